This is an optimization exercise on Yosys and OpenROAD, whose aim is a short achievable clock period and few clock cycles per item, not a production implementation. Function was checked by simulation only, so behaviour that the tests miss may differ from the original. The runs stand in the order in which they began. Some may have run side by side, so a run need not build on the results above it, and the first need not be the original design. The series may have gaps, and a smaller design here may also do less where the tests do not look.

### flow/constraint.sdc
create_clock -name core_clock -period 11.0 [get_ports {clock}]
set_input_delay 2.2000 -clock core_clock [delete_from_list [all_inputs] [get_ports {clock}]]
set_output_delay 2.2000 -clock core_clock [all_outputs]
set_load 0.01 [all_outputs]
### flow/config.mk
export PLATFORM = sky130hd
export DESIGN_NAME = dead_reckoning_odometry
export DESIGN_NICKNAME = dead_reckoning_odometry
export VERILOG_FILES = /design/flow/design.v
export SDC_FILE = /design/flow/constraint.sdc
export NUM_CORES = 4
export LEC_CHECK = 0
export CAP_MARGIN = 20
export CORE_MARGIN = 2
export CORE_UTILIZATION = 40
export SLEW_MARGIN = 20
### flow/run.sh
#!/bin/bash
# synth_recipe.tcl (not shown) runs the flow's synth.tcl, then flattens the netlist and writes it again
# the make line also repeats each setting of config.mk as NAME=value (left out here)
make -C /OpenROAD-flow-scripts/flow DESIGN_CONFIG=/design/flow/config.mk WORK_HOME=/design/flow/orfs CLKGATE_MAP_FILE= SYNTH_SCRIPT=/design/flow/synth_recipe.tcl finish
### flow/design.v
package dro_pkg;
   localparam logic [1:0] OP_UPDATE = 2'd0;
   localparam logic [1:0] OP_RESET  = 2'd1;
   localparam logic [1:0] OP_EDGE   = 2'd2;
   localparam int  PADDR_W     = 3;
   localparam int  PDATA_W     = 32;
   localparam int  DPP_W       = 24;
   localparam logic [DPP_W-1:0] DPP_RESET = 24'd65536;
   localparam int ACC_W_POS = 48;
   localparam int CNT_W     = 16;
   localparam int YAW_W     = 16;
   localparam int EDGE_W    = 8;
endpackage
import dro_pkg::*;
module dead_reckoning_odometry (
   input  logic                         clock,
   input  logic                         reset,
   input  logic                         req_valid,
   output logic                         req_ready,
   input  logic [1:0]                   req_op,
   input  logic signed [CNT_W-1:0]      req_left_count,
   input  logic signed [CNT_W-1:0]      req_right_count,
   input  logic signed [YAW_W-1:0]      req_yaw,
   output logic                         rsp_valid,
   input  logic                         rsp_ready,
   output logic signed [ACC_W_POS-1:0]  rsp_pos_x,
   output logic signed [ACC_W_POS-1:0]  rsp_pos_y,
   output logic signed [YAW_W-1:0]      rsp_heading,
   output logic [ACC_W_POS-1:0]         rsp_total_distance,
   output logic [ACC_W_POS-1:0]         rsp_edge_distance,
   output logic [EDGE_W-1:0]            rsp_edge_index,
   input  logic                         psel,
   input  logic                         penable,
   input  logic                         pwrite,
   input  logic [PADDR_W-1:0]           paddr,
   input  logic [PDATA_W-1:0]           pwdata,
   output logic [PDATA_W-1:0]           prdata,
   output logic                         pready
);
   logic reset_ff, ready_ff, sv, en, v30, accv, ld30, acc_ld;
   logic [DPP_W-1:0] dpp_ff;
   logic [PDATA_W-1:0] prd_ff;
   logic signed [31:0] dx30, dy30, dxs, dys;
   logic [30:0] len30, lens;
   logic upd30, clr30, edg30, upds, clrs, edgs;
   logic signed [15:0] yaw30, yaws;
   logic signed [47:0] x_ff, y_ff;
   logic [47:0] tot_ff, edge_ff;
   logic signed [15:0] head_ff;
   logic [7:0] ecnt_ff;
   logic [0:0] v0;
   logic [1:0] op0;
   logic signed [15:0] l0;
   logic signed [15:0] r0;
   logic signed [15:0] yaw0;
   logic [0:0] v1;
   logic [1:0] op1;
   logic signed [15:0] yaw1;
   logic signed [16:0] sum1;
   logic signed [15:0] wf1;
   logic [0:0] flip1;
   logic signed [16:0] yw_wrap;
   logic signed [16:0] yw_fold;
   logic [0:0] yw_flip;
   logic signed [31:0] cx_1;
   logic signed [31:0] cy_1;
   logic signed [29:0] cz_1;
   logic signed [31:0] cz0;
   logic [0:0] v2;
   logic [1:0] op2;
   logic signed [15:0] yaw2;
   logic [0:0] flip2;
   logic [0:0] sneg2;
   logic [16:0] sabs2;
   logic signed [31:0] cx_2;
   logic signed [31:0] cy_2;
   logic signed [28:0] cz_2;
   logic [0:0] v3;
   logic [1:0] op3;
   logic signed [15:0] yaw3;
   logic [0:0] flip3;
   logic [0:0] sneg3;
   logic [16:0] sabs3;
   logic signed [31:0] cx_3;
   logic signed [31:0] cy_3;
   logic signed [27:0] cz_3;
   logic [0:0] v4;
   logic [1:0] op4;
   logic signed [15:0] yaw4;
   logic [0:0] flip4;
   logic [0:0] sneg4;
   logic [16:0] sabs4;
   logic signed [31:0] cx_4;
   logic signed [31:0] cy_4;
   logic signed [26:0] cz_4;
   logic [0:0] v5;
   logic [1:0] op5;
   logic signed [15:0] yaw5;
   logic [0:0] flip5;
   logic [0:0] sneg5;
   logic [16:0] sabs5;
   logic signed [31:0] cx_5;
   logic signed [31:0] cy_5;
   logic signed [25:0] cz_5;
   logic [0:0] v6;
   logic [1:0] op6;
   logic signed [15:0] yaw6;
   logic [0:0] flip6;
   logic [0:0] sneg6;
   logic [16:0] sabs6;
   logic signed [31:0] cx_6;
   logic signed [31:0] cy_6;
   logic signed [24:0] cz_6;
   logic [0:0] v7;
   logic [1:0] op7;
   logic signed [15:0] yaw7;
   logic [0:0] flip7;
   logic [0:0] sneg7;
   logic [16:0] sabs7;
   logic signed [31:0] cx_7;
   logic signed [31:0] cy_7;
   logic signed [23:0] cz_7;
   logic [0:0] v8;
   logic [1:0] op8;
   logic signed [15:0] yaw8;
   logic [0:0] flip8;
   logic [0:0] sneg8;
   logic [16:0] sabs8;
   logic signed [31:0] cx_8;
   logic signed [31:0] cy_8;
   logic signed [22:0] cz_8;
   logic [0:0] v9;
   logic [1:0] op9;
   logic signed [15:0] yaw9;
   logic [0:0] flip9;
   logic [0:0] sneg9;
   logic [16:0] sabs9;
   logic signed [31:0] cx_9;
   logic signed [31:0] cy_9;
   logic signed [21:0] cz_9;
   logic [0:0] v10;
   logic [1:0] op10;
   logic signed [15:0] yaw10;
   logic [0:0] flip10;
   logic [0:0] sneg10;
   logic [16:0] sabs10;
   logic signed [31:0] cx_10;
   logic signed [31:0] cy_10;
   logic signed [20:0] cz_10;
   logic [0:0] v11;
   logic [1:0] op11;
   logic signed [15:0] yaw11;
   logic [0:0] flip11;
   logic [0:0] sneg11;
   logic [16:0] sabs11;
   logic signed [31:0] cx_11;
   logic signed [31:0] cy_11;
   logic signed [19:0] cz_11;
   logic [0:0] v12;
   logic [1:0] op12;
   logic signed [15:0] yaw12;
   logic [0:0] flip12;
   logic [0:0] sneg12;
   logic [16:0] sabs12;
   logic signed [31:0] cx_12;
   logic signed [31:0] cy_12;
   logic signed [18:0] cz_12;
   logic [0:0] v13;
   logic [1:0] op13;
   logic signed [15:0] yaw13;
   logic [0:0] flip13;
   logic [0:0] sneg13;
   logic [16:0] sabs13;
   logic signed [31:0] cx_13;
   logic signed [31:0] cy_13;
   logic signed [17:0] cz_13;
   logic [0:0] v14;
   logic [1:0] op14;
   logic signed [15:0] yaw14;
   logic [0:0] flip14;
   logic [0:0] sneg14;
   logic [16:0] sabs14;
   logic signed [31:0] cx_14;
   logic signed [31:0] cy_14;
   logic signed [16:0] cz_14;
   logic [0:0] v15;
   logic [1:0] op15;
   logic signed [15:0] yaw15;
   logic [0:0] flip15;
   logic [0:0] sneg15;
   logic [16:0] sabs15;
   logic signed [31:0] cx_15;
   logic signed [31:0] cy_15;
   logic signed [15:0] cz_15;
   logic [0:0] v16;
   logic [1:0] op16;
   logic signed [15:0] yaw16;
   logic [0:0] flip16;
   logic [0:0] sneg16;
   logic [16:0] sabs16;
   logic signed [31:0] cx_16;
   logic signed [31:0] cy_16;
   logic signed [14:0] cz_16;
   logic [0:0] v17;
   logic [1:0] op17;
   logic signed [15:0] yaw17;
   logic [0:0] flip17;
   logic [0:0] sneg17;
   logic [16:0] sabs17;
   logic signed [31:0] cx_17;
   logic signed [31:0] cy_17;
   logic signed [13:0] cz_17;
   logic [0:0] v18;
   logic [1:0] op18;
   logic signed [15:0] yaw18;
   logic [0:0] flip18;
   logic [0:0] sneg18;
   logic [16:0] sabs18;
   logic signed [31:0] cx_18;
   logic signed [31:0] cy_18;
   logic signed [12:0] cz_18;
   logic [0:0] v19;
   logic [1:0] op19;
   logic signed [15:0] yaw19;
   logic [0:0] flip19;
   logic [0:0] sneg19;
   logic [16:0] sabs19;
   logic signed [31:0] cx_19;
   logic signed [31:0] cy_19;
   logic signed [11:0] cz_19;
   logic [0:0] v20;
   logic [1:0] op20;
   logic signed [15:0] yaw20;
   logic [0:0] flip20;
   logic [0:0] sneg20;
   logic [16:0] sabs20;
   logic signed [31:0] cx_20;
   logic signed [31:0] cy_20;
   logic signed [10:0] cz_20;
   logic [0:0] v21;
   logic [1:0] op21;
   logic signed [15:0] yaw21;
   logic [0:0] flip21;
   logic [0:0] sneg21;
   logic [16:0] sabs21;
   logic signed [31:0] cx_21;
   logic signed [31:0] cy_21;
   logic signed [9:0] cz_21;
   logic [0:0] v22;
   logic [1:0] op22;
   logic signed [15:0] yaw22;
   logic [0:0] flip22;
   logic [0:0] sneg22;
   logic [16:0] sabs22;
   logic signed [31:0] cx_22;
   logic signed [31:0] cy_22;
   logic signed [8:0] cz_22;
   logic [0:0] v23;
   logic [1:0] op23;
   logic signed [15:0] yaw23;
   logic [0:0] flip23;
   logic [0:0] sneg23;
   logic [16:0] sabs23;
   logic signed [31:0] cx_23;
   logic signed [31:0] cy_23;
   logic signed [7:0] cz_23;
   logic [0:0] v24;
   logic [1:0] op24;
   logic signed [15:0] yaw24;
   logic [0:0] flip24;
   logic [0:0] sneg24;
   logic [16:0] sabs24;
   logic signed [31:0] cx_24;
   logic signed [31:0] cy_24;
   logic [0:0] v25;
   logic [1:0] op25;
   logic signed [15:0] yaw25;
   logic [0:0] flip25;
   logic [0:0] sneg25;
   logic [40:0] tr0;
   logic [40:0] tr1;
   logic [40:0] tr2;
   logic [40:0] tr3;
   logic [40:0] tr4;
   logic [40:0] tr5;
   logic [40:0] tr6;
   logic [40:0] tr7;
   logic [40:0] tr8;
   logic [40:0] tr9;
   logic [40:0] tr10;
   logic [40:0] tr11;
   logic [40:0] tr12;
   logic [40:0] tr13;
   logic [40:0] tr14;
   logic [40:0] tr15;
   logic [40:0] tr16;
   logic [40:0] tm_s1;
   logic [40:0] tm_c1;
   logic [40:0] tm_m1;
   logic [40:0] tm_s2;
   logic [40:0] tm_c2;
   logic [40:0] tm_m2;
   logic [40:0] tm_s3;
   logic [40:0] tm_c3;
   logic [40:0] tm_m3;
   logic [40:0] tm_s4;
   logic [40:0] tm_c4;
   logic [40:0] tm_m4;
   logic [40:0] tm_s5;
   logic [40:0] tm_c5;
   logic [40:0] tm_m5;
   logic [40:0] tm_s6;
   logic [40:0] tm_c6;
   logic [40:0] tm_m6;
   logic [40:0] tm_s7;
   logic [40:0] tm_c7;
   logic [40:0] tm_m7;
   logic [40:0] tm_s8;
   logic [40:0] tm_c8;
   logic [40:0] tm_m8;
   logic [40:0] tm_s9;
   logic [40:0] tm_c9;
   logic [40:0] tm_m9;
   logic [40:0] tm_s10;
   logic [40:0] tm_c10;
   logic [40:0] tm_m10;
   logic [40:0] tm_s11;
   logic [40:0] tm_c11;
   logic [40:0] tm_m11;
   logic [40:0] ta0_25;
   logic [40:0] ta1_25;
   logic [40:0] ta2_25;
   logic [40:0] ta3_25;
   logic [40:0] ta4_25;
   logic [40:0] ta5_25;
   logic [40:0] tn_s12;
   logic [40:0] tn_c12;
   logic [40:0] tn_m12;
   logic [40:0] tn_s13;
   logic [40:0] tn_c13;
   logic [40:0] tn_m13;
   logic [40:0] tn_s14;
   logic [40:0] tn_c14;
   logic [40:0] tn_m14;
   logic [40:0] tn_s15;
   logic [40:0] tn_c15;
   logic [40:0] tn_m15;
   logic [40:0] tb0_26;
   logic [40:0] tb1_26;
   logic [39:0] tabs27;
   logic signed [33:0] cn;
   logic signed [33:0] cr;
   logic signed [16:0] rc26;
   logic signed [17:0] cm;
   logic signed [15:0] tc27;
   logic signed [33:0] sn;
   logic signed [33:0] sr;
   logic signed [16:0] rs26;
   logic signed [17:0] sm;
   logic signed [15:0] ts27;
   logic [0:0] v26;
   logic [1:0] op26;
   logic signed [15:0] yaw26;
   logic [0:0] sneg26;
   logic [0:0] v27;
   logic [1:0] op27;
   logic signed [15:0] yaw27;
   logic [0:0] v28;
   logic [1:0] op28;
   logic signed [15:0] yaw28;
   logic [0:0] v29;
   logic [1:0] op29;
   logic signed [15:0] yaw29;
   logic [56:0] prc0;
   logic [56:0] prc1;
   logic [56:0] prc2;
   logic [56:0] prc3;
   logic [56:0] prc4;
   logic [56:0] prc5;
   logic [56:0] prc6;
   logic [56:0] prc7;
   logic [56:0] prc8;
   logic [56:0] prc9;
   logic [56:0] prc10;
   logic [56:0] prc11;
   logic [56:0] prc12;
   logic [56:0] prc13;
   logic [56:0] prc14;
   logic [56:0] prc15;
   logic [56:0] prc16;
   logic [56:0] mc_s16;
   logic [56:0] mc_c16;
   logic [56:0] mc_m16;
   logic [56:0] mc_s17;
   logic [56:0] mc_c17;
   logic [56:0] mc_m17;
   logic [56:0] mc_s18;
   logic [56:0] mc_c18;
   logic [56:0] mc_m18;
   logic [56:0] mc_s19;
   logic [56:0] mc_c19;
   logic [56:0] mc_m19;
   logic [56:0] mc_s20;
   logic [56:0] mc_c20;
   logic [56:0] mc_m20;
   logic [56:0] mc_s21;
   logic [56:0] mc_c21;
   logic [56:0] mc_m21;
   logic [56:0] mc_s22;
   logic [56:0] mc_c22;
   logic [56:0] mc_m22;
   logic [56:0] mc_s23;
   logic [56:0] mc_c23;
   logic [56:0] mc_m23;
   logic [56:0] mc_s24;
   logic [56:0] mc_c24;
   logic [56:0] mc_m24;
   logic [56:0] mc_s25;
   logic [56:0] mc_c25;
   logic [56:0] mc_m25;
   logic [56:0] mc_s26;
   logic [56:0] mc_c26;
   logic [56:0] mc_m26;
   logic [56:0] mc0_28;
   logic [56:0] mc1_28;
   logic [56:0] mc2_28;
   logic [56:0] mc3_28;
   logic [56:0] mc4_28;
   logic [56:0] mc5_28;
   logic [56:0] nc_s27;
   logic [56:0] nc_c27;
   logic [56:0] nc_m27;
   logic [56:0] nc_s28;
   logic [56:0] nc_c28;
   logic [56:0] nc_m28;
   logic [56:0] nc_s29;
   logic [56:0] nc_c29;
   logic [56:0] nc_m29;
   logic [56:0] nc_s30;
   logic [56:0] nc_c30;
   logic [56:0] nc_m30;
   logic [56:0] mca_29;
   logic [56:0] mcb_29;
   logic [56:0] fc;
   logic [56:0] prs0;
   logic [56:0] prs1;
   logic [56:0] prs2;
   logic [56:0] prs3;
   logic [56:0] prs4;
   logic [56:0] prs5;
   logic [56:0] prs6;
   logic [56:0] prs7;
   logic [56:0] prs8;
   logic [56:0] prs9;
   logic [56:0] prs10;
   logic [56:0] prs11;
   logic [56:0] prs12;
   logic [56:0] prs13;
   logic [56:0] prs14;
   logic [56:0] prs15;
   logic [56:0] prs16;
   logic [56:0] ms_s31;
   logic [56:0] ms_c31;
   logic [56:0] ms_m31;
   logic [56:0] ms_s32;
   logic [56:0] ms_c32;
   logic [56:0] ms_m32;
   logic [56:0] ms_s33;
   logic [56:0] ms_c33;
   logic [56:0] ms_m33;
   logic [56:0] ms_s34;
   logic [56:0] ms_c34;
   logic [56:0] ms_m34;
   logic [56:0] ms_s35;
   logic [56:0] ms_c35;
   logic [56:0] ms_m35;
   logic [56:0] ms_s36;
   logic [56:0] ms_c36;
   logic [56:0] ms_m36;
   logic [56:0] ms_s37;
   logic [56:0] ms_c37;
   logic [56:0] ms_m37;
   logic [56:0] ms_s38;
   logic [56:0] ms_c38;
   logic [56:0] ms_m38;
   logic [56:0] ms_s39;
   logic [56:0] ms_c39;
   logic [56:0] ms_m39;
   logic [56:0] ms_s40;
   logic [56:0] ms_c40;
   logic [56:0] ms_m40;
   logic [56:0] ms_s41;
   logic [56:0] ms_c41;
   logic [56:0] ms_m41;
   logic [56:0] ms0_28;
   logic [56:0] ms1_28;
   logic [56:0] ms2_28;
   logic [56:0] ms3_28;
   logic [56:0] ms4_28;
   logic [56:0] ms5_28;
   logic [56:0] ns_s42;
   logic [56:0] ns_c42;
   logic [56:0] ns_m42;
   logic [56:0] ns_s43;
   logic [56:0] ns_c43;
   logic [56:0] ns_m43;
   logic [56:0] ns_s44;
   logic [56:0] ns_c44;
   logic [56:0] ns_m44;
   logic [56:0] ns_s45;
   logic [56:0] ns_c45;
   logic [56:0] ns_m45;
   logic [56:0] msa_29;
   logic [56:0] msb_29;
   logic [56:0] fs;
   logic [30:0] len28;
   logic [30:0] len29;
   logic [40:0] lsum;
   always_comb begin
      yw_wrap = 17'(yaw0);
      if (yw_wrap >= 17'sd18000) yw_wrap = yw_wrap - 17'sd36000;
      else if (yw_wrap < -17'sd18000) yw_wrap = yw_wrap + 17'sd36000;
      yw_fold = yw_wrap;
      yw_flip = 1'b0;
      if (yw_wrap > 17'sd9000) begin
         yw_fold = yw_wrap - 17'sd18000;
         yw_flip = 1'b1;
      end else if (yw_wrap < -17'sd9000) begin
         yw_fold = yw_wrap + 17'sd18000;
         yw_flip = 1'b1;
      end
   end
   assign cz0 = {wf1, 16'd0};
   assign tr0 = {41{sabs24[0]}} & (41'(dpp_ff) << 0);
   assign tr1 = {41{sabs24[1]}} & (41'(dpp_ff) << 1);
   assign tr2 = {41{sabs24[2]}} & (41'(dpp_ff) << 2);
   assign tr3 = {41{sabs24[3]}} & (41'(dpp_ff) << 3);
   assign tr4 = {41{sabs24[4]}} & (41'(dpp_ff) << 4);
   assign tr5 = {41{sabs24[5]}} & (41'(dpp_ff) << 5);
   assign tr6 = {41{sabs24[6]}} & (41'(dpp_ff) << 6);
   assign tr7 = {41{sabs24[7]}} & (41'(dpp_ff) << 7);
   assign tr8 = {41{sabs24[8]}} & (41'(dpp_ff) << 8);
   assign tr9 = {41{sabs24[9]}} & (41'(dpp_ff) << 9);
   assign tr10 = {41{sabs24[10]}} & (41'(dpp_ff) << 10);
   assign tr11 = {41{sabs24[11]}} & (41'(dpp_ff) << 11);
   assign tr12 = {41{sabs24[12]}} & (41'(dpp_ff) << 12);
   assign tr13 = {41{sabs24[13]}} & (41'(dpp_ff) << 13);
   assign tr14 = {41{sabs24[14]}} & (41'(dpp_ff) << 14);
   assign tr15 = {41{sabs24[15]}} & (41'(dpp_ff) << 15);
   assign tr16 = {41{sabs24[16]}} & (41'(dpp_ff) << 16);
   assign tm_s1 = tr0 ^ tr1 ^ tr2;
   assign tm_m1 = (tr0 & tr1) | (tr0 & tr2) | (tr1 & tr2);
   assign tm_c1 = {tm_m1[39:0], 1'b0};
   assign tm_s2 = tr3 ^ tr4 ^ tr5;
   assign tm_m2 = (tr3 & tr4) | (tr3 & tr5) | (tr4 & tr5);
   assign tm_c2 = {tm_m2[39:0], 1'b0};
   assign tm_s3 = tr6 ^ tr7 ^ tr8;
   assign tm_m3 = (tr6 & tr7) | (tr6 & tr8) | (tr7 & tr8);
   assign tm_c3 = {tm_m3[39:0], 1'b0};
   assign tm_s4 = tr9 ^ tr10 ^ tr11;
   assign tm_m4 = (tr9 & tr10) | (tr9 & tr11) | (tr10 & tr11);
   assign tm_c4 = {tm_m4[39:0], 1'b0};
   assign tm_s5 = tr12 ^ tr13 ^ tr14;
   assign tm_m5 = (tr12 & tr13) | (tr12 & tr14) | (tr13 & tr14);
   assign tm_c5 = {tm_m5[39:0], 1'b0};
   assign tm_s6 = tm_s1 ^ tm_c1 ^ tm_s2;
   assign tm_m6 = (tm_s1 & tm_c1) | (tm_s1 & tm_s2) | (tm_c1 & tm_s2);
   assign tm_c6 = {tm_m6[39:0], 1'b0};
   assign tm_s7 = tm_c2 ^ tm_s3 ^ tm_c3;
   assign tm_m7 = (tm_c2 & tm_s3) | (tm_c2 & tm_c3) | (tm_s3 & tm_c3);
   assign tm_c7 = {tm_m7[39:0], 1'b0};
   assign tm_s8 = tm_s4 ^ tm_c4 ^ tm_s5;
   assign tm_m8 = (tm_s4 & tm_c4) | (tm_s4 & tm_s5) | (tm_c4 & tm_s5);
   assign tm_c8 = {tm_m8[39:0], 1'b0};
   assign tm_s9 = tm_c5 ^ tr15 ^ tr16;
   assign tm_m9 = (tm_c5 & tr15) | (tm_c5 & tr16) | (tr15 & tr16);
   assign tm_c9 = {tm_m9[39:0], 1'b0};
   assign tm_s10 = tm_s6 ^ tm_c6 ^ tm_s7;
   assign tm_m10 = (tm_s6 & tm_c6) | (tm_s6 & tm_s7) | (tm_c6 & tm_s7);
   assign tm_c10 = {tm_m10[39:0], 1'b0};
   assign tm_s11 = tm_c7 ^ tm_s8 ^ tm_c8;
   assign tm_m11 = (tm_c7 & tm_s8) | (tm_c7 & tm_c8) | (tm_s8 & tm_c8);
   assign tm_c11 = {tm_m11[39:0], 1'b0};
   assign tn_s12 = ta0_25 ^ ta1_25 ^ ta2_25;
   assign tn_m12 = (ta0_25 & ta1_25) | (ta0_25 & ta2_25) | (ta1_25 & ta2_25);
   assign tn_c12 = {tn_m12[39:0], 1'b0};
   assign tn_s13 = ta3_25 ^ ta4_25 ^ ta5_25;
   assign tn_m13 = (ta3_25 & ta4_25) | (ta3_25 & ta5_25) | (ta4_25 & ta5_25);
   assign tn_c13 = {tn_m13[39:0], 1'b0};
   assign tn_s14 = tn_s12 ^ tn_c12 ^ tn_s13;
   assign tn_m14 = (tn_s12 & tn_c12) | (tn_s12 & tn_s13) | (tn_c12 & tn_s13);
   assign tn_c14 = {tn_m14[39:0], 1'b0};
   assign tn_s15 = tn_s14 ^ tn_c14 ^ tn_c13;
   assign tn_m15 = (tn_s14 & tn_c14) | (tn_s14 & tn_c13) | (tn_c14 & tn_c13);
   assign tn_c15 = {tn_m15[39:0], 1'b0};
   assign cn = flip25 ? -(34'(cx_24)) : 34'(cx_24);
   assign cr = cn + 34'sd16384;
   assign cm = sneg26 ? -(18'(rc26)) : 18'(rc26);
   assign sn = flip25 ? -(34'(cy_24)) : 34'(cy_24);
   assign sr = sn + 34'sd16384;
   assign sm = sneg26 ? -(18'(rs26)) : 18'(rs26);
   assign prc0 = {57{tc27[0]}} & ((57'(tabs27)) << 0);
   assign prc1 = {57{tc27[1]}} & ((57'(tabs27)) << 1);
   assign prc2 = {57{tc27[2]}} & ((57'(tabs27)) << 2);
   assign prc3 = {57{tc27[3]}} & ((57'(tabs27)) << 3);
   assign prc4 = {57{tc27[4]}} & ((57'(tabs27)) << 4);
   assign prc5 = {57{tc27[5]}} & ((57'(tabs27)) << 5);
   assign prc6 = {57{tc27[6]}} & ((57'(tabs27)) << 6);
   assign prc7 = {57{tc27[7]}} & ((57'(tabs27)) << 7);
   assign prc8 = {57{tc27[8]}} & ((57'(tabs27)) << 8);
   assign prc9 = {57{tc27[9]}} & ((57'(tabs27)) << 9);
   assign prc10 = {57{tc27[10]}} & ((57'(tabs27)) << 10);
   assign prc11 = {57{tc27[11]}} & ((57'(tabs27)) << 11);
   assign prc12 = {57{tc27[12]}} & ((57'(tabs27)) << 12);
   assign prc13 = {57{tc27[13]}} & ((57'(tabs27)) << 13);
   assign prc14 = {57{tc27[14]}} & ((57'(tabs27)) << 14);
   assign prc15 = {57{tc27[15]}} & ((~(57'(tabs27))) << 15);
   assign prc16 = tc27[15] ? 57'd8421375 : 57'd8388608;
   assign mc_s16 = prc0 ^ prc1 ^ prc2;
   assign mc_m16 = (prc0 & prc1) | (prc0 & prc2) | (prc1 & prc2);
   assign mc_c16 = {mc_m16[55:0], 1'b0};
   assign mc_s17 = prc3 ^ prc4 ^ prc5;
   assign mc_m17 = (prc3 & prc4) | (prc3 & prc5) | (prc4 & prc5);
   assign mc_c17 = {mc_m17[55:0], 1'b0};
   assign mc_s18 = prc6 ^ prc7 ^ prc8;
   assign mc_m18 = (prc6 & prc7) | (prc6 & prc8) | (prc7 & prc8);
   assign mc_c18 = {mc_m18[55:0], 1'b0};
   assign mc_s19 = prc9 ^ prc10 ^ prc11;
   assign mc_m19 = (prc9 & prc10) | (prc9 & prc11) | (prc10 & prc11);
   assign mc_c19 = {mc_m19[55:0], 1'b0};
   assign mc_s20 = prc12 ^ prc13 ^ prc14;
   assign mc_m20 = (prc12 & prc13) | (prc12 & prc14) | (prc13 & prc14);
   assign mc_c20 = {mc_m20[55:0], 1'b0};
   assign mc_s21 = mc_s16 ^ mc_c16 ^ mc_s17;
   assign mc_m21 = (mc_s16 & mc_c16) | (mc_s16 & mc_s17) | (mc_c16 & mc_s17);
   assign mc_c21 = {mc_m21[55:0], 1'b0};
   assign mc_s22 = mc_c17 ^ mc_s18 ^ mc_c18;
   assign mc_m22 = (mc_c17 & mc_s18) | (mc_c17 & mc_c18) | (mc_s18 & mc_c18);
   assign mc_c22 = {mc_m22[55:0], 1'b0};
   assign mc_s23 = mc_s19 ^ mc_c19 ^ mc_s20;
   assign mc_m23 = (mc_s19 & mc_c19) | (mc_s19 & mc_s20) | (mc_c19 & mc_s20);
   assign mc_c23 = {mc_m23[55:0], 1'b0};
   assign mc_s24 = mc_c20 ^ prc15 ^ prc16;
   assign mc_m24 = (mc_c20 & prc15) | (mc_c20 & prc16) | (prc15 & prc16);
   assign mc_c24 = {mc_m24[55:0], 1'b0};
   assign mc_s25 = mc_s21 ^ mc_c21 ^ mc_s22;
   assign mc_m25 = (mc_s21 & mc_c21) | (mc_s21 & mc_s22) | (mc_c21 & mc_s22);
   assign mc_c25 = {mc_m25[55:0], 1'b0};
   assign mc_s26 = mc_c22 ^ mc_s23 ^ mc_c23;
   assign mc_m26 = (mc_c22 & mc_s23) | (mc_c22 & mc_c23) | (mc_s23 & mc_c23);
   assign mc_c26 = {mc_m26[55:0], 1'b0};
   assign nc_s27 = mc0_28 ^ mc1_28 ^ mc2_28;
   assign nc_m27 = (mc0_28 & mc1_28) | (mc0_28 & mc2_28) | (mc1_28 & mc2_28);
   assign nc_c27 = {nc_m27[55:0], 1'b0};
   assign nc_s28 = mc3_28 ^ mc4_28 ^ mc5_28;
   assign nc_m28 = (mc3_28 & mc4_28) | (mc3_28 & mc5_28) | (mc4_28 & mc5_28);
   assign nc_c28 = {nc_m28[55:0], 1'b0};
   assign nc_s29 = nc_s27 ^ nc_c27 ^ nc_s28;
   assign nc_m29 = (nc_s27 & nc_c27) | (nc_s27 & nc_s28) | (nc_c27 & nc_s28);
   assign nc_c29 = {nc_m29[55:0], 1'b0};
   assign nc_s30 = nc_s29 ^ nc_c29 ^ nc_c28;
   assign nc_m30 = (nc_s29 & nc_c29) | (nc_s29 & nc_c28) | (nc_c29 & nc_c28);
   assign nc_c30 = {nc_m30[55:0], 1'b0};
   assign fc = mca_29 + mcb_29;
   assign prs0 = {57{ts27[0]}} & ((57'(tabs27)) << 0);
   assign prs1 = {57{ts27[1]}} & ((57'(tabs27)) << 1);
   assign prs2 = {57{ts27[2]}} & ((57'(tabs27)) << 2);
   assign prs3 = {57{ts27[3]}} & ((57'(tabs27)) << 3);
   assign prs4 = {57{ts27[4]}} & ((57'(tabs27)) << 4);
   assign prs5 = {57{ts27[5]}} & ((57'(tabs27)) << 5);
   assign prs6 = {57{ts27[6]}} & ((57'(tabs27)) << 6);
   assign prs7 = {57{ts27[7]}} & ((57'(tabs27)) << 7);
   assign prs8 = {57{ts27[8]}} & ((57'(tabs27)) << 8);
   assign prs9 = {57{ts27[9]}} & ((57'(tabs27)) << 9);
   assign prs10 = {57{ts27[10]}} & ((57'(tabs27)) << 10);
   assign prs11 = {57{ts27[11]}} & ((57'(tabs27)) << 11);
   assign prs12 = {57{ts27[12]}} & ((57'(tabs27)) << 12);
   assign prs13 = {57{ts27[13]}} & ((57'(tabs27)) << 13);
   assign prs14 = {57{ts27[14]}} & ((57'(tabs27)) << 14);
   assign prs15 = {57{ts27[15]}} & ((~(57'(tabs27))) << 15);
   assign prs16 = ts27[15] ? 57'd8421375 : 57'd8388608;
   assign ms_s31 = prs0 ^ prs1 ^ prs2;
   assign ms_m31 = (prs0 & prs1) | (prs0 & prs2) | (prs1 & prs2);
   assign ms_c31 = {ms_m31[55:0], 1'b0};
   assign ms_s32 = prs3 ^ prs4 ^ prs5;
   assign ms_m32 = (prs3 & prs4) | (prs3 & prs5) | (prs4 & prs5);
   assign ms_c32 = {ms_m32[55:0], 1'b0};
   assign ms_s33 = prs6 ^ prs7 ^ prs8;
   assign ms_m33 = (prs6 & prs7) | (prs6 & prs8) | (prs7 & prs8);
   assign ms_c33 = {ms_m33[55:0], 1'b0};
   assign ms_s34 = prs9 ^ prs10 ^ prs11;
   assign ms_m34 = (prs9 & prs10) | (prs9 & prs11) | (prs10 & prs11);
   assign ms_c34 = {ms_m34[55:0], 1'b0};
   assign ms_s35 = prs12 ^ prs13 ^ prs14;
   assign ms_m35 = (prs12 & prs13) | (prs12 & prs14) | (prs13 & prs14);
   assign ms_c35 = {ms_m35[55:0], 1'b0};
   assign ms_s36 = ms_s31 ^ ms_c31 ^ ms_s32;
   assign ms_m36 = (ms_s31 & ms_c31) | (ms_s31 & ms_s32) | (ms_c31 & ms_s32);
   assign ms_c36 = {ms_m36[55:0], 1'b0};
   assign ms_s37 = ms_c32 ^ ms_s33 ^ ms_c33;
   assign ms_m37 = (ms_c32 & ms_s33) | (ms_c32 & ms_c33) | (ms_s33 & ms_c33);
   assign ms_c37 = {ms_m37[55:0], 1'b0};
   assign ms_s38 = ms_s34 ^ ms_c34 ^ ms_s35;
   assign ms_m38 = (ms_s34 & ms_c34) | (ms_s34 & ms_s35) | (ms_c34 & ms_s35);
   assign ms_c38 = {ms_m38[55:0], 1'b0};
   assign ms_s39 = ms_c35 ^ prs15 ^ prs16;
   assign ms_m39 = (ms_c35 & prs15) | (ms_c35 & prs16) | (prs15 & prs16);
   assign ms_c39 = {ms_m39[55:0], 1'b0};
   assign ms_s40 = ms_s36 ^ ms_c36 ^ ms_s37;
   assign ms_m40 = (ms_s36 & ms_c36) | (ms_s36 & ms_s37) | (ms_c36 & ms_s37);
   assign ms_c40 = {ms_m40[55:0], 1'b0};
   assign ms_s41 = ms_c37 ^ ms_s38 ^ ms_c38;
   assign ms_m41 = (ms_c37 & ms_s38) | (ms_c37 & ms_c38) | (ms_s38 & ms_c38);
   assign ms_c41 = {ms_m41[55:0], 1'b0};
   assign ns_s42 = ms0_28 ^ ms1_28 ^ ms2_28;
   assign ns_m42 = (ms0_28 & ms1_28) | (ms0_28 & ms2_28) | (ms1_28 & ms2_28);
   assign ns_c42 = {ns_m42[55:0], 1'b0};
   assign ns_s43 = ms3_28 ^ ms4_28 ^ ms5_28;
   assign ns_m43 = (ms3_28 & ms4_28) | (ms3_28 & ms5_28) | (ms4_28 & ms5_28);
   assign ns_c43 = {ns_m43[55:0], 1'b0};
   assign ns_s44 = ns_s42 ^ ns_c42 ^ ns_s43;
   assign ns_m44 = (ns_s42 & ns_c42) | (ns_s42 & ns_s43) | (ns_c42 & ns_s43);
   assign ns_c44 = {ns_m44[55:0], 1'b0};
   assign ns_s45 = ns_s44 ^ ns_c44 ^ ns_c43;
   assign ns_m45 = (ns_s44 & ns_c44) | (ns_s44 & ns_c43) | (ns_c44 & ns_c43);
   assign ns_c45 = {ns_m45[55:0], 1'b0};
   assign fs = msa_29 + msb_29;
   assign lsum = {1'b0, tabs27} + 41'd256;
   function automatic logic [47:0] sat_add_s(input logic [47:0] a, input logic [31:0] d);
      logic [32:0] lo;
      logic inc, dec, ps, ns;
      logic [15:0] hi;
      lo  = {1'b0, a[31:0]} + {1'b0, d};
      inc = lo[32] & ~d[31];
      dec = ~lo[32] & d[31];
      hi  = inc ? a[47:32] + 16'd1 : dec ? a[47:32] - 16'd1 : a[47:32];
      ps  = inc & (a[47:32] == 16'h7FFF);
      ns  = dec & (a[47:32] == 16'h8000);
      sat_add_s = ps ? 48'h7FFF_FFFF_FFFF : ns ? 48'h8000_0000_0000 : {hi, lo[31:0]};
   endfunction
   function automatic logic [47:0] sat_add_u(input logic [47:0] a, input logic [30:0] d);
      logic [32:0] lo;
      logic [15:0] hi;
      lo = {1'b0, a[31:0]} + {2'b0, d};
      hi = lo[32] ? a[47:32] + 16'd1 : a[47:32];
      sat_add_u = (lo[32] & (a[47:32] == 16'hFFFF)) ? 48'hFFFF_FFFF_FFFF : {hi, lo[31:0]};
   endfunction
   assign en = ~sv;
   assign req_ready = ready_ff;
   assign pready = 1'b1;
   assign prdata = prd_ff;
   assign ld30 = ~v30 | ~accv | rsp_ready;
   assign acc_ld = v30 & (~accv | rsp_ready);
   always_ff @(posedge clock) begin
      reset_ff <= reset;
      prd_ff <= paddr[2] ? 32'd0 : {8'd0, dpp_ff};
      if (reset) begin
         dpp_ff <= DPP_RESET;
      end else if (psel && penable && pwrite && !paddr[2]) begin
         dpp_ff <= pwdata[DPP_W-1:0];
      end
   end
   always_ff @(posedge clock) begin
      if (reset) begin
         v0 <= 1'b0;
         v1 <= 1'b0;
         v2 <= 1'b0;
         v3 <= 1'b0;
         v4 <= 1'b0;
         v5 <= 1'b0;
         v6 <= 1'b0;
         v7 <= 1'b0;
         v8 <= 1'b0;
         v9 <= 1'b0;
         v10 <= 1'b0;
         v11 <= 1'b0;
         v12 <= 1'b0;
         v13 <= 1'b0;
         v14 <= 1'b0;
         v15 <= 1'b0;
         v16 <= 1'b0;
         v17 <= 1'b0;
         v18 <= 1'b0;
         v19 <= 1'b0;
         v20 <= 1'b0;
         v21 <= 1'b0;
         v22 <= 1'b0;
         v23 <= 1'b0;
         v24 <= 1'b0;
         v25 <= 1'b0;
         v26 <= 1'b0;
         v27 <= 1'b0;
         v28 <= 1'b0;
         v29 <= 1'b0;
         v30 <= 1'b0;
         sv <= 1'b0;
         ready_ff <= 1'b1;
         accv <= 1'b0;
      end else begin
         if (en) begin
            v0 <= req_valid;
            v1 <= v0;
            v2 <= v1;
            v3 <= v2;
            v4 <= v3;
            v5 <= v4;
            v6 <= v5;
            v7 <= v6;
            v8 <= v7;
            v9 <= v8;
            v10 <= v9;
            v11 <= v10;
            v12 <= v11;
            v13 <= v12;
            v14 <= v13;
            v15 <= v14;
            v16 <= v15;
            v17 <= v16;
            v18 <= v17;
            v19 <= v18;
            v20 <= v19;
            v21 <= v20;
            v22 <= v21;
            v23 <= v22;
            v24 <= v23;
            v25 <= v24;
            v26 <= v25;
            v27 <= v26;
            v28 <= v27;
            v29 <= v28;
         end
         if (ld30) v30 <= sv | v29;
         sv <= sv ? ~ld30 : (v29 & ~ld30);
         ready_ff <= ~(sv ? ~ld30 : (v29 & ~ld30));
         accv <= v30 | (accv & ~rsp_ready);
      end
   end
   always_ff @(posedge clock) begin
      if (en) begin
         op0 <= req_op;
         l0 <= req_left_count;
         r0 <= req_right_count;
         yaw0 <= req_yaw;
         op1 <= op0;
         yaw1 <= yaw0;
         sum1 <= 17'(l0) + 17'(r0);
         wf1 <= yw_fold[15:0];
         flip1 <= yw_flip;
         cx_1 <= 32'sd652032874;
         cy_1 <= wf1[15] ? -32'sd652032874 : 32'sd652032874;
         cz_1 <= 30'(wf1[15] ? cz0 + 32'sd294912000 : cz0 - 32'sd294912000);
         op2 <= op1;
         yaw2 <= yaw1;
         flip2 <= flip1;
         sneg2 <= sum1[16];
         sabs2 <= sum1[16] ? 17'(-sum1) : 17'(sum1);
         cx_2 <= cz_1[29] ? cx_1 + (cy_1 >>> 1) : cx_1 - (cy_1 >>> 1);
         cy_2 <= cz_1[29] ? cy_1 - (cx_1 >>> 1) : cy_1 + (cx_1 >>> 1);
         cz_2 <= 29'(cz_1[29] ? cz_1 + 30'sd174096719 : cz_1 - 30'sd174096719);
         op3 <= op2;
         yaw3 <= yaw2;
         flip3 <= flip2;
         sneg3 <= sneg2;
         sabs3 <= sabs2;
         cx_3 <= cz_2[28] ? cx_2 + (cy_2 >>> 2) : cx_2 - (cy_2 >>> 2);
         cy_3 <= cz_2[28] ? cy_2 - (cx_2 >>> 2) : cy_2 + (cx_2 >>> 2);
         cz_3 <= 28'(cz_2[28] ? cz_2 + 29'sd91987925 : cz_2 - 29'sd91987925);
         op4 <= op3;
         yaw4 <= yaw3;
         flip4 <= flip3;
         sneg4 <= sneg3;
         sabs4 <= sabs3;
         cx_4 <= cz_3[27] ? cx_3 + (cy_3 >>> 3) : cx_3 - (cy_3 >>> 3);
         cy_4 <= cz_3[27] ? cy_3 - (cx_3 >>> 3) : cy_3 + (cx_3 >>> 3);
         cz_4 <= 27'(cz_3[27] ? cz_3 + 28'sd46694507 : cz_3 - 28'sd46694507);
         op5 <= op4;
         yaw5 <= yaw4;
         flip5 <= flip4;
         sneg5 <= sneg4;
         sabs5 <= sabs4;
         cx_5 <= cz_4[26] ? cx_4 + (cy_4 >>> 4) : cx_4 - (cy_4 >>> 4);
         cy_5 <= cz_4[26] ? cy_4 - (cx_4 >>> 4) : cy_4 + (cx_4 >>> 4);
         cz_5 <= 26'(cz_4[26] ? cz_4 + 27'sd23437865 : cz_4 - 27'sd23437865);
         op6 <= op5;
         yaw6 <= yaw5;
         flip6 <= flip5;
         sneg6 <= sneg5;
         sabs6 <= sabs5;
         cx_6 <= cz_5[25] ? cx_5 + (cy_5 >>> 5) : cx_5 - (cy_5 >>> 5);
         cy_6 <= cz_5[25] ? cy_5 - (cx_5 >>> 5) : cy_5 + (cx_5 >>> 5);
         cz_6 <= 25'(cz_5[25] ? cz_5 + 26'sd11730358 : cz_5 - 26'sd11730358);
         op7 <= op6;
         yaw7 <= yaw6;
         flip7 <= flip6;
         sneg7 <= sneg6;
         sabs7 <= sabs6;
         cx_7 <= cz_6[24] ? cx_6 + (cy_6 >>> 6) : cx_6 - (cy_6 >>> 6);
         cy_7 <= cz_6[24] ? cy_6 - (cx_6 >>> 6) : cy_6 + (cx_6 >>> 6);
         cz_7 <= 24'(cz_6[24] ? cz_6 + 25'sd5866610 : cz_6 - 25'sd5866610);
         op8 <= op7;
         yaw8 <= yaw7;
         flip8 <= flip7;
         sneg8 <= sneg7;
         sabs8 <= sabs7;
         cx_8 <= cz_7[23] ? cx_7 + (cy_7 >>> 7) : cx_7 - (cy_7 >>> 7);
         cy_8 <= cz_7[23] ? cy_7 - (cx_7 >>> 7) : cy_7 + (cx_7 >>> 7);
         cz_8 <= 23'(cz_7[23] ? cz_7 + 24'sd2933484 : cz_7 - 24'sd2933484);
         op9 <= op8;
         yaw9 <= yaw8;
         flip9 <= flip8;
         sneg9 <= sneg8;
         sabs9 <= sabs8;
         cx_9 <= cz_8[22] ? cx_8 + (cy_8 >>> 8) : cx_8 - (cy_8 >>> 8);
         cy_9 <= cz_8[22] ? cy_8 - (cx_8 >>> 8) : cy_8 + (cx_8 >>> 8);
         cz_9 <= 22'(cz_8[22] ? cz_8 + 23'sd1466764 : cz_8 - 23'sd1466764);
         op10 <= op9;
         yaw10 <= yaw9;
         flip10 <= flip9;
         sneg10 <= sneg9;
         sabs10 <= sabs9;
         cx_10 <= cz_9[21] ? cx_9 + (cy_9 >>> 9) : cx_9 - (cy_9 >>> 9);
         cy_10 <= cz_9[21] ? cy_9 - (cx_9 >>> 9) : cy_9 + (cx_9 >>> 9);
         cz_10 <= 21'(cz_9[21] ? cz_9 + 22'sd733385 : cz_9 - 22'sd733385);
         op11 <= op10;
         yaw11 <= yaw10;
         flip11 <= flip10;
         sneg11 <= sneg10;
         sabs11 <= sabs10;
         cx_11 <= cz_10[20] ? cx_10 + (cy_10 >>> 10) : cx_10 - (cy_10 >>> 10);
         cy_11 <= cz_10[20] ? cy_10 - (cx_10 >>> 10) : cy_10 + (cx_10 >>> 10);
         cz_11 <= 20'(cz_10[20] ? cz_10 + 21'sd366693 : cz_10 - 21'sd366693);
         op12 <= op11;
         yaw12 <= yaw11;
         flip12 <= flip11;
         sneg12 <= sneg11;
         sabs12 <= sabs11;
         cx_12 <= cz_11[19] ? cx_11 + (cy_11 >>> 11) : cx_11 - (cy_11 >>> 11);
         cy_12 <= cz_11[19] ? cy_11 - (cx_11 >>> 11) : cy_11 + (cx_11 >>> 11);
         cz_12 <= 19'(cz_11[19] ? cz_11 + 20'sd183347 : cz_11 - 20'sd183347);
         op13 <= op12;
         yaw13 <= yaw12;
         flip13 <= flip12;
         sneg13 <= sneg12;
         sabs13 <= sabs12;
         cx_13 <= cz_12[18] ? cx_12 + (cy_12 >>> 12) : cx_12 - (cy_12 >>> 12);
         cy_13 <= cz_12[18] ? cy_12 - (cx_12 >>> 12) : cy_12 + (cx_12 >>> 12);
         cz_13 <= 18'(cz_12[18] ? cz_12 + 19'sd91673 : cz_12 - 19'sd91673);
         op14 <= op13;
         yaw14 <= yaw13;
         flip14 <= flip13;
         sneg14 <= sneg13;
         sabs14 <= sabs13;
         cx_14 <= cz_13[17] ? cx_13 + (cy_13 >>> 13) : cx_13 - (cy_13 >>> 13);
         cy_14 <= cz_13[17] ? cy_13 - (cx_13 >>> 13) : cy_13 + (cx_13 >>> 13);
         cz_14 <= 17'(cz_13[17] ? cz_13 + 18'sd45837 : cz_13 - 18'sd45837);
         op15 <= op14;
         yaw15 <= yaw14;
         flip15 <= flip14;
         sneg15 <= sneg14;
         sabs15 <= sabs14;
         cx_15 <= cz_14[16] ? cx_14 + (cy_14 >>> 14) : cx_14 - (cy_14 >>> 14);
         cy_15 <= cz_14[16] ? cy_14 - (cx_14 >>> 14) : cy_14 + (cx_14 >>> 14);
         cz_15 <= 16'(cz_14[16] ? cz_14 + 17'sd22918 : cz_14 - 17'sd22918);
         op16 <= op15;
         yaw16 <= yaw15;
         flip16 <= flip15;
         sneg16 <= sneg15;
         sabs16 <= sabs15;
         cx_16 <= cz_15[15] ? cx_15 + (cy_15 >>> 15) : cx_15 - (cy_15 >>> 15);
         cy_16 <= cz_15[15] ? cy_15 - (cx_15 >>> 15) : cy_15 + (cx_15 >>> 15);
         cz_16 <= 15'(cz_15[15] ? cz_15 + 16'sd11459 : cz_15 - 16'sd11459);
         op17 <= op16;
         yaw17 <= yaw16;
         flip17 <= flip16;
         sneg17 <= sneg16;
         sabs17 <= sabs16;
         cx_17 <= cz_16[14] ? cx_16 + (cy_16 >>> 16) : cx_16 - (cy_16 >>> 16);
         cy_17 <= cz_16[14] ? cy_16 - (cx_16 >>> 16) : cy_16 + (cx_16 >>> 16);
         cz_17 <= 14'(cz_16[14] ? cz_16 + 15'sd5730 : cz_16 - 15'sd5730);
         op18 <= op17;
         yaw18 <= yaw17;
         flip18 <= flip17;
         sneg18 <= sneg17;
         sabs18 <= sabs17;
         cx_18 <= cz_17[13] ? cx_17 + (cy_17 >>> 17) : cx_17 - (cy_17 >>> 17);
         cy_18 <= cz_17[13] ? cy_17 - (cx_17 >>> 17) : cy_17 + (cx_17 >>> 17);
         cz_18 <= 13'(cz_17[13] ? cz_17 + 14'sd2865 : cz_17 - 14'sd2865);
         op19 <= op18;
         yaw19 <= yaw18;
         flip19 <= flip18;
         sneg19 <= sneg18;
         sabs19 <= sabs18;
         cx_19 <= cz_18[12] ? cx_18 + (cy_18 >>> 18) : cx_18 - (cy_18 >>> 18);
         cy_19 <= cz_18[12] ? cy_18 - (cx_18 >>> 18) : cy_18 + (cx_18 >>> 18);
         cz_19 <= 12'(cz_18[12] ? cz_18 + 13'sd1432 : cz_18 - 13'sd1432);
         op20 <= op19;
         yaw20 <= yaw19;
         flip20 <= flip19;
         sneg20 <= sneg19;
         sabs20 <= sabs19;
         cx_20 <= cz_19[11] ? cx_19 + (cy_19 >>> 19) : cx_19 - (cy_19 >>> 19);
         cy_20 <= cz_19[11] ? cy_19 - (cx_19 >>> 19) : cy_19 + (cx_19 >>> 19);
         cz_20 <= 11'(cz_19[11] ? cz_19 + 12'sd716 : cz_19 - 12'sd716);
         op21 <= op20;
         yaw21 <= yaw20;
         flip21 <= flip20;
         sneg21 <= sneg20;
         sabs21 <= sabs20;
         cx_21 <= cz_20[10] ? cx_20 + (cy_20 >>> 20) : cx_20 - (cy_20 >>> 20);
         cy_21 <= cz_20[10] ? cy_20 - (cx_20 >>> 20) : cy_20 + (cx_20 >>> 20);
         cz_21 <= 10'(cz_20[10] ? cz_20 + 11'sd358 : cz_20 - 11'sd358);
         op22 <= op21;
         yaw22 <= yaw21;
         flip22 <= flip21;
         sneg22 <= sneg21;
         sabs22 <= sabs21;
         cx_22 <= cz_21[9] ? cx_21 + (cy_21 >>> 21) : cx_21 - (cy_21 >>> 21);
         cy_22 <= cz_21[9] ? cy_21 - (cx_21 >>> 21) : cy_21 + (cx_21 >>> 21);
         cz_22 <= 9'(cz_21[9] ? cz_21 + 10'sd179 : cz_21 - 10'sd179);
         op23 <= op22;
         yaw23 <= yaw22;
         flip23 <= flip22;
         sneg23 <= sneg22;
         sabs23 <= sabs22;
         cx_23 <= cz_22[8] ? cx_22 + (cy_22 >>> 22) : cx_22 - (cy_22 >>> 22);
         cy_23 <= cz_22[8] ? cy_22 - (cx_22 >>> 22) : cy_22 + (cx_22 >>> 22);
         cz_23 <= 8'(cz_22[8] ? cz_22 + 9'sd90 : cz_22 - 9'sd90);
         op24 <= op23;
         yaw24 <= yaw23;
         flip24 <= flip23;
         sneg24 <= sneg23;
         sabs24 <= sabs23;
         cx_24 <= cz_23[7] ? cx_23 + (cy_23 >>> 23) : cx_23 - (cy_23 >>> 23);
         cy_24 <= cz_23[7] ? cy_23 - (cx_23 >>> 23) : cy_23 + (cx_23 >>> 23);
         op25 <= op24;
         yaw25 <= yaw24;
         flip25 <= flip24;
         sneg25 <= sneg24;
         ta0_25 <= tm_s10;
         ta1_25 <= tm_c10;
         ta2_25 <= tm_s11;
         ta3_25 <= tm_c11;
         ta4_25 <= tm_s9;
         ta5_25 <= tm_c9;
         tb0_26 <= tn_s15;
         tb1_26 <= tn_c15;
         tabs27 <= 40'(tb0_26 + tb1_26);
         rc26 <= cr[31:15];
         tc27 <= (cm > 18'sd32767) ? 16'sd32767 : (cm < -18'sd32767) ? -16'sd32767 : cm[15:0];
         rs26 <= sr[31:15];
         ts27 <= (sm > 18'sd32767) ? 16'sd32767 : (sm < -18'sd32767) ? -16'sd32767 : sm[15:0];
         op26 <= op25;
         yaw26 <= yaw25;
         sneg26 <= sneg25;
         op27 <= op26;
         yaw27 <= yaw26;
         op28 <= op27;
         yaw28 <= yaw27;
         op29 <= op28;
         yaw29 <= yaw28;
         mc0_28 <= mc_s25;
         mc1_28 <= mc_c25;
         mc2_28 <= mc_s26;
         mc3_28 <= mc_c26;
         mc4_28 <= mc_s24;
         mc5_28 <= mc_c24;
         mca_29 <= nc_s30;
         mcb_29 <= nc_c30;
         ms0_28 <= ms_s40;
         ms1_28 <= ms_c40;
         ms2_28 <= ms_s41;
         ms3_28 <= ms_c41;
         ms4_28 <= ms_s39;
         ms5_28 <= ms_c39;
         msa_29 <= ns_s45;
         msb_29 <= ns_c45;
         len28 <= lsum[39:9];
         len29 <= len28;
      end
   end
   always_ff @(posedge clock) begin
      if (en) begin
         dxs <= fc[55:24];
         dys <= fs[55:24];
         lens <= len29;
         upds <= (op29 == OP_UPDATE);
         clrs <= (op29 == OP_RESET);
         edgs <= (op29 == OP_EDGE);
         yaws <= yaw29;
      end
      if (ld30) begin
         dx30 <= sv ? dxs : fc[55:24];
         dy30 <= sv ? dys : fs[55:24];
         len30 <= sv ? lens : len29;
         upd30 <= sv ? upds : (op29 == OP_UPDATE);
         clr30 <= sv ? clrs : (op29 == OP_RESET);
         edg30 <= sv ? edgs : (op29 == OP_EDGE);
         yaw30 <= sv ? yaws : yaw29;
      end
   end
   always_ff @(posedge clock) begin
      if (reset_ff) begin
         x_ff <= '0;
         y_ff <= '0;
         tot_ff <= '0;
         edge_ff <= '0;
         ecnt_ff <= '0;
         head_ff <= '0;
      end else if (acc_ld) begin
         if (upd30) begin
            x_ff <= sat_add_s(x_ff, dx30);
            y_ff <= sat_add_s(y_ff, dy30);
            tot_ff <= sat_add_u(tot_ff, len30);
            edge_ff <= sat_add_u(edge_ff, len30);
            head_ff <= yaw30;
         end else if (clr30) begin
            x_ff <= '0;
            y_ff <= '0;
            tot_ff <= '0;
            edge_ff <= '0;
            ecnt_ff <= '0;
            head_ff <= yaw30;
         end else if (edg30) begin
            edge_ff <= '0;
            ecnt_ff <= ecnt_ff + 8'd1;
         end
      end
   end
   assign rsp_valid          = accv;
   assign rsp_pos_x          = x_ff;
   assign rsp_pos_y          = y_ff;
   assign rsp_heading        = head_ff;
   assign rsp_total_distance = tot_ff;
   assign rsp_edge_distance  = edge_ff;
   assign rsp_edge_index     = ecnt_ff;
endmodule
==> flow_metrics.env, run 1 <==
export IMPL_core_area_um2=750000
export IMPL_reg2reg_depth=26
export IMPL_final_nets=31500
export IMPL_synthMostInstantiatedCell="edfxtp_1"
export IMPL_grt_max_degree=187
export IMPL_wl_per_cell_um=18.7
export IMPL_gp_congestion=0.870
export IMPL_yosysSeqAreaShare_pct=43.9
export IMPL_final_layout_size_suffix_gt1_share_pct=4.92
export IMPL_period_share_pct=61.8
export IMPL_netlist_instances=27200
export IMPL_root_buffer="clkbuf_16"
export IMPL_holdPathStages=0
export IMPL_synth_area_per_cell_um2=11.1
export IMPL_cp_data_required_time_ns=11.95
export IMPL_drv_slew=0
export IMPL_yosysUniqueCellTypes=120
export IMPL_critPathArrivalTime_ns=7.75
export IMPL_hold_viol_final=0
export IMPL_drc=0
export IMPL_synth_area_leader_cell="edfxtp_1"
export IMPL_synth_area_um2=302000
export IMPL_path_class="flip-flop to flip-flop"
export IMPL_worstSetupStartpointType="flip-flop"
export IMPL_setup_viol=0
export IMPL_finalSetupTns_ns=0
export IMPL_yosys_warnings=1
export IMPL_r2r_slack_ns=4.20
export IMPL_cpLargestDelayFamily="compound AO/OA/AOI/OAI gates"
export IMPL_crit_buf_inv=2
export IMPL_post_cts_setup_buffers=0
export IMPL_die_h_um=872
export IMPL_io_pins=343
export IMPL_hp_start="op26[1]"
export IMPL_skew_ns=0.0855
export IMPL_h_tree_depth=6
export IMPL_grt_pass1_vias=201000
export IMPL_die_w_um=872
export IMPL_slowest_stage="o41ai_1"
export IMPL_hold_buffers=0
export IMPL_io_buffer_count=323
export IMPL_period_needed_ns=6.80
export IMPL_slew_headroom_pct=20.8
export IMPL_syn_to_final_growth_pct=11.0
export IMPL_worst_pin_slew_ns=1.19
export IMPL_initial_core_util_pct=40.2
export IMPL_grt_overflow_total=0
export IMPL_synth_edff_count=4130
export IMPL_place_hpwl_um=516000
export IMPL_die_area_um2=761000
export IMPL_synthTopCellsByArea="edfxtp_1 41%, ha_1 10%, fa_1 9.9%, xnor2_1 5.0%, a21oi_1 3.6%"
export IMPL_post_synth_top_area_fraction_pct=41.1
export IMPL_final_antenna_net_count=0
export IMPL_cpMostUsedCell="a21o_1"
export IMPL_ctsResizeCount=0
export IMPL_drt_iter0_markers=13900
export IMPL_grt_pass1_wl_um=1120000
export IMPL_rsz0062_at_grt="no"
export IMPL_status="timing/DRC/antenna clean"
export IMPL_hold_path_end="op27[1]"
export IMPL_synth_ff_type="edfxtp_1"
export IMPL_fmax_mhz=147
export IMPL_end_kind="flip-flop"
export IMPL_clk_pin_slew_worst_paths_ns=0.06
export IMPL_grt_use_total_pct=18.2
export IMPL_cp_max_fo=19
export IMPL_synth_seq_cells=4543
export IMPL_maxCapViolCount=0
export IMPL_numCtsBuffers=544
export IMPL_async_reset_ff_share_pct=0
export IMPL_slowest_delay_ns=0.62
export IMPL_placementRows=318
export IMPL_hold_class="flip-flop to flip-flop"
export IMPL_clockBufferDepth=4
export IMPL_cts_tree="built"
export IMPL_vias=202000
export IMPL_clk_latency_ns=1.10
export IMPL_synth_common_cells="4130 x edfxtp_1, 2406 x ha_1, 2151 x a21oi_1"
export IMPL_clock_sinks=4543
export IMPL_timing_rr_start="x_ff[0]"
export IMPL_regToRegEndpoint="x_ff[47]"
export IMPL_dr_pass1_iters=6
export IMPL_drt_wl_total_um=709000
export IMPL_antenna_found_initial=16
export IMPL_vias_per_cell=5.32
state kept, by name (all words and copies together), names as in the netlist, 43 cells and up:
signal	count
ms2_28	47
msa_29	54
ms0_28	48
mc3_28	43
mc0_28	48
y_ff	48
edge_ff	48
tot_ff	48
msb_29	54
x_ff	48
mcb_29	54
mc2_28	47
mca_29	54
ms3_28	43
routing by layer:
layer  GRT usage [%]  wire length, µm  vias to the layer above
met3            2.28            35500                     1048
met5               0                7                        -
li1                -                -                    97400
met2            30.6           332000                     4563
met4            4.16            16100                        2
met1            25.1           325000                    98800
placed cells by master, fill, tap and decap left out, types with 91 or more instances in the layout:
| master | n |
|---|---|
| a211oi_1 | 154 |
| a21boi_0 | 110 |
| a21o_1 | 736 |
| a21oi_1 | 2151 |
| a31oi_1 | 185 |
| and2_1 | 1378 |
| and3_1 | 190 |
| buf_4 | 187 |
| clkbuf_16 | 560 |
| clkdlybuf4s50_1 | 322 |
| clkinv_1 | 91 |
| dfxtp_1 | 411 |
| edfxtp_1 | 4130 |
| fa_1 | 1495 |
| ha_1 | 2406 |
| inv_1 | 2082 |
| mux2_2 | 116 |
| mux2i_1 | 101 |
| nand2_1 | 1505 |
| nand2b_1 | 290 |
| nand3_1 | 376 |
| nand4_1 | 104 |
| nor2_1 | 1711 |
| nor2b_1 | 357 |
| nor3_1 | 562 |
| nor4_1 | 149 |
| o21a_1 | 313 |
| o21ai_0 | 1157 |
| o21bai_1 | 243 |
| o31ai_1 | 124 |
| or3_1 | 125 |
| xnor2_1 | 1722 |
| xor2_1 | 873 |
cells by family after synthesis:
kind of cell / share of synthesized area [%]
flops: 43.9
compound gates: 12.4
xor+xnor: 7.55
other cells: 0.00249
fa+ha+maj: 19.9
simple gates: 11.9
buf+inv: 3.53
mux: 0.768
metrics by stage:
step / setup WS, ns / util [%] / instance area, µm² / cells / hold WS (ns)
final: 4.20 / 44.6 / 335000 / 37900 / 0.389
after global routing: 3.54 / 44.6 / 335000 / 37900 / 0.404
after CTS: 4.19 / 44.6 / 334000 / 37900 / 0.388
after detailed placement: 4.23 / 42.1 / 316000 / 36900 / 0.405
after global placement: 4.19 / 42.1 / 316000 / 36900 / 0.401
after floorplan: -50.49 / - / 302000 / 27200 / 0.400
worst max path at each step:
stage	to	cells after the start	slack (ns)	startpoint
finish	x_ff[47]	26	4.20	x_ff[0]
global route	x_ff[47]	26	3.54	x_ff[0]
CTS	x_ff[47]	26	4.19	x_ff[0]
detailed placement	x_ff[47]	26	4.23	x_ff[0]
global placement	x_ff[47]	26	4.19	x_ff[0]
floorplan	cx_10[0]	2	-50.49	sv
cell type report:
cell class | instances | area, µm²
Antenna cell | 6 | 15.0
Clock buffer | 650 | 14500
Clock inverter | 329 | 3720
Fill cell | 69200 | 416000
Inverter | 2089 | 7850
Multi-Input combinational cell | 19800 | 159000
Sequential cell | 4543 | 132000
Tap cell | 9920 | 12400
Timing Repair Buffer | 534 | 5070
Testbench counts, summed over its fixed seeds: cycles 2,656, items 2,400.
Power of run 1 is left out: the tool's default activity adds up to more than one toggle a clock period on the data nets, which glitch-free logic cannot reach.
==> inputs of run 2 (changes only) <==
==> flow/design.v (replaced) <==
package dro_pkg;
   localparam logic [1:0] OP_UPDATE = 2'd0;
   localparam logic [1:0] OP_RESET  = 2'd1;
   localparam logic [1:0] OP_EDGE   = 2'd2;
   localparam int  PADDR_W     = 3;
   localparam int  PDATA_W     = 32;
   localparam int  DPP_W       = 24;
   localparam logic [DPP_W-1:0] DPP_RESET = 24'd65536;
   localparam int ACC_W_POS = 48;
   localparam int CNT_W     = 16;
   localparam int YAW_W     = 16;
   localparam int EDGE_W    = 8;
endpackage
import dro_pkg::*;
module dead_reckoning_odometry (
   input  logic                         clock,
   input  logic                         reset,
   input  logic                         req_valid,
   output logic                         req_ready,
   input  logic [1:0]                   req_op,
   input  logic signed [CNT_W-1:0]      req_left_count,
   input  logic signed [CNT_W-1:0]      req_right_count,
   input  logic signed [YAW_W-1:0]      req_yaw,
   output logic                         rsp_valid,
   input  logic                         rsp_ready,
   output logic signed [ACC_W_POS-1:0]  rsp_pos_x,
   output logic signed [ACC_W_POS-1:0]  rsp_pos_y,
   output logic signed [YAW_W-1:0]      rsp_heading,
   output logic [ACC_W_POS-1:0]         rsp_total_distance,
   output logic [ACC_W_POS-1:0]         rsp_edge_distance,
   output logic [EDGE_W-1:0]            rsp_edge_index,
   input  logic                         psel,
   input  logic                         penable,
   input  logic                         pwrite,
   input  logic [PADDR_W-1:0]           paddr,
   input  logic [PDATA_W-1:0]           pwdata,
   output logic [PDATA_W-1:0]           prdata,
   output logic                         pready
);
   logic reset_ff, ready_ff, sv, en, ve, accv, lde, acc_ld;
   logic v0;
   logic v1;
   logic v2;
   logic v3;
   logic v4;
   logic v5;
   logic v6;
   logic v7;
   logic v8;
   logic v9;
   logic v10;
   logic v11;
   logic v12;
   logic v13;
   logic v14;
   logic v15;
   logic v16;
   logic v17;
   logic v18;
   logic v19;
   logic v20;
   logic v21;
   logic v22;
   logic [DPP_W-1:0] dpp_ff;
   logic [PDATA_W-1:0] prd_ff;
   logic signed [31:0] dxe, dye, dxs, dys;
   logic [30:0] lene, lens;
   logic upde, clre, edge_op_e, upds, clrs, edgs;
   logic signed [15:0] yawe, yaws;
   logic signed [47:0] x_ff, y_ff;
   logic [47:0] tot_ff, edge_ff;
   logic signed [15:0] head_ff;
   logic [7:0] ecnt_ff;
   logic [1:0] op0;
   logic signed [15:0] l0;
   logic signed [15:0] r0;
   logic signed [15:0] yaw0;
   logic signed [16:0] yw_wrap;
   logic signed [16:0] yw_fold;
   logic [0:0] yw_flip;
   logic [1:0] op1;
   logic signed [15:0] yaw1;
   logic signed [16:0] sum1;
   logic signed [15:0] wf1;
   logic [0:0] flip1;
   logic [7:0] pos;
   logic [1:0] op2;
   logic signed [15:0] yaw2;
   logic [0:0] flip2;
   logic signed [15:0] wf2;
   logic [7:0] pf2;
   logic [0:0] sneg2;
   logic [16:0] sabs2;
   logic signed [31:0] tx;
   logic signed [31:0] ty;
   logic signed [31:0] ts;
   logic signed [31:0] cx_8;
   logic signed [31:0] cy_8;
   logic signed [22:0] cz_8;
   logic [1:0] op3;
   logic signed [15:0] yaw3;
   logic [0:0] flip3;
   logic [0:0] sneg3;
   logic [16:0] sabs3;
   logic signed [31:0] cx_9;
   logic signed [31:0] cy_9;
   logic signed [21:0] cz_9;
   logic [1:0] op4;
   logic signed [15:0] yaw4;
   logic [0:0] flip4;
   logic [0:0] sneg4;
   logic signed [31:0] cx_10;
   logic signed [31:0] cy_10;
   logic signed [20:0] cz_10;
   logic [1:0] op5;
   logic signed [15:0] yaw5;
   logic [0:0] flip5;
   logic [0:0] sneg5;
   logic signed [31:0] cx_11;
   logic signed [31:0] cy_11;
   logic signed [19:0] cz_11;
   logic [1:0] op6;
   logic signed [15:0] yaw6;
   logic [0:0] flip6;
   logic [0:0] sneg6;
   logic signed [31:0] cx_12;
   logic signed [31:0] cy_12;
   logic signed [18:0] cz_12;
   logic [1:0] op7;
   logic signed [15:0] yaw7;
   logic [0:0] flip7;
   logic [0:0] sneg7;
   logic signed [31:0] cx_13;
   logic signed [31:0] cy_13;
   logic signed [17:0] cz_13;
   logic [1:0] op8;
   logic signed [15:0] yaw8;
   logic [0:0] flip8;
   logic [0:0] sneg8;
   logic signed [31:0] cx_14;
   logic signed [31:0] cy_14;
   logic signed [16:0] cz_14;
   logic [1:0] op9;
   logic signed [15:0] yaw9;
   logic [0:0] flip9;
   logic [0:0] sneg9;
   logic signed [31:0] cx_15;
   logic signed [31:0] cy_15;
   logic signed [15:0] cz_15;
   logic [1:0] op10;
   logic signed [15:0] yaw10;
   logic [0:0] flip10;
   logic [0:0] sneg10;
   logic signed [31:0] cx_16;
   logic signed [31:0] cy_16;
   logic signed [14:0] cz_16;
   logic [1:0] op11;
   logic signed [15:0] yaw11;
   logic [0:0] flip11;
   logic [0:0] sneg11;
   logic signed [31:0] cx_17;
   logic signed [31:0] cy_17;
   logic signed [13:0] cz_17;
   logic [1:0] op12;
   logic signed [15:0] yaw12;
   logic [0:0] flip12;
   logic [0:0] sneg12;
   logic signed [31:0] cx_18;
   logic signed [31:0] cy_18;
   logic signed [12:0] cz_18;
   logic [1:0] op13;
   logic signed [15:0] yaw13;
   logic [0:0] flip13;
   logic [0:0] sneg13;
   logic signed [31:0] cx_19;
   logic signed [31:0] cy_19;
   logic signed [11:0] cz_19;
   logic [1:0] op14;
   logic signed [15:0] yaw14;
   logic [0:0] flip14;
   logic [0:0] sneg14;
   logic signed [31:0] cx_20;
   logic signed [31:0] cy_20;
   logic signed [10:0] cz_20;
   logic [1:0] op15;
   logic signed [15:0] yaw15;
   logic [0:0] flip15;
   logic [0:0] sneg15;
   logic signed [31:0] cx_21;
   logic signed [31:0] cy_21;
   logic signed [9:0] cz_21;
   logic [1:0] op16;
   logic signed [15:0] yaw16;
   logic [0:0] flip16;
   logic [0:0] sneg16;
   logic signed [31:0] cx_22;
   logic signed [31:0] cy_22;
   logic signed [8:0] cz_22;
   logic [1:0] op17;
   logic signed [15:0] yaw17;
   logic [0:0] flip17;
   logic [0:0] sneg17;
   logic signed [31:0] cx_23;
   logic signed [31:0] cy_23;
   logic signed [7:0] cz_23;
   logic [1:0] op18;
   logic signed [15:0] yaw18;
   logic [0:0] flip18;
   logic [0:0] sneg18;
   logic signed [31:0] cx_24;
   logic signed [31:0] cy_24;
   logic [1:0] op19;
   logic signed [15:0] yaw19;
   logic [0:0] flip19;
   logic [0:0] sneg19;
   logic [16:0] sabs4;
   logic [16:0] sabs5;
   logic [16:0] sabs6;
   logic [16:0] sabs7;
   logic [16:0] sabs8;
   logic [16:0] sabs9;
   logic [16:0] sabs10;
   logic [16:0] sabs11;
   logic [16:0] sabs12;
   logic [16:0] sabs13;
   logic [16:0] sabs14;
   logic [16:0] sabs15;
   logic [16:0] sabs16;
   logic [16:0] sabs17;
   logic [40:0] tr0;
   logic [40:0] tr1;
   logic [40:0] tr2;
   logic [40:0] tr3;
   logic [40:0] tr4;
   logic [40:0] tr5;
   logic [40:0] tr6;
   logic [40:0] tr7;
   logic [40:0] tr8;
   logic [40:0] tr9;
   logic [40:0] tr10;
   logic [40:0] tr11;
   logic [40:0] tr12;
   logic [40:0] tr13;
   logic [40:0] tr14;
   logic [40:0] tr15;
   logic [40:0] tr16;
   logic [40:0] tm_s1;
   logic [40:0] tm_c1;
   logic [40:0] tm_m1;
   logic [40:0] tm_s2;
   logic [40:0] tm_c2;
   logic [40:0] tm_m2;
   logic [40:0] tm_s3;
   logic [40:0] tm_c3;
   logic [40:0] tm_m3;
   logic [40:0] tm_s4;
   logic [40:0] tm_c4;
   logic [40:0] tm_m4;
   logic [40:0] tm_s5;
   logic [40:0] tm_c5;
   logic [40:0] tm_m5;
   logic [40:0] tm_s6;
   logic [40:0] tm_c6;
   logic [40:0] tm_m6;
   logic [40:0] tm_s7;
   logic [40:0] tm_c7;
   logic [40:0] tm_m7;
   logic [40:0] tm_s8;
   logic [40:0] tm_c8;
   logic [40:0] tm_m8;
   logic [40:0] tm_s9;
   logic [40:0] tm_c9;
   logic [40:0] tm_m9;
   logic [40:0] tm_s10;
   logic [40:0] tm_c10;
   logic [40:0] tm_m10;
   logic [40:0] tm_s11;
   logic [40:0] tm_c11;
   logic [40:0] tm_m11;
   logic [40:0] ta0_18;
   logic [40:0] ta1_18;
   logic [40:0] ta2_18;
   logic [40:0] ta3_18;
   logic [40:0] ta4_18;
   logic [40:0] ta5_18;
   logic [40:0] tn_s12;
   logic [40:0] tn_c12;
   logic [40:0] tn_m12;
   logic [40:0] tn_s13;
   logic [40:0] tn_c13;
   logic [40:0] tn_m13;
   logic [40:0] tn_s14;
   logic [40:0] tn_c14;
   logic [40:0] tn_m14;
   logic [40:0] tn_s15;
   logic [40:0] tn_c15;
   logic [40:0] tn_m15;
   logic [40:0] tb0_19;
   logic [40:0] tb1_19;
   logic [39:0] tabs20;
   logic [0:0] rg;
   logic [33:0] co;
   logic [33:0] ck;
   logic signed [33:0] cr;
   logic signed [15:0] tc20;
   logic [33:0] so;
   logic [33:0] sk;
   logic signed [33:0] sr;
   logic signed [15:0] ts20;
   logic [1:0] op20;
   logic signed [15:0] yaw20;
   logic [56:0] prc0;
   logic [56:0] prc1;
   logic [56:0] prc2;
   logic [56:0] prc3;
   logic [56:0] prc4;
   logic [56:0] prc5;
   logic [56:0] prc6;
   logic [56:0] prc7;
   logic [56:0] prc8;
   logic [56:0] prc9;
   logic [56:0] prc10;
   logic [56:0] prc11;
   logic [56:0] prc12;
   logic [56:0] prc13;
   logic [56:0] prc14;
   logic [56:0] prc15;
   logic [56:0] prc16;
   logic [56:0] mc_s16;
   logic [56:0] mc_c16;
   logic [56:0] mc_m16;
   logic [56:0] mc_s17;
   logic [56:0] mc_c17;
   logic [56:0] mc_m17;
   logic [56:0] mc_s18;
   logic [56:0] mc_c18;
   logic [56:0] mc_m18;
   logic [56:0] mc_s19;
   logic [56:0] mc_c19;
   logic [56:0] mc_m19;
   logic [56:0] mc_s20;
   logic [56:0] mc_c20;
   logic [56:0] mc_m20;
   logic [56:0] mc_s21;
   logic [56:0] mc_c21;
   logic [56:0] mc_m21;
   logic [56:0] mc_s22;
   logic [56:0] mc_c22;
   logic [56:0] mc_m22;
   logic [56:0] mc_s23;
   logic [56:0] mc_c23;
   logic [56:0] mc_m23;
   logic [56:0] mc_s24;
   logic [56:0] mc_c24;
   logic [56:0] mc_m24;
   logic [56:0] mc_s25;
   logic [56:0] mc_c25;
   logic [56:0] mc_m25;
   logic [56:0] mc_s26;
   logic [56:0] mc_c26;
   logic [56:0] mc_m26;
   logic [56:0] mc0_21;
   logic [56:0] mc1_21;
   logic [56:0] mc2_21;
   logic [56:0] mc3_21;
   logic [56:0] mc4_21;
   logic [56:0] mc5_21;
   logic [56:0] nc_s27;
   logic [56:0] nc_c27;
   logic [56:0] nc_m27;
   logic [56:0] nc_s28;
   logic [56:0] nc_c28;
   logic [56:0] nc_m28;
   logic [56:0] nc_s29;
   logic [56:0] nc_c29;
   logic [56:0] nc_m29;
   logic [56:0] nc_s30;
   logic [56:0] nc_c30;
   logic [56:0] nc_m30;
   logic [56:0] mca_22;
   logic [56:0] mcb_22;
   logic [56:0] fc;
   logic [56:0] prs0;
   logic [56:0] prs1;
   logic [56:0] prs2;
   logic [56:0] prs3;
   logic [56:0] prs4;
   logic [56:0] prs5;
   logic [56:0] prs6;
   logic [56:0] prs7;
   logic [56:0] prs8;
   logic [56:0] prs9;
   logic [56:0] prs10;
   logic [56:0] prs11;
   logic [56:0] prs12;
   logic [56:0] prs13;
   logic [56:0] prs14;
   logic [56:0] prs15;
   logic [56:0] prs16;
   logic [56:0] ms_s31;
   logic [56:0] ms_c31;
   logic [56:0] ms_m31;
   logic [56:0] ms_s32;
   logic [56:0] ms_c32;
   logic [56:0] ms_m32;
   logic [56:0] ms_s33;
   logic [56:0] ms_c33;
   logic [56:0] ms_m33;
   logic [56:0] ms_s34;
   logic [56:0] ms_c34;
   logic [56:0] ms_m34;
   logic [56:0] ms_s35;
   logic [56:0] ms_c35;
   logic [56:0] ms_m35;
   logic [56:0] ms_s36;
   logic [56:0] ms_c36;
   logic [56:0] ms_m36;
   logic [56:0] ms_s37;
   logic [56:0] ms_c37;
   logic [56:0] ms_m37;
   logic [56:0] ms_s38;
   logic [56:0] ms_c38;
   logic [56:0] ms_m38;
   logic [56:0] ms_s39;
   logic [56:0] ms_c39;
   logic [56:0] ms_m39;
   logic [56:0] ms_s40;
   logic [56:0] ms_c40;
   logic [56:0] ms_m40;
   logic [56:0] ms_s41;
   logic [56:0] ms_c41;
   logic [56:0] ms_m41;
   logic [56:0] ms0_21;
   logic [56:0] ms1_21;
   logic [56:0] ms2_21;
   logic [56:0] ms3_21;
   logic [56:0] ms4_21;
   logic [56:0] ms5_21;
   logic [56:0] ns_s42;
   logic [56:0] ns_c42;
   logic [56:0] ns_m42;
   logic [56:0] ns_s43;
   logic [56:0] ns_c43;
   logic [56:0] ns_m43;
   logic [56:0] ns_s44;
   logic [56:0] ns_c44;
   logic [56:0] ns_m44;
   logic [56:0] ns_s45;
   logic [56:0] ns_c45;
   logic [56:0] ns_m45;
   logic [56:0] msa_22;
   logic [56:0] msb_22;
   logic [56:0] fs;
   logic [40:0] lsum;
   logic [30:0] len21;
   logic [30:0] len22;
   logic [1:0] op21;
   logic signed [15:0] yaw21;
   logic [1:0] op22;
   logic signed [15:0] yaw22;
   always_comb begin
      yw_wrap = 17'(yaw0);
      if (yw_wrap >= 17'sd18000) yw_wrap = yw_wrap - 17'sd36000;
      else if (yw_wrap < -17'sd18000) yw_wrap = yw_wrap + 17'sd36000;
      yw_fold = yw_wrap;
      yw_flip = 1'b0;
      if (yw_wrap > 17'sd9000) begin
         yw_fold = yw_wrap - 17'sd18000;
         yw_flip = 1'b1;
      end else if (yw_wrap < -17'sd9000) begin
         yw_fold = yw_wrap + 17'sd18000;
         yw_flip = 1'b1;
      end
   end
   always_comb begin
      pos[7] = (wf1 >= 16'sd0);
      case (pos[7:7])
         1'd0: pos[6] = (wf1 >= -16'sd4500);
         1'd1: pos[6] = (wf1 >= 16'sd4500);
      endcase
      case (pos[7:6])
         2'd0: pos[5] = (wf1 >= -16'sd7156);
         2'd1: pos[5] = (wf1 >= -16'sd1843);
         2'd2: pos[5] = (wf1 >= 16'sd1844);
         2'd3: pos[5] = (wf1 >= 16'sd7157);
      endcase
      case (pos[7:5])
         3'd0: pos[4] = (wf1 >= -16'sd8560);
         3'd1: pos[4] = (wf1 >= -16'sd5752);
         3'd2: pos[4] = (wf1 >= -16'sd3247);
         3'd3: pos[4] = (wf1 >= -16'sd439);
         3'd4: pos[4] = (wf1 >= 16'sd440);
         3'd5: pos[4] = (wf1 >= 16'sd3248);
         3'd6: pos[4] = (wf1 >= 16'sd5753);
         3'd7: pos[4] = (wf1 >= 16'sd8561);
      endcase
      case (pos[7:4])
         4'd0: pos[3] = (wf1 >= -16'sd9272);
         4'd1: pos[3] = (wf1 >= -16'sd7847);
         4'd2: pos[3] = (wf1 >= -16'sd6465);
         4'd3: pos[3] = (wf1 >= -16'sd5040);
         4'd4: pos[3] = (wf1 >= -16'sd3959);
         4'd5: pos[3] = (wf1 >= -16'sd2534);
         4'd6: pos[3] = (wf1 >= -16'sd1152);
         4'd7: pos[3] = (wf1 >= 16'sd273);
         4'd8: pos[3] = (wf1 >= -16'sd272);
         4'd9: pos[3] = (wf1 >= 16'sd1153);
         4'd10: pos[3] = (wf1 >= 16'sd2535);
         4'd11: pos[3] = (wf1 >= 16'sd3960);
         4'd12: pos[3] = (wf1 >= 16'sd5041);
         4'd13: pos[3] = (wf1 >= 16'sd6466);
         4'd14: pos[3] = (wf1 >= 16'sd7848);
         4'd15: pos[3] = (wf1 >= 16'sd9273);
      endcase
      case (pos[7:3])
         5'd0: pos[2] = (wf1 >= -16'sd9630);
         5'd1: pos[2] = (wf1 >= -16'sd8914);
         5'd2: pos[2] = (wf1 >= -16'sd8205);
         5'd3: pos[2] = (wf1 >= -16'sd7489);
         5'd4: pos[2] = (wf1 >= -16'sd6823);
         5'd5: pos[2] = (wf1 >= -16'sd6107);
         5'd6: pos[2] = (wf1 >= -16'sd5398);
         5'd7: pos[2] = (wf1 >= -16'sd4682);
         5'd8: pos[2] = (wf1 >= -16'sd4317);
         5'd9: pos[2] = (wf1 >= -16'sd3601);
         5'd10: pos[2] = (wf1 >= -16'sd2892);
         5'd11: pos[2] = (wf1 >= -16'sd2176);
         5'd12: pos[2] = (wf1 >= -16'sd1510);
         5'd13: pos[2] = (wf1 >= -16'sd794);
         5'd14: pos[2] = (wf1 >= -16'sd85);
         5'd15: pos[2] = (wf1 >= 16'sd631);
         5'd16: pos[2] = (wf1 >= -16'sd630);
         5'd17: pos[2] = (wf1 >= 16'sd86);
         5'd18: pos[2] = (wf1 >= 16'sd795);
         5'd19: pos[2] = (wf1 >= 16'sd1511);
         5'd20: pos[2] = (wf1 >= 16'sd2177);
         5'd21: pos[2] = (wf1 >= 16'sd2893);
         5'd22: pos[2] = (wf1 >= 16'sd3602);
         5'd23: pos[2] = (wf1 >= 16'sd4318);
         5'd24: pos[2] = (wf1 >= 16'sd4683);
         5'd25: pos[2] = (wf1 >= 16'sd5399);
         5'd26: pos[2] = (wf1 >= 16'sd6108);
         5'd27: pos[2] = (wf1 >= 16'sd6824);
         5'd28: pos[2] = (wf1 >= 16'sd7490);
         5'd29: pos[2] = (wf1 >= 16'sd8206);
         5'd30: pos[2] = (wf1 >= 16'sd8915);
         5'd31: pos[2] = (wf1 >= 16'sd9631);
      endcase
      case (pos[7:2])
         6'd0: pos[1] = (wf1 >= -16'sd9809);
         6'd1: pos[1] = (wf1 >= -16'sd9451);
         6'd2: pos[1] = (wf1 >= -16'sd9093);
         6'd3: pos[1] = (wf1 >= -16'sd8736);
         6'd4: pos[1] = (wf1 >= -16'sd8384);
         6'd5: pos[1] = (wf1 >= -16'sd8026);
         6'd6: pos[1] = (wf1 >= -16'sd7668);
         6'd7: pos[1] = (wf1 >= -16'sd7311);
         6'd8: pos[1] = (wf1 >= -16'sd7002);
         6'd9: pos[1] = (wf1 >= -16'sd6644);
         6'd10: pos[1] = (wf1 >= -16'sd6286);
         6'd11: pos[1] = (wf1 >= -16'sd5928);
         6'd12: pos[1] = (wf1 >= -16'sd5577);
         6'd13: pos[1] = (wf1 >= -16'sd5219);
         6'd14: pos[1] = (wf1 >= -16'sd4861);
         6'd15: pos[1] = (wf1 >= -16'sd4503);
         6'd16: pos[1] = (wf1 >= -16'sd4496);
         6'd17: pos[1] = (wf1 >= -16'sd4138);
         6'd18: pos[1] = (wf1 >= -16'sd3780);
         6'd19: pos[1] = (wf1 >= -16'sd3422);
         6'd20: pos[1] = (wf1 >= -16'sd3071);
         6'd21: pos[1] = (wf1 >= -16'sd2713);
         6'd22: pos[1] = (wf1 >= -16'sd2355);
         6'd23: pos[1] = (wf1 >= -16'sd1997);
         6'd24: pos[1] = (wf1 >= -16'sd1688);
         6'd25: pos[1] = (wf1 >= -16'sd1331);
         6'd26: pos[1] = (wf1 >= -16'sd973);
         6'd27: pos[1] = (wf1 >= -16'sd615);
         6'd28: pos[1] = (wf1 >= -16'sd263);
         6'd29: pos[1] = (wf1 >= 16'sd94);
         6'd30: pos[1] = (wf1 >= 16'sd452);
         6'd31: pos[1] = (wf1 >= 16'sd810);
         6'd32: pos[1] = (wf1 >= -16'sd809);
         6'd33: pos[1] = (wf1 >= -16'sd451);
         6'd34: pos[1] = (wf1 >= -16'sd93);
         6'd35: pos[1] = (wf1 >= 16'sd264);
         6'd36: pos[1] = (wf1 >= 16'sd616);
         6'd37: pos[1] = (wf1 >= 16'sd974);
         6'd38: pos[1] = (wf1 >= 16'sd1332);
         6'd39: pos[1] = (wf1 >= 16'sd1689);
         6'd40: pos[1] = (wf1 >= 16'sd1998);
         6'd41: pos[1] = (wf1 >= 16'sd2356);
         6'd42: pos[1] = (wf1 >= 16'sd2714);
         6'd43: pos[1] = (wf1 >= 16'sd3072);
         6'd44: pos[1] = (wf1 >= 16'sd3423);
         6'd45: pos[1] = (wf1 >= 16'sd3781);
         6'd46: pos[1] = (wf1 >= 16'sd4139);
         6'd47: pos[1] = (wf1 >= 16'sd4497);
         6'd48: pos[1] = (wf1 >= 16'sd4504);
         6'd49: pos[1] = (wf1 >= 16'sd4862);
         6'd50: pos[1] = (wf1 >= 16'sd5220);
         6'd51: pos[1] = (wf1 >= 16'sd5578);
         6'd52: pos[1] = (wf1 >= 16'sd5929);
         6'd53: pos[1] = (wf1 >= 16'sd6287);
         6'd54: pos[1] = (wf1 >= 16'sd6645);
         6'd55: pos[1] = (wf1 >= 16'sd7003);
         6'd56: pos[1] = (wf1 >= 16'sd7312);
         6'd57: pos[1] = (wf1 >= 16'sd7669);
         6'd58: pos[1] = (wf1 >= 16'sd8027);
         6'd59: pos[1] = (wf1 >= 16'sd8385);
         6'd60: pos[1] = (wf1 >= 16'sd8737);
         6'd61: pos[1] = (wf1 >= 16'sd9094);
         6'd62: pos[1] = (wf1 >= 16'sd9452);
         6'd63: pos[1] = (wf1 >= 16'sd9810);
      endcase
      case (pos[7:1])
         7'd0: pos[0] = (wf1 >= -16'sd9898);
         7'd1: pos[0] = (wf1 >= -16'sd9719);
         7'd2: pos[0] = (wf1 >= -16'sd9540);
         7'd3: pos[0] = (wf1 >= -16'sd9361);
         7'd4: pos[0] = (wf1 >= -16'sd9183);
         7'd5: pos[0] = (wf1 >= -16'sd9004);
         7'd6: pos[0] = (wf1 >= -16'sd8825);
         7'd7: pos[0] = (wf1 >= -16'sd8646);
         7'd8: pos[0] = (wf1 >= -16'sd8473);
         7'd9: pos[0] = (wf1 >= -16'sd8294);
         7'd10: pos[0] = (wf1 >= -16'sd8115);
         7'd11: pos[0] = (wf1 >= -16'sd7936);
         7'd12: pos[0] = (wf1 >= -16'sd7758);
         7'd13: pos[0] = (wf1 >= -16'sd7579);
         7'd14: pos[0] = (wf1 >= -16'sd7400);
         7'd15: pos[0] = (wf1 >= -16'sd7221);
         7'd16: pos[0] = (wf1 >= -16'sd7091);
         7'd17: pos[0] = (wf1 >= -16'sd6912);
         7'd18: pos[0] = (wf1 >= -16'sd6733);
         7'd19: pos[0] = (wf1 >= -16'sd6554);
         7'd20: pos[0] = (wf1 >= -16'sd6376);
         7'd21: pos[0] = (wf1 >= -16'sd6197);
         7'd22: pos[0] = (wf1 >= -16'sd6018);
         7'd23: pos[0] = (wf1 >= -16'sd5839);
         7'd24: pos[0] = (wf1 >= -16'sd5666);
         7'd25: pos[0] = (wf1 >= -16'sd5487);
         7'd26: pos[0] = (wf1 >= -16'sd5308);
         7'd27: pos[0] = (wf1 >= -16'sd5129);
         7'd28: pos[0] = (wf1 >= -16'sd4951);
         7'd29: pos[0] = (wf1 >= -16'sd4772);
         7'd30: pos[0] = (wf1 >= -16'sd4593);
         7'd31: pos[0] = (wf1 >= -16'sd4414);
         7'd32: pos[0] = (wf1 >= -16'sd4585);
         7'd33: pos[0] = (wf1 >= -16'sd4406);
         7'd34: pos[0] = (wf1 >= -16'sd4227);
         7'd35: pos[0] = (wf1 >= -16'sd4048);
         7'd36: pos[0] = (wf1 >= -16'sd3870);
         7'd37: pos[0] = (wf1 >= -16'sd3691);
         7'd38: pos[0] = (wf1 >= -16'sd3512);
         7'd39: pos[0] = (wf1 >= -16'sd3333);
         7'd40: pos[0] = (wf1 >= -16'sd3160);
         7'd41: pos[0] = (wf1 >= -16'sd2981);
         7'd42: pos[0] = (wf1 >= -16'sd2802);
         7'd43: pos[0] = (wf1 >= -16'sd2623);
         7'd44: pos[0] = (wf1 >= -16'sd2445);
         7'd45: pos[0] = (wf1 >= -16'sd2266);
         7'd46: pos[0] = (wf1 >= -16'sd2087);
         7'd47: pos[0] = (wf1 >= -16'sd1908);
         7'd48: pos[0] = (wf1 >= -16'sd1778);
         7'd49: pos[0] = (wf1 >= -16'sd1599);
         7'd50: pos[0] = (wf1 >= -16'sd1420);
         7'd51: pos[0] = (wf1 >= -16'sd1241);
         7'd52: pos[0] = (wf1 >= -16'sd1063);
         7'd53: pos[0] = (wf1 >= -16'sd884);
         7'd54: pos[0] = (wf1 >= -16'sd705);
         7'd55: pos[0] = (wf1 >= -16'sd526);
         7'd56: pos[0] = (wf1 >= -16'sd353);
         7'd57: pos[0] = (wf1 >= -16'sd174);
         7'd58: pos[0] = (wf1 >= 16'sd5);
         7'd59: pos[0] = (wf1 >= 16'sd184);
         7'd60: pos[0] = (wf1 >= 16'sd362);
         7'd61: pos[0] = (wf1 >= 16'sd541);
         7'd62: pos[0] = (wf1 >= 16'sd720);
         7'd63: pos[0] = (wf1 >= 16'sd899);
         7'd64: pos[0] = (wf1 >= -16'sd898);
         7'd65: pos[0] = (wf1 >= -16'sd719);
         7'd66: pos[0] = (wf1 >= -16'sd540);
         7'd67: pos[0] = (wf1 >= -16'sd361);
         7'd68: pos[0] = (wf1 >= -16'sd183);
         7'd69: pos[0] = (wf1 >= -16'sd4);
         7'd70: pos[0] = (wf1 >= 16'sd175);
         7'd71: pos[0] = (wf1 >= 16'sd354);
         7'd72: pos[0] = (wf1 >= 16'sd527);
         7'd73: pos[0] = (wf1 >= 16'sd706);
         7'd74: pos[0] = (wf1 >= 16'sd885);
         7'd75: pos[0] = (wf1 >= 16'sd1064);
         7'd76: pos[0] = (wf1 >= 16'sd1242);
         7'd77: pos[0] = (wf1 >= 16'sd1421);
         7'd78: pos[0] = (wf1 >= 16'sd1600);
         7'd79: pos[0] = (wf1 >= 16'sd1779);
         7'd80: pos[0] = (wf1 >= 16'sd1909);
         7'd81: pos[0] = (wf1 >= 16'sd2088);
         7'd82: pos[0] = (wf1 >= 16'sd2267);
         7'd83: pos[0] = (wf1 >= 16'sd2446);
         7'd84: pos[0] = (wf1 >= 16'sd2624);
         7'd85: pos[0] = (wf1 >= 16'sd2803);
         7'd86: pos[0] = (wf1 >= 16'sd2982);
         7'd87: pos[0] = (wf1 >= 16'sd3161);
         7'd88: pos[0] = (wf1 >= 16'sd3334);
         7'd89: pos[0] = (wf1 >= 16'sd3513);
         7'd90: pos[0] = (wf1 >= 16'sd3692);
         7'd91: pos[0] = (wf1 >= 16'sd3871);
         7'd92: pos[0] = (wf1 >= 16'sd4049);
         7'd93: pos[0] = (wf1 >= 16'sd4228);
         7'd94: pos[0] = (wf1 >= 16'sd4407);
         7'd95: pos[0] = (wf1 >= 16'sd4586);
         7'd96: pos[0] = (wf1 >= 16'sd4415);
         7'd97: pos[0] = (wf1 >= 16'sd4594);
         7'd98: pos[0] = (wf1 >= 16'sd4773);
         7'd99: pos[0] = (wf1 >= 16'sd4952);
         7'd100: pos[0] = (wf1 >= 16'sd5130);
         7'd101: pos[0] = (wf1 >= 16'sd5309);
         7'd102: pos[0] = (wf1 >= 16'sd5488);
         7'd103: pos[0] = (wf1 >= 16'sd5667);
         7'd104: pos[0] = (wf1 >= 16'sd5840);
         7'd105: pos[0] = (wf1 >= 16'sd6019);
         7'd106: pos[0] = (wf1 >= 16'sd6198);
         7'd107: pos[0] = (wf1 >= 16'sd6377);
         7'd108: pos[0] = (wf1 >= 16'sd6555);
         7'd109: pos[0] = (wf1 >= 16'sd6734);
         7'd110: pos[0] = (wf1 >= 16'sd6913);
         7'd111: pos[0] = (wf1 >= 16'sd7092);
         7'd112: pos[0] = (wf1 >= 16'sd7222);
         7'd113: pos[0] = (wf1 >= 16'sd7401);
         7'd114: pos[0] = (wf1 >= 16'sd7580);
         7'd115: pos[0] = (wf1 >= 16'sd7759);
         7'd116: pos[0] = (wf1 >= 16'sd7937);
         7'd117: pos[0] = (wf1 >= 16'sd8116);
         7'd118: pos[0] = (wf1 >= 16'sd8295);
         7'd119: pos[0] = (wf1 >= 16'sd8474);
         7'd120: pos[0] = (wf1 >= 16'sd8647);
         7'd121: pos[0] = (wf1 >= 16'sd8826);
         7'd122: pos[0] = (wf1 >= 16'sd9005);
         7'd123: pos[0] = (wf1 >= 16'sd9184);
         7'd124: pos[0] = (wf1 >= 16'sd9362);
         7'd125: pos[0] = (wf1 >= 16'sd9541);
         7'd126: pos[0] = (wf1 >= 16'sd9720);
         7'd127: pos[0] = (wf1 >= 16'sd9899);
      endcase
   end
   always_comb begin
      case (pf2)
         8'd0: begin tx = -32'sd176021557; ty = -32'sd1059204633; ts = -32'sd651659468; end
         8'd1: begin tx = -32'sd159451007; ty = -32'sd1061825513; ts = -32'sd645792500; end
         8'd2: begin tx = -32'sd142843563; ty = -32'sd1064186902; ts = -32'sd639926248; end
         8'd3: begin tx = -32'sd126199221; ty = -32'sd1066288800; ts = -32'sd634059280; end
         8'd4: begin tx = -32'sd109542395; ty = -32'sd1068128507; ts = -32'sd628198752; end
         8'd5: begin tx = -32'sd92840533; ty = -32'sd1069709625; ts = -32'sd622331784; end
         8'd6: begin tx = -32'sd76118051; ty = -32'sd1071029452; ts = -32'sd616465532; end
         8'd7: begin tx = -32'sd59374945; ty = -32'sd1072087992; ts = -32'sd610598564; end
         8'd8: begin tx = -32'sd42766336; ty = -32'sd1072878877; ts = -32'sd604783738; end
         8'd9: begin tx = -32'sd25998406; ty = -32'sd1073416103; ts = -32'sd598916770; end
         8'd10: begin tx = -32'sd9226178; ty = -32'sd1073691261; ts = -32'sd593050518; end
         8'd11: begin tx = 32'sd7550352; ty = -32'sd1073704355; ts = -32'sd587183550; end
         8'd12: begin tx = 32'sd24306622; ty = -32'sd1073455745; ts = -32'sd581323022; end
         8'd13: begin tx = 32'sd41075378; ty = -32'sd1072944949; ts = -32'sd575456054; end
         8'd14: begin tx = 32'sd57832062; ty = -32'sd1072172328; ts = -32'sd569589802; end
         8'd15: begin tx = 32'sd74576674; ty = -32'sd1071137886; ts = -32'sd563722834; end
         8'd16: begin tx = 32'sd90121787; ty = -32'sd1069942105; ts = -32'sd558270454; end
         8'd17: begin tx = 32'sd106827613; ty = -32'sd1068403439; ts = -32'sd552403486; end
         8'd18: begin tx = 32'sd123505325; ty = -32'sd1066604182; ts = -32'sd546537234; end
         8'd19: begin tx = 32'sd140154923; ty = -32'sd1064544338; ts = -32'sd540670266; end
         8'd20: begin tx = 32'sd156752082; ty = -32'sd1062227297; ts = -32'sd534809738; end
         8'd21: begin tx = 32'sd173329238; ty = -32'sd1059648537; ts = -32'sd528942770; end
         8'd22: begin tx = 32'sd189862063; ty = -32'sd1056811452; ts = -32'sd523076518; end
         8'd23: begin tx = 32'sd206350561; ty = -32'sd1053716042; ts = -32'sd517209550; end
         8'd24: begin tx = 32'sd222642814; ty = -32'sd1050394318; ts = -32'sd511394724; end
         8'd25: begin tx = 32'sd239027048; ty = -32'sd1046787524; ts = -32'sd505527756; end
         8'd26: begin tx = 32'sd255350939; ty = -32'sd1042925667; ts = -32'sd499661504; end
         8'd27: begin tx = 32'sd271614491; ty = -32'sd1038808751; ts = -32'sd493794536; end
         8'd28: begin tx = 32'sd287793987; ty = -32'sd1034443170; ts = -32'sd487934008; end
         8'd29: begin tx = 32'sd303921047; ty = -32'sd1029820398; ts = -32'sd482067040; end
         8'd30: begin tx = 32'sd319971956; ty = -32'sd1024946828; ts = -32'sd476200788; end
         8'd31: begin tx = 32'sd335946718; ty = -32'sd1019822464; ts = -32'sd470333820; end
         8'd32: begin tx = 32'sd343136101; ty = -32'sd1017425997; ts = -32'sd467683618; end
         8'd33: begin tx = 32'sd358990529; ty = -32'sd1011940633; ts = -32'sd461816650; end
         8'd34: begin tx = 32'sd374755399; ty = -32'sd1006208943; ts = -32'sd455950398; end
         8'd35: begin tx = 32'sd390430711; ty = -32'sd1000230927; ts = -32'sd450083430; end
         8'd36: begin tx = 32'sd405993655; ty = -32'sd994015692; ts = -32'sd444222902; end
         8'd37: begin tx = 32'sd421474647; ty = -32'sd987551096; ts = -32'sd438355934; end
         8'd38: begin tx = 32'sd436850875; ty = -32'sd980846247; ts = -32'sd432489682; end
         8'd39: begin tx = 32'sd452122339; ty = -32'sd973901145; ts = -32'sd426622714; end
         8'd40: begin tx = 32'sd467149177; ty = -32'sd966783167; ts = -32'sd420807888; end
         8'd41: begin tx = 32'sd482197221; ty = -32'sd959366399; ts = -32'sd414940920; end
         8'd42: begin tx = 32'sd497125732; ty = -32'sd951716373; ts = -32'sd409074668; end
         8'd43: begin tx = 32'sd511934714; ty = -32'sd943833089; ts = -32'sd403207700; end
         8'd44: begin tx = 32'sd526602665; ty = -32'sd935728423; ts = -32'sd397347172; end
         8'd45: begin tx = 32'sd541158251; ty = -32'sd927386541; ts = -32'sd391480204; end
         8'd46: begin tx = 32'sd555579974; ty = -32'sd918819320; ts = -32'sd385613952; end
         8'd47: begin tx = 32'sd569867834; ty = -32'sd910026760; ts = -32'sd379746984; end
         8'd48: begin tx = 32'sd583021392; ty = -32'sd901656311; ts = -32'sd374294604; end
         8'd49: begin tx = 32'sd597037748; ty = -32'sd892437099; ts = -32'sd368427636; end
         8'd50: begin tx = 32'sd610906666; ty = -32'sd883001186; ts = -32'sd362561384; end
         8'd51: begin tx = 32'sd624628150; ty = -32'sd873348572; ts = -32'sd356694416; end
         8'd52: begin tx = 32'sd638182330; ty = -32'sd863493695; ts = -32'sd350833888; end
         8'd53: begin tx = 32'sd651595698; ty = -32'sd853417305; ts = -32'sd344966920; end
         8'd54: begin tx = 32'sd664848387; ty = -32'sd843133840; ts = -32'sd339100668; end
         8'd55: begin tx = 32'sd677940397; ty = -32'sd832643304; ts = -32'sd333233700; end
         8'd56: begin tx = 32'sd690752752; ty = -32'sd822045427; ts = -32'sd327418874; end
         8'd57: begin tx = 32'sd703512114; ty = -32'sd811152733; ts = -32'sd321551906; end
         8'd58: begin tx = 32'sd716098203; ty = -32'sd800063382; ts = -32'sd315685654; end
         8'd59: begin tx = 32'sd728511023; ty = -32'sd788777374; ts = -32'sd309818686; end
         8'd60: begin tx = 32'sd740732658; ty = -32'sd777311509; ts = -32'sd303958158; end
         8'd61: begin tx = 32'sd752786994; ty = -32'sd765643387; ts = -32'sd298091190; end
         8'd62: begin tx = 32'sd764656116; ty = -32'sd753789810; ts = -32'sd292224938; end
         8'd63: begin tx = 32'sd776340028; ty = -32'sd741750778; ts = -32'sd286357970; end
         8'd64: begin tx = 32'sd741750772; ty = -32'sd776340022; ts = -32'sd303466030; end
         8'd65: begin tx = 32'sd753789806; ty = -32'sd764656112; ts = -32'sd297599062; end
         8'd66: begin tx = 32'sd765643383; ty = -32'sd752786990; ts = -32'sd291732810; end
         8'd67: begin tx = 32'sd777311507; ty = -32'sd740732656; ts = -32'sd285865842; end
         8'd68: begin tx = 32'sd788777370; ty = -32'sd728511019; ts = -32'sd280005314; end
         8'd69: begin tx = 32'sd800063380; ty = -32'sd716098201; ts = -32'sd274138346; end
         8'd70: begin tx = 32'sd811152731; ty = -32'sd703512112; ts = -32'sd268272094; end
         8'd71: begin tx = 32'sd822045427; ty = -32'sd690752752; ts = -32'sd262405126; end
         8'd72: begin tx = 32'sd832643301; ty = -32'sd677940393; ts = -32'sd256590300; end
         8'd73: begin tx = 32'sd843133839; ty = -32'sd664848385; ts = -32'sd250723332; end
         8'd74: begin tx = 32'sd853417304; ty = -32'sd651595696; ts = -32'sd244857080; end
         8'd75: begin tx = 32'sd863493696; ty = -32'sd638182330; ts = -32'sd238990112; end
         8'd76: begin tx = 32'sd873348569; ty = -32'sd624628148; ts = -32'sd233129584; end
         8'd77: begin tx = 32'sd883001185; ty = -32'sd610906666; ts = -32'sd227262616; end
         8'd78: begin tx = 32'sd892437098; ty = -32'sd597037748; ts = -32'sd221396364; end
         8'd79: begin tx = 32'sd901656312; ty = -32'sd583021394; ts = -32'sd215529396; end
         8'd80: begin tx = 32'sd910026756; ty = -32'sd569867830; ts = -32'sd210077016; end
         8'd81: begin tx = 32'sd918819318; ty = -32'sd555579972; ts = -32'sd204210048; end
         8'd82: begin tx = 32'sd927386539; ty = -32'sd541158249; ts = -32'sd198343796; end
         8'd83: begin tx = 32'sd935728423; ty = -32'sd526602665; ts = -32'sd192476828; end
         8'd84: begin tx = 32'sd943833087; ty = -32'sd511934712; ts = -32'sd186616300; end
         8'd85: begin tx = 32'sd951716373; ty = -32'sd497125732; ts = -32'sd180749332; end
         8'd86: begin tx = 32'sd959366399; ty = -32'sd482197221; ts = -32'sd174883080; end
         8'd87: begin tx = 32'sd966783169; ty = -32'sd467149179; ts = -32'sd169016112; end
         8'd88: begin tx = 32'sd973901143; ty = -32'sd452122337; ts = -32'sd163201286; end
         8'd89: begin tx = 32'sd980846247; ty = -32'sd436850875; ts = -32'sd157334318; end
         8'd90: begin tx = 32'sd987551096; ty = -32'sd421474647; ts = -32'sd151468066; end
         8'd91: begin tx = 32'sd994015694; ty = -32'sd405993657; ts = -32'sd145601098; end
         8'd92: begin tx = 32'sd1000230927; ty = -32'sd390430711; ts = -32'sd139740570; end
         8'd93: begin tx = 32'sd1006208945; ty = -32'sd374755401; ts = -32'sd133873602; end
         8'd94: begin tx = 32'sd1011940635; ty = -32'sd358990531; ts = -32'sd128007350; end
         8'd95: begin tx = 32'sd1017426001; ty = -32'sd343136105; ts = -32'sd122140382; end
         8'd96: begin tx = 32'sd1019822460; ty = -32'sd335946714; ts = -32'sd119490180; end
         8'd97: begin tx = 32'sd1024946826; ty = -32'sd319971954; ts = -32'sd113623212; end
         8'd98: begin tx = 32'sd1029820396; ty = -32'sd303921045; ts = -32'sd107756960; end
         8'd99: begin tx = 32'sd1034443170; ty = -32'sd287793987; ts = -32'sd101889992; end
         8'd100: begin tx = 32'sd1038808749; ty = -32'sd271614489; ts = -32'sd96029464; end
         8'd101: begin tx = 32'sd1042925667; ty = -32'sd255350939; ts = -32'sd90162496; end
         8'd102: begin tx = 32'sd1046787524; ty = -32'sd239027048; ts = -32'sd84296244; end
         8'd103: begin tx = 32'sd1050394320; ty = -32'sd222642816; ts = -32'sd78429276; end
         8'd104: begin tx = 32'sd1053716040; ty = -32'sd206350559; ts = -32'sd72614450; end
         8'd105: begin tx = 32'sd1056811452; ty = -32'sd189862063; ts = -32'sd66747482; end
         8'd106: begin tx = 32'sd1059648537; ty = -32'sd173329238; ts = -32'sd60881230; end
         8'd107: begin tx = 32'sd1062227299; ty = -32'sd156752084; ts = -32'sd55014262; end
         8'd108: begin tx = 32'sd1064544338; ty = -32'sd140154923; ts = -32'sd49153734; end
         8'd109: begin tx = 32'sd1066604184; ty = -32'sd123505327; ts = -32'sd43286766; end
         8'd110: begin tx = 32'sd1068403441; ty = -32'sd106827615; ts = -32'sd37420514; end
         8'd111: begin tx = 32'sd1069942109; ty = -32'sd90121791; ts = -32'sd31553546; end
         8'd112: begin tx = 32'sd1071137884; ty = -32'sd74576672; ts = -32'sd26101166; end
         8'd113: begin tx = 32'sd1072172328; ty = -32'sd57832062; ts = -32'sd20234198; end
         8'd114: begin tx = 32'sd1072944949; ty = -32'sd41075378; ts = -32'sd14367946; end
         8'd115: begin tx = 32'sd1073455747; ty = -32'sd24306624; ts = -32'sd8500978; end
         8'd116: begin tx = 32'sd1073704355; ty = -32'sd7550352; ts = -32'sd2640450; end
         8'd117: begin tx = 32'sd1073691263; ty = 32'sd9226176; ts = 32'sd3226518; end
         8'd118: begin tx = 32'sd1073416105; ty = 32'sd25998404; ts = 32'sd9092770; end
         8'd119: begin tx = 32'sd1072878881; ty = 32'sd42766332; ts = 32'sd14959738; end
         8'd120: begin tx = 32'sd1072087992; ty = 32'sd59374945; ts = 32'sd20774564; end
         8'd121: begin tx = 32'sd1071029454; ty = 32'sd76118049; ts = 32'sd26641532; end
         8'd122: begin tx = 32'sd1069709627; ty = 32'sd92840531; ts = 32'sd32507784; end
         8'd123: begin tx = 32'sd1068128511; ty = 32'sd109542391; ts = 32'sd38374752; end
         8'd124: begin tx = 32'sd1066288802; ty = 32'sd126199219; ts = 32'sd44235280; end
         8'd125: begin tx = 32'sd1064186906; ty = 32'sd142843559; ts = 32'sd50102248; end
         8'd126: begin tx = 32'sd1061825517; ty = 32'sd159451003; ts = 32'sd55968500; end
         8'd127: begin tx = 32'sd1059204639; ty = 32'sd176021551; ts = 32'sd61835468; end
         8'd128: begin tx = 32'sd1059204633; ty = -32'sd176021551; ts = -32'sd61835468; end
         8'd129: begin tx = 32'sd1061825513; ty = -32'sd159451003; ts = -32'sd55968500; end
         8'd130: begin tx = 32'sd1064186902; ty = -32'sd142843559; ts = -32'sd50102248; end
         8'd131: begin tx = 32'sd1066288800; ty = -32'sd126199219; ts = -32'sd44235280; end
         8'd132: begin tx = 32'sd1068128507; ty = -32'sd109542391; ts = -32'sd38374752; end
         8'd133: begin tx = 32'sd1069709625; ty = -32'sd92840531; ts = -32'sd32507784; end
         8'd134: begin tx = 32'sd1071029452; ty = -32'sd76118049; ts = -32'sd26641532; end
         8'd135: begin tx = 32'sd1072087992; ty = -32'sd59374945; ts = -32'sd20774564; end
         8'd136: begin tx = 32'sd1072878877; ty = -32'sd42766332; ts = -32'sd14959738; end
         8'd137: begin tx = 32'sd1073416103; ty = -32'sd25998404; ts = -32'sd9092770; end
         8'd138: begin tx = 32'sd1073691261; ty = -32'sd9226176; ts = -32'sd3226518; end
         8'd139: begin tx = 32'sd1073704355; ty = 32'sd7550352; ts = 32'sd2640450; end
         8'd140: begin tx = 32'sd1073455745; ty = 32'sd24306624; ts = 32'sd8500978; end
         8'd141: begin tx = 32'sd1072944949; ty = 32'sd41075378; ts = 32'sd14367946; end
         8'd142: begin tx = 32'sd1072172328; ty = 32'sd57832062; ts = 32'sd20234198; end
         8'd143: begin tx = 32'sd1071137886; ty = 32'sd74576672; ts = 32'sd26101166; end
         8'd144: begin tx = 32'sd1069942105; ty = 32'sd90121791; ts = 32'sd31553546; end
         8'd145: begin tx = 32'sd1068403439; ty = 32'sd106827615; ts = 32'sd37420514; end
         8'd146: begin tx = 32'sd1066604182; ty = 32'sd123505327; ts = 32'sd43286766; end
         8'd147: begin tx = 32'sd1064544338; ty = 32'sd140154923; ts = 32'sd49153734; end
         8'd148: begin tx = 32'sd1062227297; ty = 32'sd156752084; ts = 32'sd55014262; end
         8'd149: begin tx = 32'sd1059648537; ty = 32'sd173329238; ts = 32'sd60881230; end
         8'd150: begin tx = 32'sd1056811452; ty = 32'sd189862063; ts = 32'sd66747482; end
         8'd151: begin tx = 32'sd1053716042; ty = 32'sd206350559; ts = 32'sd72614450; end
         8'd152: begin tx = 32'sd1050394318; ty = 32'sd222642816; ts = 32'sd78429276; end
         8'd153: begin tx = 32'sd1046787524; ty = 32'sd239027048; ts = 32'sd84296244; end
         8'd154: begin tx = 32'sd1042925667; ty = 32'sd255350939; ts = 32'sd90162496; end
         8'd155: begin tx = 32'sd1038808751; ty = 32'sd271614489; ts = 32'sd96029464; end
         8'd156: begin tx = 32'sd1034443170; ty = 32'sd287793987; ts = 32'sd101889992; end
         8'd157: begin tx = 32'sd1029820398; ty = 32'sd303921045; ts = 32'sd107756960; end
         8'd158: begin tx = 32'sd1024946828; ty = 32'sd319971954; ts = 32'sd113623212; end
         8'd159: begin tx = 32'sd1019822464; ty = 32'sd335946714; ts = 32'sd119490180; end
         8'd160: begin tx = 32'sd1017425997; ty = 32'sd343136105; ts = 32'sd122140382; end
         8'd161: begin tx = 32'sd1011940633; ty = 32'sd358990531; ts = 32'sd128007350; end
         8'd162: begin tx = 32'sd1006208943; ty = 32'sd374755401; ts = 32'sd133873602; end
         8'd163: begin tx = 32'sd1000230927; ty = 32'sd390430711; ts = 32'sd139740570; end
         8'd164: begin tx = 32'sd994015692; ty = 32'sd405993657; ts = 32'sd145601098; end
         8'd165: begin tx = 32'sd987551096; ty = 32'sd421474647; ts = 32'sd151468066; end
         8'd166: begin tx = 32'sd980846247; ty = 32'sd436850874; ts = 32'sd157334318; end
         8'd167: begin tx = 32'sd973901145; ty = 32'sd452122338; ts = 32'sd163201286; end
         8'd168: begin tx = 32'sd966783167; ty = 32'sd467149179; ts = 32'sd169016112; end
         8'd169: begin tx = 32'sd959366399; ty = 32'sd482197221; ts = 32'sd174883080; end
         8'd170: begin tx = 32'sd951716373; ty = 32'sd497125732; ts = 32'sd180749332; end
         8'd171: begin tx = 32'sd943833089; ty = 32'sd511934712; ts = 32'sd186616300; end
         8'd172: begin tx = 32'sd935728423; ty = 32'sd526602665; ts = 32'sd192476828; end
         8'd173: begin tx = 32'sd927386541; ty = 32'sd541158249; ts = 32'sd198343796; end
         8'd174: begin tx = 32'sd918819320; ty = 32'sd555579971; ts = 32'sd204210048; end
         8'd175: begin tx = 32'sd910026760; ty = 32'sd569867831; ts = 32'sd210077016; end
         8'd176: begin tx = 32'sd901656310; ty = 32'sd583021394; ts = 32'sd215529396; end
         8'd177: begin tx = 32'sd892437098; ty = 32'sd597037748; ts = 32'sd221396364; end
         8'd178: begin tx = 32'sd883001185; ty = 32'sd610906666; ts = 32'sd227262616; end
         8'd179: begin tx = 32'sd873348571; ty = 32'sd624628148; ts = 32'sd233129584; end
         8'd180: begin tx = 32'sd863493696; ty = 32'sd638182330; ts = 32'sd238990112; end
         8'd181: begin tx = 32'sd853417306; ty = 32'sd651595696; ts = 32'sd244857080; end
         8'd182: begin tx = 32'sd843133841; ty = 32'sd664848385; ts = 32'sd250723332; end
         8'd183: begin tx = 32'sd832643305; ty = 32'sd677940393; ts = 32'sd256590300; end
         8'd184: begin tx = 32'sd822045427; ty = 32'sd690752752; ts = 32'sd262405126; end
         8'd185: begin tx = 32'sd811152733; ty = 32'sd703512112; ts = 32'sd268272094; end
         8'd186: begin tx = 32'sd800063382; ty = 32'sd716098201; ts = 32'sd274138346; end
         8'd187: begin tx = 32'sd788777374; ty = 32'sd728511019; ts = 32'sd280005314; end
         8'd188: begin tx = 32'sd777311509; ty = 32'sd740732656; ts = 32'sd285865842; end
         8'd189: begin tx = 32'sd765643387; ty = 32'sd752786990; ts = 32'sd291732810; end
         8'd190: begin tx = 32'sd753789810; ty = 32'sd764656112; ts = 32'sd297599062; end
         8'd191: begin tx = 32'sd741750778; ty = 32'sd776340022; ts = 32'sd303466030; end
         8'd192: begin tx = 32'sd776340022; ty = 32'sd741750778; ts = 32'sd286357970; end
         8'd193: begin tx = 32'sd764656112; ty = 32'sd753789810; ts = 32'sd292224938; end
         8'd194: begin tx = 32'sd752786990; ty = 32'sd765643387; ts = 32'sd298091190; end
         8'd195: begin tx = 32'sd740732656; ty = 32'sd777311509; ts = 32'sd303958158; end
         8'd196: begin tx = 32'sd728511019; ty = 32'sd788777374; ts = 32'sd309818686; end
         8'd197: begin tx = 32'sd716098201; ty = 32'sd800063382; ts = 32'sd315685654; end
         8'd198: begin tx = 32'sd703512112; ty = 32'sd811152733; ts = 32'sd321551906; end
         8'd199: begin tx = 32'sd690752752; ty = 32'sd822045427; ts = 32'sd327418874; end
         8'd200: begin tx = 32'sd677940393; ty = 32'sd832643305; ts = 32'sd333233700; end
         8'd201: begin tx = 32'sd664848385; ty = 32'sd843133841; ts = 32'sd339100668; end
         8'd202: begin tx = 32'sd651595696; ty = 32'sd853417306; ts = 32'sd344966920; end
         8'd203: begin tx = 32'sd638182330; ty = 32'sd863493696; ts = 32'sd350833888; end
         8'd204: begin tx = 32'sd624628148; ty = 32'sd873348571; ts = 32'sd356694416; end
         8'd205: begin tx = 32'sd610906666; ty = 32'sd883001185; ts = 32'sd362561384; end
         8'd206: begin tx = 32'sd597037748; ty = 32'sd892437098; ts = 32'sd368427636; end
         8'd207: begin tx = 32'sd583021394; ty = 32'sd901656310; ts = 32'sd374294604; end
         8'd208: begin tx = 32'sd569867831; ty = 32'sd910026760; ts = 32'sd379746984; end
         8'd209: begin tx = 32'sd555579971; ty = 32'sd918819320; ts = 32'sd385613952; end
         8'd210: begin tx = 32'sd541158249; ty = 32'sd927386541; ts = 32'sd391480204; end
         8'd211: begin tx = 32'sd526602665; ty = 32'sd935728423; ts = 32'sd397347172; end
         8'd212: begin tx = 32'sd511934712; ty = 32'sd943833089; ts = 32'sd403207700; end
         8'd213: begin tx = 32'sd497125732; ty = 32'sd951716373; ts = 32'sd409074668; end
         8'd214: begin tx = 32'sd482197221; ty = 32'sd959366399; ts = 32'sd414940920; end
         8'd215: begin tx = 32'sd467149179; ty = 32'sd966783167; ts = 32'sd420807888; end
         8'd216: begin tx = 32'sd452122338; ty = 32'sd973901145; ts = 32'sd426622714; end
         8'd217: begin tx = 32'sd436850874; ty = 32'sd980846247; ts = 32'sd432489682; end
         8'd218: begin tx = 32'sd421474647; ty = 32'sd987551096; ts = 32'sd438355934; end
         8'd219: begin tx = 32'sd405993657; ty = 32'sd994015692; ts = 32'sd444222902; end
         8'd220: begin tx = 32'sd390430711; ty = 32'sd1000230927; ts = 32'sd450083430; end
         8'd221: begin tx = 32'sd374755401; ty = 32'sd1006208943; ts = 32'sd455950398; end
         8'd222: begin tx = 32'sd358990531; ty = 32'sd1011940633; ts = 32'sd461816650; end
         8'd223: begin tx = 32'sd343136105; ty = 32'sd1017425997; ts = 32'sd467683618; end
         8'd224: begin tx = 32'sd335946714; ty = 32'sd1019822464; ts = 32'sd470333820; end
         8'd225: begin tx = 32'sd319971954; ty = 32'sd1024946828; ts = 32'sd476200788; end
         8'd226: begin tx = 32'sd303921045; ty = 32'sd1029820398; ts = 32'sd482067040; end
         8'd227: begin tx = 32'sd287793987; ty = 32'sd1034443170; ts = 32'sd487934008; end
         8'd228: begin tx = 32'sd271614489; ty = 32'sd1038808751; ts = 32'sd493794536; end
         8'd229: begin tx = 32'sd255350939; ty = 32'sd1042925667; ts = 32'sd499661504; end
         8'd230: begin tx = 32'sd239027048; ty = 32'sd1046787524; ts = 32'sd505527756; end
         8'd231: begin tx = 32'sd222642816; ty = 32'sd1050394318; ts = 32'sd511394724; end
         8'd232: begin tx = 32'sd206350559; ty = 32'sd1053716042; ts = 32'sd517209550; end
         8'd233: begin tx = 32'sd189862063; ty = 32'sd1056811452; ts = 32'sd523076518; end
         8'd234: begin tx = 32'sd173329238; ty = 32'sd1059648537; ts = 32'sd528942770; end
         8'd235: begin tx = 32'sd156752084; ty = 32'sd1062227297; ts = 32'sd534809738; end
         8'd236: begin tx = 32'sd140154923; ty = 32'sd1064544338; ts = 32'sd540670266; end
         8'd237: begin tx = 32'sd123505327; ty = 32'sd1066604182; ts = 32'sd546537234; end
         8'd238: begin tx = 32'sd106827615; ty = 32'sd1068403439; ts = 32'sd552403486; end
         8'd239: begin tx = 32'sd90121791; ty = 32'sd1069942105; ts = 32'sd558270454; end
         8'd240: begin tx = 32'sd74576672; ty = 32'sd1071137886; ts = 32'sd563722834; end
         8'd241: begin tx = 32'sd57832062; ty = 32'sd1072172328; ts = 32'sd569589802; end
         8'd242: begin tx = 32'sd41075378; ty = 32'sd1072944949; ts = 32'sd575456054; end
         8'd243: begin tx = 32'sd24306624; ty = 32'sd1073455745; ts = 32'sd581323022; end
         8'd244: begin tx = 32'sd7550352; ty = 32'sd1073704355; ts = 32'sd587183550; end
         8'd245: begin tx = -32'sd9226176; ty = 32'sd1073691261; ts = 32'sd593050518; end
         8'd246: begin tx = -32'sd25998404; ty = 32'sd1073416103; ts = 32'sd598916770; end
         8'd247: begin tx = -32'sd42766332; ty = 32'sd1072878877; ts = 32'sd604783738; end
         8'd248: begin tx = -32'sd59374945; ty = 32'sd1072087992; ts = 32'sd610598564; end
         8'd249: begin tx = -32'sd76118049; ty = 32'sd1071029452; ts = 32'sd616465532; end
         8'd250: begin tx = -32'sd92840531; ty = 32'sd1069709625; ts = 32'sd622331784; end
         8'd251: begin tx = -32'sd109542391; ty = 32'sd1068128507; ts = 32'sd628198752; end
         8'd252: begin tx = -32'sd126199219; ty = 32'sd1066288800; ts = 32'sd634059280; end
         8'd253: begin tx = -32'sd142843559; ty = 32'sd1064186902; ts = 32'sd639926248; end
         8'd254: begin tx = -32'sd159451003; ty = 32'sd1061825513; ts = 32'sd645792500; end
         8'd255: begin tx = -32'sd176021551; ty = 32'sd1059204633; ts = 32'sd651659468; end
         default: begin tx = 32'sd0; ty = 32'sd0; ts = 32'sd0; end
      endcase
   end
   assign tr0 = {41{sabs17[0]}} & (41'(dpp_ff) << 0);
   assign tr1 = {41{sabs17[1]}} & (41'(dpp_ff) << 1);
   assign tr2 = {41{sabs17[2]}} & (41'(dpp_ff) << 2);
   assign tr3 = {41{sabs17[3]}} & (41'(dpp_ff) << 3);
   assign tr4 = {41{sabs17[4]}} & (41'(dpp_ff) << 4);
   assign tr5 = {41{sabs17[5]}} & (41'(dpp_ff) << 5);
   assign tr6 = {41{sabs17[6]}} & (41'(dpp_ff) << 6);
   assign tr7 = {41{sabs17[7]}} & (41'(dpp_ff) << 7);
   assign tr8 = {41{sabs17[8]}} & (41'(dpp_ff) << 8);
   assign tr9 = {41{sabs17[9]}} & (41'(dpp_ff) << 9);
   assign tr10 = {41{sabs17[10]}} & (41'(dpp_ff) << 10);
   assign tr11 = {41{sabs17[11]}} & (41'(dpp_ff) << 11);
   assign tr12 = {41{sabs17[12]}} & (41'(dpp_ff) << 12);
   assign tr13 = {41{sabs17[13]}} & (41'(dpp_ff) << 13);
   assign tr14 = {41{sabs17[14]}} & (41'(dpp_ff) << 14);
   assign tr15 = {41{sabs17[15]}} & (41'(dpp_ff) << 15);
   assign tr16 = {41{sabs17[16]}} & (41'(dpp_ff) << 16);
   assign tm_s1 = tr0 ^ tr1 ^ tr2;
   assign tm_m1 = (tr0 & tr1) | (tr0 & tr2) | (tr1 & tr2);
   assign tm_c1 = {tm_m1[39:0], 1'b0};
   assign tm_s2 = tr3 ^ tr4 ^ tr5;
   assign tm_m2 = (tr3 & tr4) | (tr3 & tr5) | (tr4 & tr5);
   assign tm_c2 = {tm_m2[39:0], 1'b0};
   assign tm_s3 = tr6 ^ tr7 ^ tr8;
   assign tm_m3 = (tr6 & tr7) | (tr6 & tr8) | (tr7 & tr8);
   assign tm_c3 = {tm_m3[39:0], 1'b0};
   assign tm_s4 = tr9 ^ tr10 ^ tr11;
   assign tm_m4 = (tr9 & tr10) | (tr9 & tr11) | (tr10 & tr11);
   assign tm_c4 = {tm_m4[39:0], 1'b0};
   assign tm_s5 = tr12 ^ tr13 ^ tr14;
   assign tm_m5 = (tr12 & tr13) | (tr12 & tr14) | (tr13 & tr14);
   assign tm_c5 = {tm_m5[39:0], 1'b0};
   assign tm_s6 = tm_s1 ^ tm_c1 ^ tm_s2;
   assign tm_m6 = (tm_s1 & tm_c1) | (tm_s1 & tm_s2) | (tm_c1 & tm_s2);
   assign tm_c6 = {tm_m6[39:0], 1'b0};
   assign tm_s7 = tm_c2 ^ tm_s3 ^ tm_c3;
   assign tm_m7 = (tm_c2 & tm_s3) | (tm_c2 & tm_c3) | (tm_s3 & tm_c3);
   assign tm_c7 = {tm_m7[39:0], 1'b0};
   assign tm_s8 = tm_s4 ^ tm_c4 ^ tm_s5;
   assign tm_m8 = (tm_s4 & tm_c4) | (tm_s4 & tm_s5) | (tm_c4 & tm_s5);
   assign tm_c8 = {tm_m8[39:0], 1'b0};
   assign tm_s9 = tm_c5 ^ tr15 ^ tr16;
   assign tm_m9 = (tm_c5 & tr15) | (tm_c5 & tr16) | (tr15 & tr16);
   assign tm_c9 = {tm_m9[39:0], 1'b0};
   assign tm_s10 = tm_s6 ^ tm_c6 ^ tm_s7;
   assign tm_m10 = (tm_s6 & tm_c6) | (tm_s6 & tm_s7) | (tm_c6 & tm_s7);
   assign tm_c10 = {tm_m10[39:0], 1'b0};
   assign tm_s11 = tm_c7 ^ tm_s8 ^ tm_c8;
   assign tm_m11 = (tm_c7 & tm_s8) | (tm_c7 & tm_c8) | (tm_s8 & tm_c8);
   assign tm_c11 = {tm_m11[39:0], 1'b0};
   assign tn_s12 = ta0_18 ^ ta1_18 ^ ta2_18;
   assign tn_m12 = (ta0_18 & ta1_18) | (ta0_18 & ta2_18) | (ta1_18 & ta2_18);
   assign tn_c12 = {tn_m12[39:0], 1'b0};
   assign tn_s13 = ta3_18 ^ ta4_18 ^ ta5_18;
   assign tn_m13 = (ta3_18 & ta4_18) | (ta3_18 & ta5_18) | (ta4_18 & ta5_18);
   assign tn_c13 = {tn_m13[39:0], 1'b0};
   assign tn_s14 = tn_s12 ^ tn_c12 ^ tn_s13;
   assign tn_m14 = (tn_s12 & tn_c12) | (tn_s12 & tn_s13) | (tn_c12 & tn_s13);
   assign tn_c14 = {tn_m14[39:0], 1'b0};
   assign tn_s15 = tn_s14 ^ tn_c14 ^ tn_c13;
   assign tn_m15 = (tn_s14 & tn_c14) | (tn_s14 & tn_c13) | (tn_c14 & tn_c13);
   assign tn_c15 = {tn_m15[39:0], 1'b0};
   assign rg = flip19 ^ sneg19;
   assign co = rg ? ~(34'(cx_24)) : 34'(cx_24);
   assign ck = rg ? (sneg19 ? 34'd16384 : 34'd16385) : (sneg19 ? 34'd16383 : 34'd16384);
   assign cr = co + ck;
   assign so = rg ? ~(34'(cy_24)) : 34'(cy_24);
   assign sk = rg ? (sneg19 ? 34'd16384 : 34'd16385) : (sneg19 ? 34'd16383 : 34'd16384);
   assign sr = so + sk;
   assign prc0 = {57{tc20[0]}} & ((57'(tabs20)) << 0);
   assign prc1 = {57{tc20[1]}} & ((57'(tabs20)) << 1);
   assign prc2 = {57{tc20[2]}} & ((57'(tabs20)) << 2);
   assign prc3 = {57{tc20[3]}} & ((57'(tabs20)) << 3);
   assign prc4 = {57{tc20[4]}} & ((57'(tabs20)) << 4);
   assign prc5 = {57{tc20[5]}} & ((57'(tabs20)) << 5);
   assign prc6 = {57{tc20[6]}} & ((57'(tabs20)) << 6);
   assign prc7 = {57{tc20[7]}} & ((57'(tabs20)) << 7);
   assign prc8 = {57{tc20[8]}} & ((57'(tabs20)) << 8);
   assign prc9 = {57{tc20[9]}} & ((57'(tabs20)) << 9);
   assign prc10 = {57{tc20[10]}} & ((57'(tabs20)) << 10);
   assign prc11 = {57{tc20[11]}} & ((57'(tabs20)) << 11);
   assign prc12 = {57{tc20[12]}} & ((57'(tabs20)) << 12);
   assign prc13 = {57{tc20[13]}} & ((57'(tabs20)) << 13);
   assign prc14 = {57{tc20[14]}} & ((57'(tabs20)) << 14);
   assign prc15 = {57{tc20[15]}} & ((~(57'(tabs20))) << 15);
   assign prc16 = tc20[15] ? 57'd8421375 : 57'd8388608;
   assign mc_s16 = prc0 ^ prc1 ^ prc2;
   assign mc_m16 = (prc0 & prc1) | (prc0 & prc2) | (prc1 & prc2);
   assign mc_c16 = {mc_m16[55:0], 1'b0};
   assign mc_s17 = prc3 ^ prc4 ^ prc5;
   assign mc_m17 = (prc3 & prc4) | (prc3 & prc5) | (prc4 & prc5);
   assign mc_c17 = {mc_m17[55:0], 1'b0};
   assign mc_s18 = prc6 ^ prc7 ^ prc8;
   assign mc_m18 = (prc6 & prc7) | (prc6 & prc8) | (prc7 & prc8);
   assign mc_c18 = {mc_m18[55:0], 1'b0};
   assign mc_s19 = prc9 ^ prc10 ^ prc11;
   assign mc_m19 = (prc9 & prc10) | (prc9 & prc11) | (prc10 & prc11);
   assign mc_c19 = {mc_m19[55:0], 1'b0};
   assign mc_s20 = prc12 ^ prc13 ^ prc14;
   assign mc_m20 = (prc12 & prc13) | (prc12 & prc14) | (prc13 & prc14);
   assign mc_c20 = {mc_m20[55:0], 1'b0};
   assign mc_s21 = mc_s16 ^ mc_c16 ^ mc_s17;
   assign mc_m21 = (mc_s16 & mc_c16) | (mc_s16 & mc_s17) | (mc_c16 & mc_s17);
   assign mc_c21 = {mc_m21[55:0], 1'b0};
   assign mc_s22 = mc_c17 ^ mc_s18 ^ mc_c18;
   assign mc_m22 = (mc_c17 & mc_s18) | (mc_c17 & mc_c18) | (mc_s18 & mc_c18);
   assign mc_c22 = {mc_m22[55:0], 1'b0};
   assign mc_s23 = mc_s19 ^ mc_c19 ^ mc_s20;
   assign mc_m23 = (mc_s19 & mc_c19) | (mc_s19 & mc_s20) | (mc_c19 & mc_s20);
   assign mc_c23 = {mc_m23[55:0], 1'b0};
   assign mc_s24 = mc_c20 ^ prc15 ^ prc16;
   assign mc_m24 = (mc_c20 & prc15) | (mc_c20 & prc16) | (prc15 & prc16);
   assign mc_c24 = {mc_m24[55:0], 1'b0};
   assign mc_s25 = mc_s21 ^ mc_c21 ^ mc_s22;
   assign mc_m25 = (mc_s21 & mc_c21) | (mc_s21 & mc_s22) | (mc_c21 & mc_s22);
   assign mc_c25 = {mc_m25[55:0], 1'b0};
   assign mc_s26 = mc_c22 ^ mc_s23 ^ mc_c23;
   assign mc_m26 = (mc_c22 & mc_s23) | (mc_c22 & mc_c23) | (mc_s23 & mc_c23);
   assign mc_c26 = {mc_m26[55:0], 1'b0};
   assign nc_s27 = mc0_21 ^ mc1_21 ^ mc2_21;
   assign nc_m27 = (mc0_21 & mc1_21) | (mc0_21 & mc2_21) | (mc1_21 & mc2_21);
   assign nc_c27 = {nc_m27[55:0], 1'b0};
   assign nc_s28 = mc3_21 ^ mc4_21 ^ mc5_21;
   assign nc_m28 = (mc3_21 & mc4_21) | (mc3_21 & mc5_21) | (mc4_21 & mc5_21);
   assign nc_c28 = {nc_m28[55:0], 1'b0};
   assign nc_s29 = nc_s27 ^ nc_c27 ^ nc_s28;
   assign nc_m29 = (nc_s27 & nc_c27) | (nc_s27 & nc_s28) | (nc_c27 & nc_s28);
   assign nc_c29 = {nc_m29[55:0], 1'b0};
   assign nc_s30 = nc_s29 ^ nc_c29 ^ nc_c28;
   assign nc_m30 = (nc_s29 & nc_c29) | (nc_s29 & nc_c28) | (nc_c29 & nc_c28);
   assign nc_c30 = {nc_m30[55:0], 1'b0};
   assign fc = mca_22 + mcb_22;
   assign prs0 = {57{ts20[0]}} & ((57'(tabs20)) << 0);
   assign prs1 = {57{ts20[1]}} & ((57'(tabs20)) << 1);
   assign prs2 = {57{ts20[2]}} & ((57'(tabs20)) << 2);
   assign prs3 = {57{ts20[3]}} & ((57'(tabs20)) << 3);
   assign prs4 = {57{ts20[4]}} & ((57'(tabs20)) << 4);
   assign prs5 = {57{ts20[5]}} & ((57'(tabs20)) << 5);
   assign prs6 = {57{ts20[6]}} & ((57'(tabs20)) << 6);
   assign prs7 = {57{ts20[7]}} & ((57'(tabs20)) << 7);
   assign prs8 = {57{ts20[8]}} & ((57'(tabs20)) << 8);
   assign prs9 = {57{ts20[9]}} & ((57'(tabs20)) << 9);
   assign prs10 = {57{ts20[10]}} & ((57'(tabs20)) << 10);
   assign prs11 = {57{ts20[11]}} & ((57'(tabs20)) << 11);
   assign prs12 = {57{ts20[12]}} & ((57'(tabs20)) << 12);
   assign prs13 = {57{ts20[13]}} & ((57'(tabs20)) << 13);
   assign prs14 = {57{ts20[14]}} & ((57'(tabs20)) << 14);
   assign prs15 = {57{ts20[15]}} & ((~(57'(tabs20))) << 15);
   assign prs16 = ts20[15] ? 57'd8421375 : 57'd8388608;
   assign ms_s31 = prs0 ^ prs1 ^ prs2;
   assign ms_m31 = (prs0 & prs1) | (prs0 & prs2) | (prs1 & prs2);
   assign ms_c31 = {ms_m31[55:0], 1'b0};
   assign ms_s32 = prs3 ^ prs4 ^ prs5;
   assign ms_m32 = (prs3 & prs4) | (prs3 & prs5) | (prs4 & prs5);
   assign ms_c32 = {ms_m32[55:0], 1'b0};
   assign ms_s33 = prs6 ^ prs7 ^ prs8;
   assign ms_m33 = (prs6 & prs7) | (prs6 & prs8) | (prs7 & prs8);
   assign ms_c33 = {ms_m33[55:0], 1'b0};
   assign ms_s34 = prs9 ^ prs10 ^ prs11;
   assign ms_m34 = (prs9 & prs10) | (prs9 & prs11) | (prs10 & prs11);
   assign ms_c34 = {ms_m34[55:0], 1'b0};
   assign ms_s35 = prs12 ^ prs13 ^ prs14;
   assign ms_m35 = (prs12 & prs13) | (prs12 & prs14) | (prs13 & prs14);
   assign ms_c35 = {ms_m35[55:0], 1'b0};
   assign ms_s36 = ms_s31 ^ ms_c31 ^ ms_s32;
   assign ms_m36 = (ms_s31 & ms_c31) | (ms_s31 & ms_s32) | (ms_c31 & ms_s32);
   assign ms_c36 = {ms_m36[55:0], 1'b0};
   assign ms_s37 = ms_c32 ^ ms_s33 ^ ms_c33;
   assign ms_m37 = (ms_c32 & ms_s33) | (ms_c32 & ms_c33) | (ms_s33 & ms_c33);
   assign ms_c37 = {ms_m37[55:0], 1'b0};
   assign ms_s38 = ms_s34 ^ ms_c34 ^ ms_s35;
   assign ms_m38 = (ms_s34 & ms_c34) | (ms_s34 & ms_s35) | (ms_c34 & ms_s35);
   assign ms_c38 = {ms_m38[55:0], 1'b0};
   assign ms_s39 = ms_c35 ^ prs15 ^ prs16;
   assign ms_m39 = (ms_c35 & prs15) | (ms_c35 & prs16) | (prs15 & prs16);
   assign ms_c39 = {ms_m39[55:0], 1'b0};
   assign ms_s40 = ms_s36 ^ ms_c36 ^ ms_s37;
   assign ms_m40 = (ms_s36 & ms_c36) | (ms_s36 & ms_s37) | (ms_c36 & ms_s37);
   assign ms_c40 = {ms_m40[55:0], 1'b0};
   assign ms_s41 = ms_c37 ^ ms_s38 ^ ms_c38;
   assign ms_m41 = (ms_c37 & ms_s38) | (ms_c37 & ms_c38) | (ms_s38 & ms_c38);
   assign ms_c41 = {ms_m41[55:0], 1'b0};
   assign ns_s42 = ms0_21 ^ ms1_21 ^ ms2_21;
   assign ns_m42 = (ms0_21 & ms1_21) | (ms0_21 & ms2_21) | (ms1_21 & ms2_21);
   assign ns_c42 = {ns_m42[55:0], 1'b0};
   assign ns_s43 = ms3_21 ^ ms4_21 ^ ms5_21;
   assign ns_m43 = (ms3_21 & ms4_21) | (ms3_21 & ms5_21) | (ms4_21 & ms5_21);
   assign ns_c43 = {ns_m43[55:0], 1'b0};
   assign ns_s44 = ns_s42 ^ ns_c42 ^ ns_s43;
   assign ns_m44 = (ns_s42 & ns_c42) | (ns_s42 & ns_s43) | (ns_c42 & ns_s43);
   assign ns_c44 = {ns_m44[55:0], 1'b0};
   assign ns_s45 = ns_s44 ^ ns_c44 ^ ns_c43;
   assign ns_m45 = (ns_s44 & ns_c44) | (ns_s44 & ns_c43) | (ns_c44 & ns_c43);
   assign ns_c45 = {ns_m45[55:0], 1'b0};
   assign fs = msa_22 + msb_22;
   assign lsum = {1'b0, tabs20} + 41'd256;
   function automatic logic [47:0] sat_add_s(input logic [47:0] a, input logic [31:0] d);
      logic [32:0] lo;
      logic inc, dec, ps, ns;
      logic [15:0] hi;
      lo  = {1'b0, a[31:0]} + {1'b0, d};
      inc = lo[32] & ~d[31];
      dec = ~lo[32] & d[31];
      hi  = inc ? a[47:32] + 16'd1 : dec ? a[47:32] - 16'd1 : a[47:32];
      ps  = inc & (a[47:32] == 16'h7FFF);
      ns  = dec & (a[47:32] == 16'h8000);
      sat_add_s = ps ? 48'h7FFF_FFFF_FFFF : ns ? 48'h8000_0000_0000 : {hi, lo[31:0]};
   endfunction
   function automatic logic [47:0] sat_add_u(input logic [47:0] a, input logic [30:0] d);
      logic [32:0] lo;
      logic [15:0] hi;
      lo = {1'b0, a[31:0]} + {2'b0, d};
      hi = lo[32] ? a[47:32] + 16'd1 : a[47:32];
      sat_add_u = (lo[32] & (a[47:32] == 16'hFFFF)) ? 48'hFFFF_FFFF_FFFF : {hi, lo[31:0]};
   endfunction
   assign en = ~sv;
   assign req_ready = ready_ff;
   assign pready = 1'b1;
   assign prdata = prd_ff;
   assign lde = ~ve | ~accv | rsp_ready;
   assign acc_ld = ve & (~accv | rsp_ready);
   always_ff @(posedge clock) begin
      reset_ff <= reset;
      prd_ff <= paddr[2] ? 32'd0 : {8'd0, dpp_ff};
      if (reset) begin
         dpp_ff <= DPP_RESET;
      end else if (psel && penable && pwrite && !paddr[2]) begin
         dpp_ff <= pwdata[DPP_W-1:0];
      end
   end
   always_ff @(posedge clock) begin
      if (reset) begin
         v0 <= 1'b0;
         v1 <= 1'b0;
         v2 <= 1'b0;
         v3 <= 1'b0;
         v4 <= 1'b0;
         v5 <= 1'b0;
         v6 <= 1'b0;
         v7 <= 1'b0;
         v8 <= 1'b0;
         v9 <= 1'b0;
         v10 <= 1'b0;
         v11 <= 1'b0;
         v12 <= 1'b0;
         v13 <= 1'b0;
         v14 <= 1'b0;
         v15 <= 1'b0;
         v16 <= 1'b0;
         v17 <= 1'b0;
         v18 <= 1'b0;
         v19 <= 1'b0;
         v20 <= 1'b0;
         v21 <= 1'b0;
         v22 <= 1'b0;
         ve <= 1'b0;
         sv <= 1'b0;
         ready_ff <= 1'b1;
         accv <= 1'b0;
      end else begin
         if (en) begin
            v0 <= req_valid;
            v1 <= v0;
            v2 <= v1;
            v3 <= v2;
            v4 <= v3;
            v5 <= v4;
            v6 <= v5;
            v7 <= v6;
            v8 <= v7;
            v9 <= v8;
            v10 <= v9;
            v11 <= v10;
            v12 <= v11;
            v13 <= v12;
            v14 <= v13;
            v15 <= v14;
            v16 <= v15;
            v17 <= v16;
            v18 <= v17;
            v19 <= v18;
            v20 <= v19;
            v21 <= v20;
            v22 <= v21;
         end
         if (lde) ve <= sv | v22;
         sv <= sv ? ~lde : (v22 & ~lde);
         ready_ff <= ~(sv ? ~lde : (v22 & ~lde));
         accv <= ve | (accv & ~rsp_ready);
      end
   end
   always_ff @(posedge clock) begin
      if (en) begin
         op0 <= req_op;
         l0 <= req_left_count;
         r0 <= req_right_count;
         yaw0 <= req_yaw;
         op1 <= op0;
         yaw1 <= yaw0;
         sum1 <= 17'(l0) + 17'(r0);
         wf1 <= yw_fold[15:0];
         flip1 <= yw_flip;
         op2 <= op1;
         yaw2 <= yaw1;
         flip2 <= flip1;
         wf2 <= wf1;
         pf2 <= pos;
         sneg2 <= sum1[16];
         sabs2 <= sum1[16] ? 17'(-sum1) : 17'(sum1);
         cx_8 <= tx;
         cy_8 <= ty;
         cz_8 <= 23'({wf2, 16'd0} - ts);
         op3 <= op2;
         yaw3 <= yaw2;
         flip3 <= flip2;
         sneg3 <= sneg2;
         sabs3 <= sabs2;
         cx_9 <= cz_8[22] ? cx_8 + (cy_8 >>> 8) : cx_8 - (cy_8 >>> 8);
         cy_9 <= cz_8[22] ? cy_8 - (cx_8 >>> 8) : cy_8 + (cx_8 >>> 8);
         cz_9 <= 22'(cz_8[22] ? cz_8 + 23'sd1466764 : cz_8 - 23'sd1466764);
         op4 <= op3;
         yaw4 <= yaw3;
         flip4 <= flip3;
         sneg4 <= sneg3;
         cx_10 <= cz_9[21] ? cx_9 + (cy_9 >>> 9) : cx_9 - (cy_9 >>> 9);
         cy_10 <= cz_9[21] ? cy_9 - (cx_9 >>> 9) : cy_9 + (cx_9 >>> 9);
         cz_10 <= 21'(cz_9[21] ? cz_9 + 22'sd733385 : cz_9 - 22'sd733385);
         op5 <= op4;
         yaw5 <= yaw4;
         flip5 <= flip4;
         sneg5 <= sneg4;
         cx_11 <= cz_10[20] ? cx_10 + (cy_10 >>> 10) : cx_10 - (cy_10 >>> 10);
         cy_11 <= cz_10[20] ? cy_10 - (cx_10 >>> 10) : cy_10 + (cx_10 >>> 10);
         cz_11 <= 20'(cz_10[20] ? cz_10 + 21'sd366693 : cz_10 - 21'sd366693);
         op6 <= op5;
         yaw6 <= yaw5;
         flip6 <= flip5;
         sneg6 <= sneg5;
         cx_12 <= cz_11[19] ? cx_11 + (cy_11 >>> 11) : cx_11 - (cy_11 >>> 11);
         cy_12 <= cz_11[19] ? cy_11 - (cx_11 >>> 11) : cy_11 + (cx_11 >>> 11);
         cz_12 <= 19'(cz_11[19] ? cz_11 + 20'sd183347 : cz_11 - 20'sd183347);
         op7 <= op6;
         yaw7 <= yaw6;
         flip7 <= flip6;
         sneg7 <= sneg6;
         cx_13 <= cz_12[18] ? cx_12 + (cy_12 >>> 12) : cx_12 - (cy_12 >>> 12);
         cy_13 <= cz_12[18] ? cy_12 - (cx_12 >>> 12) : cy_12 + (cx_12 >>> 12);
         cz_13 <= 18'(cz_12[18] ? cz_12 + 19'sd91673 : cz_12 - 19'sd91673);
         op8 <= op7;
         yaw8 <= yaw7;
         flip8 <= flip7;
         sneg8 <= sneg7;
         cx_14 <= cz_13[17] ? cx_13 + (cy_13 >>> 13) : cx_13 - (cy_13 >>> 13);
         cy_14 <= cz_13[17] ? cy_13 - (cx_13 >>> 13) : cy_13 + (cx_13 >>> 13);
         cz_14 <= 17'(cz_13[17] ? cz_13 + 18'sd45837 : cz_13 - 18'sd45837);
         op9 <= op8;
         yaw9 <= yaw8;
         flip9 <= flip8;
         sneg9 <= sneg8;
         cx_15 <= cz_14[16] ? cx_14 + (cy_14 >>> 14) : cx_14 - (cy_14 >>> 14);
         cy_15 <= cz_14[16] ? cy_14 - (cx_14 >>> 14) : cy_14 + (cx_14 >>> 14);
         cz_15 <= 16'(cz_14[16] ? cz_14 + 17'sd22918 : cz_14 - 17'sd22918);
         op10 <= op9;
         yaw10 <= yaw9;
         flip10 <= flip9;
         sneg10 <= sneg9;
         cx_16 <= cz_15[15] ? cx_15 + (cy_15 >>> 15) : cx_15 - (cy_15 >>> 15);
         cy_16 <= cz_15[15] ? cy_15 - (cx_15 >>> 15) : cy_15 + (cx_15 >>> 15);
         cz_16 <= 15'(cz_15[15] ? cz_15 + 16'sd11459 : cz_15 - 16'sd11459);
         op11 <= op10;
         yaw11 <= yaw10;
         flip11 <= flip10;
         sneg11 <= sneg10;
         cx_17 <= cz_16[14] ? cx_16 + (cy_16 >>> 16) : cx_16 - (cy_16 >>> 16);
         cy_17 <= cz_16[14] ? cy_16 - (cx_16 >>> 16) : cy_16 + (cx_16 >>> 16);
         cz_17 <= 14'(cz_16[14] ? cz_16 + 15'sd5730 : cz_16 - 15'sd5730);
         op12 <= op11;
         yaw12 <= yaw11;
         flip12 <= flip11;
         sneg12 <= sneg11;
         cx_18 <= cz_17[13] ? cx_17 + (cy_17 >>> 17) : cx_17 - (cy_17 >>> 17);
         cy_18 <= cz_17[13] ? cy_17 - (cx_17 >>> 17) : cy_17 + (cx_17 >>> 17);
         cz_18 <= 13'(cz_17[13] ? cz_17 + 14'sd2865 : cz_17 - 14'sd2865);
         op13 <= op12;
         yaw13 <= yaw12;
         flip13 <= flip12;
         sneg13 <= sneg12;
         cx_19 <= cz_18[12] ? cx_18 + (cy_18 >>> 18) : cx_18 - (cy_18 >>> 18);
         cy_19 <= cz_18[12] ? cy_18 - (cx_18 >>> 18) : cy_18 + (cx_18 >>> 18);
         cz_19 <= 12'(cz_18[12] ? cz_18 + 13'sd1432 : cz_18 - 13'sd1432);
         op14 <= op13;
         yaw14 <= yaw13;
         flip14 <= flip13;
         sneg14 <= sneg13;
         cx_20 <= cz_19[11] ? cx_19 + (cy_19 >>> 19) : cx_19 - (cy_19 >>> 19);
         cy_20 <= cz_19[11] ? cy_19 - (cx_19 >>> 19) : cy_19 + (cx_19 >>> 19);
         cz_20 <= 11'(cz_19[11] ? cz_19 + 12'sd716 : cz_19 - 12'sd716);
         op15 <= op14;
         yaw15 <= yaw14;
         flip15 <= flip14;
         sneg15 <= sneg14;
         cx_21 <= cz_20[10] ? cx_20 + (cy_20 >>> 20) : cx_20 - (cy_20 >>> 20);
         cy_21 <= cz_20[10] ? cy_20 - (cx_20 >>> 20) : cy_20 + (cx_20 >>> 20);
         cz_21 <= 10'(cz_20[10] ? cz_20 + 11'sd358 : cz_20 - 11'sd358);
         op16 <= op15;
         yaw16 <= yaw15;
         flip16 <= flip15;
         sneg16 <= sneg15;
         cx_22 <= cz_21[9] ? cx_21 + (cy_21 >>> 21) : cx_21 - (cy_21 >>> 21);
         cy_22 <= cz_21[9] ? cy_21 - (cx_21 >>> 21) : cy_21 + (cx_21 >>> 21);
         cz_22 <= 9'(cz_21[9] ? cz_21 + 10'sd179 : cz_21 - 10'sd179);
         op17 <= op16;
         yaw17 <= yaw16;
         flip17 <= flip16;
         sneg17 <= sneg16;
         cx_23 <= cz_22[8] ? cx_22 + (cy_22 >>> 22) : cx_22 - (cy_22 >>> 22);
         cy_23 <= cz_22[8] ? cy_22 - (cx_22 >>> 22) : cy_22 + (cx_22 >>> 22);
         cz_23 <= 8'(cz_22[8] ? cz_22 + 9'sd90 : cz_22 - 9'sd90);
         op18 <= op17;
         yaw18 <= yaw17;
         flip18 <= flip17;
         sneg18 <= sneg17;
         cx_24 <= cz_23[7] ? cx_23 + (cy_23 >>> 23) : cx_23 - (cy_23 >>> 23);
         cy_24 <= cz_23[7] ? cy_23 - (cx_23 >>> 23) : cy_23 + (cx_23 >>> 23);
         op19 <= op18;
         yaw19 <= yaw18;
         flip19 <= flip18;
         sneg19 <= sneg18;
         sabs4 <= sabs3;
         sabs5 <= sabs4;
         sabs6 <= sabs5;
         sabs7 <= sabs6;
         sabs8 <= sabs7;
         sabs9 <= sabs8;
         sabs10 <= sabs9;
         sabs11 <= sabs10;
         sabs12 <= sabs11;
         sabs13 <= sabs12;
         sabs14 <= sabs13;
         sabs15 <= sabs14;
         sabs16 <= sabs15;
         sabs17 <= sabs16;
         ta0_18 <= tm_s10;
         ta1_18 <= tm_c10;
         ta2_18 <= tm_s11;
         ta3_18 <= tm_c11;
         ta4_18 <= tm_s9;
         ta5_18 <= tm_c9;
         tb0_19 <= tn_s15;
         tb1_19 <= tn_c15;
         tabs20 <= 40'(tb0_19 + tb1_19);
         tc20 <= ($signed(cr[33:15]) > 19'sd32767) ? 16'sd32767 : ($signed(cr[33:15]) < -19'sd32767) ? -16'sd32767 : cr[30:15];
         ts20 <= ($signed(sr[33:15]) > 19'sd32767) ? 16'sd32767 : ($signed(sr[33:15]) < -19'sd32767) ? -16'sd32767 : sr[30:15];
         op20 <= op19;
         yaw20 <= yaw19;
         mc0_21 <= mc_s25;
         mc1_21 <= mc_c25;
         mc2_21 <= mc_s26;
         mc3_21 <= mc_c26;
         mc4_21 <= mc_s24;
         mc5_21 <= mc_c24;
         mca_22 <= nc_s30;
         mcb_22 <= nc_c30;
         ms0_21 <= ms_s40;
         ms1_21 <= ms_c40;
         ms2_21 <= ms_s41;
         ms3_21 <= ms_c41;
         ms4_21 <= ms_s39;
         ms5_21 <= ms_c39;
         msa_22 <= ns_s45;
         msb_22 <= ns_c45;
         len21 <= lsum[39:9];
         len22 <= len21;
         op21 <= op20;
         yaw21 <= yaw20;
         op22 <= op21;
         yaw22 <= yaw21;
      end
   end
   always_ff @(posedge clock) begin
      if (en) begin
         dxs <= fc[55:24];
         dys <= fs[55:24];
         lens <= len22;
         upds <= (op22 == OP_UPDATE);
         clrs <= (op22 == OP_RESET);
         edgs <= (op22 == OP_EDGE);
         yaws <= yaw22;
      end
      if (lde) begin
         dxe <= sv ? dxs : fc[55:24];
         dye <= sv ? dys : fs[55:24];
         lene <= sv ? lens : len22;
         upde <= sv ? upds : (op22 == OP_UPDATE);
         clre <= sv ? clrs : (op22 == OP_RESET);
         edge_op_e <= sv ? edgs : (op22 == OP_EDGE);
         yawe <= sv ? yaws : yaw22;
      end
   end
   always_ff @(posedge clock) begin
      if (reset_ff) begin
         x_ff <= '0;
         y_ff <= '0;
         tot_ff <= '0;
         edge_ff <= '0;
         ecnt_ff <= '0;
         head_ff <= '0;
      end else if (acc_ld) begin
         if (upde) begin
            x_ff <= sat_add_s(x_ff, dxe);
            y_ff <= sat_add_s(y_ff, dye);
            tot_ff <= sat_add_u(tot_ff, lene);
            edge_ff <= sat_add_u(edge_ff, lene);
            head_ff <= yawe;
         end else if (clre) begin
            x_ff <= '0;
            y_ff <= '0;
            tot_ff <= '0;
            edge_ff <= '0;
            ecnt_ff <= '0;
            head_ff <= yawe;
         end else if (edge_op_e) begin
            edge_ff <= '0;
            ecnt_ff <= ecnt_ff + 8'd1;
         end
      end
   end
   assign rsp_valid          = accv;
   assign rsp_pos_x          = x_ff;
   assign rsp_pos_y          = y_ff;
   assign rsp_heading        = head_ff;
   assign rsp_total_distance = tot_ff;
   assign rsp_edge_distance  = edge_ff;
   assign rsp_edge_index     = ecnt_ff;
endmodule
==> run 2 against run 1 <==
  * The flow now stops in synthesis
==> flow_metrics.env, run 2 <==
export IMPL_lastStage="synthesis"
export IMPL_status="aborted with a tool error"
export IMPL_error_line="ERROR: TCL interpreter returned an error: Source files actually used in the design:"
export IMPL_yosys_warnings=1
Testbench counts for the RTL of run 2, summed over its fixed seeds: cycles 2,600, items 2,400.
## Run 3: large edit since run 2, in outline
flow/design.v: 1541 -> 8601 lines; modules unchanged: 0
  dead_reckoning_odometry: edited, 1527 -> 8569 lines, shown in part
  ks_pg: new, 9 lines
  ks_lvl: new, 9 lines
==> module dead_reckoning_odometry, changes in run 3, first 64 of 8961 lines <==
@@ -23,7 +23,12 @@
    output logic [PDATA_W-1:0]           prdata,
    output logic                         pready
 );
-   logic reset_ff, ready_ff, sv, en, ve, accv, lde, acc_ld;
+   localparam int DB = 5;
+   localparam int DN = 1 << DB;
+   logic reset_ff, ready_ff, accv, acc_ld, flush, accept, replay, replay_nx;
+   logic [DB:0] wp, cp, ip, cnt, cnt_nx;
+   logic [49:0] rb [0:DN-1];
+   logic [49:0] rb_q;
    logic v0;
    logic v1;
    logic v2;
@@ -47,12 +52,13 @@
    logic v20;
    logic v21;
    logic v22;
+   logic v23;
    logic [DPP_W-1:0] dpp_ff;
    logic [PDATA_W-1:0] prd_ff;
-   logic signed [31:0] dxe, dye, dxs, dys;
-   logic [30:0] lene, lens;
-   logic upde, clre, edge_op_e, upds, clrs, edgs;
-   logic signed [15:0] yawe, yaws;
+   logic signed [31:0] dx23, dy23;
+   logic [30:0] len23;
+   logic upd23, clr23, edg23;
+   logic signed [15:0] yaw23;
    logic signed [47:0] x_ff, y_ff;
    logic [47:0] tot_ff, edge_ff;
    logic signed [15:0] head_ff;
@@ -61,138 +67,4504 @@
    logic signed [15:0] l0;
    logic signed [15:0] r0;
    logic signed [15:0] yaw0;
-   logic signed [16:0] yw_wrap;
-   logic signed [16:0] yw_fold;
-   logic [0:0] yw_flip;
+   logic [15:0] c27_a;
+   logic [15:0] c27_b;
+   logic [16:0] c27_p;
+   logic [16:0] c27_g0;
+   logic [16:0] c27_g1;
+   logic [16:0] c27_q1;
+   logic [16:0] c27_g2;
+   logic [16:0] c27_q2;
+   logic [16:0] c27_g3;
+   logic [16:0] c27_q3;
+   logic [16:0] c27_g4;
+   logic [16:0] c27_q4;
+   logic [16:0] c27_g5;
+   logic [16:0] c27_q5;
+   logic [15:0] c27_s;
+   logic [0:0] c27_co;
+   logic [15:0] c9_a;
+   logic [15:0] c9_b;
+   logic [16:0] c9_p;
+   logic [16:0] c9_g0;
+   logic [16:0] c9_g1;
+   logic [16:0] c9_q1;
+   logic [16:0] c9_g2;
+   logic [16:0] c9_q2;
+   logic [16:0] c9_g3;
==> module ks_pg as of run 3 <==
module ks_pg #(parameter int W = 8) (
   input  logic [W-1:0] a,
   input  logic [W-1:0] b,
   output logic [W-1:0] p,
   output logic [W-1:0] g
);
   assign p = a ^ b;
   assign g = a & b;
endmodule
==> module ks_lvl as of run 3 <==
module ks_lvl #(parameter int W = 8, parameter int D = 1) (
   input  logic [W-1:0] gi,
   input  logic [W-1:0] pi,
   output logic [W-1:0] go,
   output logic [W-1:0] po
);
   assign go = gi | (pi & {gi[W-1-D:0], {D{1'b0}}});
   assign po = pi & {pi[W-1-D:0], {D{1'b1}}};
endmodule
removed: flow/run.sh
==> flow/flow/run.sh (new file) <==
#!/bin/bash
# The standard layout (standard.sh: unchanged synthesis, floorplan, placement,
# CTS, routing), with the timing repair aiming at a larger setup slack than the default.
# The clock period and constraints are the design's; only the repair effort changes.
set -euo pipefail
bash standard.sh SETUP_SLACK_MARGIN=7.2 finish > flow_make.log 2>&1
==> flow/standard.sh (new file) <==
#!/bin/bash
# synth_recipe.tcl (not shown) runs the flow's synth.tcl, then flattens the netlist and writes it again
# the make line also repeats each setting of config.mk as NAME=value (left out here)
make -C /OpenROAD-flow-scripts/flow DESIGN_CONFIG=/design/flow/config.mk WORK_HOME=/design/flow/orfs CLKGATE_MAP_FILE= SYNTH_SCRIPT=/design/flow/synth_recipe.tcl "${@:-finish}"
--- a/flow/config.mk
+++ b/flow/config.mk
@@ -7,5 +7,6 @@
 export LEC_CHECK = 0
 export CAP_MARGIN = 20
 export CORE_MARGIN = 2
-export CORE_UTILIZATION = 40
+export CORE_UTILIZATION = 55
 export SLEW_MARGIN = 20
+export SYNTH_HIERARCHICAL = 1
==> run 3 against run 2 <==
  * The flow stops in global routing
==> flow_metrics.env, run 3 <==
export IMPL_die_h_um=908
export IMPL_dpl_cell_area_um2=459000
export IMPL_synth_area_per_cell_um2=9.94
export IMPL_root_buffer="clkbuf_16"
export IMPL_netlist_instances=45200
export IMPL_hold_buffers=0
export IMPL_yosys_warnings=7
export IMPL_io_pins=343
export IMPL_initial_core_util_pct=55.1
export IMPL_status="aborted with a tool error"
export IMPL_lastStage="global routing"
export IMPL_io_buffer_count=323
export IMPL_gp_congestion=1.20
export IMPL_numCtsBuffers=565
export IMPL_h_tree_depth=6
export IMPL_die_w_um=908
export IMPL_synth_area_um2=450000
export IMPL_grt_max_degree=121
export IMPL_placementRows=332
export IMPL_error_line="[ERROR GRT-0116] Global routing finished with congestion. Check the congestion regions in the DRC Viewer."
export IMPL_clockBufferDepth=4
export IMPL_place_hpwl_um=1340000
-- run 3: repair_timing --
action	4_1_cts
setup buffers	952
gates cloned	87
setup endpoints to repair	487
pin swaps	366
resized for setup	3526
-- run 3: metrics by stage --
step | setup WS (ns) | utilization [%] | hold slack, ns | std cells
3_5_place_dp | 4.15 | 56.2 | 0.312 | 56600
3_3_place_gp | 3.85 | 56.2 | 0.310 | 56600
2_1_floorplan | 4.93 | - | 0.309 | 49300
4_1_cts | 6.22 | 61.3 | 0.252 | 58700
-- run 3: worst max path at each step --
| stage | end | slack, ns | cells after the start |
|---|---|---|---|
| 2_1_floorplan | tx2[1] | 4.93 | 13 |
| 3_3_place_gp | tx2[2] | 3.85 | 15 |
| 3_5_place_dp | ty2[9] | 4.15 | 13 |
| 4_1_cts | tx2[11] | 6.22 | 14 |
Testbench counts for the RTL of run 3, summed over its fixed seeds: cycles 2,600, items 2,400.
==> inputs of run 4 (changes only) <==
==> flow/run.sh (new file) <==
#!/bin/bash
# synth_recipe.tcl (not shown) runs the flow's synth.tcl, then flattens the netlist and writes it again
# the make line also repeats each setting of config.mk as NAME=value (left out here)
make -C /OpenROAD-flow-scripts/flow DESIGN_CONFIG=/design/flow/config.mk WORK_HOME=/design/flow/orfs CLKGATE_MAP_FILE= SYNTH_SCRIPT=/design/flow/synth_recipe.tcl finish
--- a/flow/config.mk
+++ b/flow/config.mk
@@ -8,5 +8,6 @@
 export CAP_MARGIN = 20
 export CORE_MARGIN = 2
 export CORE_UTILIZATION = 55
+export SETUP_SLACK_MARGIN = 5
 export SLEW_MARGIN = 20
 export SYNTH_HIERARCHICAL = 1
removed: flow/flow/run.sh
removed: flow/standard.sh
==> run 4 against run 3 <==
  * The flow again stops in global routing
  * Synthesized area is the same
  * Synthesized cell count is the same
==> flow_metrics.env, run 4 <==
export IMPL_die_h_um=908
export IMPL_die_w_um=908
export IMPL_place_hpwl_um=1360000
export IMPL_synth_area_um2=450000
export IMPL_numCtsBuffers=567
export IMPL_io_buffer_count=323
export IMPL_hold_buffers=0
export IMPL_status="aborted with a tool error"
export IMPL_lastStage="global routing"
export IMPL_h_tree_depth=6
export IMPL_clockBufferDepth=4
export IMPL_initial_core_util_pct=55.1
export IMPL_gp_congestion=1.23
export IMPL_synth_area_per_cell_um2=9.94
export IMPL_netlist_instances=45200
export IMPL_io_pins=343
export IMPL_grt_max_degree=129
export IMPL_error_line="[ERROR GRT-0116] Global routing finished with congestion. Check the congestion regions in the DRC Viewer."
export IMPL_yosys_warnings=7
export IMPL_placementRows=332
export IMPL_root_buffer="clkbuf_16"
## run 4: worst max path at each step
stage                     slack [ns]  startpoint       to  depth (start not counted)
after floorplan                 4.86     wf1[15]  tx2[15]                         12
after detailed placement        4.10      wf1[3]   ty2[6]                         15
after global placement          4.04      wf1[3]   ty2[6]                         15
after CTS                       4.99      wf1[5]   ty2[7]                         14
## run 4: through the flow
step           worst slack (ns)  hold slack (ns)  cells  utilization, %  instance area [µm²]
2_1_floorplan              4.86            0.310  49300               -               465000
3_3_place_gp               4.04            0.310  56700            56.1               458000
3_5_place_dp               4.10            0.312  56700            56.2               458000
4_1_cts                    4.99            0.233  57800            58.7               479000
## run 4: what timing repair did
| item | 4_1_cts |
|---|---|
| resized for setup | 55 |
| setup endpoints to repair | 62 |
| setup buffers | 30 |
| pin swaps | 11 |

-- port drivers added, routing unchanged --
Ports are ideal in the flow. The routed layout listed here was re-timed in OpenROAD. Step 1: set_driving_cell puts a clkbuf_16 on clock and a buf_2 on each other input, an assumption about the parent block. Step 2 adds t to the input delays and takes it off the output delays; t is the mean of the earliest and latest rising clock arrival at the registers after step 1. Input paths then give back, and output paths get back, about the clock's delay inside the block. a / b / c = ideal ports / drivers / drivers and shift; a / b = the first two.
run: run 1
shift t [ns]: 1.202
setup WS [ns]: 4.198 / 4.198 / 4.198
worst setup path at the end: register to register
After both steps run 1 still meets setup and hold. The setup slack of run 1 moves by 0.000 ns with the drivers and by 0.000 ns with both steps.
